This is an optimization exercise on Yosys and OpenROAD, whose aim is small area, a short achievable clock period and few clock cycles per item, not a production implementation. RTL that was checked went through simulation tests only; none was proved equivalent to the original. The runs stand in the order in which they began. Some may have run side by side, so a run need not build on the results above it, and the first need not be the original design. The series may have gaps, and a smaller design here may also do less where the tests do not look. The RTL of runs 9 to 16, 19, 20 and 26 was laid out without a check of its function. Power figures rest on the tool's default switching activity, not on a simulated workload.

==> design/flow/design.v <==
package lsu_pkg;
  localparam int word_w         = 64;
  localparam int beat_w         = 512;
  localparam int words_per_beat = beat_w / word_w;
  localparam int num_banks      = 4;
  localparam int addr_w         = 12;
  localparam int rd_latency     = 4;
  localparam int fifo_depth     = 2;
  localparam int cfg_w          = 16;
  typedef logic [word_w-1:0]            word_t;
  typedef logic [beat_w-1:0]            beat_t;
  typedef logic [addr_w-1:0]            addr_t;
  typedef logic [$clog2(num_banks)-1:0] bank_t;
  typedef logic [cfg_w-1:0]             cfg_t;
endpackage
import lsu_pkg::*;
module lsu_ctrl (
  input  logic       clk,
  input  logic       rst,
  input  logic       start,
  input  logic       store,
  input  logic       last_issued,
  input  logic       beat_popped,
  input  logic       beat_pushed,
  input  logic [1:0] fifo_free,
  output logic       busy_store,
  output logic       busy_load,
  output logic       issue_ok,
  output logic       done
);
  typedef enum logic [1:0] {
    st_idle,
    st_run,
    st_drain,
    st_done
  } state_t;
  state_t                            state;
  logic                              is_store;
  logic [$clog2(words_per_beat)-1:0] word_cnt;
  logic [1:0]                        in_flight;
  logic                              grant;
  logic                              last_pop;
  assign busy_store = (state == st_run) & is_store;
  assign busy_load  = (state == st_run) & ~is_store;
  assign issue_ok = busy_load & ((word_cnt != '0) | (in_flight < fifo_free));
  assign grant    = issue_ok & (word_cnt == '0);
  assign last_pop = beat_popped & (in_flight == '0) & (fifo_free == 2'(fifo_depth - 1));
  assign done = (state == st_done);
  always_ff @(posedge clk) begin
    if (rst) begin
      state     <= st_idle;
      is_store  <= 1'b0;
      word_cnt  <= '0;
      in_flight <= '0;
    end else begin
      case (state)
        st_idle: begin
          if (start) begin
            state    <= st_run;
            is_store <= store;
          end
        end
        st_run: begin
          if (last_issued) begin
            state <= st_drain;
          end
        end
        st_drain: begin
          if (is_store | last_pop) begin
            state <= st_done;
          end
        end
        default: begin
          state <= st_idle;
        end
      endcase
      if (issue_ok) begin
        word_cnt <= word_cnt + 1'b1;
      end
      in_flight <= in_flight + 2'(grant) - 2'(beat_pushed);
    end
  end
endmodule
import lsu_pkg::*;
module lsu_addr_gen (
  input  logic                           clk,
  input  logic                           rst,
  input  logic                           busy_store,
  input  logic                           busy_load,
  input  logic                           issue_ok,
  input  lsu_pkg::word_t                 word_data,
  input  logic                           word_valid,
  input  lsu_pkg::cfg_t                  len,
  input  lsu_pkg::cfg_t                  seg_count,
  input  lsu_pkg::cfg_t                  block_factor,
  input  lsu_pkg::cfg_t                  seg_stride,
  input  lsu_pkg::cfg_t                  addr_offset,
  output logic                           word_ready,
  output lsu_pkg::addr_t                 ram_addr,
  output lsu_pkg::word_t                 ram_d,
  output logic                           ram_we,
  output logic [lsu_pkg::num_banks-1:0]  ram_ce,
  output lsu_pkg::bank_t                 rd_bank,
  output logic                           rd_issue,
  output logic                           last_issued
);
  lsu_pkg::cfg_t  word_cnt;
  lsu_pkg::cfg_t  seg_cnt;
  lsu_pkg::cfg_t  blk_cnt;
  lsu_pkg::cfg_t  row_base;
  lsu_pkg::cfg_t  seg_base;
  lsu_pkg::bank_t bank_cnt;
  lsu_pkg::cfg_t  cur_addr;
  logic  issue;
  logic  seg_end;
  logic  blk_end;
  assign word_ready = busy_store;
  assign issue      = (busy_store & word_valid) | (busy_load & issue_ok);
  assign seg_end     = (word_cnt == len - 1'b1);
  assign blk_end     = (blk_cnt == block_factor - 1'b1);
  assign last_issued = issue & seg_end & (seg_cnt == seg_count - 1'b1);
  assign cur_addr = addr_offset + seg_base + row_base + blk_cnt;
  always_ff @(posedge clk) begin
    if (rst | ~(busy_store | busy_load)) begin
      word_cnt <= '0;
      seg_cnt  <= '0;
      blk_cnt  <= '0;
      row_base <= '0;
      seg_base <= '0;
      bank_cnt <= '0;
    end else if (issue) begin
      if (seg_end) begin
        word_cnt <= '0;
        blk_cnt  <= '0;
        row_base <= '0;
        bank_cnt <= '0;
        seg_cnt  <= seg_cnt + 1'b1;
        seg_base <= seg_base + seg_stride;
      end else begin
        word_cnt <= word_cnt + 1'b1;
        if (blk_end) begin
          blk_cnt <= '0;
          if (bank_cnt == lsu_pkg::bank_t'(num_banks - 1)) begin
            bank_cnt <= '0;
            row_base <= row_base + block_factor;
          end else begin
            bank_cnt <= bank_cnt + 1'b1;
          end
        end else begin
          blk_cnt <= blk_cnt + 1'b1;
        end
      end
    end
  end
  always_ff @(posedge clk) begin
    if (rst) begin
      ram_we   <= 1'b0;
      ram_ce   <= '0;
      rd_issue <= 1'b0;
    end else begin
      ram_we   <= issue & busy_store;
      ram_ce   <= issue ? (num_banks'(1) << bank_cnt) : '0;
      rd_issue <= issue & busy_load;
    end
  end
  always_ff @(posedge clk) begin
    ram_addr <= cur_addr[addr_w-1:0];
    ram_d    <= word_data;
    rd_bank  <= bank_cnt;
  end
endmodule
import lsu_pkg::*;
module lsu_beat_unpack (
  input  logic           clk,
  input  logic           rst,
  input  logic           busy_store,
  input  lsu_pkg::beat_t in_data,
  input  logic           in_valid,
  input  logic           word_ready,
  output logic           in_ready,
  output lsu_pkg::word_t word_data,
  output logic           word_valid
);
  lsu_pkg::beat_t                               shift_q;
  logic [$clog2(words_per_beat+1)-1:0] left;
  logic                                in_fire;
  logic                                word_fire;
  assign in_ready   = busy_store & (left == '0);
  assign word_valid = (left != '0);
  assign word_data  = shift_q[word_w-1:0];
  assign in_fire   = in_valid & in_ready;
  assign word_fire = word_valid & word_ready;
  always_ff @(posedge clk) begin
    if (rst) begin
      left <= '0;
    end else if (in_fire) begin
      left <= ($bits(left))'(words_per_beat);
    end else if (word_fire) begin
      left <= left - 1'b1;
    end
  end
  always_ff @(posedge clk) begin
    if (in_fire) begin
      shift_q <= in_data;
    end else if (word_fire) begin
      shift_q <= shift_q >> word_w;
    end
  end
endmodule
import lsu_pkg::*;
module lsu_beat_pack (
  input  logic           clk,
  input  logic           rst,
  input  logic           rd_issue,
  input  lsu_pkg::bank_t rd_bank,
  input  logic [lsu_pkg::num_banks*lsu_pkg::word_w-1:0] ram_q,
  output lsu_pkg::beat_t beat_data,
  output logic           beat_pushed
);
  logic [rd_latency-1:0]             vld_pipe;
  lsu_pkg::bank_t                             bank_pipe [rd_latency];
  logic [$clog2(words_per_beat)-1:0] fill_cnt;
  logic                              ret_valid;
  lsu_pkg::bank_t                             ret_bank;
  lsu_pkg::word_t                             ret_word;
  assign ret_valid = vld_pipe[rd_latency-1];
  assign ret_bank  = bank_pipe[rd_latency-1];
  assign ret_word  = ram_q[ret_bank*word_w +: word_w];
  always_ff @(posedge clk) begin
    if (rst) begin
      vld_pipe    <= '0;
      fill_cnt    <= '0;
      beat_pushed <= 1'b0;
    end else begin
      vld_pipe    <= {vld_pipe[rd_latency-2:0], rd_issue};
      beat_pushed <= ret_valid & (fill_cnt == ($bits(fill_cnt))'(words_per_beat - 1));
      if (ret_valid) begin
        fill_cnt <= fill_cnt + 1'b1;
      end
    end
  end
  always_ff @(posedge clk) begin
    bank_pipe[0] <= rd_bank;
    for (int i = 1; i < rd_latency; i++) begin
      bank_pipe[i] <= bank_pipe[i-1];
    end
    if (ret_valid) begin
      beat_data[fill_cnt*word_w +: word_w] <= ret_word;
    end
  end
endmodule
import lsu_pkg::*;
module lsu_beat_fifo (
  input  logic           clk,
  input  logic           rst,
  input  lsu_pkg::beat_t enq_data,
  input  logic           enq_valid,
  input  logic           deq_ready,
  output lsu_pkg::beat_t deq_data,
  output logic           deq_valid,
  output logic [1:0]     free
);
  typedef logic [$clog2(fifo_depth)-1:0] ptr_t;
  lsu_pkg::beat_t      mem [fifo_depth];
  ptr_t       wr_ptr;
  ptr_t       rd_ptr;
  logic [1:0] count;
  logic       deq_fire;
  ptr_t       wr_next;
  ptr_t       rd_next;
  assign wr_next = (wr_ptr == ptr_t'(fifo_depth - 1)) ? ptr_t'(0) : wr_ptr + 1'b1;
  assign rd_next = (rd_ptr == ptr_t'(fifo_depth - 1)) ? ptr_t'(0) : rd_ptr + 1'b1;
  assign deq_valid = (count != '0);
  assign deq_data  = mem[rd_ptr];
  assign deq_fire  = deq_valid & deq_ready;
  assign free      = 2'(fifo_depth) - count;
  always_ff @(posedge clk) begin
    if (rst) begin
      wr_ptr <= '0;
      rd_ptr <= '0;
      count  <= '0;
    end else begin
      if (enq_valid) begin
        wr_ptr <= wr_next;
      end
      if (deq_fire) begin
        rd_ptr <= rd_next;
      end
      count <= count + 2'(enq_valid) - 2'(deq_fire);
    end
  end
  always_ff @(posedge clk) begin
    if (enq_valid) begin
      mem[wr_ptr] <= enq_data;
    end
  end
endmodule
import lsu_pkg::*;
module lsu_top (
  input  logic                          clk,
  input  logic                          rst,
  input  lsu_pkg::beat_t                in_data,
  input  logic                          in_valid,
  output logic                          in_ready,
  output lsu_pkg::beat_t                out_data,
  output logic                          out_valid,
  input  logic                          out_ready,
  input  logic                          start,
  input  logic                          store,
  output logic                          done,
  input  lsu_pkg::cfg_t                 len,
  input  lsu_pkg::cfg_t                 seg_count,
  input  lsu_pkg::cfg_t                 block_factor,
  input  lsu_pkg::cfg_t                 seg_stride,
  input  lsu_pkg::cfg_t                 addr_offset,
  output lsu_pkg::addr_t                ram_addr,
  output lsu_pkg::word_t                ram_d,
  output logic                          ram_we,
  output logic [lsu_pkg::num_banks-1:0] ram_ce,
  input  logic [lsu_pkg::num_banks*lsu_pkg::word_w-1:0] ram_q
);
  logic       busy_store;
  logic       busy_load;
  logic       issue_ok;
  logic       last_issued;
  lsu_pkg::word_t      word_data;
  logic       word_valid;
  logic       word_ready;
  lsu_pkg::bank_t      rd_bank;
  logic       rd_issue;
  lsu_pkg::beat_t      beat_data;
  logic       beat_pushed;
  logic       beat_popped;
  logic [1:0] fifo_free;
  assign beat_popped = out_valid & out_ready;
  lsu_ctrl i_ctrl (
    .clk         (clk),
    .rst         (rst),
    .start       (start),
    .store       (store),
    .last_issued (last_issued),
    .beat_popped (beat_popped),
    .beat_pushed (beat_pushed),
    .fifo_free   (fifo_free),
    .busy_store  (busy_store),
    .busy_load   (busy_load),
    .issue_ok    (issue_ok),
    .done        (done)
  );
  lsu_beat_unpack i_unpack (
    .clk        (clk),
    .rst        (rst),
    .busy_store (busy_store),
    .in_data    (in_data),
    .in_valid   (in_valid),
    .word_ready (word_ready),
    .in_ready   (in_ready),
    .word_data  (word_data),
    .word_valid (word_valid)
  );
  lsu_addr_gen i_addr_gen (
    .clk          (clk),
    .rst          (rst),
    .busy_store   (busy_store),
    .busy_load    (busy_load),
    .issue_ok     (issue_ok),
    .word_data    (word_data),
    .word_valid   (word_valid),
    .len          (len),
    .seg_count    (seg_count),
    .block_factor (block_factor),
    .seg_stride   (seg_stride),
    .addr_offset  (addr_offset),
    .word_ready   (word_ready),
    .ram_addr     (ram_addr),
    .ram_d        (ram_d),
    .ram_we       (ram_we),
    .ram_ce       (ram_ce),
    .rd_bank      (rd_bank),
    .rd_issue     (rd_issue),
    .last_issued  (last_issued)
  );
  lsu_beat_pack i_pack (
    .clk         (clk),
    .rst         (rst),
    .rd_issue    (rd_issue),
    .rd_bank     (rd_bank),
    .ram_q       (ram_q),
    .beat_data   (beat_data),
    .beat_pushed (beat_pushed)
  );
  lsu_beat_fifo i_fifo (
    .clk       (clk),
    .rst       (rst),
    .enq_data  (beat_data),
    .enq_valid (beat_pushed),
    .deq_ready (out_ready),
    .deq_data  (out_data),
    .deq_valid (out_valid),
    .free      (fifo_free)
  );
endmodule
==> design/flow/run.sh <==
#!/bin/bash
# synth_recipe.tcl (not shown) runs the flow's synth.tcl, then flattens the netlist and writes it again
# the make line also repeats each setting of config.mk as NAME=value (left out here)
make -C /OpenROAD-flow-scripts/flow DESIGN_CONFIG=/design/flow/config.mk WORK_HOME=/design/flow/orfs CLKGATE_MAP_FILE= SYNTH_SCRIPT=/design/flow/synth_recipe.tcl finish
==> design/flow/config.mk <==
export PLATFORM = sky130hd
export DESIGN_NAME = lsu_top
export DESIGN_NICKNAME = lsu_top
export VERILOG_FILES = /design/flow/design.v
export SDC_FILE = /design/flow/constraint.sdc
export NUM_CORES = 4
export LEC_CHECK = 0
export CAP_MARGIN = 20
export CORE_MARGIN = 2
export CORE_UTILIZATION = 40
export SLEW_MARGIN = 20
==> design/flow/constraint.sdc <==
create_clock -name core_clock -period 5.0 [get_ports {clk}]
set_input_delay 1.0000 -clock core_clock [delete_from_list [all_inputs] [get_ports {clk}]]
set_output_delay 1.0000 -clock core_clock [all_outputs]
set_load 0.01 [all_outputs]
==> flow_summary.json, run 1 <==
{
  "hold_viol": 0,
  "fin_worst_skew_ps": 82.0,
  "first_pass_iters": 5,
  "port_buffers": 1441,
  "drv_cap": 0,
  "yosysSeqAreaShare": 0.726,
  "cts_made_buffers": 227,
  "detail_route.wl_per_cell_um": 30.3,
  "synth_area_per_cell_um2": 13.8,
  "insertion_delay_ps": 880,
  "worst_r2r_endpoint": "i_pack.beat_data[283]",
  "path_class": "reg2out",
  "htreeDepth": 4,
  "ys_warn_count": 6,
  "cts.sinks": 2239,
  "rows": 174,
  "synth_edf_count": 2048,
  "ir_drop_mv": 0.336,
  "status": "complete, no violations",
  "period_minus_slack_ps": 4370,
  "grt_overflow_total": 0,
  "path_max_fanout": 37,
  "synthFlopType": "edfxtp_1",
  "timing.rr.start": "i_pack.fill_cnt[0]",
  "synth_area_leaders": "edfxtp_1 (68%), nand2_1 (8.1%), mux2_2 (6.4%)",
  "initial_utilization": 0.401,
  "area_delta_synth_final_pct": 29.2,
  "powerDensity_mw_per_mm2": 360,
  "synth_seq_cells": 2239,
  "max_freq_mhz": 229,
  "synthesis.area_mm2": 0.0900,
  "vias": 59700,
  "grt_pass1_vias": 57300,
  "yosys.area.top_type_share": 0.683,
  "period_share": 0.873,
  "clk_path_buf_depth": 3,
  "antenna_found_initial": 156,
  "grt_pass1_wl_mm": 459,
  "grt_max_degree": 162,
  "cts_tree": "built",
  "synth_area_leader_cell": "edfxtp_1",
  "cp.required_ps": 4000,
  "cts.repair.resized": 0,
  "dieWidth_um": 478,
  "slew_viol_final": 0,
  "clk_pin_slew_ps": 60,
  "io_pins": 1450,
  "setup_viol": 0,
  "regToRegSetupSlack_ps": 1250,
  "worst_setup_path_end_kind": "primary output",
  "wirelength_mm": 340,
  "core_area_mm2": 0.224,
  "rsz0062_at_grt": "no",
  "nets": 8915,
  "seq_area_mm2": 0.0653,
  "vias_per_cell": 5.32,
  "multi_input_area_mm2": 0.0234,
  "cts.hold.buffers_added": 0,
  "crit_end": "out_data[237]",
  "power.leakage_uw": 0.0414,
  "fillers": 19200,
  "maxSlewHeadroom": 0.254,
  "post_cts_buffers": 0,
  "syn-num-nets": 7439,
  "cp.arrival_ps": 3370,
  "rr_worst_depth": 7,
  "dp_slack_ps": -21.8,
  "worstMarginPinSlew_ps": 1120,
  "clockRootBuffer": "clkbuf_16",
  "final_util": 0.519,
  "drc": 0,
  "place.gp.congestion": 1.03,
  "synth_cells": 6501,
  "cp-start-kind": "flop",
  "dieArea_mm2": 0.229,
  "die_h_um": 478,
  "ys_types": 68,
  "dp_hpwl_mm": 249,
  "final_cell_mix": "edfxtp_1 (2048), nand2_1 (1927), clkdlybuf4s50_1 (1440)",
  "fin_ws_ps": 634,
  "hold_path.class": "reg2reg",
  "final_common_cell": "edfxtp_1",
  "drt_iter0_markers": 6173,
  "groute.usage.overall": 0.289,
  "ys_async_sr_fraction": 0,
  "antenna_left": 0,
  "drive_above_1_share": 0.130
}
flip-flops by register name, indices dropped and copies added, names as in the netlist, 2 cells and up, named ones only:
name and flops:
i_unpack.left 4, i_ctrl.word_cnt 3, i_pack.vld_pipe 4, i_fifo.mem 1024
i_fifo.count 2, i_pack.fill_cnt 3, i_addr_gen.word_cnt 16, i_addr_gen.seg_cnt 16
i_addr_gen.rd_bank 2, i_addr_gen.ram_ce 4, i_addr_gen.blk_cnt 16, i_addr_gen.seg_base 12
i_unpack.shift_q 512, i_pack.bank_pipe 8, i_addr_gen.ram_d 64, i_ctrl.state 2
i_addr_gen.bank_cnt 2, i_addr_gen.ram_addr 12, i_ctrl.in_flight 2, i_pack.beat_data 512
i_addr_gen.row_base 12
per-layer routing:
layer / vias to the layer above / global-route usage / wire (um) / share of wire
li1: 26400 / - / - / -
met1: 29900 / 0.368 / 132000 / 0.39
met2: 2687 / 0.462 / 159000 / 0.47
met3: 602 / 0.0853 / 32800 / 0.097
met4: 90 / 0.116 / 15600 / 0.046
met5: - / 0 / 560 / 0.0016
per-stage QoR:
stage	setup TNS (ps)	instance area, um2	instances	hold slack [ps]	power (uW)
floorplan	-3873380	90000	6501	310	22500
global placement	-2.86	109000	10700	311	25000
detailed placement	-21.8	109000	10700	312	25000
CTS	0	116000	11200	327	42100
global route	0	116000	11200	331	43000
finish	0	116000	11200	326	41900
how the worst min path moves through the flow:
stage,start,to,slack [ps],depth (start not counted)
after floorplan,i_addr_gen.rd_bank[0],i_pack.bank_pipe[0][0],310,0
after detailed placement,i_addr_gen.rd_bank[0],i_pack.bank_pipe[0][0],310,0
final,i_addr_gen.rd_bank[0],i_pack.bank_pipe[0][0],330,0
after global placement,i_pack.bank_pipe[2][1],i_pack.bank_pipe[3][1],310,0
after CTS,i_addr_gen.rd_bank[0],i_pack.bank_pipe[0][0],330,0
after global routing,i_pack.bank_pipe[2][0],i_pack.bank_pipe[3][0],330,0
cells by family after synthesis:
group           Yosys count  share of synthesized area
buf+inv                 395                     0.0165
compound gates          685                     0.0411
simple gates           2387                      0.110
xor+xnor                128                     0.0125
mux                     583                     0.0809
flops                  2239                      0.726
fa+ha+maj                84                     0.0137
worst max-delay path: stages (launching register included):
cell	delay, ps
dfxtp_4	840
buf_4	600
mux2_2	460
clkdlybuf4s50_1	560
synthesized netlist by cell type, types with 4 or more instances:
master,count
nand3b_1,4
mux4_2,64
mux2i_1,6
nand2_1,1938
clkbuf_1,314
or4_1,14
dfxtp_1,191
a21o_1,8
fa_1,24
nand4_1,19
ha_1,60
and3_1,82
nor3_1,32
buf_1,7
nor4_1,20
mux2_2,513
xor2_1,53
nand3_1,33
o31ai_1,5
a22o_1,9
inv_1,73
or2_2,4
nor2b_1,17
nor2_1,91
o2111ai_1,5
nor4b_1,4
a31oi_1,7
edfxtp_1,2048
nand2b_1,72
or4_4,4
or3_1,28
nor3b_1,7
o21ai_0,550
a21boi_0,4
and2_1,6
xnor2_1,75
a21oi_1,55
power breakdown:
| part | internal (uW) | total, uW | switching (uW) |
|---|---|---|---|
| Combinational | 1930 | 4050 | 2120 |
| Sequential | 20400 | 20500 | 104 |
| Clock | 9810 | 17300 | 7460 |
| Total | 32200 | 41900 | 9680 |
cell type report:
class,count,area share
clock buffer,295,0.0516
inverter,73,0.00236
clock inverter,135,0.0133
sequential,2239,0.562
antenna,58,0.00125
timing repair buffer,1569,0.136
multi-input combinational,3867,0.201
tap,2992,0.0322
Testbench counts, summed over its fixed seeds: cycles 79,077, items 9,040.
==> run 2, diff against run 1 <==
==> design/flow/design.v (replaced) <==
package lsu_pkg;
  localparam int word_w         = 64;
  localparam int beat_w         = 512;
  localparam int words_per_beat = beat_w / word_w;
  localparam int num_banks      = 4;
  localparam int addr_w         = 12;
  localparam int rd_latency     = 4;
  localparam int fifo_depth     = 2;
  localparam int cfg_w          = 16;
  typedef logic [word_w-1:0]            word_t;
  typedef logic [beat_w-1:0]            beat_t;
  typedef logic [addr_w-1:0]            addr_t;
  typedef logic [$clog2(num_banks)-1:0] bank_t;
  typedef logic [cfg_w-1:0]             cfg_t;
endpackage
module lsu_top (
  input  logic                          clk,
  input  logic                          rst,
  input  lsu_pkg::beat_t                in_data,
  input  logic                          in_valid,
  output logic                          in_ready,
  output lsu_pkg::beat_t                out_data,
  output logic                          out_valid,
  input  logic                          out_ready,
  input  logic                          start,
  input  logic                          store,
  output logic                          done,
  input  lsu_pkg::cfg_t                 len,
  input  lsu_pkg::cfg_t                 seg_count,
  input  lsu_pkg::cfg_t                 block_factor,
  input  lsu_pkg::cfg_t                 seg_stride,
  input  lsu_pkg::cfg_t                 addr_offset,
  output lsu_pkg::addr_t                ram_addr,
  output lsu_pkg::word_t                ram_d,
  output logic                          ram_we,
  output logic [lsu_pkg::num_banks-1:0] ram_ce,
  input  logic [lsu_pkg::num_banks*lsu_pkg::word_w-1:0] ram_q
);
  localparam int AW = lsu_pkg::addr_w;
  localparam int CW = lsu_pkg::cfg_w;
  localparam int WW = lsu_pkg::word_w;
  localparam int RL = lsu_pkg::rd_latency;
  typedef struct packed {
    logic [AW-1:0] cur;       
    logic [AW-1:0] row;       
    logic [AW-1:0] seg;       
    logic [1:0]    bank;      
    logic [CW-1:0] blk_rem;   
    logic [CW-1:0] j_rem;     
    logic [CW-1:0] s_rem;     
  } gen_t;
  gen_t       g, g_step, snap_a, snap_b;
  logic [2:0] wib;            
  logic       busy;
  logic       is_st;
  logic       iss_done;
  logic [1:0] n_snap;         
  logic       j_last, blk_last, x_last;
  logic       issue, flush, deliver, push;
  logic       done_next;
  logic [RL:0] rv;            
  logic [RL:0] rlb;           
  logic [RL:0] rlx;           
  logic [1:0]  rbk [RL+1];
  logic        out_last;
  logic [WW-1:0] ret_word;
  assign j_last   = (g.j_rem == CW'(1));
  assign blk_last = (g.blk_rem == CW'(1));
  assign x_last   = j_last & (g.s_rem == CW'(1));
  assign deliver = out_valid & out_ready;
  assign flush   = out_valid & ~out_ready;
  assign issue   = busy & ~iss_done & (is_st ? in_valid : ~flush);
  assign push    = issue & ~is_st & (wib == 3'd0);
  always_comb begin
    g_step = g;
    if (j_last) begin
      g_step.seg     = g.seg + seg_stride[AW-1:0];
      g_step.cur     = g_step.seg;
      g_step.row     = g_step.seg;
      g_step.bank    = 2'd0;
      g_step.blk_rem = block_factor;
      g_step.j_rem   = len;
      g_step.s_rem   = g.s_rem - 1'b1;
    end else begin
      g_step.j_rem = g.j_rem - 1'b1;
      if (blk_last) begin
        g_step.blk_rem = block_factor;
        g_step.bank    = g.bank + 1'b1;
        if (g.bank == 2'd3) begin
          g_step.cur = g.cur + 1'b1;
          g_step.row = g.cur + 1'b1;
        end else begin
          g_step.cur = g.row;
        end
      end else begin
        g_step.blk_rem = g.blk_rem - 1'b1;
        g_step.cur     = g.cur + 1'b1;
      end
    end
  end
  always_ff @(posedge clk) begin
    if (start) begin
      g.cur     <= addr_offset[AW-1:0];
      g.row     <= addr_offset[AW-1:0];
      g.seg     <= addr_offset[AW-1:0];
      g.bank    <= 2'd0;
      g.blk_rem <= block_factor;
      g.j_rem   <= len;
      g.s_rem   <= seg_count;
      wib       <= 3'd0;
      is_st     <= store;
    end else if (flush) begin
      g   <= snap_a;
      wib <= 3'd0;
    end else if (issue) begin
      g   <= g_step;
      wib <= wib + 1'b1;
    end
  end
  always_ff @(posedge clk) begin
    if (deliver & (n_snap == 2'd2)) begin
      snap_a <= snap_b;
    end else if (push & ((n_snap == 2'd0) | (deliver & (n_snap == 2'd1)))) begin
      snap_a <= g;
    end
    if (push & (deliver ? (n_snap == 2'd2) : (n_snap == 2'd1))) begin
      snap_b <= g;
    end
  end
  always_ff @(posedge clk) begin
    if (rst) begin
      busy     <= 1'b0;
      iss_done <= 1'b0;
      n_snap   <= 2'd0;
      done     <= 1'b0;
      in_ready <= 1'b0;
    end else begin
      if (start) begin
        busy     <= 1'b1;
        iss_done <= 1'b0;
      end else begin
        if (done_next) busy <= 1'b0;
        if (flush) iss_done <= 1'b0;
        else if (issue & x_last) iss_done <= 1'b1;
      end
      if (flush) n_snap <= 2'd0;
      else       n_snap <= n_snap + 2'(push) - 2'(deliver);
      done     <= done_next;
      in_ready <= ~start & busy & is_st & ~(issue & x_last) &
                  (issue ? (wib == 3'd6) : (wib == 3'd7));
    end
  end
  assign done_next = busy & (is_st ? (issue & x_last) : (deliver & out_last));
  assign ram_we = is_st;
  always_ff @(posedge clk) begin
    if (rst) begin
      ram_ce <= '0;
      rv     <= '0;
      out_valid <= 1'b0;
    end else begin
      ram_ce <= issue ? (4'b0001 << g.bank) : 4'b0000;
      rv     <= flush ? '0 : {rv[RL-1:0], issue & ~is_st};
      out_valid <= rv[RL] & rlb[RL] & ~flush;
    end
  end
  always_ff @(posedge clk) begin
    ram_addr <= g.cur;
    ram_d    <= in_data[wib*WW +: WW];
    rlb      <= {rlb[RL-1:0], wib == 3'd7};
    rlx      <= {rlx[RL-1:0], x_last};
    rbk[0]   <= g.bank;
    for (int i = 1; i <= RL; i++) rbk[i] <= rbk[i-1];
    out_last <= rlx[RL];
  end
  assign ret_word = ram_q[rbk[RL]*WW +: WW];
  always_ff @(posedge clk) begin
    out_data <= {ret_word, out_data[lsu_pkg::beat_w-1:WW]};
  end
endmodule
==> flow_summary.json, run 2 <==
{
  "synthFlopType": "dfxtp_1",
  "synth_area_leaders": "dfxtp_1 (41%), edfxtp_1 (25%), mux4_2 (14%)",
  "ys_types": 71,
  "error": "[ERROR PPL-0024] Number of IO pins (1450) exceeds maximum number of available positions (1014). Increase the die perimeter from 1124.22um to 1972.00um.",
  "synth_edf_count": 257,
  "synth_area_per_cell_um2": 15.5,
  "status": "stopped before the end",
  "yosys.area.top_type_share": 0.411,
  "synth-compound-area-share": 0.0510,
  "synthMuxAreaShare": 0.201,
  "synth_area_leader_cell": "dfxtp_1",
  "syn-num-nets": 2858,
  "synth_cells": 1978,
  "initial_utilization": 0.404,
  "ys_warn_count": 2,
  "yosysMostFrequentCell": "dfxtp_1",
  "ys_async_sr_fraction": 0,
  "dieWidth_um": 281,
  "synth_comb_area_leader": "multiplexers",
  "synthTopCellsByCount": "dfxtp_1 (630), edfxtp_1 (257), mux4_2 (192), mux2_2 (152), nor2_1 (86)",
  "synth_simple_gate_area_share": 0.0447,
  "synthesis.area_mm2": 0.0307,
  "lastStage": "3_2_place_iop",
  "synth_seq_cells": 887,
  "die_h_um": 281,
  "synthXorXnorAreaFrac": 0.0145,
  "yosysSeqAreaShare": 0.662,
  "rows": 101,
  "synth_fa_ha_area_frac": 0.0108
}
run 2: logic make-up after synthesis:
| logic type | count (synthesis) |
|---|---|
| AO/OA/AOI/OAI | 250 |
| flip-flops | 887 |
| AND/OR/NAND/NOR | 287 |
| multiplexers | 357 |
| adder cells (fa/ha/maj) | 26 |
| XOR/XNOR | 51 |
| buffers and inverters | 120 |
Testbench counts for the RTL of run 2, summed over its fixed seeds: cycles 73,854, items 9,040.
==> run 3, diff against run 2 <==
--- a/design/flow/config.mk
+++ b/design/flow/config.mk
@@ -6,6 +6,6 @@
 export NUM_CORES = 4
 export LEC_CHECK = 0
 export CAP_MARGIN = 20
-export CORE_MARGIN = 2
-export CORE_UTILIZATION = 40
+export CORE_AREA = 3 3 897 97
+export DIE_AREA = 0 0 900 100
 export SLEW_MARGIN = 20
==> flow_summary.json, run 3 <==
{
  "status": "complete, no violations",
  "wirelength_mm": 149,
  "grt_pass1_vias": 22600,
  "synth_area_leaders": "dfxtp_1 (41%), edfxtp_1 (25%), mux4_2 (14%)",
  "syn-num-nets": 2858,
  "post_cts_buffers": 0,
  "vias": 24200,
  "clockRootBuffer": "clkbuf_16",
  "regToRegSetupSlack_ps": 1600,
  "cts.sinks": 887,
  "fillers": 6394,
  "slew_viol_final": 0,
  "ys_async_sr_fraction": 0,
  "cp.depth": 9,
  "dp_hpwl_mm": 122,
  "first_pass_iters": 5,
  "tns_ps": 0,
  "port_buffers": 1441,
  "period_minus_slack_ps": 3740,
  "min_delay_path_depth": 0,
  "whs_endpoint": "out_data[320]",
  "cp-start-kind": "input port",
  "worst_r2r_endpoint": "g[5]",
  "power_uw": 16000,
  "hold_viol": 0,
  "insertion_delay_ps": 700,
  "final_common_cell": "clkdlybuf4s50_1",
  "yosysMostFrequentCell": "dfxtp_1",
  "cts_made_buffers": 51,
  "synthFlopType": "dfxtp_1",
  "die_h_um": 100,
  "worst_setup_path_end_kind": "flop",
  "antenna_left": 0,
  "power.leakage_uw": 0.0176,
  "max_freq_mhz": 267,
  "synth_edf_count": 257,
  "cts_tree": "built",
  "seq_area_mm2": 0.0203,
  "clk_path_buf_depth": 3,
  "synthMuxAreaShare": 0.201,
  "drive_above_1_share": 0.143,
  "groute.usage.overall": 0.320,
  "synth_comb_area_leader": "multiplexers",
  "path_class": "in2reg",
  "yosysSeqAreaShare": 0.662,
  "synth_simple_gate_area_share": 0.0447,
  "ir_drop_mv": 0.279,
  "maxSlewHeadroom": 0.332,
  "cp.arrival_ps": 4080,
  "nets": 4293,
  "synthTopCellsByCount": "dfxtp_1 (630), edfxtp_1 (257), mux4_2 (192), mux2_2 (152), nor2_1 (86)",
  "clk_pin_slew_ps": 100,
  "timing.rr.start": "g[23]",
  "critPathBufInv": 3,
  "cts.repair.resized": 0,
  "synth_area_leader_cell": "dfxtp_1",
  "holdCritStartpoint": "out_data[384]",
  "grt_max_degree": 87,
  "worstMarginPinSlew_ps": 1000,
  "drv_cap": 0,
  "cts.hold.buffers_added": 0,
  "cpPeakStageDelay_ps": 760,
  "ys_types": 71,
  "area_delta_synth_final_pct": 57.5,
  "ys_warn_count": 2,
  "path_max_fanout": 21,
  "htreeDepth": 2,
  "multi_input_area_mm2": 0.00993,
  "period_share": 0.749,
  "synth_area_per_cell_um2": 15.5,
  "synth-compound-area-share": 0.0510,
  "setup_viol": 0,
  "critical_path.top_delay_family": "buffers and inverters",
  "fin_worst_skew_ps": 43.5,
  "powerDensity_mw_per_mm2": 331,
  "io_pins": 1450,
  "initial_utilization": 0.383,
  "yosys.area.top_type_share": 0.411,
  "rows": 33,
  "dieWidth_um": 900,
  "vias_per_cell": 5.26,
  "rr_worst_depth": 6,
  "synth_cells": 1978,
  "worstPathCellList": "clkdlybuf4s50_1 -> nand2b_2 -> o2111ai_2 -> or4b_2 -> nor2_1 -> a21oi_1 -> o2bb2ai_4 -> buf_12 -> buf_4",
  "synthXorXnorAreaFrac": 0.0145,
  "synth_seq_cells": 887,
  "detail_route.wl_per_cell_um": 32.4,
  "cp.required_ps": 5340,
  "synthesis.area_mm2": 0.0307,
  "core_area_mm2": 0.0802,
  "antenna_found_initial": 30,
  "regMostFlops": "out_data",
  "rsz0062_at_grt": "no",
  "synth_fa_ha_area_frac": 0.0108,
  "hold_path.class": "reg2reg",
  "dp_slack_ps": 657,
  "drc": 0,
  "fin_ws_ps": 1260,
  "grt_pass1_wl_mm": 197,
  "crit_path_top_delay_cell": "clkdlybuf4s50_1",
  "place.gp.congestion": 1.02,
  "final_cell_mix": "clkdlybuf4s50_1 (1440), dfxtp_1 (625), edfxtp_1 (257)",
  "drt_iter0_markers": 2765,
  "largest_register_ffs": 512,
  "grt_overflow_total": 0,
  "dieArea_mm2": 0.0900
}
run 3: power by group:
group	switching (uW)	total (uW)	internal, uW
clock	2760	5030	2270
combinational	1100	2760	1660
sequential	343	8230	7880
total	4200	16000	11800
run 3: kinds of logic after synthesis:
| logic type | Yosys count |
|---|---|
| simple gates | 287 |
| xor+xnor | 51 |
| compound gates | 250 |
| flops | 887 |
| buf+inv | 120 |
| mux | 357 |
| fa+ha+maj | 26 |
run 3: area by class of cell:
type	instances	share of cell area
tap	1120	0.0290
multi-input combinational	971	0.205
timing repair buffer	1484	0.307
clock inverter	25	0.00613
antenna	21	0.00109
clock buffer	69	0.0295
sequential	887	0.421
inverter	18	0.00140
run 3: metrics by stage:
step | area (um2) | std cells | hold slack (ps) | utilization
final | 48400 | 4595 | 328 | 0.603
after global routing | 48300 | 4574 | 331 | 0.602
after CTS | 48300 | 4574 | 328 | 0.602
after detailed placement | 46600 | 4480 | 312 | 0.581
after global placement | 46600 | 4480 | 311 | 0.581
after floorplan | 30700 | 1978 | 310 | -
run 3: routing by layer:
metal,GRT usage,vias to the layer above,routed length [um],part of all wire
li1,-,10300,-,-
met1,0.534,12700,73800,0.50
met2,0.417,976,57900,0.39
met3,0.0838,92,16200,0.11
met4,0.0173,26,631,0.0042
met5,0,-,138,0.00093
run 3: worst max-delay path by stage:
stage              start    endpoint  slack (ps)
2_1_floorplan  out_ready   snap_a[0]         660
3_3_place_gp   out_ready  snap_a[36]         680
3_5_place_dp   out_ready  snap_a[36]         660
4_1_cts        out_ready  snap_a[18]        1370
5_1_grt        out_ready  snap_a[18]        1260
6_report       out_ready  snap_a[18]        1260
==> run 4, diff against run 3 <==
--- a/design/flow/config.mk
+++ b/design/flow/config.mk
@@ -6,6 +6,6 @@
 export NUM_CORES = 4
 export LEC_CHECK = 0
 export CAP_MARGIN = 20
-export CORE_AREA = 3 3 897 97
-export DIE_AREA = 0 0 900 100
+export CORE_AREA = 3 3 497 497
+export DIE_AREA = 0 0 500 500
 export SLEW_MARGIN = 20
==> flow_summary.json, run 4 <==
{
  "dieWidth_um": 500,
  "ys_async_sr_fraction": 0,
  "die_h_um": 500,
  "cts.sinks": 887,
  "synth_area_per_cell_um2": 15.5,
  "grt_max_degree": 120,
  "fin_ws_ps": 1530,
  "cp.arrival_ps": 2470,
  "wirelength_mm": 248,
  "synth_area_leader_cell": "dfxtp_1",
  "holdWs_ps": 286,
  "grt_pass1_vias": 25600,
  "synthTopCellsByCount": "dfxtp_1 (630), edfxtp_1 (257), mux4_2 (192), mux2_2 (152), nor2_1 (86)",
  "synth_cells": 1978,
  "syn-num-nets": 2858,
  "drv_cap": 0,
  "seq_area_mm2": 0.0203,
  "yosysMostFrequentCell": "dfxtp_1",
  "cts_tree": "built",
  "final_cell_mix": "clkdlybuf4s50_1 (1440), dfxtp_1 (625), edfxtp_1 (257)",
  "dieArea_mm2": 0.250,
  "first_pass_iters": 5,
  "area_delta_synth_final_pct": 72.8,
  "worstMarginPinSlew_ps": 942,
  "clockRootBuffer": "clkbuf_16",
  "power_uw": 19700,
  "cp-start-kind": "flop",
  "insertion_delay_ps": 800,
  "setup_viol": 0,
  "period_share": 0.694,
  "vias": 25800,
  "synth_edf_count": 257,
  "synthFlopType": "dfxtp_1",
  "path_class": "reg2out",
  "detail_route.wl_per_cell_um": 36.5,
  "clk_path_buf_depth": 3,
  "crit_path_top_delay_cell": "clkdlybuf4s50_1",
  "period_minus_slack_ps": 3470,
  "synthesis.area_mm2": 0.0307,
  "hold_path.class": "reg2reg",
  "cp.required_ps": 4000,
  "slew_viol_final": 0,
  "clk_pin_slew_ps": 60,
  "place.gp.congestion": 1.00,
  "cts.hold.buffers_added": 0,
  "nets": 4334,
  "largest_register_ffs": 512,
  "dp_slack_ps": 836,
  "drc": 0,
  "power.leakage_uw": 0.0185,
  "regToRegSetupSlack_ps": 1720,
  "post_cts_buffers": 0,
  "antenna_found_initial": 202,
  "cts.repair.resized": 0,
  "synth_seq_cells": 887,
  "max_freq_mhz": 288,
  "fin_worst_skew_ps": 102,
  "antenna_left": 0,
  "ys_warn_count": 2,
  "powerDensity_mw_per_mm2": 371,
  "worstPathCellList": "clkdlybuf4s50_1",
  "hold_viol": 0,
  "status": "complete, no violations",
  "regMostFlops": "out_data",
  "grt_overflow_total": 0,
  "groute.usage.overall": 0.190,
  "fin_cells": 6804,
  "initial_utilization": 0.127,
  "ir_drop_mv": 0.258,
  "tns_ps": 0,
  "io_pins": 1450,
  "critical_path.top_delay_family": "buffers and inverters",
  "vias_per_cell": 3.79,
  "critPathBufInv": 1,
  "yosys.area.top_type_share": 0.411,
  "htreeDepth": 3,
  "dp_hpwl_mm": 215,
  "maxSlewHeadroom": 0.370,
  "ys_types": 71,
  "cpPeakStageDelay_ps": 930,
  "dp_cells": 6533,
  "grt_pass1_wl_mm": 301,
  "worst_setup_path_end_kind": "primary output",
  "port_buffers": 1441,
  "synth_area_leaders": "dfxtp_1 (41%), edfxtp_1 (25%), mux4_2 (14%)",
  "final_common_cell": "clkdlybuf4s50_1",
  "yosysSeqAreaShare": 0.662,
  "rows": 180,
  "path_max_fanout": 2,
  "core_area_mm2": 0.242,
  "rsz0062_at_grt": "no",
  "multi_input_area_mm2": 0.00994,
  "drive_above_1_share": 0.163,
  "drt_iter0_markers": 2408,
  "fillers": 25600,
  "cts_made_buffers": 104
}
run 4: cell counts after synthesis:
Identical to the previous run, type by type.
run 4: worst paths after layout:
| kind | to | depth (start not counted) | startpoint |
|---|---|---|---|
| hold reg to reg | rbk[3][1] | 0 | rbk[2][1] |
| setup / recovery | out_data[511] | 1 | out_data[511] |
| hold / removal | rbk[3][1] | 0 | rbk[2][1] |
| setup reg to reg | snap_a[74] | 8 | is_st |
run 4: final cells by class:
| class | instances | area share |
|---|---|---|
| timing repair buffer | 1472 | 0.278 |
| sequential | 887 | 0.384 |
| tap | 3185 | 0.0751 |
| antenna | 76 | 0.00358 |
| inverter | 18 | 0.00127 |
| multi-input combinational | 971 | 0.187 |
| clock buffer | 142 | 0.0553 |
| clock inverter | 53 | 0.0155 |
run 4: power by group:
| part | internal (uW) | total [uW] | switching (uW) |
|---|---|---|---|
| clock network | 4820 | 8310 | 3490 |
| registers | 7900 | 8330 | 432 |
| logic | 1660 | 3030 | 1360 |
| total | 14400 | 19700 | 5280 |
run 4: per-layer routing:
metal,global-route usage,part of all wire
met5,0,0.0020
met4,0.124,0.070
met3,0.0658,0.095
met2,0.308,0.47
met1,0.211,0.37
run 4: stage by stage:
stage                util  area, um2
finish              0.220      53100
global route        0.219      53000
CTS                 0.219      52900
detailed placement  0.203      49100
global placement    0.203      49100
floorplan               -      30700
run 4: kinds of logic after synthesis:
| logic type | after synthesis | share of synthesized area |
|---|---|---|
| flops | 887 | 0.662 |
| buf+inv | 120 | 0.0160 |
| mux | 357 | 0.201 |
| compound gates | 250 | 0.0510 |
| xor+xnor | 51 | 0.0145 |
| simple gates | 287 | 0.0447 |
| fa+ha+maj | 26 | 0.0108 |
==> run 5, diff against run 4 <==
==> design/flow/flow/run.sh (new file) <==
#!/bin/bash
# Standard ORFS layout with two changes: ports get the smallest plain buffer
# (buf_1) instead of the delay buffer buffer_ports picks on its own, and pins
# may sit on every routing track so that 1450 ports fit a die sized by the
# core utilisation.
set -euo pipefail
bash standard.sh \
  "BUFFER_PORTS_ARGS=-buffer_cell sky130_fd_sc_hd__buf_1" \
  "PLACE_PINS_ARGS=-min_distance 1 -min_distance_in_tracks" \
  finish > standard_make.log 2>&1
==> design/flow/standard.sh (new file) <==
#!/bin/bash
# synth_recipe.tcl (not shown) runs the flow's synth.tcl, then flattens the netlist and writes it again
# the make line also repeats each setting of config.mk as NAME=value (left out here)
make -C /OpenROAD-flow-scripts/flow DESIGN_CONFIG=/design/flow/config.mk WORK_HOME=/design/flow/orfs CLKGATE_MAP_FILE= SYNTH_SCRIPT=/design/flow/synth_recipe.tcl "${@:-finish}"
--- a/design/flow/config.mk
+++ b/design/flow/config.mk
@@ -6,6 +6,6 @@
 export NUM_CORES = 4
 export LEC_CHECK = 0
 export CAP_MARGIN = 20
-export CORE_AREA = 3 3 497 497
-export DIE_AREA = 0 0 500 500
+export CORE_MARGIN = 2
+export CORE_UTILIZATION = 40
 export SLEW_MARGIN = 20
removed: design/flow/run.sh
==> flow_summary.json, run 5 <==
{
  "status": "stopped before the end",
  "lastStage": "5_1_grt",
  "error": "[ERROR GRT-0116] Global routing finished with congestion. Check the congestion regions in the DRC Viewer.",
  "synth_area_per_cell_um2": 15.5,
  "die_h_um": 281,
  "synth_edf_count": 257,
  "dp_hpwl_mm": 119,
  "place.gp.congestion": 1.05,
  "grt_overflow_total": 18,
  "clockRootBuffer": "clkbuf_16",
  "cts_made_buffers": 90,
  "synthFlopType": "dfxtp_1",
  "syn-num-nets": 2858,
  "synth_area_leaders": "dfxtp_1 (41%), edfxtp_1 (25%), mux4_2 (14%)",
  "yosysMostFrequentCell": "dfxtp_1",
  "dp_slack_ps": 1150,
  "synthTopCellsByCount": "dfxtp_1 (630), edfxtp_1 (257), mux4_2 (192), mux2_2 (152), nor2_1 (86)",
  "grt_pass1_wl_mm": 197,
  "ys_warn_count": 2,
  "ys_async_sr_fraction": 0,
  "synthesis.area_mm2": 0.0307,
  "yosys.area.top_type_share": 0.411,
  "dieWidth_um": 281,
  "port_buffers": 1441,
  "io_pins": 1450,
  "synth_seq_cells": 887,
  "groute.usage.overall": 0.369,
  "rows": 101,
  "grt_pass1_vias": 25700,
  "yosysSeqAreaShare": 0.662,
  "initial_utilization": 0.404,
  "grt_max_degree": 95,
  "ys_types": 71,
  "htreeDepth": 3,
  "clk_path_buf_depth": 3,
  "post_cts_buffers": 0,
  "synth_area_leader_cell": "dfxtp_1",
  "synth_cells": 1978,
  "cts.hold.buffers_added": 0,
  "cts.repair.resized": 0,
  "cts.sinks": 887
}
## run 5: through the flow
stage,cells,instance area [um2]
CTS,4534,40500
global placement,4368,37200
detailed placement,4368,37200
floorplan,1978,30700
## run 5: logic make-up after synthesis
family / Yosys count / synth area share
compound gates: 250 / 0.0510
xor+xnor: 51 / 0.0145
fa+ha+maj: 26 / 0.0108
buf+inv: 120 / 0.0160
flops: 887 / 0.662
mux: 357 / 0.201
simple gates: 287 / 0.0447
## run 5: power by group through the flow
stage          Sequential [uW]  Combinational [uW]  Clock, uW
4_1_cts                   8210                1890       7290
3_5_place_dp              8360                1880          0
3_3_place_gp              8350                1870          0
2_1_floorplan             8400                 872          0
## run 5: worst min-delay path by stage
| stage | from | to | slack (ps) | cells after the start |
|---|---|---|---|---|
| 2_1_floorplan | rlx[4] | out_last | 310 | 0 |
| 4_1_cts | rbk[0][0] | rbk[1][0] | 310 | 0 |
| 3_3_place_gp | rbk[3][1] | rbk[4][1] | 310 | 0 |
| 3_5_place_dp | rbk[0][1] | rbk[1][1] | 310 | 0 |
## run 5: routing by layer
| layer | track usage | overflow |
|---|---|---|
| met5 | 0.0400 | 0 |
| met4 | 0.380 | 3 |
| met3 | 0.192 | 0 |
| met2 | 0.565 | 15 |
| met1 | 0.339 | 0 |
==> run 6, diff against run 5 <==
--- a/design/flow/config.mk
+++ b/design/flow/config.mk
@@ -8,4 +8,5 @@
 export CAP_MARGIN = 20
 export CORE_MARGIN = 2
 export CORE_UTILIZATION = 40
+export SETUP_SLACK_MARGIN = 2.5
 export SLEW_MARGIN = 20
==> flow_summary.json, run 6 <==
{
  "dp_cells": 4372,
  "clk_path_buf_depth": 3,
  "dieWidth_um": 281,
  "dp_hpwl_mm": 114,
  "groute.usage.overall": 0.358,
  "yosysMostFrequentCell": "dfxtp_1",
  "synthFlopType": "dfxtp_1",
  "error": "[ERROR GRT-0116] Global routing finished with congestion. Check the congestion regions in the DRC Viewer.",
  "status": "stopped before the end",
  "io_pins": 1450,
  "port_buffers": 1441,
  "synthTopCellsByCount": "dfxtp_1 (630), edfxtp_1 (257), mux4_2 (192), mux2_2 (152), nor2_1 (86)",
  "lastStage": "5_1_grt",
  "synth_area_leader_cell": "dfxtp_1",
  "cts_made_buffers": 91,
  "grt_pass1_wl_mm": 193,
  "initial_utilization": 0.404,
  "ys_warn_count": 2,
  "rows": 101,
  "grt_overflow_total": 17,
  "yosys.area.top_type_share": 0.411,
  "htreeDepth": 3,
  "post_dp_cell_area_mm2": 0.0374,
  "synthesis.area_mm2": 0.0307,
  "dp_slack_ps": 1210,
  "place.gp.congestion": 1.12,
  "syn-num-nets": 2858,
  "ys_async_sr_fraction": 0,
  "cts.sinks": 887,
  "ys_types": 71,
  "yosysSeqAreaShare": 0.662,
  "grt_pass1_vias": 25900,
  "clockRootBuffer": "clkbuf_16",
  "synth_cells": 1978,
  "die_h_um": 281,
  "synth_area_leaders": "dfxtp_1 (41%), edfxtp_1 (25%), mux4_2 (14%)",
  "synth_seq_cells": 887,
  "synth_area_per_cell_um2": 15.5,
  "synth_edf_count": 257,
  "grt_max_degree": 130
}
## run 6: metal layers
| layer | GRT overflow | GRT usage |
|---|---|---|
| met1 | 0 | 0.342 |
| met3 | 0 | 0.189 |
| met4 | 5 | 0.361 |
| met5 | 0 | 0.0400 |
| met2 | 12 | 0.536 |
## run 6: cells by family after synthesis
group,Yosys count,synth area share
adders and majority gates,26,0.0108
DFF,887,0.662
xor gates and xnor gates,51,0.0145
buffers and inverters,120,0.0160
AOI/OAI and AO/OA,250,0.0510
muxes,357,0.201
and+or+nand+nor,287,0.0447
## run 6: how the worst min path moves through the flow
stage / cells past startpoint / from / endpoint
3_3_place_gp: 0 / rbk[0][0] / rbk[1][0]
4_1_cts: 0 / rbk[0][1] / rbk[1][1]
2_1_floorplan: 0 / rlx[4] / out_last
3_5_place_dp: 0 / rbk[0][0] / rbk[1][0]
## run 6: power groups by stage
stage	logic [uW]	clock network (uW)	registers, uW
4_1_cts	1970	7070	8180
3_3_place_gp	1900	0	8320
3_5_place_dp	1910	0	8340
2_1_floorplan	889	0	8400
## run 6: repair_timing
action	CTS
setup endpoints to repair	347
hold endpoints to repair	0
cloned	3
pin swaps	8
gates resized for setup	40
setup buffers	23
hold buffers	0
## run 6: stage by stage
stage	hold slack, ps	power (uW)
after detailed placement	312	10200
after floorplan	310	9290
after global placement	309	10200
after CTS	317	17200
==> run 7, diff against run 6 <==
==> design/flow/flow/run.sh (replaced) <==
#!/bin/bash
# Standard ORFS layout with two changes: ports get the smallest plain buffer
# (buf_1) instead of the delay buffer buffer_ports picks on its own, and pins
# may sit on every routing track.
set -euo pipefail
bash standard.sh \
  "BUFFER_PORTS_ARGS=-buffer_cell sky130_fd_sc_hd__buf_1" \
  "PLACE_PINS_ARGS=-min_distance 1 -min_distance_in_tracks" \
  finish > standard_make.log 2>&1
--- a/design/flow/config.mk
+++ b/design/flow/config.mk
@@ -7,6 +7,5 @@
 export LEC_CHECK = 0
 export CAP_MARGIN = 20
 export CORE_MARGIN = 2
-export CORE_UTILIZATION = 40
-export SETUP_SLACK_MARGIN = 2.5
+export CORE_UTILIZATION = 25
 export SLEW_MARGIN = 20
==> flow_summary.json, run 7 <==
{
  "status": "stopped before the end",
  "lastStage": "5_1_grt",
  "error": "[ERROR GRT-0116] Global routing finished with congestion. Check the congestion regions in the DRC Viewer.",
  "cts.repair.resized": 0,
  "yosys.area.top_type_share": 0.411,
  "ys_warn_count": 2,
  "grt_overflow_total": 7,
  "cts.sinks": 887,
  "initial_utilization": 0.252,
  "grt_pass1_vias": 26100,
  "synthFlopType": "dfxtp_1",
  "io_pins": 1450,
  "synth_cells": 1978,
  "dieWidth_um": 354,
  "yosysSeqAreaShare": 0.662,
  "cts_made_buffers": 96,
  "yosysMostFrequentCell": "dfxtp_1",
  "port_buffers": 1441,
  "die_h_um": 354,
  "synth_seq_cells": 887,
  "synth_area_leaders": "dfxtp_1 (41%), edfxtp_1 (25%), mux4_2 (14%)",
  "synth_area_leader_cell": "dfxtp_1",
  "grt_pass1_wl_mm": 204,
  "ys_async_sr_fraction": 0,
  "synthTopCellsByCount": "dfxtp_1 (630), edfxtp_1 (257), mux4_2 (192), mux2_2 (152), nor2_1 (86)",
  "syn-num-nets": 2858,
  "ys_types": 71,
  "synth_area_per_cell_um2": 15.5,
  "clk_path_buf_depth": 3,
  "grt_max_degree": 87,
  "synth_edf_count": 257,
  "synthesis.area_mm2": 0.0307,
  "dp_hpwl_mm": 123,
  "htreeDepth": 3,
  "place.gp.congestion": 1.14,
  "cts.hold.buffers_added": 0,
  "clockRootBuffer": "clkbuf_16",
  "rows": 128,
  "groute.usage.overall": 0.236,
  "post_cts_buffers": 0
}
[run 7: cell counts after synthesis]
No cell type changed its count.
[run 7: worst max-delay path by stage]
stage | endpoint | slack [ps] | cells after the start | startpoint
after floorplan | snap_a[0] | 660 | 7 | out_ready
after CTS | snap_a[35] | 1650 | 7 | is_st
after detailed placement | snap_a[38] | 1080 | 8 | out_ready
after global placement | snap_a[34] | 1090 | 8 | out_ready
[run 7: cells by family after synthesis]
| logic type | Yosys count | synth area share |
|---|---|---|
| buffers and inverters | 120 | 0.0160 |
| multiplexers | 357 | 0.201 |
| adder cells (fa/ha/maj) | 26 | 0.0108 |
| AO/OA/AOI/OAI | 250 | 0.0510 |
| flip-flops | 887 | 0.662 |
| AND/OR/NAND/NOR | 287 | 0.0447 |
| XOR/XNOR | 51 | 0.0145 |
[run 7: per-stage QoR]
stage,area [um2],instances,utilization,setup slack [ps],hold slack (ps)
4_1_cts,41200,5143,0.338,1650,276
3_5_place_dp,38000,4967,0.312,1080,312
3_3_place_gp,38000,4967,0.312,1090,310
2_1_floorplan,30700,1978,-,665,310
[run 7: per-layer routing]
metal  GRT overflow  global-route usage
met5              0              0.0158
met4              3               0.176
met3              0               0.103
met2              4               0.345
met1              0               0.273
[run 7: power groups by stage]
stage | Clock [uW] | Sequential, uW | Combinational, uW
after floorplan | 0 | 8400 | 872
after global placement | 0 | 8370 | 1930
after detailed placement | 0 | 8380 | 1940
after CTS | 7320 | 8240 | 1950
==> run 8, diff against run 7 <==
==> design/flow/flow/run.sh (replaced) <==
#!/bin/bash
# Standard ORFS layout, except that ports get the smallest plain buffer
# (buf_1) instead of the delay buffer buffer_ports picks on its own.
set -euo pipefail
bash standard.sh \
  "BUFFER_PORTS_ARGS=-buffer_cell sky130_fd_sc_hd__buf_1" \
  finish > standard_make.log 2>&1
--- a/design/flow/config.mk
+++ b/design/flow/config.mk
@@ -6,6 +6,6 @@
 export NUM_CORES = 4
 export LEC_CHECK = 0
 export CAP_MARGIN = 20
-export CORE_MARGIN = 2
-export CORE_UTILIZATION = 25
+export CORE_AREA = 3 3 497 497
+export DIE_AREA = 0 0 500 500
 export SLEW_MARGIN = 20
==> flow_summary.json, run 8 <==
{
  "status": "complete, no violations",
  "cpPeakStageDelay_ps": 820,
  "grt_max_degree": 119,
  "fin_cells": 6808,
  "synth_cells": 1978,
  "path_max_fanout": 35,
  "worst_setup_path_end_kind": "flop",
  "post_dp_cell_area_mm2": 0.0400,
  "power.leakage_uw": 0.0144,
  "insertion_delay_ps": 750,
  "antenna_found_initial": 224,
  "busiest_layer": "met2",
  "synthTopCellsByCount": "dfxtp_1 (630), edfxtp_1 (257), mux4_2 (192), mux2_2 (152), nor2_1 (86)",
  "dp_slack_ps": 862,
  "ys_warn_count": 2,
  "drive_above_1_share": 0.162,
  "largest_register_ffs": 512,
  "htreeDepth": 3,
  "vias": 26000,
  "rsz0062_at_grt": "no",
  "cp.arrival_ps": 4030,
  "cts_made_buffers": 99,
  "holdWs_ps": 326,
  "yosys.area.top_type_share": 0.411,
  "met1_usage": 0.207,
  "rows": 180,
  "first_pass_iters": 5,
  "use_met3": 0.0730,
  "synth_area_per_cell_um2": 15.5,
  "max_freq_mhz": 274,
  "cts_tree": "built",
  "ys_types": 71,
  "place.gp.congestion": 1.01,
  "timing.rr.start": "is_st",
  "port_buffers": 1441,
  "dp_cells": 6526,
  "yosysSeqAreaShare": 0.662,
  "vias_per_cell": 3.81,
  "grt_overflow_total": 0,
  "drt_iter0_markers": 2932,
  "clk_path_buf_depth": 3,
  "cts.repair.resized": 0,
  "powerDensity_mw_per_mm2": 419,
  "grt_pass1_wl_mm": 295,
  "die_h_um": 500,
  "holdCritStartpoint": "rbk[3][0]",
  "synthFlopType": "dfxtp_1",
  "dp_hpwl_mm": 211,
  "cp-start-kind": "flop",
  "setup_viol": 0,
  "use_met2": 0.290,
  "cts.hold.buffers_added": 0,
  "nets": 4322,
  "synthesis.area_mm2": 0.0307,
  "hold_path.class": "reg2reg",
  "antenna_left": 0,
  "final_common_cell": "buf_1",
  "drc": 0,
  "hold_viol": 0,
  "fin_ws_ps": 1340,
  "area_delta_synth_final_pct": 42.3,
  "synth_area_leader_cell": "dfxtp_1",
  "post_cts_buffers": 0,
  "synth_area_leaders": "dfxtp_1 (41%), edfxtp_1 (25%), mux4_2 (14%)",
  "fin_worst_skew_ps": 59.0,
  "path_class": "reg2reg",
  "period_share": 0.731,
  "wirelength_mm": 244,
  "cts.sinks": 887,
  "syn-num-nets": 2858,
  "final_cell_mix": "buf_1 (1438), dfxtp_1 (625), edfxtp_1 (257)",
  "worstMarginPinSlew_ps": 1040,
  "maxSlewHeadroom": 0.304,
  "groute.usage.overall": 0.186,
  "initial_utilization": 0.127,
  "worstPathCellList": "nand2b_1 -> o2111ai_2 -> or4b_2 -> nor2_1 -> a21oi_1 -> o2bb2ai_4 -> buf_12",
  "crit_start": "is_st",
  "cp.required_ps": 5370,
  "tns_ps": 0,
  "ir_drop_mv": 0.253,
  "regMostFlops": "out_data",
  "period_minus_slack_ps": 3660,
  "ys_async_sr_fraction": 0,
  "clk_pin_slew_ps": 60,
  "detail_route.wl_per_cell_um": 35.9,
  "final_cell_area_mm2": 0.0437,
  "crit_path_top_delay_cell": "or4b_2",
  "io_pins": 1450,
  "grt_pass1_vias": 25000,
  "dieArea_mm2": 0.250,
  "dieWidth_um": 500,
  "slew_viol_final": 0,
  "clockRootBuffer": "clkbuf_16",
  "drv_cap": 0,
  "synth_edf_count": 257,
  "core_area_mm2": 0.242,
  "synth_seq_cells": 887,
  "yosysMostFrequentCell": "dfxtp_1"
}
[run 8: per-stage QoR]
| stage | utilization | total power (uW) |
|---|---|---|
| after floorplan | - | 9270 |
| after global placement | 0.166 | 10700 |
| after detailed placement | 0.166 | 10700 |
| after CTS | 0.180 | 18600 |
| after global routing | 0.180 | 18900 |
| final | 0.181 | 18300 |
[run 8: metal layers]
| layer | up-vias | wire length (um) |
|---|---|---|
| met1 | 12800 | 89200 |
| met3 | 543 | 25600 |
| met4 | 74 | 19800 |
| met5 | - | 460 |
| met2 | 2011 | 109000 |
| li1 | 10500 | - |
[run 8: critical path, delay by kind of cell, from the launching register on]
kind	cells	cell delay, ps
simple gates	3	1310
compound gates	3	1030
flops	1	610
buf+inv	1	330
[run 8: path summary, 6_finish.rpt]
kind                end  slack [ps]  depth (start not counted)
max          snap_a[41]        1340                          7
min           rbk[4][0]         330                          0
max reg2reg  snap_a[41]        1340                          7
min reg2reg   rbk[4][0]         330                          0
[run 8: layout make-up]
| class | count | area [um2] |
|---|---|---|
| Timing Repair Buffer | 1465 | 5670 |
| Fill cell | 26600 | 198000 |
| Sequential cell | 887 | 20300 |
| Antenna cell | 96 | 240 |
| Multi-Input combinational cell | 971 | 9940 |
| Inverter | 18 | 67.6 |
| Tap cell | 3185 | 3990 |
| Clock buffer | 126 | 2740 |
| Clock inverter | 60 | 712 |
[run 8: kinds of logic after synthesis]
group	count (synthesis)	share of synthesized area
compound gates	250	0.0510
simple gates	287	0.0447
fa+ha+maj	26	0.0108
mux	357	0.201
buf+inv	120	0.0160
flops	887	0.662
xor+xnor	51	0.0145
[run 8: report_power, final]
| part | internal [uW] | switching [uW] |
|---|---|---|
| clock | 4290 | 3500 |
| combinational | 852 | 1350 |
| sequential | 7890 | 449 |
| total | 13000 | 5290 |
==> run 9, diff against run 8 <==
--- a/design/flow/design.v
+++ b/design/flow/design.v
@@ -151,6 +151,11 @@
     end
   end
   assign done_next = busy & (is_st ? (issue & x_last) : (deliver & out_last));
+  logic [WW-1:0] d_sel;
+  always_comb begin
+    d_sel = '0;
+    for (int w = 0; w < 8; w++) d_sel |= in_data[w*WW +: WW] & {WW{wib == 3'(w)}};
+  end
   assign ram_we = is_st;
   always_ff @(posedge clk) begin
     if (rst) begin
@@ -165,14 +170,17 @@
   end
   always_ff @(posedge clk) begin
     ram_addr <= g.cur;
-    ram_d    <= in_data[wib*WW +: WW];
+    ram_d    <= d_sel;
     rlb      <= {rlb[RL-1:0], wib == 3'd7};
     rlx      <= {rlx[RL-1:0], x_last};
     rbk[0]   <= g.bank;
     for (int i = 1; i <= RL; i++) rbk[i] <= rbk[i-1];
     out_last <= rlx[RL];
   end
-  assign ret_word = ram_q[rbk[RL]*WW +: WW];
+  always_comb begin
+    ret_word = '0;
+    for (int b = 0; b < 4; b++) ret_word |= ram_q[b*WW +: WW] & {WW{rbk[RL] == 2'(b)}};
+  end
   always_ff @(posedge clk) begin
     out_data <= {ret_word, out_data[lsu_pkg::beat_w-1:WW]};
   end
--- a/design/flow/config.mk
+++ b/design/flow/config.mk
@@ -8,4 +8,5 @@
 export CAP_MARGIN = 20
 export CORE_AREA = 3 3 497 497
 export DIE_AREA = 0 0 500 500
+export SETUP_SLACK_MARGIN = 2.0
 export SLEW_MARGIN = 20
==> flow_summary.json, run 9 <==
{
  "synthFlopType": "dfxtp_1",
  "hold_path.class": "reg2reg",
  "fin_cells": 6899,
  "cp.arrival_ps": 3650,
  "period_minus_slack_ps": 3030,
  "synth_cells": 2069,
  "clockRootBuffer": "clkbuf_16",
  "cp.required_ps": 5620,
  "groute.usage.overall": 0.183,
  "dp_cells": 6603,
  "drt_iter0_markers": 3409,
  "status": "complete, no violations",
  "nets": 4420,
  "synth_simple_gate_area_share": 0.0471,
  "power_uw": 18600,
  "wirelength_mm": 241,
  "cts.hold.buffers_added": 0,
  "vias_per_cell": 3.90,
  "synthXorXnorAreaFrac": 0.0159,
  "ys_types": 71,
  "yosys.area.top_type_share": 0.423,
  "power.leakage_uw": 0.0149,
  "synth-compound-area-share": 0.116,
  "synth_area_leaders": "dfxtp_1 (42%), edfxtp_1 (26%), mux4_2 (4.8%)",
  "die_h_um": 500,
  "powerDensity_mw_per_mm2": 431,
  "synth_fa_ha_area_frac": 0.0120,
  "final_common_cell": "buf_1",
  "rsz0062_at_grt": "no",
  "hold_viol": 0,
  "dieArea_mm2": 0.250,
  "place.gp.congestion": 1.05,
  "port_buffers": 1441,
  "cts_made_buffers": 106,
  "grt_pass1_wl_mm": 293,
  "period_share": 0.607,
  "maxSlewHeadroom": 0.111,
  "worstMarginPinSlew_ps": 1330,
  "final_cell_area_mm2": 0.0432,
  "clk_path_buf_depth": 3,
  "largest_register_ffs": 512,
  "synthesis.area_mm2": 0.0298,
  "synth_seq_cells": 887,
  "synth_area_leader_cell": "dfxtp_1",
  "final_util": 0.179,
  "path_class": "reg2reg",
  "cp-start-kind": "flop",
  "yosysSeqAreaShare": 0.682,
  "first_pass_iters": 10,
  "syn-num-nets": 2951,
  "slew_viol_final": 0,
  "grt_overflow_total": 0,
  "synth_edf_count": 257,
  "max_freq_mhz": 330,
  "regMostFlops": "out_data",
  "dieWidth_um": 500,
  "dp_hpwl_mm": 205,
  "ir_drop_mv": 0.268,
  "grt_max_degree": 87,
  "tns_ps": 0,
  "yosysMostFrequentCell": "dfxtp_1",
  "insertion_delay_ps": 750,
  "drive_above_1_share": 0.122,
  "grt_pass1_vias": 25600,
  "initial_utilization": 0.123,
  "cts.sinks": 887,
  "post_dp_cell_area_mm2": 0.0392,
  "setup_viol": 0,
  "clk_pin_slew_ps": 70,
  "ys_async_sr_fraction": 0,
  "ys_warn_count": 2,
  "detail_route.wl_per_cell_um": 34.9,
  "antenna_found_initial": 233,
  "io_pins": 1450,
  "antenna_left": 0,
  "vias": 26900,
  "fin_worst_skew_ps": 34.7,
  "final_cell_mix": "buf_1 (1427), dfxtp_1 (628), edfxtp_1 (257)",
  "worst_setup_path_end_kind": "flop",
  "drv_cap": 0,
  "synthMuxAreaShare": 0.106,
  "core_area_mm2": 0.242,
  "htreeDepth": 3,
  "cts_tree": "built",
  "path_max_fanout": 34,
  "synthTopCellsByCount": "dfxtp_1 (630), edfxtp_1 (257), a222oi_1 (128), clkbuf_1 (98), mux2_2 (88)",
  "synth_area_per_cell_um2": 14.4,
  "area_delta_synth_final_pct": 45.1,
  "rows": 180,
  "drc": 0,
  "synth_comb_area_leader": "compound AO/OA/AOI/OAI gates"
}
==> run 9: changes by cell type in the layout (fill, tap and decap cells not counted), moves of 11 or more <==
cell,delta
a21oi_1,+18
a221o_1,+63
a222oi_1,+128
buf_1,-11
buf_4,+34
mux2_2,-64
mux2i_1,+61
mux4_2,-128
xor2_1,+12
==> run 9: final timing paths <==
check	start	end	slack (ps)	cells past startpoint
setup / recovery	wib[0]	ram_d[63]	1970	6
hold / removal	rlx[2]	rlx[3]	330	0
setup reg to reg	wib[0]	ram_d[63]	1970	6
hold reg to reg	rlx[2]	rlx[3]	330	0
==> run 9: metal layers <==
layer | global-route usage | wire, um | vias to the layer above | part of all wire
met2 | 0.286 | 108000 | 1862 | 0.45
met3 | 0.0647 | 24800 | 513 | 0.10
met5 | 0 | 440 | - | 0.0018
met1 | 0.224 | 94900 | 13400 | 0.39
li1 | - | - | 11100 | -
met4 | 0.0870 | 12800 | 62 | 0.053
==> run 9: worst max-delay path: stages (launching register included) <==
cell and delay, ps:
dfxtp_1 400, inv_1 160, ha_4 340, buf_4 320
a222oi_1 1160, mux2i_1 170, a221o_1 310
==> run 9: final cells by class <==
class | count | area (um2)
antenna | 86 | 215
clock buffer | 137 | 3020
clock inverter | 61 | 664
fill | 26900 | 198000
inverter | 20 | 77.6
multi-input combinational | 1033 | 9010
sequential | 887 | 20300
tap | 3185 | 3990
timing repair buffer | 1490 | 5920
==> run 9: power by group <==
group	switching (uW)	internal (uW)	total, uW
Combinational	1410	763	2170
Clock	3540	4640	8170
Sequential	401	7880	8280
Total	5340	13300	18600
==> run 9: repair_timing <==
item	CTS	global route
endpoints found under the setup margin	236	4
gates resized for setup	4	3
pin swaps	3	2
setup buffers	10	1
cloned	1	0
==> run 9: kinds of logic after synthesis <==
family          Yosys count
flops                   887
compound gates          447
simple gates            277
mux                     226
buf+inv                 150
xor+xnor                 54
fa+ha+maj                28
==> run 9: stage by stage <==
step	worst slack (ps)	hold slack [ps]
4_1_cts	2000	309
3_3_place_gp	757	311
3_5_place_dp	688	312
5_1_grt	2020	329
2_1_floorplan	1050	310
6_report	1970	325
==> run 10, diff against run 9 <==
--- a/design/flow/config.mk
+++ b/design/flow/config.mk
@@ -8,5 +8,5 @@
 export CAP_MARGIN = 20
 export CORE_AREA = 3 3 497 497
 export DIE_AREA = 0 0 500 500
-export SETUP_SLACK_MARGIN = 2.0
+export SETUP_SLACK_MARGIN = 3.0
 export SLEW_MARGIN = 20
==> flow_summary.json, run 10 <==
{
  "status": "complete, no violations",
  "synth_cells": 2069,
  "syn-num-nets": 2951,
  "hold_path.class": "reg2reg",
  "clockPowerShare": 0.408,
  "final_cell_area_mm2": 0.0541,
  "post_dp_cell_area_mm2": 0.0392,
  "crit_start": "wib[0]",
  "synth_seq_cells": 887,
  "ys_async_sr_fraction": 0,
  "hold_viol": 0,
  "drc": 0,
  "switchingPower_uw": 5690,
  "slew_viol_final": 0,
  "nets": 4767,
  "path_max_fanout": 8,
  "ys_types": 71,
  "final_cell_mix": "buf_1 (844), buf_6 (603), dfxtp_2 (426)",
  "tns_ps": 0,
  "rows": 180,
  "groute.usage.overall": 0.197,
  "fin_worst_skew_ps": 62.5,
  "switching_share": 0.287,
  "synth_area_leader_cell": "dfxtp_1",
  "regMostFlops": "out_data",
  "vias": 29500,
  "grt_pass1_vias": 27900,
  "initial_utilization": 0.123,
  "cp.required_ps": 5580,
  "cts.sinks": 887,
  "yosysMostFrequentCell": "dfxtp_1",
  "power.leakage_uw": 0.0202,
  "drive_above_1_share": 0.525,
  "port_buffers": 1441,
  "area_delta_synth_final_pct": 81.6,
  "antenna_left": 0,
  "drt_iter0_markers": 4093,
  "rsz0062_at_grt": "yes",
  "cts_made_buffers": 103,
  "internal_power_uw": 14200,
  "timing.rr.start": "wib[0]",
  "maxSlewHeadroom": 0.176,
  "worst_setup_path_end_kind": "flop",
  "holdCritStartpoint": "out_data[460]",
  "clk_pin_slew_ps": 60,
  "first_pass_iters": 10,
  "io_pins": 1450,
  "largest_register_ffs": 512,
  "dp_hpwl_mm": 203,
  "setup_viol": 0,
  "rr_worst_depth": 7,
  "yosysSeqAreaShare": 0.682,
  "powerDensity_mw_per_mm2": 367,
  "max_freq_mhz": 367,
  "grt_overflow_total": 0,
  "htreeDepth": 3,
  "place.gp.congestion": 1.05,
  "detail_route.wl_per_cell_um": 36.1,
  "core_area_mm2": 0.242,
  "vias_per_cell": 4.07,
  "wirelength_mm": 262,
  "cts_tree": "built",
  "synthFlopType": "dfxtp_1",
  "min_delay_path_depth": 0,
  "synthesis.area_mm2": 0.0298,
  "p_comb_frac": 0.172,
  "dieArea_mm2": 0.250,
  "worst_r2r_endpoint": "ram_d[34]",
  "period_share": 0.545,
  "grt_max_degree": 87,
  "synth_area_leaders": "dfxtp_1 (42%), edfxtp_1 (26%), mux4_2 (4.8%)",
  "ir_drop_mv": 0.299,
  "synth_edf_count": 257,
  "insertion_delay_ps": 760,
  "synth_area_per_cell_um2": 14.4,
  "synthTopCellsByCount": "dfxtp_1 (630), edfxtp_1 (257), a222oi_1 (128), clkbuf_1 (98), mux2_2 (88)",
  "period_minus_slack_ps": 2720,
  "drv_cap": 0,
  "regToRegSetupSlack_ps": 2280,
  "cts.hold.buffers_added": 0,
  "clockRootBuffer": "clkbuf_16",
  "grt_pass1_wl_mm": 317,
  "dieWidth_um": 500,
  "whs_endpoint": "out_data[396]",
  "worstMarginPinSlew_ps": 1240,
  "power_frac_seq": 0.420,
  "path_class": "reg2reg",
  "clk_path_buf_depth": 3,
  "die_h_um": 500,
  "yosys.area.top_type_share": 0.423,
  "final_common_cell": "buf_1",
  "antenna_found_initial": 215,
  "cp.arrival_ps": 3300,
  "ys_warn_count": 2,
  "cp-start-kind": "flop"
}
run 10: cell type report:
cell class                 instances  area, um2
antenna                           82        205
clock buffer                     142       2980
clock inverter                    53        667
fill                           25700     188000
inverter                          20       93.8
multi-input combinational       1038      10000
sequential                       887      21500
tap                             3185       3990
timing repair buffer            1835      14700
run 10: how the worst max path moves through the flow:
stage                  to  slack, ps  depth (start not counted)
3_5_place_dp   snap_a[84]        740                          9
2_1_floorplan   snap_a[0]       1050                          7
4_1_cts        snap_a[17]       2380                          9
3_3_place_gp   snap_a[83]        810                          9
6_report        ram_d[34]       2280                          7
5_1_grt        snap_a[19]       2300                          9
run 10: per-layer routing:
layer,track usage,up-vias,routed length [um]
met4,0.0921,66,14000
met5,0,-,493
met2,0.315,2229,120000
met3,0.0583,624,23700
li1,-,11800,-
met1,0.242,14800,103000
run 10: metrics by stage:
stage          power [uW]  worst slack [ps]  hold slack [ps]   util  instances
3_3_place_gp        10600               809              311  0.162       6598
2_1_floorplan        9130              1050              310      -       2069
6_report            19900              2280              321  0.224       7242
3_5_place_dp        10600               743              312  0.162       6599
4_1_cts             19800              2380              306  0.216       7065
5_1_grt             20500              2300              328  0.224       7208
run 10: kinds of logic (layout without fill, tap and decap cells):
family,count (synthesis),in the layout,synth area share
flip-flops,887,887,0.682
AO/OA/AOI/OAI,447,448,0.116
AND/OR/NAND/NOR,277,282,0.0471
multiplexers,226,226,0.106
buffers and inverters,150,2050,0.0206
XOR/XNOR,54,54,0.0159
adder cells (fa/ha/maj),28,28,0.0120
other,0,82,0
run 10: critical path: stages (launching register included):
cell,delay (ps)
dfxtp_4,370
inv_4,50
ha_4,170
buf_6,130
buf_16,150
a222oi_1,950
mux2i_1,330
a221o_1,350
run 10: what timing repair did:
item                       in CTS  in global routing
setup buffers                 234                 79
setup endpoints to repair    1086               1042
gates resized for setup      2444                189
gates cloned                   37                 14
pin swaps                     135                102
run 10: power groups by stage:
stage	Clock [uW]	Combinational, uW	Sequential [uW]
2_1_floorplan	0	751	8380
3_3_place_gp	0	2130	8430
3_5_place_dp	0	2140	8430
4_1_cts	8250	3190	8320
5_1_grt	8570	3530	8380
6_report	8090	3420	8340
==> run 11, diff against run 10 <==
--- a/design/flow/design.v
+++ b/design/flow/design.v
@@ -48,14 +48,17 @@
     logic [CW-1:0] blk_rem;   
     logic [CW-1:0] j_rem;     
     logic [CW-1:0] s_rem;     
+    logic          bl;        
+    logic          jl;        
+    logic          sl;        
   } gen_t;
   gen_t       g, g_step, snap_a, snap_b;
   logic [2:0] wib;            
-  logic       busy;
-  logic       is_st;
-  logic       iss_done;
+  logic       is_st;          
+  logic       st_run;         
+  logic       ld_run;         
   logic [1:0] n_snap;         
-  logic       j_last, blk_last, x_last;
+  logic       x_last, len1, bf1;
   logic       issue, flush, deliver, push;
   logic       done_next;
   logic [RL:0] rv;            
@@ -64,27 +67,32 @@
   logic [1:0]  rbk [RL+1];
   logic        out_last;
   logic [WW-1:0] ret_word;
-  assign j_last   = (g.j_rem == CW'(1));
-  assign blk_last = (g.blk_rem == CW'(1));
-  assign x_last   = j_last & (g.s_rem == CW'(1));
+  assign x_last = g.jl & g.sl;
+  assign len1   = (len == CW'(1));
+  assign bf1    = (block_factor == CW'(1));
   assign deliver = out_valid & out_ready;
   assign flush   = out_valid & ~out_ready;
-  assign issue   = busy & ~iss_done & (is_st ? in_valid : ~flush);
-  assign push    = issue & ~is_st & (wib == 3'd0);
+  assign issue   = (st_run & in_valid) | (ld_run & ~flush);
+  assign push    = ld_run & ~flush & (wib == 3'd0);
   always_comb begin
     g_step = g;
-    if (j_last) begin
+    if (g.jl) begin
       g_step.seg     = g.seg + seg_stride[AW-1:0];
       g_step.cur     = g_step.seg;
       g_step.row     = g_step.seg;
       g_step.bank    = 2'd0;
       g_step.blk_rem = block_factor;
+      g_step.bl      = bf1;
       g_step.j_rem   = len;
+      g_step.jl      = len1;
       g_step.s_rem   = g.s_rem - 1'b1;
+      g_step.sl      = (g.s_rem == CW'(2));
     end else begin
       g_step.j_rem = g.j_rem - 1'b1;
-      if (blk_last) begin
+      g_step.jl    = (g.j_rem == CW'(2));
+      if (g.bl) begin
         g_step.blk_rem = block_factor;
+        g_step.bl      = bf1;
         g_step.bank    = g.bank + 1'b1;
         if (g.bank == 2'd3) begin
           g_step.cur = g.cur + 1'b1;
@@ -94,6 +102,7 @@
         end
       end else begin
         g_step.blk_rem = g.blk_rem - 1'b1;
+        g_step.bl      = (g.blk_rem == CW'(2));
         g_step.cur     = g.cur + 1'b1;
       end
     end
@@ -105,8 +114,11 @@
       g.seg     <= addr_offset[AW-1:0];
       g.bank    <= 2'd0;
       g.blk_rem <= block_factor;
+      g.bl      <= bf1;
       g.j_rem   <= len;
+      g.jl      <= len1;
       g.s_rem   <= seg_count;
+      g.sl      <= (seg_count == CW'(1));
       wib       <= 3'd0;
       is_st     <= store;
     end else if (flush) begin
@@ -127,30 +139,32 @@
       snap_b <= g;
     end
   end
+  assign done_next = (st_run & in_valid & x_last) | (deliver & out_last);
   always_ff @(posedge clk) begin
     if (rst) begin
-      busy     <= 1'b0;
-      iss_done <= 1'b0;
+      st_run   <= 1'b0;
+      ld_run   <= 1'b0;
       n_snap   <= 2'd0;
       done     <= 1'b0;
       in_ready <= 1'b0;
     end else begin
       if (start) begin
-        busy     <= 1'b1;
-        iss_done <= 1'b0;
+        st_run <= store;
+        ld_run <= ~store;
       end else begin
-        if (done_next) busy <= 1'b0;
-        if (flush) iss_done <= 1'b0;
-        else if (issue & x_last) iss_done <= 1'b1;
+        if (issue & x_last) begin
+          st_run <= 1'b0;
+          ld_run <= 1'b0;
+        end
+        if (flush) ld_run <= 1'b1;
       end
       if (flush) n_snap <= 2'd0;
       else       n_snap <= n_snap + 2'(push) - 2'(deliver);
       done     <= done_next;
-      in_ready <= ~start & busy & is_st & ~(issue & x_last) &
-                  (issue ? (wib == 3'd6) : (wib == 3'd7));
-    end
-  end
-  assign done_next = busy & (is_st ? (issue & x_last) : (deliver & out_last));
+      in_ready <= ~start & st_run & ~(in_valid & x_last) &
+                  (in_valid ? (wib == 3'd6) : (wib == 3'd7));
+    end
+  end
   logic [WW-1:0] d_sel;
   always_comb begin
     d_sel = '0;
@@ -164,7 +178,7 @@
       out_valid <= 1'b0;
     end else begin
       ram_ce <= issue ? (4'b0001 << g.bank) : 4'b0000;
-      rv     <= flush ? '0 : {rv[RL-1:0], issue & ~is_st};
+      rv     <= flush ? '0 : {rv[RL-1:0], ld_run};
       out_valid <= rv[RL] & rlb[RL] & ~flush;
     end
   end
==> design/flow/flow/run.sh (replaced) <==
#!/bin/bash
# Standard ORFS layout with two changes: ports get the smallest plain buffer
# (buf_1) instead of the delay buffer buffer_ports picks on its own, and the
# pins of each data bit are grouped on the die edge (flow/pins.tcl).
set -euo pipefail
bash standard.sh \
  "BUFFER_PORTS_ARGS=-buffer_cell sky130_fd_sc_hd__buf_1" \
  "PRE_IO_PLACEMENT_TCL=$PWD/flow/pins.tcl" \
  finish > standard_make.log 2>&1
==> design/flow/flow/pins.tcl (new file) <==
# Bit-slice pin groups: for bit b, the four ram_q words, the eight out_data
# words (in shift order), the eight in_data words and ram_d share one stretch
# of the die edge, so each slice's cells can sit together.
for {set b 0} {$b < 64} {incr b} {
  set names {}
  for {set k 0} {$k < 4} {incr k} { lappend names "ram_q\[[expr {64 * $k + $b}]\]" }
  for {set w 7} {$w >= 0} {incr w -1} { lappend names "out_data\[[expr {64 * $w + $b}]\]" }
  for {set w 0} {$w < 8} {incr w} { lappend names "in_data\[[expr {64 * $w + $b}]\]" }
  lappend names "ram_d\[$b\]"
  set_io_pin_constraint -pin_names $names -group -order
}
--- a/design/flow/config.mk
+++ b/design/flow/config.mk
@@ -8,5 +8,5 @@
 export CAP_MARGIN = 20
 export CORE_AREA = 3 3 497 497
 export DIE_AREA = 0 0 500 500
-export SETUP_SLACK_MARGIN = 3.0
+export SETUP_SLACK_MARGIN = 2.0
 export SLEW_MARGIN = 20
==> flow_summary.json, run 11 <==
{
  "crit_start": "ram_addr[3]",
  "htreeDepth": 3,
  "yosys.area.top_type_share": 0.420,
  "synth_area_leader_cell": "dfxtp_1",
  "synth_area_per_cell_um2": 14.7,
  "hold_viol": 0,
  "clk_path_buf_depth": 3,
  "grt_pass1_vias": 24100,
  "p_comb_frac": 0.124,
  "crit_end": "ram_addr[3]",
  "ir_drop_mv": 0.301,
  "cts.sinks": 896,
  "cts_tree": "built",
  "synth_area_leaders": "dfxtp_1 (42%), edfxtp_1 (27%), mux4_2 (4.8%)",
  "synth_seq_cells": 896,
  "ys_warn_count": 2,
  "internal_power_uw": 13200,
  "worstPathCellList": "buf_1",
  "tns_ps": 0,
  "vias": 24000,
  "initial_utilization": 0.124,
  "dieWidth_um": 500,
  "groute.usage.overall": 0.0804,
  "insertion_delay_ps": 780,
  "rr_worst_depth": 6,
  "powerDensity_mw_per_mm2": 418,
  "ys_async_sr_fraction": 0,
  "status": "complete, no violations",
  "largest_register_ffs": 512,
  "grt_max_degree": 91,
  "timing.rr.start": "wib[2]",
  "rsz0062_at_grt": "no",
  "place.gp.congestion": 0.780,
  "yosysSeqAreaShare": 0.685,
  "port_buffers": 1441,
  "wirelength_mm": 109,
  "grt_overflow_total": 0,
  "dp_hpwl_mm": 78.2,
  "drive_above_1_share": 0.107,
  "cp.depth": 1,
  "path_max_fanout": 1,
  "power_frac_seq": 0.478,
  "regMostFlops": "out_data",
  "clockRootBuffer": "clkbuf_16",
  "cpPeakStageDelay_ps": 780,
  "final_cell_area_mm2": 0.0427,
  "drv_cap": 0,
  "switchingPower_uw": 4700,
  "clockPowerShare": 0.398,
  "io_pins": 1450,
  "switching_share": 0.263,
  "crit_path_top_delay_cell": "buf_1",
  "yosysMostFrequentCell": "dfxtp_1",
  "synthTopCellsByCount": "dfxtp_1 (630), edfxtp_1 (266), a222oi_1 (128), mux2_2 (93), clkbuf_1 (87)",
  "vias_per_cell": 3.54,
  "synth_cells": 2051,
  "period_share": 0.590,
  "rows": 180,
  "fin_worst_skew_ps": 90.4,
  "post_dp_cell_area_mm2": 0.0394,
  "period_minus_slack_ps": 2950,
  "slew_viol_final": 0,
  "drt_iter0_markers": 2084,
  "critical_path.top_delay_family": "buffers and inverters",
  "final_common_cell": "buf_1",
  "synthFlopType": "dfxtp_1",
  "detail_route.wl_per_cell_um": 16.1,
  "synth_edf_count": 266,
  "setup_viol": 0,
  "antenna_left": 0,
  "power.leakage_uw": 0.0146,
  "final_cell_mix": "buf_1 (1438), dfxtp_1 (628), edfxtp_1 (266)",
  "drc": 0,
  "antenna_found_initial": 21,
  "max_freq_mhz": 339,
  "clk_pin_slew_ps": 60,
  "cp.arrival_ps": 1950,
  "worstMarginPinSlew_ps": 1140,
  "path_class": "reg2out",
  "worst_setup_path_end_kind": "primary output",
  "synthesis.area_mm2": 0.0301,
  "die_h_um": 500,
  "area_delta_synth_final_pct": 42.2,
  "dieArea_mm2": 0.250,
  "maxSlewHeadroom": 0.241,
  "worst_r2r_endpoint": "snap_a[33]",
  "cp.required_ps": 4000,
  "hold_path.class": "reg2reg",
  "core_area_mm2": 0.242,
  "grt_pass1_wl_mm": 151,
  "holdCritStartpoint": "out_data[121]",
  "first_pass_iters": 9,
  "critPathBufInv": 1,
  "cts.hold.buffers_added": 0,
  "syn-num-nets": 2933,
  "ys_types": 67,
  "regToRegSetupSlack_ps": 2290,
  "cp-start-kind": "flop",
  "cts_made_buffers": 95,
  "nets": 4380
}
-- run 11: worst min path at each step --
stage | end | slack (ps) | cells after the start
after global placement | rbk[4][1] | 310 | 0
after global routing | out_data[57] | 270 | 0
after floorplan | out_last | 310 | 0
after CTS | out_data[57] | 280 | 0
final | out_data[57] | 270 | 0
after detailed placement | rbk[4][1] | 310 | 0
-- run 11: cell families (layout without fill, tap and decap cells) --
logic type	after synthesis	count (layout)	share of synthesized area
other	0	5	0
muxes	232	232	0.108
DFF	896	896	0.685
xor gates and xnor gates	61	61	0.0178
buffers and inverters	151	1671	0.0204
and+or+nand+nor	276	276	0.0485
adders and majority gates	28	28	0.0119
AOI/OAI and AO/OA	407	407	0.108
-- run 11: power groups by stage --
| stage | clock network [uW] | logic [uW] | registers (uW) |
|---|---|---|---|
| floorplan | 0 | 977 | 8810 |
| global placement | 0 | 2100 | 8670 |
| detailed placement | 0 | 2160 | 8700 |
| CTS | 7420 | 2220 | 8550 |
| global route | 7680 | 2400 | 8620 |
| finish | 7110 | 2210 | 8540 |
-- run 11: final cells by class --
type / count / area, um2
fill: 26600 / 199000
inverter: 24 / 95.1
timing repair buffer: 1477 / 5810
clock inverter: 29 / 415
multi-input combinational: 1004 / 8970
antenna: 5 / 12.5
sequential: 896 / 20600
clock buffer: 141 / 2830
tap: 3185 / 3990
-- run 11: routing by layer --
layer | up-vias | GRT usage | wire, um
li1 | 10900 | - | -
met1 | 11500 | 0.0925 | 41400
met5 | - | 0 | 29
met2 | 1392 | 0.139 | 52900
met3 | 194 | 0.0237 | 10700
met4 | 4 | 0.0320 | 3900
-- run 11: what timing repair did --
item	4_1_cts	5_1_grt
cloned	0	0
setup endpoints to repair	130	1
pin swaps	1	0
setup buffers	4	0
resized for setup	3	1
-- run 11: worst register-to-register path, stage by stage (launching register included) --
cell	delay, ps
dfxtp_1	390
inv_6	350
nand4_1	330
nor2_2	270
a21oi_2	70
o2bb2ai_4	460
buf_12	390
-- run 11: metrics by stage --
| stage | hold slack [ps] | worst slack (ps) | std cells | util | total power [uW] |
|---|---|---|---|---|---|
| after CTS | 275 | 2050 | 6755 | 0.177 | 18200 |
| final | 270 | 2050 | 6761 | 0.177 | 17900 |
| after global placement | 310 | 1550 | 6581 | 0.163 | 10800 |
| after floorplan | 310 | 1390 | 2051 | - | 9790 |
| after global routing | 275 | 2000 | 6759 | 0.177 | 18700 |
| after detailed placement | 312 | 1460 | 6581 | 0.163 | 10900 |
==> run 12, diff against run 11 <==
--- a/design/flow/config.mk
+++ b/design/flow/config.mk
@@ -8,5 +8,5 @@
 export CAP_MARGIN = 20
 export CORE_AREA = 3 3 497 497
 export DIE_AREA = 0 0 500 500
-export SETUP_SLACK_MARGIN = 2.0
+export SETUP_SLACK_MARGIN = 2.5
 export SLEW_MARGIN = 20
==> flow_summary.json, run 12 <==
{
  "status": "complete, no violations",
  "drive_above_1_share": 0.118,
  "die_h_um": 500,
  "p_comb_frac": 0.129,
  "period_share": 0.504,
  "maxSlewHeadroom": 0.392,
  "regMostFlops": "out_data",
  "insertion_delay_ps": 780,
  "dp_hpwl_mm": 77.2,
  "dieArea_mm2": 0.250,
  "vias_per_cell": 3.55,
  "cp-start-kind": "input port",
  "tns_ps": 0,
  "slew_viol_final": 0,
  "setup_viol": 0,
  "drt_iter0_markers": 2030,
  "powerDensity_mw_per_mm2": 415,
  "grt_max_degree": 90,
  "clk_pin_slew_ps": 60,
  "min_delay_path_depth": 0,
  "power_frac_seq": 0.479,
  "synthesis.area_mm2": 0.0301,
  "switching_share": 0.267,
  "port_buffers": 1441,
  "synth_area_leaders": "dfxtp_1 (42%), edfxtp_1 (27%), mux4_2 (4.8%)",
  "synth_area_leader_cell": "dfxtp_1",
  "groute.usage.overall": 0.0828,
  "antenna_found_initial": 29,
  "ys_types": 67,
  "syn-num-nets": 2933,
  "wirelength_mm": 113,
  "path_max_fanout": 44,
  "synth_edf_count": 266,
  "io_pins": 1450,
  "rsz0062_at_grt": "yes",
  "first_pass_iters": 9,
  "htreeDepth": 3,
  "cpPeakStageDelay_ps": 480,
  "cts_made_buffers": 95,
  "cp.arrival_ps": 2980,
  "worst_setup_path_end_kind": "flop",
  "clockRootBuffer": "clkbuf_16",
  "final_common_cell": "buf_1",
  "nets": 4384,
  "yosysMostFrequentCell": "dfxtp_1",
  "dieWidth_um": 500,
  "detail_route.wl_per_cell_um": 16.8,
  "drc": 0,
  "cp.required_ps": 5460,
  "period_minus_slack_ps": 2520,
  "vias": 24100,
  "cts.hold.buffers_added": 0,
  "largest_register_ffs": 512,
  "final_cell_mix": "buf_1 (1427), dfxtp_1 (615), edfxtp_1 (266)",
  "area_delta_synth_final_pct": 43.1,
  "hold_path.class": "reg2reg",
  "ys_warn_count": 2,
  "ys_async_sr_fraction": 0,
  "synth_cells": 2051,
  "grt_overflow_total": 0,
  "path_class": "in2reg",
  "synthTopCellsByCount": "dfxtp_1 (630), edfxtp_1 (266), a222oi_1 (128), mux2_2 (93), clkbuf_1 (87)",
  "hold_viol": 0,
  "internal_power_uw": 13100,
  "grt_pass1_wl_mm": 154,
  "worstPathCellList": "buf_1 -> nand2b_4 -> nand4_1 -> nor2_2 -> a21oi_2 -> o2bb2ai_4 -> bufbuf_16",
  "max_freq_mhz": 397,
  "grt_pass1_vias": 24000,
  "holdWs_ps": 264,
  "switchingPower_uw": 4770,
  "clk_path_buf_depth": 3,
  "initial_utilization": 0.124,
  "synth_area_per_cell_um2": 14.7,
  "worstMarginPinSlew_ps": 912,
  "synth_seq_cells": 896,
  "crit_path_top_delay_cell": "bufbuf_16",
  "power.leakage_uw": 0.0147,
  "yosys.area.top_type_share": 0.420,
  "fin_worst_skew_ps": 99.8,
  "rows": 180,
  "core_area_mm2": 0.242,
  "antenna_left": 0,
  "synthFlopType": "dfxtp_1",
  "cts.sinks": 896,
  "drv_cap": 0,
  "place.gp.congestion": 0.775,
  "rr_worst_depth": 6,
  "ir_drop_mv": 0.315,
  "yosysSeqAreaShare": 0.685,
  "cts_tree": "built",
  "clockPowerShare": 0.392
}
## run 12: path summary, 6_finish.rpt
kind,start,endpoint,slack [ps]
setup / recovery,out_ready,snap_a[29],2480
hold / removal,out_data[126],out_data[62],260
setup reg to reg,wib[2],snap_a[29],2590
hold reg to reg,out_data[126],out_data[62],260
## run 12: stage by stage
| stage | cell area, um2 | power, uW | instances | worst slack [ps] | util |
|---|---|---|---|---|---|
| after floorplan | 30300 | 9800 | 2051 | 1390 | - |
| after global placement | 39400 | 10800 | 6578 | 1690 | 0.163 |
| after detailed placement | 39400 | 10900 | 6578 | 1620 | 0.163 |
| after CTS | 42900 | 18200 | 6764 | 2510 | 0.178 |
| after global routing | 43000 | 18700 | 6770 | 2410 | 0.178 |
| final | 43000 | 17800 | 6772 | 2480 | 0.178 |
## run 12: worst max-delay path, delay by kind of cell
family | cells | cell delay [ps]
buffers and inverters | 2 | 660
AND/OR/NAND/NOR | 3 | 950
AO/OA/AOI/OAI | 2 | 340
## run 12: layout make-up
| cell class | instances | area [um2] |
|---|---|---|
| sequential | 896 | 20600 |
| tap | 3185 | 3990 |
| clock inverter | 36 | 405 |
| antenna | 5 | 12.5 |
| clock buffer | 141 | 2750 |
| fill | 26600 | 199000 |
| timing repair buffer | 1481 | 6040 |
| inverter | 24 | 103 |
| multi-input combinational | 1004 | 9090 |
## run 12: timing repair
item | CTS | global route
resized for setup | 63 | 8
cloned | 1 | 0
setup buffers | 8 | 3
endpoints found under the setup margin | 287 | 116
pin swaps | 3 | 2
## run 12: power groups by stage
| stage | sequential, uW | combinational [uW] | clock [uW] |
|---|---|---|---|
| floorplan | 8810 | 992 | 0 |
| global placement | 8680 | 2120 | 0 |
| detailed placement | 8700 | 2170 | 0 |
| CTS | 8560 | 2300 | 7290 |
| global route | 8630 | 2500 | 7540 |
| finish | 8550 | 2300 | 7000 |
## run 12: routing by layer
layer  part of all wire  track usage  up-vias
met1               0.37       0.0922    11600
met2               0.49        0.142     1368
met4              0.035       0.0336       18
met5            0.00089            0        -
met3               0.11       0.0306      187
li1                   -            -    10900
## run 12: cells by family after synthesis
kind of cell             Yosys count  share of synthesized area
adder cells (fa/ha/maj)           28                     0.0119
flip-flops                       896                      0.685
XOR/XNOR                          61                     0.0178
AO/OA/AOI/OAI                    407                      0.108
AND/OR/NAND/NOR                  276                     0.0485
multiplexers                     232                      0.108
buffers and inverters            151                     0.0204
==> run 13, diff against run 12 <==
==> design/flow/design.v (replaced) <==
package lsu_pkg;
  localparam int word_w         = 64;
  localparam int beat_w         = 512;
  localparam int words_per_beat = beat_w / word_w;
  localparam int num_banks      = 4;
  localparam int addr_w         = 12;
  localparam int rd_latency     = 4;
  localparam int fifo_depth     = 2;
  localparam int cfg_w          = 16;
  typedef logic [word_w-1:0]            word_t;
  typedef logic [beat_w-1:0]            beat_t;
  typedef logic [addr_w-1:0]            addr_t;
  typedef logic [$clog2(num_banks)-1:0] bank_t;
  typedef logic [cfg_w-1:0]             cfg_t;
  typedef struct packed {
    logic [addr_w-1:0] cur;       
    logic [addr_w-1:0] row;       
    logic [addr_w-1:0] seg;       
    logic [1:0]        bank;      
    logic [cfg_w-1:0]  blk_rem;   
    logic [cfg_w-1:0]  j_rem;     
    logic [cfg_w-1:0]  s_rem;     
    logic              bl;        
    logic              jl;        
    logic              sl;        
  } gen_t;
endpackage
module lsu_addr_gen (
  input  lsu_pkg::gen_t g,
  input  lsu_pkg::cfg_t len,
  input  lsu_pkg::cfg_t block_factor,
  input  lsu_pkg::cfg_t seg_stride,
  output lsu_pkg::gen_t g_step
);
  localparam int AW = lsu_pkg::addr_w;
  localparam int CW = lsu_pkg::cfg_w;
  always_comb begin
    g_step = g;
    if (g.jl) begin
      g_step.seg     = g.seg + seg_stride[AW-1:0];
      g_step.cur     = g_step.seg;
      g_step.row     = g_step.seg;
      g_step.bank    = 2'd0;
      g_step.blk_rem = block_factor;
      g_step.bl      = (block_factor == CW'(1));
      g_step.j_rem   = len;
      g_step.jl      = (len == CW'(1));
      g_step.s_rem   = g.s_rem - 1'b1;
      g_step.sl      = (g.s_rem == CW'(2));
    end else begin
      g_step.j_rem = g.j_rem - 1'b1;
      g_step.jl    = (g.j_rem == CW'(2));
      if (g.bl) begin
        g_step.blk_rem = block_factor;
        g_step.bl      = (block_factor == CW'(1));
        g_step.bank    = g.bank + 1'b1;
        if (g.bank == 2'd3) begin
          g_step.cur = g.cur + 1'b1;
          g_step.row = g.cur + 1'b1;
        end else begin
          g_step.cur = g.row;
        end
      end else begin
        g_step.blk_rem = g.blk_rem - 1'b1;
        g_step.bl      = (g.blk_rem == CW'(2));
        g_step.cur     = g.cur + 1'b1;
      end
    end
  end
endmodule
module lsu_top (
  input  logic                          clk,
  input  logic                          rst,
  input  lsu_pkg::beat_t                in_data,
  input  logic                          in_valid,
  output logic                          in_ready,
  output lsu_pkg::beat_t                out_data,
  output logic                          out_valid,
  input  logic                          out_ready,
  input  logic                          start,
  input  logic                          store,
  output logic                          done,
  input  lsu_pkg::cfg_t                 len,
  input  lsu_pkg::cfg_t                 seg_count,
  input  lsu_pkg::cfg_t                 block_factor,
  input  lsu_pkg::cfg_t                 seg_stride,
  input  lsu_pkg::cfg_t                 addr_offset,
  output lsu_pkg::addr_t                ram_addr,
  output lsu_pkg::word_t                ram_d,
  output logic                          ram_we,
  output logic [lsu_pkg::num_banks-1:0] ram_ce,
  input  logic [lsu_pkg::num_banks*lsu_pkg::word_w-1:0] ram_q
);
  localparam int AW = lsu_pkg::addr_w;
  localparam int CW = lsu_pkg::cfg_w;
  localparam int WW = lsu_pkg::word_w;
  localparam int RL = lsu_pkg::rd_latency;
  lsu_pkg::gen_t g, g_step, g_init, trail, t_step;
  logic [7:0] wib;            
  logic       is_st;          
  logic       st_run;         
  logic       ld_run;         
  logic [2:0] owe;            
  logic       x_last;
  logic       issue, flush, deliver;
  logic       done_next;
  logic [RL:0] rv;            
  logic [RL:0] rlb;           
  logic [RL:0] rlx;           
  logic [1:0]  rbk [RL+1];
  logic        out_last;
  logic [WW-1:0] ret_word;
  assign x_last = g.jl & g.sl;
  assign deliver = out_valid & out_ready;
  assign flush   = out_valid & ~out_ready;
  assign issue   = (st_run & in_valid) | (ld_run & ~flush);
  lsu_addr_gen i_step (
    .g (g), .len (len), .block_factor (block_factor), .seg_stride (seg_stride),
    .g_step (g_step)
  );
  lsu_addr_gen i_trail_step (
    .g (trail), .len (len), .block_factor (block_factor), .seg_stride (seg_stride),
    .g_step (t_step)
  );
  always_comb begin
    g_init.cur     = addr_offset[AW-1:0];
    g_init.row     = addr_offset[AW-1:0];
    g_init.seg     = addr_offset[AW-1:0];
    g_init.bank    = 2'd0;
    g_init.blk_rem = block_factor;
    g_init.bl      = (block_factor == CW'(1));
    g_init.j_rem   = len;
    g_init.jl      = (len == CW'(1));
    g_init.s_rem   = seg_count;
    g_init.sl      = (seg_count == CW'(1));
  end
  always_ff @(posedge clk) begin
    if (start) begin
      g     <= g_init;
      wib   <= 8'd1;
      is_st <= store;
    end else if (flush) begin
      g   <= trail;
      wib <= 8'd1;
    end else if (issue) begin
      g   <= g_step;
      wib <= {wib[6:0], wib[7]};
    end
  end
  always_ff @(posedge clk) begin
    if (start) begin
      trail <= g_init;
    end else if (deliver | (owe != 3'd0)) begin
      trail <= t_step;
    end
  end
  assign done_next = (st_run & in_valid & x_last) | (deliver & out_last);
  always_ff @(posedge clk) begin
    if (rst) begin
      st_run   <= 1'b0;
      ld_run   <= 1'b0;
      owe      <= 3'd0;
      done     <= 1'b0;
      in_ready <= 1'b0;
    end else begin
      if (start) begin
        st_run <= store;
        ld_run <= ~store;
      end else begin
        if (issue & x_last) begin
          st_run <= 1'b0;
          ld_run <= 1'b0;
        end
        if (flush) ld_run <= 1'b1;
      end
      if (start | deliver) owe <= start ? 3'd0 : 3'd7;
      else if (owe != 3'd0) owe <= owe - 1'b1;
      done     <= done_next;
      in_ready <= ~start & st_run & ~(in_valid & x_last) &
                  (in_valid ? wib[6] : wib[7]);
    end
  end
  logic [WW-1:0] d_sel;
  always_comb begin
    d_sel = '0;
    for (int w = 0; w < 8; w++) d_sel |= in_data[w*WW +: WW] & {WW{wib[w]}};
  end
  assign ram_we = is_st;
  always_ff @(posedge clk) begin
    if (rst) begin
      ram_ce <= '0;
      rv     <= '0;
      out_valid <= 1'b0;
    end else begin
      ram_ce <= issue ? (4'b0001 << g.bank) : 4'b0000;
      rv     <= flush ? '0 : {rv[RL-1:0], ld_run};
      out_valid <= rv[RL] & rlb[RL] & ~flush;
    end
  end
  always_ff @(posedge clk) begin
    ram_addr <= g.cur;
    ram_d    <= d_sel;
    rlb      <= {rlb[RL-1:0], wib[7]};
    rlx      <= {rlx[RL-1:0], x_last};
    rbk[0]   <= g.bank;
    for (int i = 1; i <= RL; i++) rbk[i] <= rbk[i-1];
    out_last <= rlx[RL];
  end
  always_comb begin
    ret_word = '0;
    for (int b = 0; b < 4; b++) ret_word |= ram_q[b*WW +: WW] & {WW{rbk[RL] == 2'(b)}};
  end
  always_ff @(posedge clk) begin
    out_data <= {ret_word, out_data[lsu_pkg::beat_w-1:WW]};
  end
endmodule
==> flow_summary.json, run 13 <==
{
  "status": "complete, no violations",
  "grt_pass1_vias": 25600,
  "synth_edf_count": 175,
  "synth_cells": 2422,
  "drive_above_1_share": 0.0916,
  "maxSlewHeadroom": 0.407,
  "worstMarginPinSlew_ps": 890,
  "hold_viol": 0,
  "htreeDepth": 3,
  "die_h_um": 500,
  "drc": 0,
  "critPathBufInv": 2,
  "grt_overflow_total": 0,
  "clk_path_buf_depth": 3,
  "detail_route.wl_per_cell_um": 16.2,
  "yosysSeqAreaShare": 0.623,
  "grt_pass1_wl_mm": 161,
  "synthTopCellsByCount": "dfxtp_1 (638), a22oi_1 (273), edfxtp_1 (175), nand2_1 (171), o21ai_0 (144)",
  "crit_path_top_delay_cell": "or4_4",
  "powerDensity_mw_per_mm2": 390,
  "cts_made_buffers": 87,
  "synthesis.area_mm2": 0.0289,
  "fin_worst_skew_ps": 47.3,
  "clockRootBuffer": "clkbuf_16",
  "synth_area_leaders": "dfxtp_1 (44%), edfxtp_1 (18%), a22oi_1 (7.1%)",
  "ys_warn_count": 3,
  "period_share": 0.531,
  "drv_cap": 0,
  "place.gp.congestion": 0.824,
  "ys_types": 71,
  "core_area_mm2": 0.242,
  "dp_cells": 6949,
  "groute.usage.overall": 0.0853,
  "grt_max_degree": 54,
  "io_pins": 1450,
  "regMostFlops": "out_data",
  "holdWs_ps": 314,
  "setup_viol": 0,
  "syn-num-nets": 3318,
  "rows": 180,
  "clk_pin_slew_ps": 60,
  "path_class": "in2reg",
  "final_cell_mix": "buf_1 (1418), dfxtp_1 (625), a22oi_1 (272)",
  "cp.arrival_ps": 3090,
  "hold_path.class": "reg2reg",
  "first_pass_iters": 5,
  "worstPathCellList": "buf_2 -> ha_4 -> inv_2 -> fa_2 -> nor2b_1 -> o21a_1 -> o211a_1 -> a211oi_2 -> or4_4 -> a311oi_2 -> a211oi_1",
  "synth_area_leader_cell": "dfxtp_1",
  "cp-start-kind": "input port",
  "port_buffers": 1441,
  "period_minus_slack_ps": 2660,
  "vias_per_cell": 3.67,
  "insertion_delay_ps": 710,
  "reg_top3": "out_data: 512 flops, g: 89 flops, trail: 89 flops",
  "yosys.area.top_type_share": 0.442,
  "antenna_left": 0,
  "yosysMostFrequentCell": "dfxtp_1",
  "critical_path.top_delay_family": "compound AO/OA/AOI/OAI gates",
  "final_common_cell": "buf_1",
  "drt_iter0_markers": 2151,
  "cpPeakStageDelay_ps": 560,
  "fin_cells": 7129,
  "synth_seq_cells": 813,
  "vias": 26200,
  "ir_drop_mv": 0.297,
  "power_uw": 16200,
  "cp.required_ps": 5440,
  "max_freq_mhz": 377,
  "dieWidth_um": 500,
  "cts.sinks": 813,
  "synth_area_per_cell_um2": 11.9,
  "dieArea_mm2": 0.250,
  "antenna_found_initial": 33,
  "dp_hpwl_mm": 84.0,
  "rsz0062_at_grt": "yes",
  "wirelength_mm": 116,
  "tns_ps": 0,
  "largest_register_ffs": 512,
  "synthFlopType": "dfxtp_1",
  "power.leakage_uw": 0.0138,
  "worst_setup_path_end_kind": "flop",
  "area_delta_synth_final_pct": 43.7,
  "cts_tree": "built",
  "path_max_fanout": 3,
  "nets": 4755,
  "slew_viol_final": 0,
  "ys_async_sr_fraction": 0,
  "initial_utilization": 0.120
}
## run 13: repair_timing
item | 4_1_cts | 5_1_grt
gates resized for setup | 40 | 18
setup endpoints to repair | 73 | 85
hold endpoints to repair | 0 | 0
setup buffers | 1 | 5
hold buffers | 0 | 0
pin swaps | 1 | 3
## run 13: path summary, 6_finish.rpt
check	to	startpoint	slack, ps	cells past startpoint
min	out_data[258]	out_data[322]	310	0
max	g[85]	seg_stride[0]	2340	11
min reg2reg	out_data[258]	out_data[322]	310	0
max reg2reg	g[85]	g[53]	2410	10
## run 13: worst reg2reg max path, cell delays in order, from the launching register on
cell	delay, ps
edfxtp_1	380
ha_4	150
inv_2	30
fa_2	340
nor2b_1	120
o21a_1	150
o211a_1	210
a211oi_2	70
or4_4	560
a311oi_2	240
a211oi_1	70
## run 13: cells by family after synthesis
logic type,after synthesis,synth area share
mux,81,0.0560
buf+inv,173,0.0228
fa+ha+maj,42,0.0187
xor+xnor,115,0.0348
simple gates,562,0.0989
compound gates,636,0.145
flops,813,0.623
## run 13: metrics by stage
stage / instance area (um2) / worst slack, ps / utilization
floorplan: 29200 / 2010 / -
global placement: 38400 / 1460 / 0.159
detailed placement: 38400 / 1450 / 0.159
CTS: 41400 / 2290 / 0.171
global route: 41500 / 2320 / 0.172
finish: 41600 / 2340 / 0.172
## run 13: layout make-up
type,count,area (um2)
Antenna cell,12,30.0
Clock buffer,115,2420
Clock inverter,47,546
Fill cell,26900,200000
Inverter,37,148
Multi-Input combinational cell,1436,10600
Sequential cell,813,18100
Tap cell,3185,3990
Timing Repair Buffer,1484,5800
## run 13: report_power, final
group          internal [uW]  switching [uW]
sequential              7290             353
clock                   3820            2830
combinational            788            1140
## run 13: routing by layer
metal  vias up  global-route usage  share of wire
met2      1422               0.147           0.48
met5         -                   0        0.00035
li1      12000                   -              -
met1     12600              0.0982           0.38
met3       224              0.0276           0.10
met4         6              0.0317          0.036
==> run 14, diff against run 13 <==
--- a/design/flow/config.mk
+++ b/design/flow/config.mk
@@ -8,5 +8,5 @@
 export CAP_MARGIN = 20
 export CORE_AREA = 3 3 497 497
 export DIE_AREA = 0 0 500 500
-export SETUP_SLACK_MARGIN = 2.5
+export SETUP_SLACK_MARGIN = 3.0
 export SLEW_MARGIN = 20
==> flow_summary.json, run 14 <==
{
  "status": "complete, no violations",
  "fin_worst_skew_ps": 68.4,
  "slew_viol_final": 0,
  "wirelength_mm": 124,
  "rsz0062_at_grt": "yes",
  "worst_setup_path_end_kind": "flop",
  "nets": 4910,
  "cts.sinks": 813,
  "clk_path_buf_depth": 3,
  "yosysSeqAreaShare": 0.623,
  "period_share": 0.528,
  "cp.required_ps": 5450,
  "powerDensity_mw_per_mm2": 361,
  "reg_top3": "out_data: 512 flops, g: 89 flops, trail: 89 flops",
  "grt_pass1_wl_mm": 170,
  "path_class": "in2reg",
  "ys_warn_count": 3,
  "critPathBufInv": 2,
  "synth_cells": 2422,
  "cpPeakStageDelay_ps": 560,
  "cp.depth": 10,
  "synth_area_per_cell_um2": 11.9,
  "yosys.area.top_type_share": 0.442,
  "io_pins": 1450,
  "cp.arrival_ps": 3090,
  "dieArea_mm2": 0.250,
  "crit_start": "seg_stride[1]",
  "cts_tree": "built",
  "groute.usage.overall": 0.0905,
  "regToRegSetupSlack_ps": 2410,
  "crit_end": "g[85]",
  "insertion_delay_ps": 740,
  "core_area_mm2": 0.242,
  "synthesis.area_mm2": 0.0289,
  "drc": 0,
  "cts_made_buffers": 87,
  "post_dp_cell_area_mm2": 0.0385,
  "rows": 180,
  "vias_per_cell": 3.74,
  "path_max_fanout": 4,
  "hold_path.class": "reg2reg",
  "synth_seq_cells": 813,
  "drt_iter0_markers": 2238,
  "grt_max_degree": 58,
  "dieWidth_um": 500,
  "ys_types": 71,
  "ir_drop_mv": 0.282,
  "cts.hold.buffers_added": 0,
  "die_h_um": 500,
  "syn-num-nets": 3318,
  "final_cell_area_mm2": 0.0485,
  "worstMarginPinSlew_ps": 814,
  "dp_slack_ps": 1410,
  "period_minus_slack_ps": 2640,
  "ys_async_sr_fraction": 0,
  "timing.rr.start": "g[53]",
  "drive_above_1_share": 0.419,
  "initial_utilization": 0.120,
  "grt_pass1_vias": 27200,
  "cp-start-kind": "input port",
  "vias": 27200,
  "grt_overflow_total": 0,
  "largest_register_ffs": 512,
  "synth_area_leader_cell": "dfxtp_1",
  "maxSlewHeadroom": 0.457,
  "place.gp.congestion": 0.807,
  "clk_pin_slew_ps": 60,
  "crit_path_top_delay_cell": "or4_4",
  "power.leakage_uw": 0.0176,
  "htreeDepth": 3,
  "worst_r2r_endpoint": "g[85]",
  "antenna_left": 0,
  "fin_ws_ps": 2360,
  "critical_path.top_delay_family": "compound AO/OA/AOI/OAI gates",
  "synthFlopType": "dfxtp_1",
  "final_common_cell": "buf_1",
  "regMostFlops": "out_data",
  "min_delay_path_depth": 0,
  "port_buffers": 1441,
  "setup_viol": 0,
  "antenna_found_initial": 34,
  "detail_route.wl_per_cell_um": 17.1,
  "first_pass_iters": 5,
  "yosysMostFrequentCell": "dfxtp_1",
  "dp_hpwl_mm": 87.0,
  "synthTopCellsByCount": "dfxtp_1 (638), a22oi_1 (273), edfxtp_1 (175), nand2_1 (171), o21ai_0 (144)",
  "synth_area_leaders": "dfxtp_1 (44%), edfxtp_1 (18%), a22oi_1 (7.1%)",
  "max_freq_mhz": 379,
  "clockRootBuffer": "clkbuf_16",
  "worstPathCellList": "buf_2 -> inv_1 -> fa_2 -> nor2b_1 -> o21a_1 -> o211a_1 -> a211oi_2 -> or4_4 -> a311oi_2 -> a211oi_1",
  "tns_ps": 0,
  "area_delta_synth_final_pct": 67.7,
  "final_cell_mix": "buf_1 (841), buf_6 (537), dfxtp_2 (529)",
  "hold_viol": 0,
  "synth_edf_count": 175,
  "drv_cap": 0,
  "rr_worst_depth": 10
}
==> run 14: cell counts after synthesis <==
No cell type changed its count.
==> run 14: final cells by class <==
cell class	instances	area, um2
clock buffer	120	2510
clock inverter	40	637
antenna	6	15.0
multi-input combinational	1439	11300
sequential	813	18700
timing repair buffer	1635	11200
inverter	37	155
tap	3185	3990
fill	25800	193000
timing repair inverter	1	16.3
==> run 14: worst reg2reg max path, cell delays in order (launching register included) <==
cell	delay, ps
edfxtp_1	370
ha_4	150
inv_2	40
fa_2	350
nor2b_1	120
o21a_1	140
o211a_1	210
a211oi_2	80
or4_4	560
a311oi_2	220
a211oi_1	70
==> run 14: worst min-delay path by stage <==
stage | start | end | slack (ps)
5_1_grt | rlb[0] | rlb[1] | 280
2_1_floorplan | rlx[4] | out_last | 310
6_report | rlb[0] | rlb[1] | 280
4_1_cts | rlb[0] | rlb[1] | 280
3_5_place_dp | rbk[2][1] | rbk[3][1] | 310
3_3_place_gp | rbk[0][1] | rbk[1][1] | 310
==> run 14: routing by layer <==
layer	wire length [um]	global-route usage	part of all wire	vias to the layer above
met4	3990	0.0326	0.032	14
met3	12300	0.0308	0.099	238
li1	-	-	-	12300
met1	46300	0.102	0.37	13300
met2	61800	0.158	0.50	1470
met5	92	0	0.00074	-
==> run 14: per-stage QoR <==
stage               hold WS, ps  std cells   util  total power, uW
global placement            310       6941  0.159             9630
global route                279       7272  0.201            18200
finish                      276       7276  0.201            17500
detailed placement          312       6941  0.159             9680
CTS                         276       7222  0.196            17500
floorplan                   310       2422      -             8720
==> run 14: power breakdown <==
part           total (uW)  internal (uW)  switching [uW]
registers            7790           7360             433
clock network        6980           4120            2850
logic                2710           1450            1270
==> run 14: logic make-up (layout without fill, tap and decap cells) <==
family | after synthesis | count (layout) | synth area share
buffers and inverters | 173 | 1833 | 0.0228
multiplexers | 81 | 81 | 0.0560
adder cells (fa/ha/maj) | 42 | 42 | 0.0187
flip-flops | 813 | 813 | 0.623
AND/OR/NAND/NOR | 562 | 565 | 0.0989
XOR/XNOR | 115 | 115 | 0.0348
other | 0 | 6 | 0
AO/OA/AOI/OAI | 636 | 636 | 0.145
==> run 14: timing repair <==
action	in CTS	in global routing
pin swaps	43	47
resized for setup	1665	197
setup buffers	118	47
endpoints found under the setup margin	998	802
hold endpoints to repair	0	0
cloned	3	1
==> run 15, diff against run 14 <==
--- a/design/flow/design.v
+++ b/design/flow/design.v
@@ -102,7 +102,7 @@
   logic       ld_run;         
   logic [2:0] owe;            
   logic       x_last;
-  logic       issue, flush, deliver;
+  logic       issue, flush, deliver, deliver_r;
   logic       done_next;
   logic [RL:0] rv;            
   logic [RL:0] rlb;           
@@ -112,7 +112,6 @@
   logic [WW-1:0] ret_word;
   assign x_last = g.jl & g.sl;
   assign deliver = out_valid & out_ready;
-  assign flush   = out_valid & ~out_ready;
   assign issue   = (st_run & in_valid) | (ld_run & ~flush);
   lsu_addr_gen i_step (
     .g (g), .len (len), .block_factor (block_factor), .seg_stride (seg_stride),
@@ -150,7 +149,7 @@
   always_ff @(posedge clk) begin
     if (start) begin
       trail <= g_init;
-    end else if (deliver | (owe != 3'd0)) begin
+    end else if (deliver_r | (owe != 3'd0)) begin
       trail <= t_step;
     end
   end
@@ -160,6 +159,8 @@
       st_run   <= 1'b0;
       ld_run   <= 1'b0;
       owe      <= 3'd0;
+      flush    <= 1'b0;
+      deliver_r <= 1'b0;
       done     <= 1'b0;
       in_ready <= 1'b0;
     end else begin
@@ -173,9 +174,11 @@
         end
         if (flush) ld_run <= 1'b1;
       end
-      if (start | deliver) owe <= start ? 3'd0 : 3'd7;
+      if (start | deliver_r) owe <= start ? 3'd0 : 3'd7;
       else if (owe != 3'd0) owe <= owe - 1'b1;
       done     <= done_next;
+      flush    <= out_valid & ~out_ready;
+      deliver_r <= deliver;
       in_ready <= ~start & st_run & ~(in_valid & x_last) &
                   (in_valid ? wib[6] : wib[7]);
     end
--- a/design/flow/config.mk
+++ b/design/flow/config.mk
@@ -5,8 +5,10 @@
 export SDC_FILE = /design/flow/constraint.sdc
 export NUM_CORES = 4
 export LEC_CHECK = 0
+export ABC_CLOCK_PERIOD_IN_PS = 2000
 export CAP_MARGIN = 20
 export CORE_AREA = 3 3 497 497
 export DIE_AREA = 0 0 500 500
-export SETUP_SLACK_MARGIN = 3.0
+export SETUP_SLACK_MARGIN = 2.5
 export SLEW_MARGIN = 20
+export TNS_END_PERCENT = 5
==> flow_summary.json, run 15 <==
{
  "synth_edf_count": 175,
  "power.leakage_uw": 0.0138,
  "cts_made_buffers": 86,
  "yosysSeqAreaShare": 0.622,
  "regMostFlops": "out_data",
  "vias_per_cell": 3.72,
  "nets": 4768,
  "groute.usage.overall": 0.0843,
  "synth_area_per_cell_um2": 11.9,
  "grt_overflow_total": 0,
  "antenna_found_initial": 31,
  "drc": 0,
  "grt_pass1_wl_mm": 160,
  "dp_hpwl_mm": 84.7,
  "first_pass_iters": 6,
  "detail_route.wl_per_cell_um": 16.1,
  "die_h_um": 500,
  "ys_async_sr_fraction": 0,
  "maxSlewHeadroom": 0.289,
  "synth_area_leader_cell": "dfxtp_1",
  "cts.sinks": 815,
  "synthFlopType": "dfxtp_1",
  "cp.required_ps": 5450,
  "htreeDepth": 3,
  "ys_warn_count": 3,
  "grt_max_degree": 50,
  "rows": 180,
  "yosys.area.top_type_share": 0.441,
  "vias": 26500,
  "largest_register_ffs": 512,
  "worst_setup_path_end_kind": "flop",
  "synthTopCellsByCount": "dfxtp_1 (640), a22oi_1 (276), nand2_1 (198), edfxtp_1 (175), nor2_1 (115)",
  "place.gp.congestion": 0.824,
  "rsz0062_at_grt": "yes",
  "power_uw": 16500,
  "antenna_left": 0,
  "area_delta_synth_final_pct": 42.6,
  "clk_path_buf_depth": 3,
  "clk_pin_slew_ps": 60,
  "fin_worst_skew_ps": 57.4,
  "period_share": 0.533,
  "worstMarginPinSlew_ps": 1070,
  "dieWidth_um": 500,
  "regToRegSetupSlack_ps": 2390,
  "syn-num-nets": 3340,
  "max_freq_mhz": 375,
  "cp-start-kind": "input port",
  "path_max_fanout": 7,
  "initial_utilization": 0.120,
  "final_cell_mix": "buf_1 (1433), dfxtp_1 (629), a22oi_1 (276)",
  "slew_viol_final": 0,
  "synth_seq_cells": 815,
  "yosysMostFrequentCell": "dfxtp_1",
  "ys_types": 73,
  "grt_pass1_vias": 25800,
  "tns_ps": 0,
  "reg_top3": "out_data: 512 flops, g: 89 flops, trail: 89 flops",
  "drt_iter0_markers": 2422,
  "setup_viol": 0,
  "dieArea_mm2": 0.250,
  "wirelength_mm": 115,
  "cp.arrival_ps": 3120,
  "synth_area_leaders": "dfxtp_1 (44%), edfxtp_1 (18%), a22oi_1 (7.1%)",
  "status": "complete, no violations",
  "hold_path.class": "reg2reg",
  "period_minus_slack_ps": 2670,
  "insertion_delay_ps": 750,
  "cts.hold.buffers_added": 0,
  "clockRootBuffer": "clkbuf_16",
  "synth_cells": 2444,
  "path_class": "in2reg",
  "synthesis.area_mm2": 0.0291,
  "hold_viol": 0,
  "ir_drop_mv": 0.292,
  "fillers": 26800,
  "cts_tree": "built",
  "final_common_cell": "buf_1",
  "post_cts_buffers": 0,
  "drive_above_1_share": 0.0776,
  "drv_cap": 0,
  "powerDensity_mw_per_mm2": 399,
  "io_pins": 1450,
  "port_buffers": 1441,
  "core_area_mm2": 0.242
}
==> run 15: power breakdown <==
part | internal, uW | total [uW] | switching, uW
Combinational | 794 | 2030 | 1230
Sequential | 7380 | 7790 | 404
Clock | 3890 | 6710 | 2810
Total | 12100 | 16500 | 4450
==> run 15: timing repair <==
action,CTS,global route
gates cloned,1,1
resized for setup,5,11
pin swaps,0,1
setup endpoints to repair,210,245
==> run 15: worst paths after layout <==
| check | to | cells past startpoint | startpoint |
|---|---|---|---|
| setup / recovery | g[87] | 11 | seg_stride[0] |
| hold / removal | out_data[250] | 0 | out_data[314] |
| hold reg to reg | out_data[250] | 0 | out_data[314] |
| setup reg to reg | g[76] | 6 | flush |
==> run 15: cell families after synthesis <==
group | after synthesis | synth area share
flops | 815 | 0.622
fa+ha+maj | 42 | 0.0186
simple gates | 568 | 0.0988
xor+xnor | 118 | 0.0356
buf+inv | 168 | 0.0222
mux | 78 | 0.0546
compound gates | 655 | 0.148
==> run 15: routing by layer <==
layer | GRT usage | vias to the layer above | wire, um
met2 | 0.140 | 1613 | 54700
met4 | 0.0384 | 0 | 4100
met1 | 0.0995 | 12700 | 43600
met3 | 0.0255 | 239 | 12500
li1 | - | 12000 | -
met5 | 0 | - | 0
==> run 15: critical path, cell delays in order <==
cell and delay [ps]:
buf_1 190, ha_1 220, inv_1 70, fa_2 380, nor2b_1 150, o21a_1 160, o21a_2 240, nor2_1 70
o31ai_2 310, xnor2_1 210, o211ai_1 130
==> run 15: final cells by class <==
type,count,area (um2),share of cell area
Clock buffer,137,2690,0.0649
Inverter,31,116,0.00281
Timing Repair Buffer,1475,5700,0.138
Antenna cell,11,27.5,0.000665
Tap cell,3185,3990,0.0962
Clock inverter,23,365,0.00882
Multi-Input combinational cell,1463,10400,0.252
Sequential cell,815,18100,0.437
==> run 15: metrics by stage <==
step | area [um2] | utilization | hold slack (ps) | std cells | setup slack (ps)
after floorplan | 29100 | - | 310 | 2444 | 2180
after global placement | 38300 | 0.158 | 310 | 6967 | 1560
after detailed placement | 38300 | 0.158 | 312 | 6967 | 1530
after CTS | 41400 | 0.171 | 311 | 7128 | 2230
after global routing | 41400 | 0.171 | 320 | 7137 | 2240
final | 41400 | 0.171 | 319 | 7140 | 2330
==> run 16, diff against run 15 <==
--- a/design/flow/config.mk
+++ b/design/flow/config.mk
@@ -9,6 +9,6 @@
 export CAP_MARGIN = 20
 export CORE_AREA = 3 3 497 497
 export DIE_AREA = 0 0 500 500
-export SETUP_SLACK_MARGIN = 2.5
+export SETUP_SLACK_MARGIN = 3.0
 export SLEW_MARGIN = 20
 export TNS_END_PERCENT = 5
==> flow_summary.json, run 16 <==
{
  "vias": 26800,
  "synth_area_leader_cell": "dfxtp_1",
  "seq_area_mm2": 0.0181,
  "final_common_cell": "buf_1",
  "worstMarginPinSlew_ps": 928,
  "cts.sinks": 815,
  "path_max_fanout": 3,
  "largest_register_ffs": 512,
  "hold_path.class": "reg2reg",
  "ys_warn_count": 3,
  "holdCritStartpoint": "out_data[298]",
  "grt_overflow_total": 0,
  "dp_cells": 6966,
  "cts_tree": "built",
  "powerDensity_mw_per_mm2": 395,
  "synth_edf_count": 175,
  "regToRegSetupSlack_ps": 2530,
  "synthTopCellsByCount": "dfxtp_1 (640), a22oi_1 (276), nand2_1 (198), edfxtp_1 (175), nor2_1 (115)",
  "die_h_um": 500,
  "antenna_left": 0,
  "rows": 180,
  "rr_worst_depth": 9,
  "dp_hpwl_mm": 83.4,
  "drc": 0,
  "max_freq_mhz": 405,
  "dieArea_mm2": 0.250,
  "syn-num-nets": 3340,
  "worst_setup_path_end_kind": "flop",
  "path_class": "reg2reg",
  "fin_cells": 7201,
  "initial_utilization": 0.120,
  "grt_pass1_wl_mm": 163,
  "ys_async_sr_fraction": 0,
  "power.leakage_uw": 0.0144,
  "regMostFlops": "out_data",
  "area_delta_synth_final_pct": 47.2,
  "port_buffers": 1441,
  "antenna_found_initial": 37,
  "reg_top3": "out_data: 512 flops, g: 89 flops, trail: 89 flops",
  "maxSlewHeadroom": 0.381,
  "detail_route.wl_per_cell_um": 16.4,
  "yosysSeqAreaShare": 0.622,
  "nets": 4829,
  "synth_area_per_cell_um2": 11.9,
  "clk_pin_slew_ps": 60,
  "groute.usage.overall": 0.0861,
  "period_share": 0.494,
  "core_area_mm2": 0.242,
  "clk_path_buf_depth": 3,
  "drive_above_1_share": 0.118,
  "wirelength_mm": 118,
  "synth_seq_cells": 815,
  "cp.required_ps": 5450,
  "synth_area_leaders": "dfxtp_1 (44%), edfxtp_1 (18%), a22oi_1 (7.1%)",
  "period_minus_slack_ps": 2470,
  "rsz0062_at_grt": "yes",
  "yosysMostFrequentCell": "dfxtp_1",
  "hold_viol": 0,
  "clockRootBuffer": "clkbuf_16",
  "tns_ps": 0,
  "insertion_delay_ps": 730,
  "worst_r2r_endpoint": "trail[75]",
  "min_delay_path_depth": 0,
  "cts_made_buffers": 87,
  "htreeDepth": 3,
  "dieWidth_um": 500,
  "cp-start-kind": "flop",
  "ir_drop_mv": 0.316,
  "fillers": 26700,
  "final_cell_mix": "buf_1 (1426), dfxtp_1 (616), a22oi_1 (276)",
  "io_pins": 1450,
  "synth_cells": 2444,
  "vias_per_cell": 3.72,
  "multi_input_area_mm2": 0.0111,
  "synthesis.area_mm2": 0.0291,
  "yosys.area.top_type_share": 0.441,
  "status": "complete, no violations",
  "drt_iter0_markers": 2386,
  "grt_max_degree": 64,
  "timing.rr.start": "trail[53]",
  "cp.arrival_ps": 2920,
  "place.gp.congestion": 0.834,
  "ys_types": 73,
  "fin_worst_skew_ps": 52.6,
  "drv_cap": 0,
  "grt_pass1_vias": 26200,
  "whs_endpoint": "out_data[234]",
  "synthFlopType": "dfxtp_1",
  "cts.hold.buffers_added": 0,
  "slew_viol_final": 0,
  "first_pass_iters": 7,
  "setup_viol": 0
}
run 16: cell count changes in the layout (fill, tap and decap cells not counted), moves of 7 or more:
| cell | previous run | this run |
|---|---|---|
| a21oi_1 | 99 | 91 |
| buf_1 | 1433 | 1426 |
| buf_4 | 31 | 85 |
| buf_6 | 1 | 10 |
| clkbuf_8 | 26 | 19 |
| dfxtp_1 | 629 | 616 |
| dfxtp_2 | 1 | 10 |
| ha_1 | 39 | 29 |
| ha_4 | 1 | 10 |
| nor4_4 | 2 | 9 |
| o21ai_0 | 110 | 103 |
run 16: cells by family (layout without fill, tap and decap cells):
group / Yosys count / after routing / share of synthesized area
other: 0 / 13 / 0
muxes: 78 / 78 / 0.0546
DFF: 815 / 815 / 0.622
buffers and inverters: 168 / 1727 / 0.0222
and+or+nand+nor: 568 / 568 / 0.0988
AOI/OAI and AO/OA: 655 / 655 / 0.148
adders and majority gates: 42 / 42 / 0.0186
xor gates and xnor gates: 118 / 118 / 0.0356
run 16: worst max-delay path, stage by stage (launching register included):
cell      delay [ps]
edfxtp_1         430
ha_4             200
fa_2             360
a21o_1           200
a21oi_4          200
o21ai_2          100
a311oi_2         320
xnor2_1          160
nand2_1          100
o211ai_1         110
run 16: through the flow:
stage / instance area, um2 / total power (uW) / hold slack (ps) / setup slack, ps / utilization
global route: 42700 / 17600 / 328 / 2490 / 0.177
finish: 42700 / 16900 / 317 / 2530 / 0.177
detailed placement: 38300 / 9910 / 312 / 1490 / 0.158
global placement: 38300 / 9850 / 310 / 1550 / 0.158
CTS: 41900 / 17000 / 320 / 2510 / 0.173
floorplan: 29100 / 8900 / 310 / 2180 / -
run 16: layer usage:
metal	up-vias	global-route usage	part of all wire
li1	12100	-	-
met1	12900	0.101	0.38
met2	1557	0.146	0.48
met3	234	0.0260	0.10
met4	0	0.0344	0.033
met5	-	0	0
run 16: timing repair:
action                     4_1_cts  5_1_grt
setup buffers                   18       44
pin swaps                       33       47
setup endpoints to repair      999      983
cloned                           0        1
gates resized for setup         95      110
run 16: where the power goes:
| part | switching, uW | total [uW] | internal, uW |
|---|---|---|---|
| combinational | 1300 | 2230 | 937 |
| clock | 2840 | 6850 | 4010 |
| sequential | 417 | 7800 | 7380 |
run 16: cell type report:
class,count,share of cell area
Sequential cell,815,0.424
Clock buffer,127,0.0599
Timing Repair Buffer,1537,0.148
Tap cell,3185,0.0932
Inverter,31,0.00284
Antenna cell,13,0.000761
Multi-Input combinational cell,1461,0.259
Clock inverter,32,0.0125
run 16: how the worst max path moves through the flow:
stage	from	endpoint	slack (ps)	cells after the start
finish	trail[53]	trail[75]	2530	9
global route	trail[53]	trail[75]	2490	9
floorplan	seg_stride[0]	trail[75]	2180	9
global placement	start	g[13]	1550	6
CTS	is_st	ram_we	2510	1
detailed placement	start	g[14]	1490	6
==> run 17, diff against run 16 <==
--- a/design/flow/design.v
+++ b/design/flow/design.v
@@ -34,10 +34,32 @@
 );
   localparam int AW = lsu_pkg::addr_w;
   localparam int CW = lsu_pkg::cfg_w;
+  logic [CW-1:0] j_dec, blk_dec, s_dec;
+  logic [AW-1:0] cur_inc, seg_sum, gen, prop;
+  logic [AW:0]   carry;
+  always_comb begin
+    for (int i = 0; i < CW; i++) begin
+      j_dec[i]   = g.j_rem[i]   ^ ~|(g.j_rem   & ((CW'(1) << i) - CW'(1)));
+      blk_dec[i] = g.blk_rem[i] ^ ~|(g.blk_rem & ((CW'(1) << i) - CW'(1)));
+      s_dec[i]   = g.s_rem[i]   ^ ~|(g.s_rem   & ((CW'(1) << i) - CW'(1)));
+    end
+    for (int i = 0; i < AW; i++) begin
+      cur_inc[i] = g.cur[i] ^ &(g.cur | ~((AW'(1) << i) - AW'(1)));
+    end
+    gen  = g.seg & seg_stride[AW-1:0];
+    prop = g.seg ^ seg_stride[AW-1:0];
+    for (int i = 0; i <= AW; i++) begin
+      carry[i] = 1'b0;
+      for (int k = 0; k < i; k++) begin
+        carry[i] = carry[i] | (gen[k] & &(prop | ~(((AW'(1) << i) - AW'(1)) & ~((AW'(1) << (k + 1)) - AW'(1)))));
+      end
+    end
+    seg_sum = prop ^ carry[AW-1:0];
+  end
   always_comb begin
     g_step = g;
     if (g.jl) begin
-      g_step.seg     = g.seg + seg_stride[AW-1:0];
+      g_step.seg     = seg_sum;
       g_step.cur     = g_step.seg;
       g_step.row     = g_step.seg;
       g_step.bank    = 2'd0;
@@ -45,25 +67,25 @@
       g_step.bl      = (block_factor == CW'(1));
       g_step.j_rem   = len;
       g_step.jl      = (len == CW'(1));
-      g_step.s_rem   = g.s_rem - 1'b1;
+      g_step.s_rem   = s_dec;
       g_step.sl      = (g.s_rem == CW'(2));
     end else begin
-      g_step.j_rem = g.j_rem - 1'b1;
+      g_step.j_rem = j_dec;
       g_step.jl    = (g.j_rem == CW'(2));
       if (g.bl) begin
         g_step.blk_rem = block_factor;
         g_step.bl      = (block_factor == CW'(1));
         g_step.bank    = g.bank + 1'b1;
         if (g.bank == 2'd3) begin
-          g_step.cur = g.cur + 1'b1;
-          g_step.row = g.cur + 1'b1;
+          g_step.cur = cur_inc;
+          g_step.row = cur_inc;
         end else begin
           g_step.cur = g.row;
         end
       end else begin
-        g_step.blk_rem = g.blk_rem - 1'b1;
+        g_step.blk_rem = blk_dec;
         g_step.bl      = (g.blk_rem == CW'(2));
-        g_step.cur     = g.cur + 1'b1;
+        g_step.cur     = cur_inc;
       end
     end
   end
--- a/design/flow/config.mk
+++ b/design/flow/config.mk
@@ -9,6 +9,6 @@
 export CAP_MARGIN = 20
 export CORE_AREA = 3 3 497 497
 export DIE_AREA = 0 0 500 500
-export SETUP_SLACK_MARGIN = 3.0
+export SETUP_SLACK_MARGIN = 3.5
 export SLEW_MARGIN = 20
 export TNS_END_PERCENT = 5
==> flow_summary.json, run 17 <==
{
  "cts_tree": "built",
  "grt_overflow_total": 0,
  "drv_cap": 0,
  "dp_hpwl_mm": 85.1,
  "drt_iter0_markers": 2215,
  "clockPowerShare": 0.406,
  "power.leakage_uw": 0.0147,
  "initial_utilization": 0.119,
  "synth_area_leader_cell": "dfxtp_1",
  "synth_area_leaders": "dfxtp_1 (45%), edfxtp_1 (18%), a22oi_1 (7.2%)",
  "rsz0062_at_grt": "yes",
  "min_delay_path_depth": 0,
  "cp.depth": 1,
  "path_max_fanout": 1,
  "hold_path.class": "reg2reg",
  "core_area_mm2": 0.242,
  "clockRootBuffer": "clkbuf_16",
  "crit_path_top_delay_cell": "edfxtp_1",
  "drc": 0,
  "final_cell_mix": "buf_1 (1389), dfxtp_1 (580), a22oi_1 (275)",
  "holdWs_ps": 295,
  "cp-start-kind": "flop",
  "cts.sinks": 815,
  "wirelength_mm": 119,
  "syn-num-nets": 3258,
  "clk_path_buf_depth": 3,
  "grt_max_degree": 50,
  "place.gp.congestion": 0.807,
  "setup_viol": 0,
  "ys_async_sr_fraction": 0,
  "largest_register_ffs": 512,
  "rows": 180,
  "insertion_delay_ps": 730,
  "status": "complete, no violations",
  "clk_pin_slew_ps": 60,
  "detail_route.wl_per_cell_um": 16.7,
  "synth_area_per_cell_um2": 12.2,
  "fillers": 26700,
  "nets": 4776,
  "regMostFlops": "out_data",
  "worst_setup_path_end_kind": "primary output",
  "cts_made_buffers": 88,
  "critPathBufInv": 1,
  "antenna_found_initial": 42,
  "area_delta_synth_final_pct": 49.7,
  "final_common_cell": "buf_1",
  "port_buffers": 1441,
  "powerDensity_mw_per_mm2": 387,
  "grt_pass1_wl_mm": 164,
  "cpPeakStageDelay_ps": 420,
  "io_pins": 1450,
  "yosys.area.top_type_share": 0.447,
  "period_share": 0.466,
  "antenna_left": 0,
  "path_class": "reg2out",
  "yosysMostFrequentCell": "dfxtp_1",
  "reg_top3": "out_data: 512 flops, g: 89 flops, trail: 89 flops",
  "p_comb_frac": 0.129,
  "synthTopCellsByCount": "dfxtp_1 (640), a22oi_1 (275), edfxtp_1 (175), nand2_1 (174)",
  "synth_seq_cells": 815,
  "internal_power_uw": 12100,
  "slew_viol_final": 0,
  "ys_types": 75,
  "fin_worst_skew_ps": 75.6,
  "worstPathCellList": "buf_6",
  "drive_above_1_share": 0.145,
  "synth_edf_count": 175,
  "tns_ps": 0,
  "switching_share": 0.267,
  "htreeDepth": 3,
  "yosysSeqAreaShare": 0.631,
  "power_frac_seq": 0.465,
  "synthesis.area_mm2": 0.0286,
  "vias": 26100,
  "ir_drop_mv": 0.300,
  "dieArea_mm2": 0.250,
  "groute.usage.overall": 0.0881,
  "first_pass_iters": 5,
  "ys_warn_count": 3,
  "vias_per_cell": 3.66,
  "max_freq_mhz": 430,
  "cp.required_ps": 4000,
  "critical_path.top_delay_family": "flip-flops",
  "switchingPower_uw": 4430,
  "regToRegSetupSlack_ps": 2680,
  "grt_pass1_vias": 25400,
  "hold_viol": 0,
  "cp.arrival_ps": 1330,
  "die_h_um": 500,
  "synthFlopType": "dfxtp_1",
  "period_minus_slack_ps": 2330,
  "maxSlewHeadroom": 0.343,
  "rr_worst_depth": 8,
  "worstMarginPinSlew_ps": 978,
  "synth_cells": 2338,
  "dieWidth_um": 500
}
## run 17: changes by cell type in the layout (fill, tap and decap cells not counted), moves of 25 or more
cell and delta:
nor2_1 -26, dfxtp_1 -36, dfxtp_2 +34, nand2_1 -25, buf_6 +36, buf_1 -37
## run 17: stage by stage
| stage | setup WS, ps | instance area, um2 | total power (uW) | utilization | cells |
|---|---|---|---|---|---|
| after floorplan | 2380 | 28800 | 8750 | - | 2338 |
| after global placement | 1640 | 38100 | 9660 | 0.158 | 6878 |
| after detailed placement | 1680 | 38100 | 9720 | 0.158 | 6878 |
| after CTS | 2530 | 42100 | 16800 | 0.174 | 7079 |
| after global routing | 2530 | 42900 | 17400 | 0.177 | 7113 |
| final | 2670 | 42900 | 16600 | 0.177 | 7119 |
## run 17: layout make-up
| cell class | count | area (um2) | area share |
|---|---|---|---|
| well taps | 3185 | 3990 | 0.0929 |
| diodes | 9 | 22.5 | 0.000525 |
| clock buffers | 122 | 2550 | 0.0594 |
| repair buffers | 1558 | 6860 | 0.160 |
| flip-flops and latches | 815 | 18200 | 0.424 |
| clock inverters | 37 | 477 | 0.0111 |
| multi-input cells | 1342 | 10600 | 0.247 |
| inverters | 51 | 201 | 0.00470 |
## run 17: timing repair
item,CTS,global route
pin swaps,53,23
setup endpoints to repair,1093,1090
hold buffers,0,0
resized for setup,191,170
cloned,2,0
setup buffers,40,31
## run 17: cell families after synthesis
family | count (synthesis) | synth area share
AO/OA/AOI/OAI | 616 | 0.144
XOR/XNOR | 93 | 0.0284
adder cells (fa/ha/maj) | 66 | 0.0294
buffers and inverters | 181 | 0.0240
flip-flops | 815 | 0.631
multiplexers | 91 | 0.0602
AND/OR/NAND/NOR | 476 | 0.0830
## run 17: metal layers
| metal | wire [um] | vias to the layer above | part of all wire | GRT usage |
|---|---|---|---|---|
| li1 | - | 11800 | - | - |
| met1 | 47200 | 12600 | 0.40 | 0.109 |
| met2 | 55300 | 1472 | 0.46 | 0.144 |
| met3 | 12300 | 243 | 0.10 | 0.0275 |
| met4 | 4190 | 4 | 0.035 | 0.0291 |
| met5 | 27 | - | 0.00023 | 0 |
## run 17: power by group through the flow
| stage | sequential, uW | clock [uW] | combinational [uW] |
|---|---|---|---|
| after CTS | 7710 | 7010 | 2040 |
| after detailed placement | 7840 | 0 | 1880 |
| after floorplan | 7920 | 0 | 831 |
| after global routing | 7790 | 7260 | 2310 |
| final | 7720 | 6730 | 2130 |
| after global placement | 7810 | 0 | 1850 |
## run 17: path summary, 6_finish.rpt
kind,endpoint,start
max,ram_we,is_st
max reg2reg,g[76],g[57]
min,out_data[24],out_data[88]
min reg2reg,out_data[24],out_data[88]
Testbench counts for the RTL of run 17, summed over its fixed seeds: cycles 73,854, items 9,040.
==> run 18, diff against run 17 <==
--- a/design/flow/config.mk
+++ b/design/flow/config.mk
@@ -9,6 +9,6 @@
 export CAP_MARGIN = 20
 export CORE_AREA = 3 3 497 497
 export DIE_AREA = 0 0 500 500
-export SETUP_SLACK_MARGIN = 3.5
+export SETUP_SLACK_MARGIN = 3.0
 export SLEW_MARGIN = 20
 export TNS_END_PERCENT = 5
==> flow_summary.json, run 18 <==
{
  "cp.arrival_ps": 1330,
  "period_share": 0.467,
  "hold_path.class": "reg2reg",
  "synth_seq_cells": 815,
  "max_freq_mhz": 429,
  "fin_cells": 7097,
  "grt_max_degree": 50,
  "synth_area_per_cell_um2": 12.2,
  "clockPowerShare": 0.408,
  "synthFlopType": "dfxtp_1",
  "drt_iter0_markers": 2152,
  "worst_setup_path_end_kind": "primary output",
  "switching_share": 0.267,
  "seq_area_mm2": 0.0182,
  "regMostFlops": "out_data",
  "groute.usage.overall": 0.0877,
  "syn-num-nets": 3258,
  "maxSlewHeadroom": 0.333,
  "multi_input_area_mm2": 0.0104,
  "crit_path_top_delay_cell": "edfxtp_1",
  "yosysMostFrequentCell": "dfxtp_1",
  "vias": 26000,
  "reg_top3": "out_data: 512 flops, g: 89 flops, trail: 89 flops",
  "grt_pass1_wl_mm": 163,
  "final_util": 0.175,
  "antenna_found_initial": 41,
  "fillers": 26700,
  "slew_viol_final": 0,
  "dieWidth_um": 500,
  "ys_async_sr_fraction": 0,
  "synthesis.area_mm2": 0.0286,
  "htreeDepth": 3,
  "area_delta_synth_final_pct": 47.9,
  "switchingPower_uw": 4410,
  "path_max_fanout": 1,
  "use_met3": 0.0279,
  "antenna_left": 0,
  "dp_cells": 6878,
  "first_pass_iters": 5,
  "path_class": "reg2out",
  "clk_path_buf_depth": 3,
  "largest_register_ffs": 512,
  "critical_path.top_delay_family": "flip-flops",
  "cts_tree": "built",
  "synthTopCellsByCount": "dfxtp_1 (640), a22oi_1 (275), edfxtp_1 (175), nand2_1 (174)",
  "grt_overflow_total": 0,
  "power.leakage_uw": 0.0145,
  "final_cell_mix": "buf_1 (1395), dfxtp_1 (589), a22oi_1 (275)",
  "period_minus_slack_ps": 2330,
  "rsz0062_at_grt": "yes",
  "port_buffers": 1441,
  "fin_worst_skew_ps": 75.1,
  "critPathBufInv": 1,
  "worstMarginPinSlew_ps": 993,
  "internal_power_uw": 12100,
  "busiest_layer": "met2",
  "cpPeakStageDelay_ps": 420,
  "ir_drop_mv": 0.299,
  "hold_viol": 0,
  "dp_hpwl_mm": 85.1,
  "cts_made_buffers": 88,
  "drc": 0,
  "use_met2": 0.143,
  "grt_pass1_vias": 25300,
  "yosysSeqAreaShare": 0.631,
  "holdWs_ps": 295,
  "drv_cap": 0,
  "place.gp.congestion": 0.807,
  "cp.required_ps": 4000,
  "power_frac_seq": 0.467,
  "ys_types": 75,
  "synth_edf_count": 175,
  "drive_above_1_share": 0.129,
  "core_area_mm2": 0.242,
  "status": "complete, no violations",
  "detail_route.wl_per_cell_um": 16.7,
  "synth_area_leader_cell": "dfxtp_1",
  "setup_viol": 0,
  "clk_pin_slew_ps": 60,
  "yosys.area.top_type_share": 0.447,
  "initial_utilization": 0.119,
  "cts.sinks": 815,
  "synth_cells": 2338,
  "rows": 180,
  "met1_usage": 0.109,
  "cp-start-kind": "flop",
  "wirelength_mm": 118,
  "dieArea_mm2": 0.250,
  "worstPathCellList": "buf_6",
  "io_pins": 1450,
  "tns_ps": 0,
  "final_common_cell": "buf_1",
  "ys_warn_count": 3,
  "synth_area_leaders": "dfxtp_1 (45%), edfxtp_1 (18%), a22oi_1 (7.2%)",
  "die_h_um": 500,
  "clockRootBuffer": "clkbuf_16",
  "p_comb_frac": 0.125,
  "nets": 4754,
  "insertion_delay_ps": 730,
  "powerDensity_mw_per_mm2": 390,
  "vias_per_cell": 3.66
}
[run 18: cell counts after synthesis]
Identical to the previous run, type by type.
[run 18: power by group through the flow]
stage	logic [uW]	clock network, uW	registers, uW
2_1_floorplan	831	0	7920
3_3_place_gp	1850	0	7810
3_5_place_dp	1880	0	7840
4_1_cts	1990	7010	7710
5_1_grt	2250	7250	7780
6_report	2070	6730	7710
[run 18: kinds of logic after synthesis]
kind of cell / share of synthesized area
multiplexers: 0.0602
XOR/XNOR: 0.0284
buffers and inverters: 0.0240
AO/OA/AOI/OAI: 0.144
AND/OR/NAND/NOR: 0.0830
adder cells (fa/ha/maj): 0.0294
flip-flops: 0.631
[run 18: worst paths after layout]
path / start / endpoint / slack [ps] / cells past startpoint
setup / recovery: is_st / ram_we / 2670 / 1
hold / removal: out_data[88] / out_data[24] / 290 / 0
setup reg to reg: g[57] / g[76] / 2680 / 8
hold reg to reg: out_data[88] / out_data[24] / 290 / 0
[run 18: metal layers]
metal	vias to the layer above	part of all wire	wire [um]
li1	11800	-	-
met1	12600	0.40	47700
met2	1413	0.46	54900
met3	237	0.10	11800
met4	4	0.034	4050
met5	-	0.00023	27
[run 18: what timing repair did]
action / 4_1_cts / 5_1_grt
setup buffers: 26 / 25
resized for setup: 128 / 144
hold buffers: 0 / 0
pin swaps: 32 / 16
endpoints found under the setup margin: 995 / 1019
[run 18: metrics by stage]
stage	power (uW)	instance area [um2]	setup WS [ps]
after floorplan	8750	28800	2380
after global placement	9660	38100	1640
after detailed placement	9720	38100	1680
after CTS	16700	41800	2530
after global routing	17300	42300	2530
final	16500	42400	2670
[run 18: cell type report]
| cell class | instances | share of cell area |
|---|---|---|
| Multi-Input combinational cell | 1342 | 0.246 |
| Antenna cell | 9 | 0.000532 |
| Inverter | 51 | 0.00461 |
| Timing Repair Buffer | 1536 | 0.155 |
| Clock inverter | 37 | 0.0113 |
| Clock buffer | 122 | 0.0601 |
| Sequential cell | 815 | 0.429 |
| Tap cell | 3185 | 0.0941 |
[run 18: worst reg2reg max path: cells and delay by family (launching register included)]
kind	cells	cell delay, ps
DFF	1	430
xor gates and xnor gates	1	190
AOI/OAI and AO/OA	4	730
adders and majority gates	1	320
and+or+nand+nor	2	410
==> run 19, diff against run 18 <==
--- a/design/flow/design.v
+++ b/design/flow/design.v
@@ -14,7 +14,6 @@
   typedef logic [cfg_w-1:0]             cfg_t;
   typedef struct packed {
     logic [addr_w-1:0] cur;       
-    logic [addr_w-1:0] row;       
     logic [addr_w-1:0] seg;       
     logic [1:0]        bank;      
     logic [cfg_w-1:0]  blk_rem;   
@@ -35,8 +34,11 @@
   localparam int AW = lsu_pkg::addr_w;
   localparam int CW = lsu_pkg::cfg_w;
   logic [CW-1:0] j_dec, blk_dec, s_dec;
-  logic [AW-1:0] cur_inc, seg_sum, gen, prop;
-  logic [AW:0]   carry;
+  logic [AW-1:0] cur_inc, bf_dec;
+  logic [AW-1:0] seg_sum, seg_gen, seg_prop;
+  logic [AW-1:0] back_sum, back_gen, back_prop;
+  logic [AW-1:0] seg_c, back_c;
+  logic          chain;
   always_comb begin
     for (int i = 0; i < CW; i++) begin
       j_dec[i]   = g.j_rem[i]   ^ ~|(g.j_rem   & ((CW'(1) << i) - CW'(1)));
@@ -45,23 +47,32 @@
     end
     for (int i = 0; i < AW; i++) begin
       cur_inc[i] = g.cur[i] ^ &(g.cur | ~((AW'(1) << i) - AW'(1)));
-    end
-    gen  = g.seg & seg_stride[AW-1:0];
-    prop = g.seg ^ seg_stride[AW-1:0];
-    for (int i = 0; i <= AW; i++) begin
-      carry[i] = 1'b0;
+      bf_dec[i]  = block_factor[i] ^ ~|(block_factor[AW-1:0] & ((AW'(1) << i) - AW'(1)));
+    end
+    seg_gen  = g.seg & seg_stride[AW-1:0];
+    seg_prop = g.seg ^ seg_stride[AW-1:0];
+    back_gen  = g.cur & ~bf_dec;
+    back_prop = g.cur ^ ~bf_dec;
+    for (int i = 0; i < AW; i++) begin
+      seg_c[i]  = 1'b0;
+      back_c[i] = &(back_prop | ~((AW'(1) << i) - AW'(1)));
       for (int k = 0; k < i; k++) begin
-        carry[i] = carry[i] | (gen[k] & &(prop | ~(((AW'(1) << i) - AW'(1)) & ~((AW'(1) << (k + 1)) - AW'(1)))));
+        chain     = 1'b1;
+        for (int m = k + 1; m < i; m++) chain = chain & seg_prop[m];
+        seg_c[i]  = seg_c[i] | (seg_gen[k] & chain);
+        chain     = 1'b1;
+        for (int m = k + 1; m < i; m++) chain = chain & back_prop[m];
+        back_c[i] = back_c[i] | (back_gen[k] & chain);
       end
     end
-    seg_sum = prop ^ carry[AW-1:0];
+    seg_sum  = seg_prop ^ seg_c[AW-1:0];
+    back_sum = back_prop ^ back_c[AW-1:0];
   end
   always_comb begin
     g_step = g;
     if (g.jl) begin
       g_step.seg     = seg_sum;
       g_step.cur     = g_step.seg;
-      g_step.row     = g_step.seg;
       g_step.bank    = 2'd0;
       g_step.blk_rem = block_factor;
       g_step.bl      = (block_factor == CW'(1));
@@ -78,9 +89,8 @@
         g_step.bank    = g.bank + 1'b1;
         if (g.bank == 2'd3) begin
           g_step.cur = cur_inc;
-          g_step.row = cur_inc;
         end else begin
-          g_step.cur = g.row;
+          g_step.cur = back_sum;
         end
       end else begin
         g_step.blk_rem = blk_dec;
@@ -145,7 +155,6 @@
   );
   always_comb begin
     g_init.cur     = addr_offset[AW-1:0];
-    g_init.row     = addr_offset[AW-1:0];
     g_init.seg     = addr_offset[AW-1:0];
     g_init.bank    = 2'd0;
     g_init.blk_rem = block_factor;
--- a/design/flow/config.mk
+++ b/design/flow/config.mk
@@ -8,6 +8,8 @@
 export ABC_CLOCK_PERIOD_IN_PS = 2000
 export CAP_MARGIN = 20
 export CORE_AREA = 3 3 497 497
+export CTS_CLUSTER_DIAMETER = 60
+export CTS_CLUSTER_SIZE = 30
 export DIE_AREA = 0 0 500 500
 export SETUP_SLACK_MARGIN = 3.0
 export SLEW_MARGIN = 20
==> flow_summary.json, run 19 <==
{
  "status": "complete, no violations",
  "ys_warn_count": 3,
  "path_class": "in2reg",
  "period_minus_slack_ps": 3200,
  "fin_ws_ps": 1800,
  "die_h_um": 500,
  "drv_cap": 0,
  "insertion_delay_ps": 750,
  "final_common_cell": "buf_1",
  "final_cell_area_mm2": 0.0421,
  "hold_viol": 0,
  "power.leakage_uw": 0.0143,
  "rows": 180,
  "cts.hold.buffers_added": 0,
  "cp.arrival_ps": 3650,
  "ys_async_sr_fraction": 0,
  "regMostFlops": "out_data",
  "synth_edf_count": 151,
  "powerDensity_mw_per_mm2": 377,
  "grt_pass1_wl_mm": 162,
  "cp-start-kind": "input port",
  "tns_ps": 0,
  "synthesis.area_mm2": 0.0284,
  "worstMarginPinSlew_ps": 1090,
  "multi_input_area_mm2": 0.0114,
  "cts_tree": "built",
  "grt_overflow_total": 0,
  "htreeDepth": 3,
  "clk_pin_slew_ps": 70,
  "clk_path_buf_depth": 3,
  "dieArea_mm2": 0.250,
  "ir_drop_mv": 0.309,
  "yosysMostFrequentCell": "dfxtp_1",
  "critPathBufInv": 3,
  "setup_viol": 0,
  "place.gp.congestion": 0.805,
  "cp.required_ps": 5450,
  "vias": 26000,
  "vias_per_cell": 3.65,
  "fin_cells": 7110,
  "cts_made_buffers": 66,
  "drc": 0,
  "critical_path.top_delay_family": "compound AO/OA/AOI/OAI gates",
  "busiest_layer": "met2",
  "detail_route.wl_per_cell_um": 16.6,
  "seq_area_mm2": 0.0174,
  "drive_above_1_share": 0.126,
  "wirelength_mm": 118,
  "cpPeakStageDelay_ps": 400,
  "final_util": 0.174,
  "synth_area_leaders": "dfxtp_1 (45%), edfxtp_1 (16%), a22oi_1 (7.1%)",
  "synthTopCellsByCount": "dfxtp_1 (640), a22oi_1 (268), nand2_1 (164), edfxtp_1 (151), o21ai_0 (125)",
  "grt_max_degree": 75,
  "dp_hpwl_mm": 86.8,
  "area_delta_synth_final_pct": 48.1,
  "synth_cells": 2361,
  "post_dp_cell_area_mm2": 0.0377,
  "use_met2": 0.146,
  "yosysSeqAreaShare": 0.611,
  "initial_utilization": 0.118,
  "io_pins": 1450,
  "worstPathCellList": "buf_8 -> inv_6 -> ha_4 -> nor3b_4 -> buf_6 -> ha_4 -> xnor2_4 -> ha_4 -> nand4_1 -> nand3_2 -> a21oi_4 -> o2111ai_4 -> a2111oi_2 -> o21ai_0 -> a21oi_2 -> o31ai_1",
  "synth_area_leader_cell": "dfxtp_1",
  "antenna_left": 0,
  "dp_cells": 6895,
  "hold_path.class": "reg2reg",
  "maxSlewHeadroom": 0.276,
  "rsz0062_at_grt": "yes",
  "synth_seq_cells": 791,
  "cp_common_cell": "ha_4",
  "nets": 4804,
  "crit_path_top_delay_cell": "a2111oi_2",
  "use_met3": 0.0280,
  "period_share": 0.641,
  "antenna_found_initial": 35,
  "core_area_mm2": 0.242,
  "met1_usage": 0.0991,
  "largest_register_ffs": 512,
  "port_buffers": 1441,
  "max_freq_mhz": 312,
  "syn-num-nets": 3310,
  "slew_viol_final": 0,
  "synthFlopType": "dfxtp_1",
  "final_cell_mix": "buf_1 (1429), dfxtp_1 (622), a22oi_1 (268)",
  "dp_slack_ps": 739,
  "path_max_fanout": 7,
  "drt_iter0_markers": 1961,
  "clockRootBuffer": "clkbuf_16",
  "dieWidth_um": 500,
  "first_pass_iters": 5,
  "fin_worst_skew_ps": 70.0,
  "grt_pass1_vias": 25500,
  "groute.usage.overall": 0.0865,
  "cts.sinks": 791,
  "fillers": 26800,
  "yosys.area.top_type_share": 0.451,
  "synth_area_per_cell_um2": 12.0,
  "worst_setup_path_end_kind": "flop",
  "ys_types": 80,
  "reg_top3": "out_data: 512 flops, g: 77 flops, trail: 77 flops"
}
-- run 19: kinds of logic after synthesis --
kind of cell	synth area share
buffers and inverters	0.0247
DFF	0.611
adders and majority gates	0.0424
muxes	0.0536
xor gates and xnor gates	0.0348
and+or+nand+nor	0.0863
AOI/OAI and AO/OA	0.148
-- run 19: area by class of cell --
cell class              count  share of cell area
diodes                     16            0.000952
clock buffers              71              0.0404
clock inverters            51              0.0193
inverters                  59             0.00598
multi-input cells        1387               0.271
flip-flops and latches    791               0.413
well taps                3185              0.0947
repair buffers           1550               0.154
-- run 19: timing repair --
action / CTS / global route
gates resized for setup: 185 / 94
pin swaps: 78 / 60
setup buffers: 39 / 37
endpoints found under the setup margin: 930 / 959
gates cloned: 1 / 0
-- run 19: metal layers --
metal | vias up | part of all wire | routed length, um
met1 | 12400 | 0.37 | 43600
met3 | 229 | 0.11 | 13100
li1 | 11800 | - | -
met5 | - | 0.0011 | 135
met4 | 20 | 0.042 | 4910
met2 | 1529 | 0.48 | 55900
-- run 19: path summary, 6_finish.rpt --
path,startpoint,end,slack (ps),cells after the start
worst max-delay path,block_factor[1],g[76],1800,16
worst min-delay path,rbk[1][1],rbk[2][1],310,0
worst max register to register,trail[65],trail[75],2260,10
worst min register to register,rbk[1][1],rbk[2][1],310,0
-- run 19: where the power goes --
part	switching [uW]	internal (uW)
clock network	2970	2890
logic	1390	1090
registers	411	7120
total	4780	11100
-- run 19: metrics by stage --
step / power, uW / hold slack (ps)
2_1_floorplan: 8730 / 310
3_3_place_gp: 9690 / 310
3_5_place_dp: 9760 / 312
4_1_cts: 16000 / 319
5_1_grt: 16600 / 330
6_report: 15900 / 315
-- run 19: worst register-to-register path: stages, from the launching register on --
cell	delay (ps)
edfxtp_1	450
inv_1	100
ha_1	260
o211ai_1	490
a21oi_4	130
o2111a_2	340
nor3_4	200
nor4b_2	210
a311oi_1	90
o221ai_1	90
o211ai_1	120
==> run 20, diff against run 19 <==
--- a/design/flow/config.mk
+++ b/design/flow/config.mk
@@ -8,8 +8,8 @@
 export ABC_CLOCK_PERIOD_IN_PS = 2000
 export CAP_MARGIN = 20
 export CORE_AREA = 3 3 497 497
-export CTS_CLUSTER_DIAMETER = 60
-export CTS_CLUSTER_SIZE = 30
+export CTS_CLUSTER_DIAMETER = 80
+export CTS_CLUSTER_SIZE = 24
 export DIE_AREA = 0 0 500 500
 export SETUP_SLACK_MARGIN = 3.0
 export SLEW_MARGIN = 20
==> flow_summary.json, run 20 <==
{
  "synthTopCellsByCount": "dfxtp_1 (640), a22oi_1 (268), nand2_1 (164), edfxtp_1 (151), o21ai_0 (125)",
  "holdWs_ps": 308,
  "hold_path.class": "reg2reg",
  "hold_viol": 0,
  "ys_types": 80,
  "fillers": 26900,
  "nets": 4772,
  "final_cell_area_mm2": 0.0412,
  "seq_area_mm2": 0.0174,
  "cp-start-kind": "input port",
  "synthFlopType": "dfxtp_1",
  "detail_route.wl_per_cell_um": 16.5,
  "ys_warn_count": 3,
  "port_buffers": 1441,
  "area_delta_synth_final_pct": 45.0,
  "yosysMostFrequentCell": "dfxtp_1",
  "power.leakage_uw": 0.0139,
  "initial_utilization": 0.118,
  "first_pass_iters": 6,
  "grt_max_degree": 75,
  "grt_overflow_total": 0,
  "clockRootBuffer": "clkbuf_16",
  "period_minus_slack_ps": 3160,
  "synthesis.area_mm2": 0.0284,
  "grt_pass1_vias": 25200,
  "synth_area_leaders": "dfxtp_1 (45%), edfxtp_1 (16%), a22oi_1 (7.1%)",
  "insertion_delay_ps": 710,
  "slew_viol_final": 0,
  "dieWidth_um": 500,
  "cp.arrival_ps": 3610,
  "synth_seq_cells": 791,
  "grt_pass1_wl_mm": 160,
  "fin_cells": 7063,
  "synth_area_leader_cell": "dfxtp_1",
  "io_pins": 1450,
  "period_share": 0.632,
  "regMostFlops": "out_data",
  "path_class": "in2reg",
  "synth_cells": 2361,
  "multi_input_area_mm2": 0.0114,
  "final_util": 0.170,
  "drive_above_1_share": 0.111,
  "ys_async_sr_fraction": 0,
  "synth_area_per_cell_um2": 12.0,
  "die_h_um": 500,
  "rsz0062_at_grt": "yes",
  "synth_edf_count": 151,
  "clk_pin_slew_ps": 90,
  "syn-num-nets": 3310,
  "worstMarginPinSlew_ps": 1130,
  "antenna_left": 0,
  "place.gp.congestion": 0.805,
  "dp_hpwl_mm": 86.8,
  "setup_viol": 0,
  "worst_setup_path_end_kind": "flop",
  "fin_worst_skew_ps": 45.0,
  "cts.sinks": 791,
  "wirelength_mm": 116,
  "drt_iter0_markers": 1889,
  "clk_path_buf_depth": 3,
  "vias": 25800,
  "yosysSeqAreaShare": 0.611,
  "final_cell_mix": "buf_1 (1429), dfxtp_1 (622), a22oi_1 (268)",
  "htreeDepth": 2,
  "dieArea_mm2": 0.250,
  "max_freq_mhz": 317,
  "maxSlewHeadroom": 0.246,
  "drc": 0,
  "yosys.area.top_type_share": 0.451,
  "antenna_found_initial": 40,
  "path_max_fanout": 4,
  "post_dp_cell_area_mm2": 0.0377,
  "vias_per_cell": 3.65,
  "cp.required_ps": 5450,
  "dp_cells": 6895,
  "rows": 180,
  "drv_cap": 0,
  "core_area_mm2": 0.242,
  "powerDensity_mw_per_mm2": 355,
  "reg_top3": "out_data: 512 flops, g: 77 flops, trail: 77 flops",
  "final_common_cell": "buf_1",
  "tns_ps": 0,
  "largest_register_ffs": 512,
  "groute.usage.overall": 0.0850,
  "ir_drop_mv": 0.323,
  "status": "complete, no violations",
  "cts_made_buffers": 49,
  "cts.hold.buffers_added": 0,
  "cts_tree": "built"
}
run 20: cell count changes in the layout (fill, tap and decap cells not counted), sizes merged:
cell,previous run,this run
clkinvlp,6,5
buf,1547,1533
clkinv,20,14
inv,81,65
bufinv,3,4
diode,16,22
clkbuf,74,57
run 20: per-stage QoR:
step | setup WS, ps | total power [uW]
finish | 1840 | 14600
floorplan | 1420 | 8730
detailed placement | 739 | 9760
CTS | 1950 | 14700
global route | 1790 | 15400
global placement | 714 | 9690
run 20: kinds of logic (layout without fill, tap and decap cells):
kind of cell / after synthesis / in the layout / share of synthesized area
AO/OA/AOI/OAI: 635 / 635 / 0.148
flip-flops: 791 / 791 / 0.611
adder cells (fa/ha/maj): 95 / 95 / 0.0424
multiplexers: 72 / 72 / 0.0536
AND/OR/NAND/NOR: 472 / 473 / 0.0863
XOR/XNOR: 112 / 112 / 0.0348
buffers and inverters: 184 / 1678 / 0.0247
other: 0 / 22 / 0
run 20: final cells by class:
type | count | area share
repair buffers | 1535 | 0.154
inverters | 59 | 0.00610
multi-input cells | 1387 | 0.276
clock buffers | 55 | 0.0313
clock inverters | 29 | 0.0124
well taps | 3185 | 0.0967
diodes | 22 | 0.00134
flip-flops and latches | 791 | 0.422
run 20: repair_timing:
item | in CTS | in global routing
gates cloned | 1 | 0
pin swaps | 71 | 53
setup buffers | 36 | 24
resized for setup | 168 | 99
endpoints found under the setup margin | 936 | 967
run 20: worst max-delay path: stages:
cell	delay, ps
buf_8	110
inv_6	50
ha_4	120
nor3b_4	260
nand2_2	160
nor3_2	150
ha_2	270
xnor2_4	110
ha_4	310
nand3_2	110
o2111ai_4	250
a2111oi_2	110
or3_1	350
a21oi_2	140
o31ai_1	80
run 20: where the power goes:
part | internal, uW | total, uW | switching (uW)
Combinational | 1070 | 2450 | 1380
Clock | 2180 | 4660 | 2490
Sequential | 7120 | 7530 | 410
run 20: path summary, 6_finish.rpt:
path                                      start   endpoint  slack [ps]  depth (start not counted)
worst min-delay path                  rbk[1][1]  rbk[2][1]         310                          0
worst min register to register        rbk[1][1]  rbk[2][1]         310                          0
worst max register to register            g[65]      g[76]        2270                         10
worst max-delay path            block_factor[1]      g[76]        1840                         15
run 20: metal layers:
| layer | global-route usage | up-vias | share of wire |
|---|---|---|---|
| met2 | 0.144 | 1513 | 0.48 |
| met3 | 0.0248 | 212 | 0.10 |
| li1 | - | 11700 | - |
| met4 | 0.0393 | 20 | 0.037 |
| met1 | 0.0983 | 12300 | 0.38 |
| met5 | 0 | - | 0.0012 |
==> run 21, diff against run 20 <==
--- a/design/flow/design.v
+++ b/design/flow/design.v
@@ -14,6 +14,7 @@
   typedef logic [cfg_w-1:0]             cfg_t;
   typedef struct packed {
     logic [addr_w-1:0] cur;       
+    logic [addr_w-1:0] row;       
     logic [addr_w-1:0] seg;       
     logic [1:0]        bank;      
     logic [cfg_w-1:0]  blk_rem;   
@@ -34,11 +35,8 @@
   localparam int AW = lsu_pkg::addr_w;
   localparam int CW = lsu_pkg::cfg_w;
   logic [CW-1:0] j_dec, blk_dec, s_dec;
-  logic [AW-1:0] cur_inc, bf_dec;
-  logic [AW-1:0] seg_sum, seg_gen, seg_prop;
-  logic [AW-1:0] back_sum, back_gen, back_prop;
-  logic [AW-1:0] seg_c, back_c;
-  logic          chain;
+  logic [AW-1:0] cur_inc, seg_sum, gen, prop;
+  logic [AW:0]   carry;
   always_comb begin
     for (int i = 0; i < CW; i++) begin
       j_dec[i]   = g.j_rem[i]   ^ ~|(g.j_rem   & ((CW'(1) << i) - CW'(1)));
@@ -47,32 +45,23 @@
     end
     for (int i = 0; i < AW; i++) begin
       cur_inc[i] = g.cur[i] ^ &(g.cur | ~((AW'(1) << i) - AW'(1)));
-      bf_dec[i]  = block_factor[i] ^ ~|(block_factor[AW-1:0] & ((AW'(1) << i) - AW'(1)));
-    end
-    seg_gen  = g.seg & seg_stride[AW-1:0];
-    seg_prop = g.seg ^ seg_stride[AW-1:0];
-    back_gen  = g.cur & ~bf_dec;
-    back_prop = g.cur ^ ~bf_dec;
-    for (int i = 0; i < AW; i++) begin
-      seg_c[i]  = 1'b0;
-      back_c[i] = &(back_prop | ~((AW'(1) << i) - AW'(1)));
+    end
+    gen  = g.seg & seg_stride[AW-1:0];
+    prop = g.seg ^ seg_stride[AW-1:0];
+    for (int i = 0; i <= AW; i++) begin
+      carry[i] = 1'b0;
       for (int k = 0; k < i; k++) begin
-        chain     = 1'b1;
-        for (int m = k + 1; m < i; m++) chain = chain & seg_prop[m];
-        seg_c[i]  = seg_c[i] | (seg_gen[k] & chain);
-        chain     = 1'b1;
-        for (int m = k + 1; m < i; m++) chain = chain & back_prop[m];
-        back_c[i] = back_c[i] | (back_gen[k] & chain);
+        carry[i] = carry[i] | (gen[k] & &(prop | ~(((AW'(1) << i) - AW'(1)) & ~((AW'(1) << (k + 1)) - AW'(1)))));
       end
     end
-    seg_sum  = seg_prop ^ seg_c[AW-1:0];
-    back_sum = back_prop ^ back_c[AW-1:0];
+    seg_sum = prop ^ carry[AW-1:0];
   end
   always_comb begin
     g_step = g;
     if (g.jl) begin
       g_step.seg     = seg_sum;
       g_step.cur     = g_step.seg;
+      g_step.row     = g_step.seg;
       g_step.bank    = 2'd0;
       g_step.blk_rem = block_factor;
       g_step.bl      = (block_factor == CW'(1));
@@ -89,8 +78,9 @@
         g_step.bank    = g.bank + 1'b1;
         if (g.bank == 2'd3) begin
           g_step.cur = cur_inc;
+          g_step.row = cur_inc;
         end else begin
-          g_step.cur = back_sum;
+          g_step.cur = g.row;
         end
       end else begin
         g_step.blk_rem = blk_dec;
@@ -127,14 +117,17 @@
   localparam int CW = lsu_pkg::cfg_w;
   localparam int WW = lsu_pkg::word_w;
   localparam int RL = lsu_pkg::rd_latency;
-  lsu_pkg::gen_t g, g_step, g_init, trail, t_step;
+  lsu_pkg::gen_t g, g_step, g_init, g_next;
   logic [7:0] wib;            
   logic       is_st;          
   logic       st_run;         
   logic       ld_run;         
-  logic [2:0] owe;            
+  logic       stall;          
+  logic       stall_r;        
+  logic       wait_dlv;       
+  logic       deliver_r;      
   logic       x_last;
-  logic       issue, flush, deliver, deliver_r;
+  logic       issue, push, resume, deliver;
   logic       done_next;
   logic [RL:0] rv;            
   logic [RL:0] rlb;           
@@ -144,17 +137,17 @@
   logic [WW-1:0] ret_word;
   assign x_last = g.jl & g.sl;
   assign deliver = out_valid & out_ready;
-  assign issue   = (st_run & in_valid) | (ld_run & ~flush);
+  assign stall   = out_valid & ~out_ready;
+  assign issue   = (st_run & in_valid) | (ld_run & ~stall_r & ~wait_dlv);
+  assign push    = ld_run & ~stall_r & ~wait_dlv & wib[0];
+  assign resume  = wait_dlv & deliver_r;
   lsu_addr_gen i_step (
     .g (g), .len (len), .block_factor (block_factor), .seg_stride (seg_stride),
     .g_step (g_step)
   );
-  lsu_addr_gen i_trail_step (
-    .g (trail), .len (len), .block_factor (block_factor), .seg_stride (seg_stride),
-    .g_step (t_step)
-  );
   always_comb begin
     g_init.cur     = addr_offset[AW-1:0];
+    g_init.row     = addr_offset[AW-1:0];
     g_init.seg     = addr_offset[AW-1:0];
     g_init.bank    = 2'd0;
     g_init.blk_rem = block_factor;
@@ -169,8 +162,8 @@
       g     <= g_init;
       wib   <= 8'd1;
       is_st <= store;
-    end else if (flush) begin
-      g   <= trail;
+    end else if (resume) begin
+      g   <= g_next;
       wib <= 8'd1;
     end else if (issue) begin
       g   <= g_step;
@@ -178,40 +171,42 @@
     end
   end
   always_ff @(posedge clk) begin
-    if (start) begin
-      trail <= g_init;
-    end else if (deliver_r | (owe != 3'd0)) begin
-      trail <= t_step;
+    if (push) begin
+      g_next <= g;
     end
   end
   assign done_next = (st_run & in_valid & x_last) | (deliver & out_last);
   always_ff @(posedge clk) begin
     if (rst) begin
-      st_run   <= 1'b0;
-      ld_run   <= 1'b0;
-      owe      <= 3'd0;
-      flush    <= 1'b0;
+      st_run    <= 1'b0;
+      ld_run    <= 1'b0;
+      stall_r   <= 1'b0;
+      wait_dlv  <= 1'b0;
       deliver_r <= 1'b0;
-      done     <= 1'b0;
-      in_ready <= 1'b0;
+      done      <= 1'b0;
+      in_ready  <= 1'b0;
     end else begin
       if (start) begin
-        st_run <= store;
-        ld_run <= ~store;
+        st_run   <= store;
+        ld_run   <= ~store;
+        wait_dlv <= 1'b0;
       end else begin
         if (issue & x_last) begin
           st_run <= 1'b0;
           ld_run <= 1'b0;
         end
-        if (flush) ld_run <= 1'b1;
+        if (stall_r & ~out_last) begin
+          ld_run   <= 1'b1;
+          wait_dlv <= 1'b1;
+        end else if (resume) begin
+          wait_dlv <= 1'b0;
+        end
       end
-      if (start | deliver_r) owe <= start ? 3'd0 : 3'd7;
-      else if (owe != 3'd0) owe <= owe - 1'b1;
-      done     <= done_next;
-      flush    <= out_valid & ~out_ready;
+      stall_r   <= stall;
       deliver_r <= deliver;
-      in_ready <= ~start & st_run & ~(in_valid & x_last) &
-                  (in_valid ? wib[6] : wib[7]);
+      done      <= done_next;
+      in_ready  <= ~start & st_run & ~(in_valid & x_last) &
+                   (in_valid ? wib[6] : wib[7]);
     end
   end
   logic [WW-1:0] d_sel;
@@ -227,8 +222,8 @@
       out_valid <= 1'b0;
     end else begin
       ram_ce <= issue ? (4'b0001 << g.bank) : 4'b0000;
-      rv     <= flush ? '0 : {rv[RL-1:0], ld_run};
-      out_valid <= rv[RL] & rlb[RL] & ~flush;
+      rv     <= stall_r ? '0 : {rv[RL-1:0], issue & ~is_st};
+      out_valid <= stall | (rv[RL] & rlb[RL]);
     end
   end
   always_ff @(posedge clk) begin
@@ -238,13 +233,15 @@
     rlx      <= {rlx[RL-1:0], x_last};
     rbk[0]   <= g.bank;
     for (int i = 1; i <= RL; i++) rbk[i] <= rbk[i-1];
-    out_last <= rlx[RL];
   end
   always_comb begin
     ret_word = '0;
     for (int b = 0; b < 4; b++) ret_word |= ram_q[b*WW +: WW] & {WW{rbk[RL] == 2'(b)}};
   end
   always_ff @(posedge clk) begin
-    out_data <= {ret_word, out_data[lsu_pkg::beat_w-1:WW]};
+    if (~stall) begin
+      out_data <= {ret_word, out_data[lsu_pkg::beat_w-1:WW]};
+      out_last <= rlx[RL];
+    end
   end
 endmodule
--- a/design/flow/config.mk
+++ b/design/flow/config.mk
@@ -8,8 +8,6 @@
 export ABC_CLOCK_PERIOD_IN_PS = 2000
 export CAP_MARGIN = 20
 export CORE_AREA = 3 3 497 497
-export CTS_CLUSTER_DIAMETER = 80
-export CTS_CLUSTER_SIZE = 24
 export DIE_AREA = 0 0 500 500
 export SETUP_SLACK_MARGIN = 3.0
 export SLEW_MARGIN = 20
==> flow_summary.json, run 21 <==
{
  "dp_hpwl_mm": 82.9,
  "setup_viol": 0,
  "vias": 25400,
  "drc": 0,
  "hold_path.class": "reg2reg",
  "fin_cells": 6759,
  "dieWidth_um": 500,
  "path_class": "in2reg",
  "ys_types": 73,
  "hold_viol": 0,
  "rsz0062_at_grt": "yes",
  "nets": 4377,
  "cp-start-kind": "input port",
  "yosysSeqAreaShare": 0.736,
  "wirelength_mm": 117,
  "clk_pin_slew_ps": 60,
  "detail_route.wl_per_cell_um": 17.3,
  "worstMarginPinSlew_ps": 1020,
  "slew_viol_final": 0,
  "cts.hold.buffers_added": 0,
  "synth_area_leaders": "edfxtp_1 (66%), dfxtp_1 (7.8%), a22oi_1 (6.2%)",
  "ir_drop_mv": 0.309,
  "yosys.area.top_type_share": 0.658,
  "status": "complete, no violations",
  "synth-compound-area-share": 0.114,
  "dieArea_mm2": 0.250,
  "groute.usage.overall": 0.0855,
  "whs_endpoint": "rbk[3][1]",
  "area_delta_synth_final_pct": 44.0,
  "worst_r2r_endpoint": "g[84]",
  "drive_above_1_share": 0.126,
  "min_delay_path_depth": 0,
  "final_cell_mix": "buf_1 (1402), edfxtp_1 (690), a22oi_1 (262)",
  "maxSlewHeadroom": 0.320,
  "timing.rr.start": "g[56]",
  "synthMuxAreaShare": 0.0497,
  "regMostFlops": "out_data",
  "synthesis.area_mm2": 0.0315,
  "antenna_found_initial": 22,
  "cp.required_ps": 5450,
  "synthFlopType": "edfxtp_1",
  "period_share": 0.472,
  "cts_tree": "built",
  "max_freq_mhz": 424,
  "place.gp.congestion": 0.784,
  "cts.sinks": 813,
  "cts_made_buffers": 90,
  "ys_warn_count": 3,
  "holdCritStartpoint": "rbk[2][1]",
  "fin_worst_skew_ps": 107,
  "cp.arrival_ps": 2810,
  "regToRegSetupSlack_ps": 2650,
  "synth_seq_cells": 813,
  "powerDensity_mw_per_mm2": 397,
  "vias_per_cell": 3.76,
  "clockRootBuffer": "clkbuf_16",
  "rr_worst_depth": 7,
  "clk_path_buf_depth": 3,
  "grt_max_degree": 113,
  "insertion_delay_ps": 770,
  "htreeDepth": 3,
  "synth_edf_count": 690,
  "synth_area_per_cell_um2": 15.9,
  "power.leakage_uw": 0.0146,
  "antenna_left": 0,
  "synth_area_leader_cell": "edfxtp_1",
  "synth_simple_gate_area_share": 0.0588,
  "initial_utilization": 0.130,
  "largest_register_ffs": 512,
  "drv_cap": 0,
  "grt_pass1_vias": 24400,
  "synth_comb_area_leader": "compound AO/OA/AOI/OAI gates",
  "final_common_cell": "buf_1",
  "port_buffers": 1441,
  "syn-num-nets": 2867,
  "grt_pass1_wl_mm": 160,
  "synth_fa_ha_area_frac": 0.0130,
  "tns_ps": 0,
  "worst_setup_path_end_kind": "flop",
  "io_pins": 1450,
  "core_area_mm2": 0.242,
  "ys_async_sr_fraction": 0,
  "reg_top3": "out_data: 512 flops, g: 89 flops, g_next: 89 flops",
  "path_max_fanout": 5,
  "period_minus_slack_ps": 2360,
  "synth_cells": 1981,
  "holdWs_ps": 321,
  "drt_iter0_markers": 2464,
  "dp_cells": 6540,
  "yosysMostFrequentCell": "edfxtp_1",
  "first_pass_iters": 6,
  "synthXorXnorAreaFrac": 0.0103,
  "fillers": 26300,
  "grt_overflow_total": 0,
  "synthTopCellsByCount": "edfxtp_1 (690), a22oi_1 (262), dfxtp_1 (123), nand2_1 (92), clkbuf_1 (86)",
  "rows": 180,
  "die_h_um": 500
}
-- run 21: what timing repair did --
item	4_1_cts	5_1_grt
pin swaps	10	14
resized for setup	108	87
endpoints found under the setup margin	1044	930
setup buffers	16	26
gates cloned	2	0
-- run 21: worst max path at each step --
stage	startpoint	end	slack, ps	depth (start not counted)
after floorplan	out_ready	out_data[0]	-50	1
after global placement	seg_stride[2]	g[84]	1770	7
after detailed placement	seg_stride[2]	g[86]	1780	7
after CTS	out_data[172]	out_data[172]	2560	1
after global routing	out_data[172]	out_data[172]	2550	1
final	seg_stride[2]	g[84]	2640	7
-- run 21: area by class of cell --
class | count | area (um2) | area share
diodes | 6 | 15.0 | 0.000331
clock inverters | 54 | 896 | 0.0198
inverters | 25 | 96.3 | 0.00213
flip-flops and latches | 813 | 23300 | 0.513
repair buffers | 1534 | 6440 | 0.142
multi-input cells | 1027 | 8170 | 0.180
clock buffers | 115 | 2470 | 0.0544
well taps | 3185 | 3990 | 0.0879
-- run 21: power by group --
group	leakage, uW	total, uW	internal [uW]	switching [uW]
sequential	0.00817	8550	8140	409
combinational	0.00479	2010	819	1190
clock	0.00161	7420	4390	3040
-- run 21: cells by family after synthesis --
group                    after synthesis
buffers and inverters                143
multiplexers                          76
AO/OA/AOI/OAI                        520
XOR/XNOR                              37
flip-flops                           813
AND/OR/NAND/NOR                      360
adder cells (fa/ha/maj)               32
-- run 21: per-layer routing --
layer,part of all wire,up-vias,GRT usage
li1,-,11100,-
met1,0.38,12500,0.104
met2,0.47,1618,0.141
met3,0.11,221,0.0243
met4,0.037,16,0.0370
met5,0.00078,-,0
-- run 21: through the flow --
step | util | cell area (um2) | power, uW | worst slack (ps)
floorplan | - | 31500 | 9490 | -49.5
global placement | 0.169 | 40900 | 10500 | 1770
detailed placement | 0.169 | 40900 | 10500 | 1780
CTS | 0.185 | 44800 | 18200 | 2560
global route | 0.188 | 45300 | 18800 | 2550
finish | 0.188 | 45300 | 18000 | 2640
-- run 21: worst max-delay path, stage by stage --
cell      delay, ps
buf_1           220
ha_4            270
a31o_4          250
o2111a_2        290
or4_4           520
a31oi_4         170
a21oi_1          90
Testbench counts for the RTL of run 21, summed over its fixed seeds: cycles 73,854, items 9,040.
==> run 22, diff against run 21 <==
--- a/design/flow/config.mk
+++ b/design/flow/config.mk
@@ -8,6 +8,8 @@
 export ABC_CLOCK_PERIOD_IN_PS = 2000
 export CAP_MARGIN = 20
 export CORE_AREA = 3 3 497 497
+export CTS_CLUSTER_DIAMETER = 80
+export CTS_CLUSTER_SIZE = 24
 export DIE_AREA = 0 0 500 500
 export SETUP_SLACK_MARGIN = 3.0
 export SLEW_MARGIN = 20
==> flow_summary.json, run 22 <==
{
  "grt_max_degree": 113,
  "slew_viol_final": 0,
  "synth_edf_count": 690,
  "synthesis.area_mm2": 0.0315,
  "reg_top3": "out_data: 512 flops, g: 89 flops, g_next: 89 flops",
  "power.leakage_uw": 0.0138,
  "crit_start": "seg_stride[2]",
  "synth_fa_ha_area_frac": 0.0130,
  "synth-compound-area-share": 0.114,
  "first_pass_iters": 5,
  "yosys.area.top_type_share": 0.658,
  "dieArea_mm2": 0.250,
  "min_delay_path_depth": 0,
  "antenna_found_initial": 25,
  "regMostFlops": "out_data",
  "holdWs_ps": 333,
  "cpPeakStageDelay_ps": 520,
  "cp-start-kind": "input port",
  "hold_path.class": "reg2reg",
  "area_delta_synth_final_pct": 39.2,
  "synthFlopType": "edfxtp_1",
  "dieWidth_um": 500,
  "vias": 25000,
  "largest_register_ffs": 512,
  "cts_made_buffers": 50,
  "path_class": "in2reg",
  "grt_pass1_wl_mm": 156,
  "antenna_left": 0,
  "tns_ps": 0,
  "clk_path_buf_depth": 3,
  "switching_share": 0.274,
  "fin_worst_skew_ps": 50.3,
  "final_cell_mix": "buf_1 (1402), edfxtp_1 (690), a22oi_1 (262)",
  "status": "complete, no violations",
  "setup_viol": 0,
  "rr_worst_depth": 6,
  "place.gp.congestion": 0.784,
  "nets": 4347,
  "internal_power_uw": 11100,
  "core_area_mm2": 0.242,
  "timing.rr.start": "g[55]",
  "io_pins": 1450,
  "port_buffers": 1441,
  "synthXorXnorAreaFrac": 0.0103,
  "synthMuxAreaShare": 0.0497,
  "switchingPower_uw": 4190,
  "synth_area_leaders": "edfxtp_1 (66%), dfxtp_1 (7.8%), a22oi_1 (6.2%)",
  "synth_cells": 1981,
  "yosysSeqAreaShare": 0.736,
  "groute.usage.overall": 0.0828,
  "synth_area_leader_cell": "edfxtp_1",
  "yosysMostFrequentCell": "edfxtp_1",
  "syn-num-nets": 2867,
  "worstMarginPinSlew_ps": 1040,
  "clockPowerShare": 0.308,
  "cp.arrival_ps": 2820,
  "die_h_um": 500,
  "p_comb_frac": 0.132,
  "drv_cap": 0,
  "dp_hpwl_mm": 82.9,
  "synth_simple_gate_area_share": 0.0588,
  "synthTopCellsByCount": "edfxtp_1 (690), a22oi_1 (262), dfxtp_1 (123), nand2_1 (92), clkbuf_1 (86)",
  "power_frac_seq": 0.560,
  "detail_route.wl_per_cell_um": 17.1,
  "synth_comb_area_leader": "compound AO/OA/AOI/OAI gates",
  "clockRootBuffer": "clkbuf_16",
  "path_max_fanout": 5,
  "grt_overflow_total": 0,
  "period_share": 0.470,
  "rows": 180,
  "insertion_delay_ps": 710,
  "grt_pass1_vias": 23800,
  "final_common_cell": "buf_1",
  "ir_drop_mv": 0.289,
  "fillers": 26400,
  "maxSlewHeadroom": 0.305,
  "multi_input_area_mm2": 0.00819,
  "cts.sinks": 813,
  "wirelength_mm": 114,
  "seq_area_mm2": 0.0233,
  "drt_iter0_markers": 2344,
  "drive_above_1_share": 0.113,
  "ys_types": 73,
  "period_minus_slack_ps": 2350,
  "rsz0062_at_grt": "yes",
  "regToRegSetupSlack_ps": 2670,
  "hold_viol": 0,
  "cp.required_ps": 5480,
  "synth_seq_cells": 813,
  "worstPathCellList": "buf_1 -> ha_4 -> a31o_4 -> o2111a_2 -> or4_4 -> a31oi_4 -> a21oi_1",
  "clk_pin_slew_ps": 100,
  "worst_setup_path_end_kind": "flop",
  "synth_area_per_cell_um2": 15.9,
  "initial_utilization": 0.130,
  "cts_tree": "built",
  "powerDensity_mw_per_mm2": 348,
  "max_freq_mhz": 426,
  "ys_async_sr_fraction": 0,
  "vias_per_cell": 3.74,
  "holdCritStartpoint": "rlb[1]",
  "drc": 0,
  "ys_warn_count": 3,
  "crit_path_top_delay_cell": "or4_4",
  "htreeDepth": 2
}
run 22: cell type report:
cell class,instances,share of cell area
antenna,3,0.000171
clock buffer,64,0.0307
clock inverter,28,0.00939
inverter,25,0.00220
multi-input combinational,1027,0.187
sequential,813,0.531
tap,3185,0.0909
timing repair buffer,1544,0.149
run 22: power by group through the flow:
stage	registers (uW)	clock network (uW)	logic, uW
6_report	8540	4700	2010
5_1_grt	8630	5180	2170
4_1_cts	8550	4960	1900
3_5_place_dp	8680	0	1830
3_3_place_gp	8650	0	1810
2_1_floorplan	8810	0	673
run 22: timing repair:
action | 4_1_cts | 5_1_grt
hold buffers | 0 | 0
pin swaps | 6 | 27
setup buffers | 9 | 43
resized for setup | 97 | 114
gates cloned | 2 | 0
endpoints found under the setup margin | 1239 | 949
run 22: final timing paths:
kind	endpoint
worst max-delay path	g[84]
worst min-delay path	rlb[2]
worst max register to register	g[84]
worst min register to register	rlb[2]
run 22: stage by stage:
stage	instance area, um2	std cells	total power, uW	setup slack [ps]	utilization
floorplan	31500	1981	9490	-49.5	-
global placement	40900	6540	10500	1770	0.169
CTS	43100	6643	15400	2540	0.178
detailed placement	40900	6540	10500	1780	0.169
finish	43800	6689	15200	2650	0.181
global route	43800	6688	16000	2550	0.181
run 22: cell families (layout without fill, tap and decap cells):
group,count (synthesis),after routing
DFF,813,813
AOI/OAI and AO/OA,520,520
and+or+nand+nor,360,362
buffers and inverters,143,1661
muxes,76,76
xor gates and xnor gates,37,37
adders and majority gates,32,32
other,0,3
run 22: critical path, delay by kind of cell:
family	cells	cell delay, ps
compound gates	4	840
buf+inv	1	200
fa+ha+maj	1	260
simple gates	1	520
run 22: metal layers:
metal  up-vias  share of wire  global-route usage
met5         -         0.0015                   0
met4        24          0.028              0.0278
met3       179           0.11              0.0263
met2      1538           0.48               0.140
met1     12300           0.38              0.0987
li1      11000              -                   -
==> run 23, diff against run 22 <==
--- a/design/flow/design.v
+++ b/design/flow/design.v
@@ -214,13 +214,14 @@
     d_sel = '0;
     for (int w = 0; w < 8; w++) d_sel |= in_data[w*WW +: WW] & {WW{wib[w]}};
   end
-  assign ram_we = is_st;
   always_ff @(posedge clk) begin
     if (rst) begin
+      ram_we <= 1'b0;
       ram_ce <= '0;
       rv     <= '0;
       out_valid <= 1'b0;
     end else begin
+      if (start) ram_we <= store;
       ram_ce <= issue ? (4'b0001 << g.bank) : 4'b0000;
       rv     <= stall_r ? '0 : {rv[RL-1:0], issue & ~is_st};
       out_valid <= stall | (rv[RL] & rlb[RL]);
--- a/design/flow/config.mk
+++ b/design/flow/config.mk
@@ -5,7 +5,7 @@
 export SDC_FILE = /design/flow/constraint.sdc
 export NUM_CORES = 4
 export LEC_CHECK = 0
-export ABC_CLOCK_PERIOD_IN_PS = 2000
+export ABC_CLOCK_PERIOD_IN_PS = 1200
 export CAP_MARGIN = 20
 export CORE_AREA = 3 3 497 497
 export CTS_CLUSTER_DIAMETER = 80
==> flow_summary.json, run 23 <==
{
  "rows": 180,
  "ys_types": 69,
  "dp_slack_ps": 1780,
  "grt_pass1_wl_mm": 159,
  "initial_utilization": 0.131,
  "drt_iter0_markers": 2155,
  "cts_made_buffers": 52,
  "drc": 0,
  "cts.hold.buffers_added": 0,
  "power.leakage_uw": 0.0138,
  "crit_start": "g[55]",
  "synthFlopType": "edfxtp_1",
  "regToRegSetupSlack_ps": 2670,
  "htreeDepth": 2,
  "hold_viol": 0,
  "crit_end": "g[84]",
  "holdCritStartpoint": "rbk[3][1]",
  "drive_above_1_share": 0.100,
  "period_minus_slack_ps": 2330,
  "wirelength_mm": 117,
  "dp_hpwl_mm": 84.3,
  "seq_area_mm2": 0.0233,
  "reg_top3": "out_data: 512 flops, g: 89 flops, g_next: 89 flops",
  "cp.required_ps": 5480,
  "vias_per_cell": 3.73,
  "die_h_um": 500,
  "port_buffers": 1441,
  "largest_register_ffs": 512,
  "max_freq_mhz": 429,
  "ys_warn_count": 3,
  "fillers": 26400,
  "period_share": 0.466,
  "clockRootBuffer": "clkbuf_16",
  "grt_max_degree": 115,
  "synth_area_leaders": "edfxtp_1 (66%), dfxtp_1 (7.9%), a22oi_1 (6.2%)",
  "worstMarginPinSlew_ps": 901,
  "groute.usage.overall": 0.0845,
  "setup_viol": 0,
  "cp.arrival_ps": 2810,
  "final_cell_area_mm2": 0.0439,
  "area_delta_synth_final_pct": 39.0,
  "synthesis.area_mm2": 0.0316,
  "post_dp_cell_area_mm2": 0.0410,
  "ir_drop_mv": 0.287,
  "drv_cap": 0,
  "yosysMostFrequentCell": "edfxtp_1",
  "syn-num-nets": 2875,
  "maxSlewHeadroom": 0.400,
  "synth_cells": 1989,
  "insertion_delay_ps": 740,
  "synth_area_leader_cell": "edfxtp_1",
  "core_area_mm2": 0.242,
  "first_pass_iters": 5,
  "cp-start-kind": "flop",
  "final_cell_mix": "buf_1 (1423), edfxtp_1 (690), a22oi_1 (261)",
  "synthTopCellsByCount": "edfxtp_1 (690), a22oi_1 (261), dfxtp_1 (124), nand2_1 (93), nand4_1 (76)",
  "synth_seq_cells": 814,
  "antenna_left": 0,
  "multi_input_area_mm2": 0.00811,
  "worst_setup_path_end_kind": "flop",
  "dieArea_mm2": 0.250,
  "fin_worst_skew_ps": 104,
  "status": "complete, no violations",
  "rr_worst_depth": 7,
  "clk_pin_slew_ps": 90,
  "timing.rr.start": "g[55]",
  "vias": 25000,
  "final_common_cell": "buf_1",
  "hold_path.class": "reg2reg",
  "io_pins": 1450,
  "clk_path_buf_depth": 3,
  "holdWs_ps": 330,
  "yosys.area.top_type_share": 0.656,
  "cts_tree": "built",
  "cts.sinks": 814,
  "grt_pass1_vias": 23900,
  "synth_area_per_cell_um2": 15.9,
  "yosysSeqAreaShare": 0.735,
  "rsz0062_at_grt": "yes",
  "fin_ws_ps": 2670,
  "powerDensity_mw_per_mm2": 348,
  "regMostFlops": "out_data",
  "nets": 4344,
  "grt_overflow_total": 0,
  "path_class": "reg2reg",
  "detail_route.wl_per_cell_um": 17.5,
  "slew_viol_final": 0,
  "ys_async_sr_fraction": 0,
  "worst_r2r_endpoint": "g[84]",
  "antenna_found_initial": 34,
  "synth_edf_count": 690,
  "place.gp.congestion": 0.805,
  "path_max_fanout": 4,
  "dieWidth_um": 500
}
## run 23: metal layers
layer,up-vias,global-route usage,part of all wire
li1,11000,-,-
met3,183,0.0276,0.11
met4,10,0.0294,0.033
met5,-,0,0.00053
met1,12300,0.0984,0.37
met2,1526,0.145,0.48
## run 23: report_power, final
part | switching [uW] | leakage, uW | internal [uW]
Clock | 2670 | 0.000905 | 2240
Combinational | 1130 | 0.00467 | 791
Sequential | 375 | 0.00818 | 8060
Total | 4180 | 0.0138 | 11100
## run 23: critical path: stages (launching register included)
cell,delay [ps]
edfxtp_1,460
ha_4,270
a311oi_4,400
buf_4,200
o221ai_4,110
mux2i_2,180
o41ai_2,340
o31ai_1,110
## run 23: cells by family after synthesis
kind of cell	after synthesis	synth area share
AO/OA/AOI/OAI	501	0.112
XOR/XNOR	36	0.00999
adder cells (fa/ha/maj)	32	0.0129
buffers and inverters	155	0.0191
flip-flops	814	0.735
multiplexers	76	0.0496
AND/OR/NAND/NOR	375	0.0611
## run 23: cell type report
type | count | share of cell area
multi-input combinational | 1022 | 0.185
clock buffer | 60 | 0.0306
clock inverter | 38 | 0.0130
antenna | 11 | 0.000628
inverter | 38 | 0.00325
sequential | 814 | 0.531
timing repair buffer | 1530 | 0.146
tap | 3185 | 0.0908
## run 23: worst min-delay path by stage
| stage | endpoint | slack, ps | depth (start not counted) |
|---|---|---|---|
| 2_1_floorplan | rbk[1][0] | 310 | 0 |
| 3_3_place_gp | rbk[2][1] | 310 | 0 |
| 3_5_place_dp | rbk[3][0] | 310 | 0 |
| 4_1_cts | rbk[4][1] | 330 | 0 |
| 5_1_grt | rbk[4][0] | 340 | 0 |
| 6_report | rbk[4][1] | 330 | 0 |
## run 23: timing repair
action                                  4_1_cts  5_1_grt
gates cloned                                  1        1
pin swaps                                    17       11
endpoints found under the setup margin     1000     1050
setup buffers                                14       21
resized for setup                           155       28
## run 23: through the flow
step           utilization  std cells  total power (uW)  setup TNS [ps]
2_1_floorplan            -       1989              9350          -25370
3_3_place_gp         0.170       6552             10300               0
3_5_place_dp         0.170       6552             10300               0
4_1_cts              0.180       6665             15500               0
5_1_grt              0.181       6694             16000               0
6_report             0.182       6698             15300               0
Testbench counts for the RTL of run 23, summed over its fixed seeds: cycles 73,854, items 9,040.
==> run 24, diff against run 23 <==
--- a/design/flow/config.mk
+++ b/design/flow/config.mk
@@ -5,7 +5,7 @@
 export SDC_FILE = /design/flow/constraint.sdc
 export NUM_CORES = 4
 export LEC_CHECK = 0
-export ABC_CLOCK_PERIOD_IN_PS = 1200
+export ABC_CLOCK_PERIOD_IN_PS = 2000
 export CAP_MARGIN = 20
 export CORE_AREA = 3 3 497 497
 export CTS_CLUSTER_DIAMETER = 80
==> flow_summary.json, run 24 <==
{
  "vias_per_cell": 3.73,
  "synthMuxAreaShare": 0.0496,
  "ys_async_sr_fraction": 0,
  "synth_area_per_cell_um2": 15.9,
  "cts.hold.buffers_added": 0,
  "rows": 180,
  "cts_made_buffers": 52,
  "ys_types": 69,
  "syn-num-nets": 2875,
  "io_pins": 1450,
  "initial_utilization": 0.131,
  "maxSlewHeadroom": 0.400,
  "synthXorXnorAreaFrac": 0.00999,
  "synthesis.area_mm2": 0.0316,
  "path_max_fanout": 4,
  "insertion_delay_ps": 740,
  "critical_path.top_delay_family": "compound AO/OA/AOI/OAI gates",
  "groute.usage.overall": 0.0845,
  "worstMarginPinSlew_ps": 901,
  "grt_max_degree": 115,
  "powerDensity_mw_per_mm2": 348,
  "synth_cells": 1989,
  "dieWidth_um": 500,
  "fillers": 26400,
  "worstPathCellList": "ha_4 -> a311oi_4 -> buf_4 -> o221ai_4 -> mux2i_2 -> o41ai_2 -> o31ai_1",
  "area_delta_synth_final_pct": 39.0,
  "worst_setup_path_end_kind": "flop",
  "htreeDepth": 2,
  "dp_hpwl_mm": 84.3,
  "synth_simple_gate_area_share": 0.0611,
  "synth_edf_count": 690,
  "final_common_cell": "buf_1",
  "grt_overflow_total": 0,
  "cts.sinks": 814,
  "max_freq_mhz": 429,
  "hold_path.class": "reg2reg",
  "ir_drop_mv": 0.287,
  "nets": 4344,
  "synthTopCellsByCount": "edfxtp_1 (690), a22oi_1 (261), dfxtp_1 (124), nand2_1 (93), nand4_1 (76)",
  "antenna_found_initial": 34,
  "crit_path_top_delay_cell": "edfxtp_1",
  "clockRootBuffer": "clkbuf_16",
  "die_h_um": 500,
  "synth_comb_area_leader": "compound AO/OA/AOI/OAI gates",
  "cpPeakStageDelay_ps": 460,
  "holdWs_ps": 330,
  "cp-start-kind": "flop",
  "yosysSeqAreaShare": 0.735,
  "reg_top3": "out_data: 512 flops, g: 89 flops, g_next: 89 flops",
  "synth-compound-area-share": 0.112,
  "synthFlopType": "edfxtp_1",
  "drv_cap": 0,
  "synth_seq_cells": 814,
  "power.leakage_uw": 0.0138,
  "core_area_mm2": 0.242,
  "vias": 25000,
  "synth_area_leaders": "edfxtp_1 (66%), dfxtp_1 (7.9%), a22oi_1 (6.2%)",
  "critPathBufInv": 1,
  "yosysMostFrequentCell": "edfxtp_1",
  "fin_worst_skew_ps": 104,
  "antenna_left": 0,
  "seq_area_mm2": 0.0233,
  "path_class": "reg2reg",
  "largest_register_ffs": 512,
  "dieArea_mm2": 0.250,
  "place.gp.congestion": 0.805,
  "drc": 0,
  "clk_pin_slew_ps": 90,
  "grt_pass1_wl_mm": 159,
  "grt_pass1_vias": 23900,
  "yosys.area.top_type_share": 0.656,
  "period_share": 0.466,
  "synth_area_leader_cell": "edfxtp_1",
  "ys_warn_count": 3,
  "drt_iter0_markers": 2155,
  "final_cell_area_mm2": 0.0439,
  "synth_fa_ha_area_frac": 0.0129,
  "rr_worst_depth": 7,
  "hold_viol": 0,
  "wirelength_mm": 117,
  "rsz0062_at_grt": "yes",
  "post_dp_cell_area_mm2": 0.0410,
  "status": "complete, no violations",
  "drive_above_1_share": 0.100,
  "final_cell_mix": "buf_1 (1423), edfxtp_1 (690), a22oi_1 (261)",
  "setup_viol": 0,
  "regToRegSetupSlack_ps": 2670,
  "first_pass_iters": 5,
  "period_minus_slack_ps": 2330,
  "cp.arrival_ps": 2810,
  "port_buffers": 1441,
  "detail_route.wl_per_cell_um": 17.5,
  "multi_input_area_mm2": 0.00811,
  "regMostFlops": "out_data",
  "clk_path_buf_depth": 3,
  "cp.required_ps": 5480,
  "cp.depth": 7,
  "cts_tree": "built",
  "min_delay_path_depth": 0,
  "slew_viol_final": 0
}
==> run 24: cell counts after synthesis <==
No cell type changed its count.
==> run 24: worst paths after layout <==
check	start	endpoint
worst max-delay path	g[55]	g[84]
worst min-delay path	rbk[3][1]	rbk[4][1]
worst max register to register	g[55]	g[84]
worst min register to register	rbk[3][1]	rbk[4][1]
==> run 24: repair_timing <==
item / CTS / global route
gates resized for setup: 155 / 28
setup buffers: 14 / 21
pin swaps: 17 / 11
endpoints found under the setup margin: 1000 / 1050
gates cloned: 1 / 1
==> run 24: cell type report <==
class / instances / area share
antenna: 11 / 0.000628
sequential: 814 / 0.531
tap: 3185 / 0.0908
timing repair buffer: 1530 / 0.146
clock inverter: 38 / 0.0130
inverter: 38 / 0.00325
multi-input combinational: 1022 / 0.185
clock buffer: 60 / 0.0306
==> run 24: stage by stage <==
step                      std cells  total power, uW  TNS, ps  utilization  setup slack (ps)
after floorplan                1989             9350   -25370            -             -49.5
after detailed placement       6552            10300        0        0.170              1780
after CTS                      6665            15500        0        0.180              2560
after global placement         6552            10300        0        0.170              1820
final                          6698            15300        0        0.182              2670
after global routing           6694            16000        0        0.181              2570
==> run 24: worst reg2reg max path, delay by kind of cell, from the launching register on <==
family | cells | cell delay, ps
muxes | 1 | 180
adders and majority gates | 1 | 270
AOI/OAI and AO/OA | 4 | 960
buffers and inverters | 1 | 200
DFF | 1 | 460
==> run 24: logic make-up (layout without fill, tap and decap cells) <==
family | Yosys count | count (layout)
flops | 814 | 814
compound gates | 501 | 501
fa+ha+maj | 32 | 32
other cells | 0 | 11
xor+xnor | 36 | 36
buf+inv | 155 | 1666
mux | 76 | 76
simple gates | 375 | 377
==> run 24: per-layer routing <==
layer,vias to the layer above,part of all wire,track usage
met4,10,0.033,0.0294
met5,-,0.00053,0
li1,11000,-,-
met3,183,0.11,0.0276
met2,1526,0.48,0.145
met1,12300,0.37,0.0984
==> run 24: power breakdown <==
group | total, uW | switching [uW] | internal, uW
clock | 4910 | 2670 | 2240
combinational | 1920 | 1130 | 791
sequential | 8440 | 375 | 8060
==> run 25, diff against run 24 <==
--- a/design/flow/flow/run.sh
+++ b/design/flow/flow/run.sh
@@ -6,4 +6,5 @@
 bash standard.sh \
   "BUFFER_PORTS_ARGS=-buffer_cell sky130_fd_sc_hd__buf_1" \
   "PRE_IO_PLACEMENT_TCL=$PWD/flow/pins.tcl" \
+  "IO_PLACER_V=met2 met4" \
   finish > standard_make.log 2>&1
==> design/flow/config.mk (replaced) <==
export PLATFORM = sky130hd
export DESIGN_NAME = lsu_top
export DESIGN_NICKNAME = lsu_top
export VERILOG_FILES = /design/flow/design.v
export SDC_FILE = /design/flow/constraint.sdc
export NUM_CORES = 4
export LEC_CHECK = 0
export CAP_MARGIN = 20
export CORE_AREA = 8 8 392 392
export CTS_CLUSTER_DIAMETER = 80
export CTS_CLUSTER_SIZE = 24
export DIE_AREA = 0 0 400 400
export SETUP_SLACK_MARGIN = 3.0
export SLEW_MARGIN = 20
export TNS_END_PERCENT = 5
==> flow_summary.json, run 25 <==
{
  "rows": 141,
  "drc": 0,
  "largest_register_ffs": 512,
  "first_pass_iters": 6,
  "path_max_fanout": 37,
  "synth_area_leaders": "edfxtp_1 (66%), dfxtp_1 (7.9%), a22oi_1 (6.2%)",
  "power_uw": 15300,
  "port_buffers": 1441,
  "synth_cells": 1989,
  "maxSlewHeadroom": 0.332,
  "antenna_found_initial": 15,
  "vias": 25700,
  "setup_viol": 0,
  "powerDensity_mw_per_mm2": 361,
  "initial_utilization": 0.215,
  "cts_tree": "built",
  "grt_max_degree": 93,
  "io_pins": 1450,
  "clk_pin_slew_ps": 90,
  "synth_area_leader_cell": "edfxtp_1",
  "core_area_mm2": 0.147,
  "clk_path_buf_depth": 3,
  "dp_slack_ps": 1740,
  "reg_top3": "out_data: 512 flops, g: 89 flops, g_next: 89 flops",
  "detail_route.wl_per_cell_um": 21.4,
  "regToRegSetupSlack_ps": 2620,
  "cp-start-kind": "flop",
  "ir_drop_mv": 0.258,
  "fin_worst_skew_ps": 50.0,
  "grt_pass1_wl_mm": 161,
  "cts.hold.buffers_added": 0,
  "met1_usage": 0.148,
  "vias_per_cell": 4.73,
  "cts_made_buffers": 52,
  "worst_setup_path_end_kind": "flop",
  "synthesis.area_mm2": 0.0316,
  "final_util": 0.287,
  "dieWidth_um": 400,
  "post_dp_cell_area_mm2": 0.0394,
  "cp.required_ps": 5400,
  "drv_cap": 0,
  "final_cell_mix": "buf_1 (1401), edfxtp_1 (690), a22oi_1 (261)",
  "cts.sinks": 814,
  "yosys.area.top_type_share": 0.656,
  "wirelength_mm": 116,
  "area_delta_synth_final_pct": 33.8,
  "groute.usage.overall": 0.130,
  "clockRootBuffer": "clkbuf_16",
  "yosysSeqAreaShare": 0.735,
  "use_met3": 0.0384,
  "final_common_cell": "buf_1",
  "synth_area_per_cell_um2": 15.9,
  "ys_types": 69,
  "synthTopCellsByCount": "edfxtp_1 (690), a22oi_1 (261), dfxtp_1 (124), nand2_1 (93), nand4_1 (76)",
  "synth_edf_count": 690,
  "period_minus_slack_ps": 2380,
  "period_share": 0.477,
  "use_met2": 0.213,
  "cp.arrival_ps": 2780,
  "grt_overflow_total": 0,
  "place.gp.congestion": 0.839,
  "final_cell_area_mm2": 0.0422,
  "nets": 4347,
  "status": "complete, no violations",
  "die_h_um": 400,
  "slew_viol_final": 0,
  "ys_async_sr_fraction": 0,
  "rsz0062_at_grt": "yes",
  "max_freq_mhz": 420,
  "dp_hpwl_mm": 85.1,
  "hold_path.class": "reg2reg",
  "fin_ws_ps": 2620,
  "regMostFlops": "out_data",
  "worstMarginPinSlew_ps": 1000,
  "synthFlopType": "edfxtp_1",
  "grt_pass1_vias": 26500,
  "path_class": "reg2reg",
  "dieArea_mm2": 0.160,
  "power.leakage_uw": 0.0138,
  "syn-num-nets": 2875,
  "htreeDepth": 2,
  "synth_seq_cells": 814,
  "antenna_left": 0,
  "hold_viol": 0,
  "fillers": 15200,
  "ys_warn_count": 3,
  "yosysMostFrequentCell": "edfxtp_1",
  "tns_ps": 0,
  "drt_iter0_markers": 2380,
  "insertion_delay_ps": 710,
  "busiest_layer": "met2",
  "drive_above_1_share": 0.108
}
[run 25: cell types whose count changed in the layout (fill, tap and decap cells not counted), sizes merged]
cell,change
clkinvlp,+1
and2,+2
clkbuf,+21
a21oi,+1
diode,-6
nor2,-1
clkinv,-10
buf,-18
inv,+6
[run 25: worst paths after layout]
kind,from,to,cells past startpoint
setup / recovery,rbk[4][1],out_data[463],2
setup reg to reg,rbk[4][1],out_data[463],2
hold reg to reg,rbk[3][1],rbk[4][1],0
hold / removal,rbk[3][1],rbk[4][1],0
[run 25: critical path: stages (launching register included)]
cell and delay, ps:
dfxtp_4 820, buf_4 640, mux4_2 440
[run 25: layout make-up]
class	instances	area, um2	share of cell area
clock inverter	35	543	0.0129
tap	1930	2410	0.0572
timing repair buffer	1531	6290	0.149
antenna	5	12.5	0.000296
sequential	814	23300	0.551
clock buffer	62	1340	0.0317
multi-input combinational	1024	8230	0.195
inverter	38	148	0.00350
[run 25: cells by family after synthesis]
family / share of synthesized area
multiplexers: 0.0496
buffers and inverters: 0.0191
adder cells (fa/ha/maj): 0.0129
AND/OR/NAND/NOR: 0.0611
flip-flops: 0.735
XOR/XNOR: 0.00999
AO/OA/AOI/OAI: 0.112
[run 25: power breakdown]
group / switching [uW] / total, uW / internal, uW / leakage, uW
combinational: 1160 / 1940 / 783 / 0.00472
clock: 2640 / 4880 / 2240 / 0.000890
sequential: 374 / 8440 / 8060 / 0.00818
[run 25: what timing repair did]
action | in CTS | in global routing
endpoints found under the setup margin | 1188 | 1102
pin swaps | 14 | 21
setup buffers | 14 | 32
gates resized for setup | 74 | 107
gates cloned | 4 | 0
[run 25: per-stage QoR]
step	cells	hold slack [ps]
5_1_grt	5437	328
6_report	5439	329
4_1_cts	5402	329
2_1_floorplan	1989	310
3_3_place_gp	5287	310
3_5_place_dp	5287	313
[run 25: per-layer routing]
metal	up-vias	share of wire
li1	11000	-
met5	-	0.00065
met3	696	0.098
met1	12200	0.36
met2	1798	0.47
met4	12	0.080
==> run 26, diff against run 25 <==
--- a/design/flow/design.v
+++ b/design/flow/design.v
@@ -36,7 +36,8 @@
   localparam int CW = lsu_pkg::cfg_w;
   logic [CW-1:0] j_dec, blk_dec, s_dec;
   logic [AW-1:0] cur_inc, seg_sum, gen, prop;
-  logic [AW:0]   carry;
+  logic [AW:0]   carry, hi_c0, hi_c1;
+  logic          chain;
   always_comb begin
     for (int i = 0; i < CW; i++) begin
       j_dec[i]   = g.j_rem[i]   ^ ~|(g.j_rem   & ((CW'(1) << i) - CW'(1)));
@@ -48,11 +49,27 @@
     end
     gen  = g.seg & seg_stride[AW-1:0];
     prop = g.seg ^ seg_stride[AW-1:0];
-    for (int i = 0; i <= AW; i++) begin
+    hi_c0 = '0;
+    hi_c1 = '0;
+    for (int i = 0; i <= AW / 2; i++) begin
       carry[i] = 1'b0;
       for (int k = 0; k < i; k++) begin
-        carry[i] = carry[i] | (gen[k] & &(prop | ~(((AW'(1) << i) - AW'(1)) & ~((AW'(1) << (k + 1)) - AW'(1)))));
-      end
+        chain = 1'b1;
+        for (int m = k + 1; m < i; m++) chain = chain & prop[m];
+        carry[i] = carry[i] | (gen[k] & chain);
+      end
+    end
+    for (int i = AW / 2 + 1; i <= AW; i++) begin
+      hi_c0[i] = 1'b0;
+      for (int k = AW / 2; k < i; k++) begin
+        chain = 1'b1;
+        for (int m = k + 1; m < i; m++) chain = chain & prop[m];
+        hi_c0[i] = hi_c0[i] | (gen[k] & chain);
+      end
+      chain = 1'b1;
+      for (int m = AW / 2; m < i; m++) chain = chain & prop[m];
+      hi_c1[i] = hi_c0[i] | chain;
+      carry[i] = carry[AW / 2] ? hi_c1[i] : hi_c0[i];
     end
     seg_sum = prop ^ carry[AW-1:0];
   end
--- a/design/flow/flow/run.sh
+++ b/design/flow/flow/run.sh
@@ -6,5 +6,4 @@
 bash standard.sh \
   "BUFFER_PORTS_ARGS=-buffer_cell sky130_fd_sc_hd__buf_1" \
   "PRE_IO_PLACEMENT_TCL=$PWD/flow/pins.tcl" \
-  "IO_PLACER_V=met2 met4" \
   finish > standard_make.log 2>&1
==> design/flow/config.mk (replaced) <==
export PLATFORM = sky130hd
export DESIGN_NAME = lsu_top
export DESIGN_NICKNAME = lsu_top
export VERILOG_FILES = /design/flow/design.v
export SDC_FILE = /design/flow/constraint.sdc
export NUM_CORES = 4
export LEC_CHECK = 0
export ABC_CLOCK_PERIOD_IN_PS = 2000
export CAP_MARGIN = 20
export CORE_AREA = 3 3 497 497
export CTS_CLUSTER_DIAMETER = 80
export CTS_CLUSTER_SIZE = 24
export DIE_AREA = 0 0 500 500
export SETUP_SLACK_MARGIN = 3.0
export SLEW_MARGIN = 20
export TNS_END_PERCENT = 5
==> flow_summary.json, run 26 <==
{
  "cp-start-kind": "flop",
  "worstPathCellList": "buf_6",
  "clockRootBuffer": "clkbuf_16",
  "path_class": "reg2out",
  "yosysSeqAreaShare": 0.742,
  "ys_types": 69,
  "io_pins": 1450,
  "grt_pass1_vias": 23700,
  "worst_setup_path_end_kind": "primary output",
  "synth_fa_ha_area_frac": 0.0134,
  "antenna_found_initial": 26,
  "ys_warn_count": 3,
  "ir_drop_mv": 0.311,
  "groute.usage.overall": 0.0831,
  "core_area_mm2": 0.242,
  "drt_iter0_markers": 1966,
  "synth-compound-area-share": 0.106,
  "wirelength_mm": 115,
  "drc": 0,
  "grt_pass1_wl_mm": 156,
  "initial_utilization": 0.129,
  "clk_pin_slew_ps": 90,
  "regMostFlops": "out_data",
  "largest_register_ffs": 512,
  "drv_cap": 0,
  "internal_power_uw": 11600,
  "synth_seq_cells": 814,
  "yosysMostFrequentCell": "edfxtp_1",
  "synthTopCellsByCount": "edfxtp_1 (690), a22oi_1 (259), dfxtp_1 (124), nand2_1 (97), nor2_1 (96)",
  "synth_comb_area_leader": "compound AO/OA/AOI/OAI gates",
  "area_delta_synth_final_pct": 40.7,
  "critical_path.top_delay_family": "flip-flops",
  "cts.sinks": 814,
  "path_max_fanout": 3,
  "grt_max_degree": 95,
  "period_minus_slack_ps": 2340,
  "synth_area_leaders": "edfxtp_1 (66%), dfxtp_1 (7.9%), a22oi_1 (6.2%)",
  "dp_hpwl_mm": 82.8,
  "cpPeakStageDelay_ps": 470,
  "maxSlewHeadroom": 0.343,
  "antenna_left": 0,
  "hold_viol": 0,
  "cts_tree": "built",
  "clockPowerShare": 0.301,
  "syn-num-nets": 2845,
  "final_cell_mix": "buf_1 (1396), edfxtp_1 (690), a22oi_1 (259)",
  "synth_edf_count": 690,
  "status": "complete, no violations",
  "cp.arrival_ps": 1340,
  "dieWidth_um": 500,
  "fin_worst_skew_ps": 52.9,
  "rsz0062_at_grt": "yes",
  "synthMuxAreaShare": 0.0505,
  "port_buffers": 1441,
  "rows": 180,
  "slew_viol_final": 0,
  "setup_viol": 0,
  "drive_above_1_share": 0.125,
  "first_pass_iters": 7,
  "synth_simple_gate_area_share": 0.0585,
  "cts_made_buffers": 49,
  "clk_path_buf_depth": 3,
  "nets": 4355,
  "cts.hold.buffers_added": 0,
  "synth_area_leader_cell": "edfxtp_1",
  "period_share": 0.468,
  "worstMarginPinSlew_ps": 985,
  "grt_overflow_total": 0,
  "crit_start": "out_valid",
  "synthFlopType": "edfxtp_1",
  "vias_per_cell": 3.68,
  "holdCritStartpoint": "rlb[3]",
  "timing.rr.start": "g[60]",
  "place.gp.congestion": 0.782,
  "dp_cells": 6527,
  "power.leakage_uw": 0.0140,
  "fillers": 26400,
  "dieArea_mm2": 0.250,
  "final_common_cell": "buf_1",
  "ys_async_sr_fraction": 0,
  "max_freq_mhz": 427,
  "powerDensity_mw_per_mm2": 364,
  "final_util": 0.182,
  "critPathBufInv": 1,
  "switching_share": 0.276,
  "switchingPower_uw": 4420,
  "p_comb_frac": 0.145,
  "synth_cells": 1958,
  "hold_path.class": "reg2reg",
  "insertion_delay_ps": 710,
  "htreeDepth": 2,
  "crit_path_top_delay_cell": "dfxtp_4",
  "fin_cells": 6696,
  "cp.required_ps": 4000,
  "reg_top3": "out_data: 512 flops, g: 89 flops, g_next: 89 flops",
  "vias": 24700,
  "yosys.area.top_type_share": 0.663,
  "die_h_um": 500,
  "synthesis.area_mm2": 0.0313,
  "synthXorXnorAreaFrac": 0.0129,
  "power_frac_seq": 0.553,
  "synth_area_per_cell_um2": 16.0,
  "detail_route.wl_per_cell_um": 17.2
}
## run 26: timing repair
action                     in CTS  in global routing
pin swaps                      23                 16
setup buffers                  30                 39
gates resized for setup       147                 97
setup endpoints to repair    1311               1218
gates cloned                    4                  2
## run 26: final cells by class
cell class | instances | area (um2) | area share
sequential | 814 | 23300 | 0.529
multi-input combinational | 1012 | 8120 | 0.185
timing repair buffer | 1566 | 6680 | 0.152
tap | 3185 | 3990 | 0.0905
clock buffer | 62 | 1340 | 0.0304
clock inverter | 29 | 493 | 0.0112
inverter | 25 | 97.6 | 0.00222
antenna | 3 | 7.51 | 0.000171
## run 26: kinds of logic after synthesis
kind of cell,after synthesis
flops,814
compound gates,483
simple gates,367
buf+inv,138
mux,77
xor+xnor,46
fa+ha+maj,33
## run 26: routing by layer
layer  share of wire  vias up  wire length (um)  track usage
li1                -    10900                 -            -
met5         0.00090        -               103            0
met1            0.38    12200             44200        0.101
met2            0.47     1456             54600        0.138
met4           0.029       16              3340       0.0271
met3            0.11      165             12800       0.0264
## run 26: path summary, 6_finish.rpt
| kind | endpoint | slack, ps | cells after the start |
|---|---|---|---|
| setup / recovery | out_valid | 2660 | 1 |
| hold / removal | rlb[4] | 310 | 0 |
| setup reg to reg | g[75] | 2690 | 7 |
| hold reg to reg | rlb[4] | 310 | 0 |
## run 26: worst register-to-register path, stage by stage, from the launching register on
cell and delay, ps:
edfxtp_1 430, ha_2 450, nand2_1 90, a21oi_1 360, and3b_1 260, or3_1 130
nand2_1 80, a311oi_1 320
## run 26: power by group through the flow
stage	clock, uW	sequential [uW]	combinational [uW]
floorplan	0	9200	682
global placement	0	8980	2050
detailed placement	0	9010	2070
CTS	5080	8880	2210
global route	5320	8980	2500
finish	4830	8860	2330
## run 26: stage by stage
| stage | setup WS, ps | hold WS, ps | area, um2 | power [uW] | setup TNS, ps |
|---|---|---|---|---|---|
| final | 2660 | 313 | 44000 | 16000 | 0 |
| after global routing | 2560 | 317 | 44000 | 16800 | 0 |
| after CTS | 2550 | 320 | 43400 | 16200 | 0 |
| after detailed placement | 1520 | 312 | 40800 | 11100 | 0 |
| after global placement | 1550 | 310 | 40800 | 11000 | 0 |
| after floorplan | -49.5 | 310 | 31300 | 9890 | -25370 |
==> run 27, diff against run 26 <==
--- a/design/flow/design.v
+++ b/design/flow/design.v
@@ -36,8 +36,7 @@
   localparam int CW = lsu_pkg::cfg_w;
   logic [CW-1:0] j_dec, blk_dec, s_dec;
   logic [AW-1:0] cur_inc, seg_sum, gen, prop;
-  logic [AW:0]   carry, hi_c0, hi_c1;
-  logic          chain;
+  logic [AW:0]   carry;
   always_comb begin
     for (int i = 0; i < CW; i++) begin
       j_dec[i]   = g.j_rem[i]   ^ ~|(g.j_rem   & ((CW'(1) << i) - CW'(1)));
@@ -49,27 +48,11 @@
     end
     gen  = g.seg & seg_stride[AW-1:0];
     prop = g.seg ^ seg_stride[AW-1:0];
-    hi_c0 = '0;
-    hi_c1 = '0;
-    for (int i = 0; i <= AW / 2; i++) begin
+    for (int i = 0; i <= AW; i++) begin
       carry[i] = 1'b0;
       for (int k = 0; k < i; k++) begin
-        chain = 1'b1;
-        for (int m = k + 1; m < i; m++) chain = chain & prop[m];
-        carry[i] = carry[i] | (gen[k] & chain);
+        carry[i] = carry[i] | (gen[k] & &(prop | ~(((AW'(1) << i) - AW'(1)) & ~((AW'(1) << (k + 1)) - AW'(1)))));
       end
-    end
-    for (int i = AW / 2 + 1; i <= AW; i++) begin
-      hi_c0[i] = 1'b0;
-      for (int k = AW / 2; k < i; k++) begin
-        chain = 1'b1;
-        for (int m = k + 1; m < i; m++) chain = chain & prop[m];
-        hi_c0[i] = hi_c0[i] | (gen[k] & chain);
-      end
-      chain = 1'b1;
-      for (int m = AW / 2; m < i; m++) chain = chain & prop[m];
-      hi_c1[i] = hi_c0[i] | chain;
-      carry[i] = carry[AW / 2] ? hi_c1[i] : hi_c0[i];
     end
     seg_sum = prop ^ carry[AW-1:0];
   end
==> design/flow/config.mk (replaced) <==
export PLATFORM = sky130hd
export DESIGN_NAME = lsu_top
export DESIGN_NICKNAME = lsu_top
export VERILOG_FILES = /design/flow/design.v
export SDC_FILE = /design/flow/constraint.sdc
export NUM_CORES = 4
export LEC_CHECK = 0
export CAP_MARGIN = 20
export CORE_AREA = 3 3 497 497
export CTS_CLUSTER_DIAMETER = 60
export CTS_CLUSTER_SIZE = 20
export DIE_AREA = 0 0 500 500
export SETUP_SLACK_MARGIN = 3.0
export SLEW_MARGIN = 20
export TNS_END_PERCENT = 5
==> flow_summary.json, run 27 <==
{
  "status": "complete, no violations",
  "rsz0062_at_grt": "yes",
  "grt_pass1_wl_mm": 161,
  "synth_area_per_cell_um2": 15.9,
  "dp_hpwl_mm": 84.3,
  "clockRootBuffer": "clkbuf_16",
  "rr_worst_depth": 6,
  "final_util": 0.186,
  "maxSlewHeadroom": 0.400,
  "ys_async_sr_fraction": 0,
  "grt_overflow_total": 0,
  "min_delay_path_depth": 0,
  "final_cell_mix": "buf_1 (1420), edfxtp_1 (690), a22oi_1 (261)",
  "period_share": 0.473,
  "yosysMostFrequentCell": "edfxtp_1",
  "dieArea_mm2": 0.250,
  "p_comb_frac": 0.117,
  "cp-start-kind": "flop",
  "nets": 4383,
  "path_class": "reg2reg",
  "dieWidth_um": 500,
  "max_freq_mhz": 423,
  "synthXorXnorAreaFrac": 0.00999,
  "vias_per_cell": 3.75,
  "regMostFlops": "out_data",
  "cp.arrival_ps": 2820,
  "worstPathCellList": "ha_2 -> a21oi_4 -> or3_1 -> a311o_1 -> a221oi_2 -> nor4_1",
  "synth_simple_gate_area_share": 0.0611,
  "powerDensity_mw_per_mm2": 373,
  "rows": 180,
  "clk_path_buf_depth": 3,
  "largest_register_ffs": 512,
  "switching_share": 0.275,
  "first_pass_iters": 5,
  "drt_iter0_markers": 2225,
  "setup_viol": 0,
  "cts_made_buffers": 74,
  "critPathBufInv": 0,
  "antenna_found_initial": 35,
  "area_delta_synth_final_pct": 42.1,
  "dp_slack_ps": 1780,
  "hold_path.class": "reg2reg",
  "die_h_um": 500,
  "cp.required_ps": 5460,
  "antenna_left": 0,
  "yosysSeqAreaShare": 0.735,
  "crit_start": "g[57]",
  "yosys.area.top_type_share": 0.656,
  "synth_area_leaders": "edfxtp_1 (66%), dfxtp_1 (7.9%), a22oi_1 (6.2%)",
  "synthTopCellsByCount": "edfxtp_1 (690), a22oi_1 (261), dfxtp_1 (124), nand2_1 (93), nand4_1 (76)",
  "detail_route.wl_per_cell_um": 17.5,
  "power_frac_seq": 0.506,
  "cpPeakStageDelay_ps": 460,
  "timing.rr.start": "g[57]",
  "syn-num-nets": 2875,
  "synth_area_leader_cell": "edfxtp_1",
  "synthesis.area_mm2": 0.0316,
  "final_common_cell": "buf_1",
  "synth_fa_ha_area_frac": 0.0129,
  "worstMarginPinSlew_ps": 900,
  "path_max_fanout": 7,
  "synth-compound-area-share": 0.112,
  "groute.usage.overall": 0.0861,
  "ys_types": 69,
  "power_uw": 16700,
  "period_minus_slack_ps": 2370,
  "worst_setup_path_end_kind": "flop",
  "drv_cap": 0,
  "synth_cells": 1989,
  "ys_warn_count": 3,
  "wirelength_mm": 118,
  "hold_viol": 0,
  "port_buffers": 1441,
  "power.leakage_uw": 0.0143,
  "synthMuxAreaShare": 0.0496,
  "synthFlopType": "edfxtp_1",
  "fin_ws_ps": 2630,
  "htreeDepth": 3,
  "clockPowerShare": 0.377,
  "vias": 25300,
  "internal_power_uw": 12100,
  "grt_max_degree": 115,
  "critical_path.top_delay_family": "compound AO/OA/AOI/OAI gates",
  "grt_pass1_vias": 24200,
  "regToRegSetupSlack_ps": 2630,
  "whs_endpoint": "rbk[4][1]",
  "reg_top3": "out_data: 512 flops, g: 89 flops, g_next: 89 flops",
  "cp.depth": 6,
  "ir_drop_mv": 0.255,
  "synth_edf_count": 690,
  "drc": 0,
  "fin_worst_skew_ps": 56.3,
  "clk_pin_slew_ps": 80,
  "holdCritStartpoint": "rbk[3][1]",
  "place.gp.congestion": 0.805,
  "switchingPower_uw": 4600,
  "drive_above_1_share": 0.120,
  "slew_viol_final": 0,
  "worst_r2r_endpoint": "g[76]",
  "synth_seq_cells": 814,
  "insertion_delay_ps": 720,
  "cts_tree": "built",
  "io_pins": 1450,
  "synth_comb_area_leader": "compound AO/OA/AOI/OAI gates",
  "crit_path_top_delay_cell": "ha_2",
  "initial_utilization": 0.131,
  "core_area_mm2": 0.242,
  "cts.sinks": 814
}
run 27: final cells by class:
cell class / count / area (um2)
diodes: 11 / 27.5
clock buffers: 83 / 1950
clock inverters: 54 / 757
fillers: 26300 / 197000
inverters: 38 / 143
multi-input cells: 1022 / 8190
flip-flops and latches: 814 / 23300
well taps: 3185 / 3990
repair buffers: 1547 / 6530
run 27: worst max-delay path by stage:
stage / endpoint / slack, ps
6_report: g[76] / 2630
5_1_grt: g[61] / 2540
4_1_cts: out_data[369] / 2560
3_5_place_dp: g[71] / 1780
3_3_place_gp: g[71] / 1820
2_1_floorplan: out_data[0] / -50
run 27: power groups by stage:
| stage | Clock, uW | Combinational (uW) | Sequential, uW |
|---|---|---|---|
| 3_5_place_dp | 0 | 1750 | 8590 |
| 3_3_place_gp | 0 | 1720 | 8560 |
| 4_1_cts | 6610 | 1880 | 8460 |
| 6_report | 6310 | 1950 | 8450 |
| 2_1_floorplan | 0 | 646 | 8710 |
| 5_1_grt | 6850 | 2120 | 8540 |
run 27: logic make-up (layout without fill, tap and decap cells):
family	Yosys count	in the layout
AO/OA/AOI/OAI	501	501
XOR/XNOR	36	36
adder cells (fa/ha/maj)	32	32
buffers and inverters	155	1722
flip-flops	814	814
multiplexers	76	76
other	0	11
AND/OR/NAND/NOR	375	377
run 27: layer usage:
metal,vias to the layer above,part of all wire,track usage
li1,11100,-,-
met1,12500,0.37,0.0992
met2,1526,0.48,0.145
met3,216,0.11,0.0309
met4,12,0.037,0.0329
met5,-,0.00064,0
run 27: what timing repair did:
item	CTS	global route
hold buffers	0	0
setup buffers	16	36
resized for setup	162	42
pin swaps	22	16
setup endpoints to repair	977	1002
cloned	1	1
run 27: through the flow:
| step | cells | area (um2) | hold WS, ps | TNS, ps |
|---|---|---|---|---|
| after floorplan | 1989 | 31600 | 310 | -25370 |
| after global placement | 6552 | 41000 | 310 | 0 |
| after CTS | 6706 | 44400 | 328 | 0 |
| after global routing | 6750 | 44800 | 336 | 0 |
| after detailed placement | 6552 | 41000 | 312 | 0 |
| final | 6754 | 44800 | 327 | 0 |
Testbench counts for the RTL of run 27, summed over its fixed seeds: cycles 73,854, items 9,040.
==> run 28, diff against run 27 <==
--- a/design/flow/config.mk
+++ b/design/flow/config.mk
@@ -7,9 +7,10 @@
 export LEC_CHECK = 0
 export CAP_MARGIN = 20
 export CORE_AREA = 3 3 497 497
-export CTS_CLUSTER_DIAMETER = 60
-export CTS_CLUSTER_SIZE = 20
+export CTS_CLUSTER_DIAMETER = 80
+export CTS_CLUSTER_SIZE = 24
 export DIE_AREA = 0 0 500 500
+export PLACE_DENSITY = 0.75
 export SETUP_SLACK_MARGIN = 3.0
 export SLEW_MARGIN = 20
 export TNS_END_PERCENT = 5
==> flow_summary.json, run 28 <==
{
  "maxSlewHeadroom": 0.361,
  "dp_cells": 6548,
  "largest_register_ffs": 512,
  "core_area_mm2": 0.242,
  "ys_types": 69,
  "slew_viol_final": 0,
  "timing.rr.start": "g[55]",
  "cts.hold.buffers_added": 0,
  "rows": 180,
  "power_frac_seq": 0.561,
  "yosysSeqAreaShare": 0.735,
  "dp_hpwl_mm": 82.6,
  "synth_seq_cells": 814,
  "drc": 0,
  "worstMarginPinSlew_ps": 959,
  "clk_pin_slew_ps": 100,
  "dieArea_mm2": 0.250,
  "path_class": "in2reg",
  "worst_setup_path_end_kind": "flop",
  "critPathBufInv": 1,
  "wirelength_mm": 115,
  "regToRegSetupSlack_ps": 2640,
  "internal_power_uw": 11000,
  "fin_worst_skew_ps": 55.2,
  "cts_tree": "built",
  "final_cell_area_mm2": 0.0437,
  "drive_above_1_share": 0.102,
  "fin_ws_ps": 2540,
  "cp.arrival_ps": 2930,
  "ys_async_sr_fraction": 0,
  "status": "complete, no violations",
  "regMostFlops": "out_data",
  "setup_viol": 0,
  "cts_made_buffers": 49,
  "yosys.area.top_type_share": 0.656,
  "yosysMostFrequentCell": "edfxtp_1",
  "power.leakage_uw": 0.0137,
  "hold_viol": 0,
  "cts.sinks": 814,
  "synth_edf_count": 690,
  "vias": 25200,
  "clk_path_buf_depth": 3,
  "grt_max_degree": 120,
  "fin_cells": 6683,
  "detail_route.wl_per_cell_um": 17.1,
  "syn-num-nets": 2875,
  "vias_per_cell": 3.78,
  "rsz0062_at_grt": "yes",
  "antenna_found_initial": 24,
  "whs_endpoint": "rbk[2][1]",
  "synth_area_leader_cell": "edfxtp_1",
  "cp.required_ps": 5460,
  "initial_utilization": 0.131,
  "hold_path.class": "reg2reg",
  "switching_share": 0.269,
  "synthFlopType": "edfxtp_1",
  "nets": 4334,
  "drt_iter0_markers": 2769,
  "period_share": 0.493,
  "cpPeakStageDelay_ps": 480,
  "groute.usage.overall": 0.0821,
  "holdCritStartpoint": "rbk[1][1]",
  "io_pins": 1450,
  "final_cell_mix": "buf_1 (1406), edfxtp_1 (690), a22oi_1 (261)",
  "rr_worst_depth": 6,
  "max_freq_mhz": 406,
  "p_comb_frac": 0.127,
  "area_delta_synth_final_pct": 38.5,
  "ir_drop_mv": 0.302,
  "htreeDepth": 2,
  "ys_warn_count": 3,
  "worstPathCellList": "buf_1 -> ha_4 -> a311oi_4 -> o31ai_4 -> or4_4 -> a31oi_1 -> o21ai_0",
  "antenna_left": 0,
  "drv_cap": 0,
  "path_max_fanout": 5,
  "die_h_um": 500,
  "clockPowerShare": 0.313,
  "powerDensity_mw_per_mm2": 345,
  "synth_cells": 1989,
  "worst_r2r_endpoint": "g[73]",
  "clockRootBuffer": "clkbuf_16",
  "switchingPower_uw": 4060,
  "grt_pass1_wl_mm": 155,
  "holdWs_ps": 316,
  "synthTopCellsByCount": "edfxtp_1 (690), a22oi_1 (261), dfxtp_1 (124), nand2_1 (93), nand4_1 (76)",
  "final_common_cell": "buf_1",
  "cp-start-kind": "input port",
  "crit_path_top_delay_cell": "a311oi_4",
  "first_pass_iters": 7,
  "synth_area_per_cell_um2": 15.9,
  "dieWidth_um": 500,
  "place.gp.congestion": 0.837,
  "grt_overflow_total": 0,
  "synth_area_leaders": "edfxtp_1 (66%), dfxtp_1 (7.9%), a22oi_1 (6.2%)",
  "grt_pass1_vias": 24400,
  "tns_ps": 0,
  "port_buffers": 1441,
  "synthesis.area_mm2": 0.0316,
  "period_minus_slack_ps": 2460,
  "dp_slack_ps": 1780,
  "min_delay_path_depth": 0,
  "post_dp_cell_area_mm2": 0.0410,
  "insertion_delay_ps": 710,
  "critical_path.top_delay_family": "compound AO/OA/AOI/OAI gates",
  "reg_top3": "out_data: 512 flops, g: 89 flops, g_next: 89 flops"
}
-- run 28: cell types whose count changed in the layout (fill, tap and decap cells not counted), sizes merged --
cell | before | now
and2 | 9 | 10
buf | 1541 | 1505
clkbuf | 89 | 80
clkinv | 20 | 11
diode | 11 | 10
inv | 66 | 50
nor2 | 75 | 74
-- run 28: cell type report --
cell class / count / area (um2)
fillers: 26200 / 198000
flip-flops and latches: 814 / 23300
multi-input cells: 1022 / 8190
repair buffers: 1523 / 6370
well taps: 3185 / 3990
clock buffers: 62 / 1280
clock inverters: 29 / 468
inverters: 38 / 143
diodes: 10 / 25.0
-- run 28: routing by layer --
layer / GRT usage / vias up / routed length (um) / part of all wire
met5: 0 / - / 126 / 0.0011
met1: 0.0924 / 12400 / 40800 / 0.36
met2: 0.145 / 1701 / 57100 / 0.50
li1: - / 11000 / - / -
met3: 0.0268 / 185 / 13500 / 0.12
met4: 0.0288 / 18 / 3040 / 0.026
-- run 28: timing repair --
item,in CTS,in global routing
resized for setup,131,83
pin swaps,2,18
gates cloned,1,1
setup endpoints to repair,1324,1297
setup buffers,6,26
-- run 28: cell families (layout without fill, tap and decap cells) --
| family | after synthesis | in the layout | share of synthesized area |
|---|---|---|---|
| fa+ha+maj | 32 | 32 | 0.0129 |
| compound gates | 501 | 501 | 0.112 |
| simple gates | 375 | 377 | 0.0611 |
| mux | 76 | 76 | 0.0496 |
| buf+inv | 155 | 1652 | 0.0191 |
| flops | 814 | 814 | 0.735 |
| other cells | 0 | 10 | 0 |
| xor+xnor | 36 | 36 | 0.00999 |
-- run 28: power by group through the flow --
stage          Sequential, uW  Combinational (uW)  Clock, uW
4_1_cts                  8450                1820       4940
5_1_grt                  8530                2070       5170
3_3_place_gp             8550                1700          0
6_report                 8460                1910       4720
2_1_floorplan            8710                 646          0
3_5_place_dp             8590                1740          0
-- run 28: worst max path at each step --
stage	from	to	slack, ps	cells past startpoint
2_1_floorplan	out_ready	out_data[0]	-50	1
3_3_place_gp	seg_stride[3]	g[73]	1770	7
3_5_place_dp	seg_stride[3]	g[73]	1780	7
4_1_cts	out_data[67]	out_data[67]	2590	1
5_1_grt	g[55]	g[84]	2560	6
6_report	seg_stride[2]	g[73]	2540	7
-- run 28: stage by stage --
| stage | power (uW) | utilization |
|---|---|---|
| floorplan | 9350 | - |
| global placement | 10200 | 0.170 |
| detailed placement | 10300 | 0.170 |
| CTS | 15200 | 0.179 |
| global route | 15800 | 0.181 |
| finish | 15100 | 0.181 |
==> run 29, diff against run 28 <==
==> design/flow/config.mk (replaced) <==
export PLATFORM = sky130hd
export DESIGN_NAME = lsu_top
export DESIGN_NICKNAME = lsu_top
export VERILOG_FILES = /design/flow/design.v
export SDC_FILE = /design/flow/constraint.sdc
export NUM_CORES = 4
export LEC_CHECK = 0
export ABC_CLOCK_PERIOD_IN_PS = 2000
export CAP_MARGIN = 20
export CORE_AREA = 3 3 497 497
export CTS_CLUSTER_DIAMETER = 80
export CTS_CLUSTER_SIZE = 24
export DIE_AREA = 0 0 500 500
export SETUP_SLACK_MARGIN = 3.3
export SLEW_MARGIN = 20
export TNS_END_PERCENT = 5
==> flow_summary.json, run 29 <==
{
  "status": "complete, no violations",
  "cts.hold.buffers_added": 0,
  "reg_top3": "out_data: 512 flops, g: 89 flops, g_next: 89 flops",
  "io_pins": 1450,
  "ys_warn_count": 3,
  "powerDensity_mw_per_mm2": 346,
  "holdWs_ps": 328,
  "drt_iter0_markers": 2150,
  "first_pass_iters": 6,
  "rsz0062_at_grt": "yes",
  "cts_made_buffers": 52,
  "slew_viol_final": 0,
  "dieArea_mm2": 0.250,
  "ys_types": 69,
  "switchingPower_uw": 4220,
  "period_share": 0.465,
  "fin_worst_skew_ps": 102,
  "power_uw": 15400,
  "drive_above_1_share": 0.114,
  "cp.required_ps": 4000,
  "final_common_cell": "buf_1",
  "synth_seq_cells": 814,
  "holdCritStartpoint": "rbk[3][0]",
  "antenna_left": 0,
  "grt_pass1_vias": 24000,
  "cts.sinks": 814,
  "synthesis.area_mm2": 0.0316,
  "largest_register_ffs": 512,
  "groute.usage.overall": 0.0853,
  "yosysMostFrequentCell": "edfxtp_1",
  "vias": 25200,
  "fillers": 26300,
  "crit_path_top_delay_cell": "edfxtp_1",
  "htreeDepth": 2,
  "worstMarginPinSlew_ps": 883,
  "synth_area_leader_cell": "edfxtp_1",
  "hold_path.class": "reg2reg",
  "switching_share": 0.274,
  "dieWidth_um": 500,
  "critical_path.top_delay_family": "flip-flops",
  "synth_area_leaders": "edfxtp_1 (66%), dfxtp_1 (7.9%), a22oi_1 (6.2%)",
  "cp.arrival_ps": 1320,
  "clockPowerShare": 0.320,
  "place.gp.congestion": 0.805,
  "cpPeakStageDelay_ps": 430,
  "worst_setup_path_end_kind": "primary output",
  "setup_viol": 0,
  "die_h_um": 500,
  "final_cell_mix": "buf_1 (1418), edfxtp_1 (690), a22oi_1 (260)",
  "hold_viol": 0,
  "post_dp_cell_area_mm2": 0.0410,
  "grt_overflow_total": 0,
  "clk_path_buf_depth": 3,
  "clockRootBuffer": "clkbuf_16",
  "drv_cap": 0,
  "antenna_found_initial": 36,
  "final_cell_area_mm2": 0.0444,
  "rows": 180,
  "synthFlopType": "edfxtp_1",
  "synth_area_per_cell_um2": 15.9,
  "regMostFlops": "out_data",
  "multi_input_area_mm2": 0.00826,
  "ir_drop_mv": 0.287,
  "maxSlewHeadroom": 0.411,
  "fin_cells": 6729,
  "synth_cells": 1989,
  "crit_start": "out_data[453]",
  "critPathBufInv": 1,
  "core_area_mm2": 0.242,
  "internal_power_uw": 11200,
  "clk_pin_slew_ps": 100,
  "dp_cells": 6552,
  "path_max_fanout": 2,
  "cts_tree": "built",
  "area_delta_synth_final_pct": 40.8,
  "grt_pass1_wl_mm": 160,
  "vias_per_cell": 3.75,
  "period_minus_slack_ps": 2320,
  "synthTopCellsByCount": "edfxtp_1 (690), a22oi_1 (261), dfxtp_1 (124), nand2_1 (93), nand4_1 (76)",
  "final_util": 0.184,
  "timing.rr.start": "g[52]",
  "dp_hpwl_mm": 84.3,
  "seq_area_mm2": 0.0233,
  "yosysSeqAreaShare": 0.735,
  "ys_async_sr_fraction": 0,
  "syn-num-nets": 2875,
  "power.leakage_uw": 0.0140,
  "drc": 0,
  "synth_edf_count": 690,
  "power_frac_seq": 0.549,
  "initial_utilization": 0.131,
  "yosys.area.top_type_share": 0.656,
  "cp-start-kind": "flop",
  "max_freq_mhz": 430,
  "wirelength_mm": 118,
  "path_class": "reg2out",
  "p_comb_frac": 0.132,
  "port_buffers": 1441,
  "detail_route.wl_per_cell_um": 17.6,
  "nets": 4373,
  "worstPathCellList": "buf_1",
  "grt_max_degree": 115,
  "insertion_delay_ps": 740
}
==> run 29: cell counts after synthesis <==
Identical to the previous run, type by type.
==> run 29: per-layer routing <==
layer | vias to the layer above | part of all wire | GRT usage
met4 | 10 | 0.034 | 0.0310
met5 | - | 0.00052 | 0
met3 | 179 | 0.12 | 0.0281
met2 | 1597 | 0.48 | 0.145
met1 | 12400 | 0.37 | 0.0995
li1 | 11100 | - | -
==> run 29: through the flow <==
stage,TNS [ps],worst slack (ps)
2_1_floorplan,-25370,-49.5
3_3_place_gp,0,1820
3_5_place_dp,0,1780
4_1_cts,0,2560
5_1_grt,0,2570
6_report,0,2680
==> run 29: kinds of logic after synthesis <==
kind of cell,share of synthesized area
xor+xnor,0.00999
simple gates,0.0611
flops,0.735
buf+inv,0.0191
fa+ha+maj,0.0129
compound gates,0.112
mux,0.0496
==> run 29: worst register-to-register path, cell delays in order, from the launching register on <==
cell and delay, ps:
dfxtp_1 580, ha_1 230, buf_4 260, inv_1 220
nand3_1 140, nand4_1 130, o41ai_1 380, o31ai_1 100
==> run 29: final cells by class <==
class,count,area share
multi-input cells,1022,0.186
flip-flops and latches,814,0.524
clock buffers,60,0.0302
repair buffers,1559,0.153
diodes,13,0.000732
inverters,38,0.00329
well taps,3185,0.0897
clock inverters,38,0.0128
==> run 29: what timing repair did <==
item / in CTS / in global routing
endpoints found under the hold margin: 0 / 0
gates resized for setup: 202 / 43
setup endpoints to repair: 1397 / 1364
pin swaps: 33 / 13
setup buffers: 29 / 30
gates cloned: 4 / 3
==> run 29: worst paths after layout <==
check / end / slack (ps) / cells past startpoint
min: rbk[4][0] / 330 / 0
min reg2reg: rbk[4][0] / 330 / 0
max reg2reg: g[84] / 2690 / 7
max: out_data[453] / 2680 / 1
==> run 29: power by group through the flow <==
| stage | Clock, uW | Combinational (uW) | Sequential [uW] |
|---|---|---|---|
| after floorplan | 0 | 646 | 8710 |
| after detailed placement | 0 | 1750 | 8590 |
| after CTS | 5170 | 1930 | 8460 |
| after global placement | 0 | 1720 | 8560 |
| after global routing | 5380 | 2190 | 8530 |
| final | 4920 | 2020 | 8440 |
==> run 30, diff against run 29 <==
--- a/design/flow/config.mk
+++ b/design/flow/config.mk
@@ -11,6 +11,6 @@
 export CTS_CLUSTER_DIAMETER = 80
 export CTS_CLUSTER_SIZE = 24
 export DIE_AREA = 0 0 500 500
-export SETUP_SLACK_MARGIN = 3.3
+export SETUP_SLACK_MARGIN = 2.4
 export SLEW_MARGIN = 20
 export TNS_END_PERCENT = 5
==> flow_summary.json, run 30 <==
{
  "status": "complete, no violations",
  "path_max_fanout": 6,
  "yosysSeqAreaShare": 0.735,
  "nets": 4307,
  "synth_edf_count": 690,
  "drive_above_1_share": 0.0724,
  "powerDensity_mw_per_mm2": 351,
  "maxSlewHeadroom": 0.276,
  "rsz0062_at_grt": "yes",
  "clk_path_buf_depth": 3,
  "htreeDepth": 2,
  "cts.hold.buffers_added": 0,
  "area_delta_synth_final_pct": 36.3,
  "worstMarginPinSlew_ps": 1090,
  "die_h_um": 500,
  "antenna_found_initial": 34,
  "dieWidth_um": 500,
  "dp_hpwl_mm": 84.3,
  "post_cts_buffers": 0,
  "dieArea_mm2": 0.250,
  "yosys.area.top_type_share": 0.656,
  "io_pins": 1450,
  "grt_pass1_vias": 23800,
  "hold_viol": 0,
  "final_cell_mix": "buf_1 (1429), edfxtp_1 (690), a22oi_1 (261)",
  "fin_cells": 6665,
  "max_freq_mhz": 389,
  "first_pass_iters": 6,
  "post_dp_cell_area_mm2": 0.0410,
  "period_minus_slack_ps": 2570,
  "port_buffers": 1441,
  "syn-num-nets": 2875,
  "drt_iter0_markers": 2180,
  "initial_utilization": 0.131,
  "synth_area_leaders": "edfxtp_1 (66%), dfxtp_1 (7.9%), a22oi_1 (6.2%)",
  "largest_register_ffs": 512,
  "setup_viol": 0,
  "groute.usage.overall": 0.0841,
  "critPathBufInv": 0,
  "vias_per_cell": 3.71,
  "wirelength_mm": 115,
  "reg_top3": "out_data: 512 flops, g: 89 flops, g_next: 89 flops",
  "final_cell_area_mm2": 0.0430,
  "power_uw": 15100,
  "yosysMostFrequentCell": "edfxtp_1",
  "ir_drop_mv": 0.287,
  "synth_cells": 1989,
  "dp_cells": 6552,
  "worst_setup_path_end_kind": "flop",
  "regMostFlops": "out_data",
  "drc": 0,
  "drv_cap": 0,
  "rows": 180,
  "grt_pass1_wl_mm": 158,
  "synthesis.area_mm2": 0.0316,
  "slew_viol_final": 0,
  "synthFlopType": "edfxtp_1",
  "detail_route.wl_per_cell_um": 17.3,
  "vias": 24700,
  "cp.arrival_ps": 3050,
  "synth_seq_cells": 814,
  "core_area_mm2": 0.242,
  "period_share": 0.514,
  "cp-start-kind": "flop",
  "synth_area_leader_cell": "edfxtp_1",
  "ys_async_sr_fraction": 0,
  "cts.sinks": 814,
  "antenna_left": 0,
  "worstPathCellList": "ha_1 -> a311oi_1 -> o32a_2 -> xnor2_1 -> a221oi_1 -> a21oi_1",
  "hold_path.class": "reg2reg",
  "clockRootBuffer": "clkbuf_16",
  "ys_types": 69,
  "power.leakage_uw": 0.0134,
  "fin_worst_skew_ps": 101,
  "final_util": 0.178,
  "ys_warn_count": 3,
  "holdWs_ps": 330,
  "cpPeakStageDelay_ps": 530,
  "path_class": "reg2reg",
  "synthTopCellsByCount": "edfxtp_1 (690), a22oi_1 (261), dfxtp_1 (124), nand2_1 (93), nand4_1 (76)",
  "place.gp.congestion": 0.805,
  "clk_pin_slew_ps": 100,
  "synth_area_per_cell_um2": 15.9,
  "cts_made_buffers": 52,
  "critical_path.top_delay_family": "compound AO/OA/AOI/OAI gates",
  "grt_overflow_total": 0,
  "regToRegSetupSlack_ps": 2430,
  "crit_path_top_delay_cell": "a221oi_1",
  "final_common_cell": "buf_1",
  "cp.required_ps": 5480,
  "insertion_delay_ps": 740,
  "cts_tree": "built",
  "grt_max_degree": 115
}
==> run 30: cell counts after synthesis <==
Identical to the previous run, type by type.
==> run 30: kinds of logic (layout without fill, tap and decap cells) <==
kind of cell	after synthesis	count (layout)	share of synthesized area
flip-flops	814	814	0.735
AO/OA/AOI/OAI	501	501	0.112
adder cells (fa/ha/maj)	32	32	0.0129
buffers and inverters	155	1631	0.0191
other	0	15	0
AND/OR/NAND/NOR	375	375	0.0611
XOR/XNOR	36	36	0.00999
multiplexers	76	76	0.0496
==> run 30: metal layers <==
layer / wire [um] / track usage / vias up
met5: 62 / 0 / -
met3: 12900 / 0.0266 / 156
met2: 55800 / 0.144 / 1450
met4: 3230 / 0.0278 / 10
li1: - / - / 10900
met1: 43100 / 0.0989 / 12200
==> run 30: worst paths after layout <==
path	start	cells past startpoint	to
max	g[55]	6	g[71]
min	rbk[3][1]	0	rbk[4][1]
max reg2reg	g[55]	6	g[71]
min reg2reg	rbk[3][1]	0	rbk[4][1]
==> run 30: area by class of cell <==
class	instances	area (um2)
antenna	15	37.5
inverter	38	143
sequential	814	23200
fill	26500	199000
timing repair buffer	1495	5930
multi-input combinational	1020	7780
tap	3185	3990
clock buffer	60	1340
clock inverter	38	571
==> run 30: repair_timing <==
item,4_1_cts,5_1_grt
gates resized for setup,21,1
gates cloned,0,0
setup endpoints to repair,14,35
==> run 30: where the power goes <==
group	internal (uW)	total, uW	switching (uW)
sequential	8060	8440	378
clock	2240	4900	2660
combinational	687	1750	1070
total	11000	15100	4100
==> run 30: worst register-to-register path, cell delays in order, from the launching register on <==
cell,delay [ps]
edfxtp_1,450
ha_1,450
a311oi_1,170
o32a_2,420
xnor2_1,150
a221oi_1,530
a21oi_1,140
==> run 30: per-stage QoR <==
stage	worst slack (ps)	TNS [ps]
after floorplan	-49.5	-25370
after global placement	1820	0
after detailed placement	1780	0
after CTS	2280	0
after global routing	2250	0
final	2430	0
==> run 31, diff against run 30 <==
--- a/design/flow/config.mk
+++ b/design/flow/config.mk
@@ -11,6 +11,6 @@
 export CTS_CLUSTER_DIAMETER = 80
 export CTS_CLUSTER_SIZE = 24
 export DIE_AREA = 0 0 500 500
-export SETUP_SLACK_MARGIN = 2.4
+export SETUP_SLACK_MARGIN = 2.6
 export SLEW_MARGIN = 20
 export TNS_END_PERCENT = 5
==> flow_summary.json, run 31 <==
{
  "clk_path_buf_depth": 3,
  "worstMarginPinSlew_ps": 1080,
  "reg_top3": "out_data: 512 flops, g: 89 flops, g_next: 89 flops",
  "power.leakage_uw": 0.0136,
  "drive_above_1_share": 0.0826,
  "holdWs_ps": 328,
  "area_delta_synth_final_pct": 37.3,
  "p_comb_frac": 0.120,
  "rows": 180,
  "period_minus_slack_ps": 2460,
  "worst_setup_path_end_kind": "flop",
  "ys_types": 69,
  "cts_tree": "built",
  "clockRootBuffer": "clkbuf_16",
  "cts.sinks": 814,
  "hold_path.class": "reg2reg",
  "regMostFlops": "out_data",
  "fin_ws_ps": 2540,
  "yosys.area.top_type_share": 0.656,
  "slew_viol_final": 0,
  "hold_viol": 0,
  "grt_overflow_total": 0,
  "dieWidth_um": 500,
  "synth_area_leaders": "edfxtp_1 (66%), dfxtp_1 (7.9%), a22oi_1 (6.2%)",
  "place.gp.congestion": 0.805,
  "synth_area_per_cell_um2": 15.9,
  "fin_cells": 6673,
  "max_freq_mhz": 406,
  "vias_per_cell": 3.71,
  "die_h_um": 500,
  "synth_cells": 1989,
  "period_share": 0.493,
  "cts_made_buffers": 52,
  "clk_pin_slew_ps": 100,
  "ys_warn_count": 3,
  "path_class": "reg2reg",
  "internal_power_uw": 11000,
  "grt_pass1_wl_mm": 158,
  "wirelength_mm": 115,
  "path_max_fanout": 37,
  "port_buffers": 1441,
  "detail_route.wl_per_cell_um": 17.3,
  "antenna_left": 0,
  "insertion_delay_ps": 750,
  "dp_hpwl_mm": 84.3,
  "groute.usage.overall": 0.0841,
  "htreeDepth": 2,
  "cp.required_ps": 5350,
  "syn-num-nets": 2875,
  "core_area_mm2": 0.242,
  "initial_utilization": 0.131,
  "ys_async_sr_fraction": 0,
  "synthesis.area_mm2": 0.0316,
  "largest_register_ffs": 512,
  "powerDensity_mw_per_mm2": 351,
  "synth_area_leader_cell": "edfxtp_1",
  "final_common_cell": "buf_1",
  "dp_slack_ps": 1780,
  "rsz0062_at_grt": "yes",
  "grt_max_degree": 115,
  "cp-start-kind": "flop",
  "synthFlopType": "edfxtp_1",
  "ir_drop_mv": 0.287,
  "synthTopCellsByCount": "edfxtp_1 (690), a22oi_1 (261), dfxtp_1 (124), nand2_1 (93), nand4_1 (76)",
  "clockPowerShare": 0.324,
  "antenna_found_initial": 34,
  "grt_pass1_vias": 23800,
  "final_util": 0.179,
  "synth_edf_count": 690,
  "vias": 24800,
  "drc": 0,
  "setup_viol": 0,
  "post_dp_cell_area_mm2": 0.0410,
  "dieArea_mm2": 0.250,
  "switchingPower_uw": 4150,
  "nets": 4316,
  "drv_cap": 0,
  "synth_seq_cells": 814,
  "maxSlewHeadroom": 0.281,
  "dp_cells": 6552,
  "final_cell_mix": "buf_1 (1426), edfxtp_1 (690), a22oi_1 (261)",
  "power_frac_seq": 0.556,
  "yosysSeqAreaShare": 0.735,
  "drt_iter0_markers": 2141,
  "cts.hold.buffers_added": 0,
  "io_pins": 1450,
  "final_cell_area_mm2": 0.0433,
  "fin_worst_skew_ps": 107,
  "yosysMostFrequentCell": "edfxtp_1",
  "first_pass_iters": 5,
  "switching_share": 0.273,
  "status": "complete, no violations",
  "cp.arrival_ps": 2820
}
==> run 31: path summary, 6_finish.rpt <==
check,start,end,slack (ps),cells after the start
worst max register to register,wib[0],g_next[4],2540,2
worst min register to register,rbk[3][0],rbk[4][0],330,0
worst min-delay path,rbk[3][0],rbk[4][0],330,0
worst max-delay path,wib[0],g_next[4],2540,2
==> run 31: layout make-up <==
cell class | instances | area, um2
antenna | 14 | 35.0
inverter | 38 | 143
timing repair buffer | 1504 | 6060
clock buffer | 60 | 1340
sequential | 814 | 23300
clock inverter | 38 | 571
fill | 26400 | 198000
multi-input combinational | 1020 | 7940
tap | 3185 | 3990
==> run 31: kinds of logic (layout without fill, tap and decap cells) <==
family	count (synthesis)	after routing	synth area share
DFF	814	814	0.735
AOI/OAI and AO/OA	501	501	0.112
and+or+nand+nor	375	375	0.0611
buffers and inverters	155	1640	0.0191
muxes	76	76	0.0496
xor gates and xnor gates	36	36	0.00999
adders and majority gates	32	32	0.0129
other	0	14	0
==> run 31: worst max-delay path: stages (launching register included) <==
cell and delay, ps:
dfxtp_4 810, and2_4 690, buf_4 480
==> run 31: timing repair <==
action                     4_1_cts  5_1_grt
setup endpoints to repair      217      223
pin swaps                        0        6
setup buffers                    0        9
gates resized for setup         71       30
==> run 31: stage by stage <==
step	total power [uW]	TNS, ps
3_5_place_dp	10300	0
2_1_floorplan	9350	-25370
6_report	15200	0
5_1_grt	15900	0
3_3_place_gp	10300	0
4_1_cts	15400	0
==> run 31: power groups by stage <==
stage	sequential, uW	combinational (uW)	clock, uW
after CTS	8450	1780	5170
after detailed placement	8590	1750	0
after floorplan	8710	646	0
after global placement	8560	1720	0
after global routing	8530	1990	5380
final	8450	1820	4920
==> run 31: routing by layer <==
metal | wire [um] | global-route usage
met5 | 62 | 0
met4 | 3220 | 0.0278
met3 | 13400 | 0.0276
met2 | 55900 | 0.145
met1 | 42700 | 0.0983
==> run 32, diff against run 31 <==
--- a/design/flow/config.mk
+++ b/design/flow/config.mk
@@ -11,6 +11,6 @@
 export CTS_CLUSTER_DIAMETER = 80
 export CTS_CLUSTER_SIZE = 24
 export DIE_AREA = 0 0 500 500
-export SETUP_SLACK_MARGIN = 2.6
+export SETUP_SLACK_MARGIN = 2.7
 export SLEW_MARGIN = 20
 export TNS_END_PERCENT = 5
==> flow_summary.json, run 32 <==
{
  "final_common_cell": "buf_1",
  "synthTopCellsByCount": "edfxtp_1 (690), a22oi_1 (261), dfxtp_1 (124), nand2_1 (93), nand4_1 (76)",
  "clk_path_buf_depth": 3,
  "cp.required_ps": 4000,
  "rows": 180,
  "period_minus_slack_ps": 2340,
  "synth_seq_cells": 814,
  "antenna_left": 0,
  "initial_utilization": 0.131,
  "fin_worst_skew_ps": 105,
  "synth_area_leader_cell": "edfxtp_1",
  "critical_path.top_delay_family": "flip-flops",
  "holdWs_ps": 329,
  "dieArea_mm2": 0.250,
  "area_delta_synth_final_pct": 38.0,
  "port_buffers": 1441,
  "worst_setup_path_end_kind": "primary output",
  "dieWidth_um": 500,
  "hold_path.class": "reg2reg",
  "vias_per_cell": 3.73,
  "drv_cap": 0,
  "tns_ps": 0,
  "hold_viol": 0,
  "drive_above_1_share": 0.0905,
  "synthesis.area_mm2": 0.0316,
  "antenna_found_initial": 32,
  "slew_viol_final": 0,
  "ys_warn_count": 3,
  "path_max_fanout": 2,
  "cp-start-kind": "flop",
  "insertion_delay_ps": 740,
  "ys_async_sr_fraction": 0,
  "cp.arrival_ps": 1340,
  "cts_tree": "built",
  "ir_drop_mv": 0.287,
  "critPathBufInv": 1,
  "synthFlopType": "edfxtp_1",
  "final_cell_mix": "buf_1 (1423), edfxtp_1 (690), a22oi_1 (261)",
  "power.leakage_uw": 0.0136,
  "status": "complete, no violations",
  "setup_viol": 0,
  "period_share": 0.467,
  "first_pass_iters": 5,
  "cts.hold.buffers_added": 0,
  "max_freq_mhz": 428,
  "clk_pin_slew_ps": 100,
  "dp_hpwl_mm": 84.3,
  "reg_top3": "out_data: 512 flops, g: 89 flops, g_next: 89 flops",
  "grt_max_degree": 115,
  "drc": 0,
  "yosysSeqAreaShare": 0.735,
  "yosys.area.top_type_share": 0.656,
  "vias": 24900,
  "cts.sinks": 814,
  "grt_pass1_vias": 23800,
  "htreeDepth": 2,
  "synth_area_per_cell_um2": 15.9,
  "largest_register_ffs": 512,
  "grt_overflow_total": 0,
  "regMostFlops": "out_data",
  "synth_edf_count": 690,
  "clockRootBuffer": "clkbuf_16",
  "path_class": "reg2out",
  "groute.usage.overall": 0.0842,
  "powerDensity_mw_per_mm2": 349,
  "worstMarginPinSlew_ps": 915,
  "nets": 4321,
  "io_pins": 1450,
  "wirelength_mm": 115,
  "maxSlewHeadroom": 0.390,
  "drt_iter0_markers": 2223,
  "worstPathCellList": "buf_1",
  "cts_made_buffers": 52,
  "core_area_mm2": 0.242,
  "ys_types": 69,
  "grt_pass1_wl_mm": 159,
  "yosysMostFrequentCell": "edfxtp_1",
  "synth_cells": 1989,
  "place.gp.congestion": 0.805,
  "die_h_um": 500,
  "syn-num-nets": 2875,
  "crit_path_top_delay_cell": "edfxtp_1",
  "synth_area_leaders": "edfxtp_1 (66%), dfxtp_1 (7.9%), a22oi_1 (6.2%)",
  "cpPeakStageDelay_ps": 430,
  "rsz0062_at_grt": "yes",
  "detail_route.wl_per_cell_um": 17.3
}
run 32: cell counts after synthesis:
Identical to the previous run, type by type.
run 32: final cells by class:
cell class | count | area, um2
fill | 26400 | 198000
inverter | 38 | 143
sequential | 814 | 23300
multi-input combinational | 1021 | 8000
timing repair buffer | 1508 | 6210
antenna | 9 | 22.5
clock buffer | 60 | 1340
tap | 3185 | 3990
clock inverter | 38 | 571
run 32: metal layers:
layer / up-vias / GRT usage / share of wire
met5: - / 0 / 0.00054
met4: 10 / 0.0283 / 0.030
met3: 176 / 0.0271 / 0.11
met2: 1520 / 0.145 / 0.48
met1: 12200 / 0.0984 / 0.37
li1: 10900 / - / -
run 32: logic make-up (layout without fill, tap and decap cells):
logic type	Yosys count	after routing	synth area share
flops	814	814	0.735
compound gates	501	501	0.112
fa+ha+maj	32	32	0.0129
other cells	0	9	0
buf+inv	155	1644	0.0191
simple gates	375	376	0.0611
xor+xnor	36	36	0.00999
mux	76	76	0.0496
run 32: worst paths after layout:
path / from / to / slack [ps] / cells after the start
max reg2reg: g[55] / g[88] / 2700 / 6
max: out_data[453] / out_data[453] / 2660 / 1
min reg2reg: rbk[3][0] / rbk[4][0] / 330 / 0
min: rbk[3][0] / rbk[4][0] / 330 / 0
run 32: worst register-to-register path, delay by kind of cell, from the launching register on:
kind	cells	cell delay, ps
AO/OA/AOI/OAI	3	750
flip-flops	1	470
adder cells (fa/ha/maj)	1	330
AND/OR/NAND/NOR	2	500
run 32: stage by stage:
step | total power, uW | worst slack, ps | utilization | cells | instance area, um2
after floorplan | 9350 | -49.5 | - | 1989 | 31600
after global placement | 10300 | 1820 | 0.170 | 6552 | 41000
after detailed placement | 10300 | 1780 | 0.170 | 6552 | 41000
after CTS | 15500 | 2560 | 0.179 | 6657 | 43400
after global routing | 15900 | 2570 | 0.180 | 6670 | 43500
final | 15200 | 2660 | 0.180 | 6673 | 43500
run 32: power by group:
group | internal [uW] | leakage [uW] | total (uW) | switching [uW]
clock | 2240 | 0.000905 | 4910 | 2670
sequential | 8060 | 0.00818 | 8450 | 390
combinational | 760 | 0.00456 | 1850 | 1090
total | 11100 | 0.0136 | 15200 | 4150
run 32: timing repair:
| action | CTS | global route |
|---|---|---|
| gates cloned | 0 | 1 |
| endpoints found under the setup margin | 673 | 682 |
| endpoints found under the hold margin | 0 | 0 |
| setup buffers | 7 | 6 |
| gates resized for setup | 132 | 26 |
| pin swaps | 5 | 7 |

## what the ideal ports hide
The results above use ideal ports. As a check the final layouts listed here were re-extracted and re-timed, cells and wires unchanged.
Step 1 (the two cells are an assumption about what drives the block):
set clk [get_ports {clk}]
set_driving_cell -lib_cell sky130_fd_sc_hd__clkbuf_16 $clk
set_driving_cell -lib_cell sky130_fd_sc_hd__buf_2 [delete_from_list [all_inputs] $clk]
Step 2 times the ports against the registers' clock, not the clock port: input delays grow and output delays shrink by t, the midpoint of the rising clock arrivals with the driver on.
a / b / c = ideal / step 1 / step 2; a / b = the first two.
| run | t (ns) | setup slack, ns | hold WS [ns] | latest minus earliest clock arrival (ns) | worst register clock-pin slew, ns |
|---|---|---|---|---|---|
| run 1 | 0.949 | 0.634 / 0.533 / 0.021 | 0.326 / 0.326 / 0.326 | 0.102 / 0.103 | 0.07 / 0.07 |
| run 3 | 0.752 | 1.256 / 1.281 / 0.529 | 0.328 / 0.328 / 0.328 | 0.045 / 0.046 | 0.11 / 0.11 |
| run 4 | 0.808 | 1.529 / 1.465 / 0.721 | 0.286 / 0.286 / 0.286 | 0.103 / 0.103 | 0.07 / 0.07 |
| run 8 | 0.789 | 1.344 / 1.344 / 0.760 | 0.326 / 0.326 / 0.326 | 0.067 / 0.067 | 0.09 / 0.09 |
| run 9 | 0.807 | 1.966 / 1.966 / 1.346 | 0.325 / 0.325 / 0.325 | 0.043 / 0.043 | 0.07 / 0.07 |
| run 10 | 0.814 | 2.275 / 2.261 / 1.448 | 0.321 / 0.321 / 0.321 | 0.087 / 0.087 | 0.07 / 0.07 |
| run 11 | 0.784 | 2.049 / 1.989 / 1.459 | 0.270 / 0.270 / 0.270 | 0.111 / 0.110 | 0.07 / 0.07 |
| run 12 | 0.795 | 2.478 / 2.316 / 1.521 | 0.264 / 0.264 / 0.264 | 0.106 / 0.106 | 0.07 / 0.07 |
| run 13 | 0.765 | 2.345 / 2.336 / 1.571 | 0.314 / 0.314 / 0.314 | 0.060 / 0.060 | 0.07 / 0.07 |
| run 14 | 0.782 | 2.361 / 2.328 / 1.545 | 0.276 / 0.276 / 0.276 | 0.069 / 0.069 | 0.06 / 0.06 |
| run 15 | 0.785 | 2.333 / 2.281 / 1.604 | 0.319 / 0.319 / 0.319 | 0.081 / 0.081 | 0.06 / 0.06 |
| run 16 | 0.783 | 2.531 / 2.531 / 1.870 | 0.317 / 0.317 / 0.317 | 0.073 / 0.073 | 0.07 / 0.07 |
| run 17 | 0.754 | 2.672 / 2.613 / 1.874 | 0.295 / 0.295 / 0.295 | 0.077 / 0.077 | 0.07 / 0.07 |
| run 18 | 0.756 | 2.667 / 2.607 / 1.874 | 0.295 / 0.295 / 0.295 | 0.076 / 0.076 | 0.07 / 0.07 |
| run 19 | 0.776 | 1.797 / 1.689 / 0.912 | 0.315 / 0.315 / 0.315 | 0.089 / 0.089 | 0.09 / 0.09 |
| run 20 | 0.758 | 1.842 / 1.753 / 0.995 | 0.308 / 0.308 / 0.308 | 0.055 / 0.055 | 0.10 / 0.10 |
| run 21 | 0.786 | 2.641 / 2.602 / 1.884 | 0.321 / 0.321 / 0.321 | 0.108 / 0.108 | 0.07 / 0.07 |
| run 22 | 0.772 | 2.652 / 2.609 / 1.900 | 0.333 / 0.333 / 0.333 | 0.074 / 0.074 | 0.10 / 0.10 |
| run 23 | 0.768 | 2.668 / 2.594 / 1.825 | 0.330 / 0.330 / 0.330 | 0.111 / 0.111 | 0.10 / 0.10 |
| run 24 | 0.768 | 2.668 / 2.594 / 1.825 | 0.330 / 0.330 / 0.330 | 0.111 / 0.111 | 0.10 / 0.10 |
| run 25 | 0.729 | 2.618 / 2.618 / 2.021 | 0.329 / 0.329 / 0.329 | 0.072 / 0.072 | 0.10 / 0.10 |
| run 26 | 0.759 | 2.660 / 2.587 / 1.965 | 0.313 / 0.313 / 0.313 | 0.061 / 0.060 | 0.10 / 0.10 |
| run 27 | 0.775 | 2.635 / 2.613 / 1.876 | 0.327 / 0.327 / 0.327 | 0.078 / 0.078 | 0.09 / 0.09 |
| run 28 | 0.769 | 2.536 / 2.577 / 1.808 | 0.316 / 0.316 / 0.316 | 0.062 / 0.062 | 0.10 / 0.10 |
| run 29 | 0.771 | 2.675 / 2.581 / 1.810 | 0.328 / 0.328 / 0.328 | 0.110 / 0.110 | 0.10 / 0.10 |
| run 30 | 0.768 | 2.431 / 2.375 / 1.726 | 0.330 / 0.330 / 0.330 | 0.108 / 0.108 | 0.10 / 0.10 |
| run 31 | 0.769 | 2.536 / 2.490 / 1.812 | 0.328 / 0.328 / 0.328 | 0.113 / 0.113 | 0.10 / 0.10 |
| run 32 | 0.769 | 2.664 / 2.589 / 1.838 | 0.329 / 0.329 / 0.329 | 0.112 / 0.112 | 0.10 / 0.10 |
After both steps every run listed still meets setup and hold. For run 12, which loses most, drivers alone change the setup slack by -0.162 ns; drivers and shift together by -0.957 ns.
